From an optimization exercise on the open Yosys and OpenROAD flow, aimed at small area, a short achievable clock period and few clock cycles per item; shortcuts taken in it are not production practice.
At most, simulation tests tie the RTL to the original design; equivalence was not proved.
Order is by start time. A run may have started before the one above it ended, and the first run may already hold edits.
Not every run is shown, and edits may drop behaviour that the tests do not exercise.
No functional check of the RTL was part of runs 3 to 7, 10 and 14.
Power figures rest on the tool's default switching activity, not on a simulated workload.

==> design/flow/design.v <==
`default_nettype none
package kuart_pkg;
    localparam int unsigned DEFAULT_TABLE_DEPTH = 16;
    localparam int unsigned MAX_OUT             = 16;
    localparam logic [31:0] USER_LIMIT          = 32'h8000_0000;
    localparam logic [31:0] PAGE_MASK           = 32'hFFFF_F000;
    localparam logic [31:0] EXEMPT_RESET        = 32'h02B4_0020;
    localparam logic [1:0] KIND_FAULT   = 2'd0;
    localparam logic [1:0] KIND_RELEASE = 2'd1;
    localparam logic [1:0] KIND_HOLDER  = 2'd2;
    localparam logic [1:0] KIND_NONE    = 2'd3;
    localparam logic REG_TARGET = 1'b0;
    localparam logic REG_EXEMPT = 1'b1;
    localparam int unsigned S_TDATA_W = 136;
    localparam int unsigned M_TDATA_W = 40;
endpackage
`default_nettype wire
`default_nettype none
module kernel_user_access_record_table_unit #(
    parameter int unsigned TABLE_DEPTH = kuart_pkg::DEFAULT_TABLE_DEPTH
) (
    input  wire logic                   aclk,
    input  wire logic                   aresetn,
    input  wire logic                   s_tvalid,
    output logic                        s_tready,
    input  wire logic [kuart_pkg::S_TDATA_W-1:0] s_tdata,
    input  wire logic [1:0]             s_tuser,
    output logic                        m_tvalid,
    input  wire logic                   m_tready,
    output logic [kuart_pkg::M_TDATA_W-1:0] m_tdata,
    output logic                        m_tlast,
    input  wire logic                   cfg_we,
    input  wire logic                   cfg_index,
    input  wire logic [31:0]            cfg_data
);
    localparam int unsigned IW = (TABLE_DEPTH > 1) ? $clog2(TABLE_DEPTH) : 1;
    localparam int unsigned CW = $clog2(TABLE_DEPTH + 1);
    localparam int unsigned OW = $clog2(kuart_pkg::MAX_OUT + 1);
    localparam logic [CW-1:0] DEPTH_C = CW'(TABLE_DEPTH);
    localparam logic [1:0] ST_IDLE = 2'd0;
    localparam logic [1:0] ST_SCAN = 2'd1;
    localparam logic [1:0] ST_DONE = 2'd2;
    logic [1:0]  state_reg, state_next;
    logic [31:0] target_reg, exempt_reg;
    logic [TABLE_DEPTH-1:0] valid_reg;
    logic [31:0] ent_ctx [TABLE_DEPTH];
    logic [31:0] ent_pc  [TABLE_DEPTH];
    logic [31:0] ent_adr [TABLE_DEPTH];
    logic [31:0] ent_thr [TABLE_DEPTH];
    logic [CW-1:0] used_reg;
    logic [CW-1:0] idx_reg;
    logic [OW-1:0] nout_reg;
    logic [1:0]  kind_reg;
    logic [31:0] ctx_reg, thr_reg, adr_reg, pc_reg;
    logic        wr_reg, pass_reg, dbl_reg, found_reg;
    logic [IW-1:0] free_reg;
    logic [31:0] keep_adr_reg;
    logic          rd_live_reg, rd_v_reg;
    logic [IW-1:0] rd_idx_reg;
    logic [31:0]   rd_ctx_reg, rd_pc_reg, rd_adr_reg, rd_thr_reg;
    logic        out_viol_reg, out_dbl_reg, out_rec_reg, out_hit_reg, out_rel_reg;
    logic        out_last_reg;
    logic [31:0] out_adr_reg;
    logic [31:0] i_ctx, i_thr, i_adr, i_pc;
    logic i_user, i_prot, i_wr, i_ac, i_ptew, i_pass;
    logic [1:0] i_rpl;
    assign i_ctx  = s_tdata[31:0];
    assign i_thr  = s_tdata[63:32];
    assign i_adr  = s_tdata[95:64];
    assign i_pc   = s_tdata[127:96];
    assign i_user = s_tdata[128];
    assign i_prot = s_tdata[129];
    assign i_wr   = s_tdata[130];
    assign i_rpl  = s_tdata[132:131];
    assign i_ac   = s_tdata[133];
    assign i_ptew = s_tdata[134];
    assign i_pass = (i_ctx == target_reg) && (i_adr < kuart_pkg::USER_LIMIT) && i_prot &&
                    !(i_wr && !i_ptew) && !i_user && (i_rpl != 2'd3) && !i_ac;
    logic is_fault, is_hold, is_rel, in_take;
    assign is_fault = (kind_reg == kuart_pkg::KIND_FAULT);
    assign is_hold  = (kind_reg == kuart_pkg::KIND_HOLDER);
    assign is_rel   = (kind_reg == kuart_pkg::KIND_RELEASE);
    assign s_tready = (state_reg == ST_IDLE);
    assign in_take  = s_tvalid && s_tready && (s_tuser != kuart_pkg::KIND_NONE);
    logic c_dbl, c_free, c_hold, c_rel;
    assign c_dbl  = rd_live_reg && rd_v_reg && (rd_adr_reg == adr_reg) &&
                    (rd_pc_reg != pc_reg) && !wr_reg;
    assign c_free = rd_live_reg && !rd_v_reg;
    assign c_hold = rd_live_reg && rd_v_reg && !found_reg &&
                    ((rd_adr_reg & kuart_pkg::PAGE_MASK) == (adr_reg & kuart_pkg::PAGE_MASK)) &&
                    (rd_thr_reg == thr_reg);
    assign c_rel  = rd_live_reg && rd_v_reg && (ctx_reg != exempt_reg) &&
                    (nout_reg < OW'(kuart_pkg::MAX_OUT)) &&
                    (((rd_ctx_reg == ctx_reg) && (rd_thr_reg == thr_reg)) ||
                     (rd_thr_reg == 32'd0));
    logic out_free, scan_stall, advance, fetch, scan_end, rel_emit, done_emit;
    logic take_fault, take_hold, take_rel, clr_en, rec_en;
    logic [IW-1:0] fetch_idx;
    assign out_free   = !m_tvalid || m_tready;
    assign scan_stall = is_rel && c_rel && found_reg && !out_free;
    assign advance    = (state_reg == ST_SCAN) && !scan_stall;
    assign fetch      = advance && (idx_reg != DEPTH_C);
    assign scan_end   = advance && (idx_reg == DEPTH_C);
    assign rel_emit   = advance && is_rel && c_rel && found_reg;
    assign done_emit  = (state_reg == ST_DONE) && out_free;
    assign take_fault = advance && is_fault && c_free && !found_reg;
    assign take_hold  = advance && is_hold && c_hold;
    assign take_rel   = advance && is_rel && c_rel;
    assign clr_en     = take_hold || take_rel;
    assign rec_en     = done_emit && is_fault && pass_reg && !dbl_reg && !wr_reg &&
                        found_reg && (used_reg < DEPTH_C);
    assign fetch_idx  = idx_reg[IW-1:0];
    always_comb begin
        state_next = state_reg;
        unique case (state_reg)
            ST_IDLE: if (in_take) state_next = ST_SCAN;
            ST_SCAN: if (scan_end) state_next = ST_DONE;
            ST_DONE: if (done_emit) state_next = ST_IDLE;
            default: state_next = ST_IDLE;
        endcase
    end
    logic        beat_viol, beat_dbl, beat_rec, beat_hit, beat_rel, beat_last;
    logic [31:0] beat_adr;
    always_comb begin
        beat_viol = 1'b0;
        beat_dbl  = 1'b0;
        beat_rec  = 1'b0;
        beat_hit  = 1'b0;
        beat_rel  = found_reg;
        beat_adr  = found_reg ? keep_adr_reg : 32'd0;
        beat_last = 1'b1;
        if (rel_emit) begin
            beat_last = 1'b0;
        end else if (is_fault) begin
            beat_viol = pass_reg;
            beat_dbl  = pass_reg && dbl_reg;
            beat_rec  = rec_en;
            beat_rel  = 1'b0;
            beat_adr  = 32'd0;
        end else if (is_hold) begin
            beat_hit = found_reg;
        end
    end
    assign m_tdata = {3'd0, out_adr_reg, out_rel_reg, out_hit_reg, out_rec_reg,
                      out_dbl_reg, out_viol_reg};
    assign m_tlast = out_last_reg;
    always_ff @(posedge aclk) begin
        if (!aresetn) begin
            state_reg   <= ST_IDLE;
            target_reg  <= 32'd0;
            exempt_reg  <= kuart_pkg::EXEMPT_RESET;
            valid_reg   <= '0;
            used_reg    <= '0;
            idx_reg     <= '0;
            nout_reg    <= '0;
            rd_live_reg <= 1'b0;
            dbl_reg     <= 1'b0;
            found_reg   <= 1'b0;
            m_tvalid    <= 1'b0;
        end else begin
            state_reg <= state_next;
            if (cfg_we) begin
                if (cfg_index == kuart_pkg::REG_TARGET) target_reg <= cfg_data;
                else                         exempt_reg <= cfg_data;
            end
            if (clr_en) begin
                valid_reg[rd_idx_reg] <= 1'b0;
                used_reg <= used_reg - CW'(1);
            end else if (rec_en) begin
                valid_reg[free_reg] <= 1'b1;
                used_reg <= used_reg + CW'(1);
            end
            if (in_take) begin
                idx_reg     <= '0;
                nout_reg    <= '0;
                rd_live_reg <= 1'b0;
                dbl_reg     <= 1'b0;
                found_reg   <= 1'b0;
            end else if (advance) begin
                if (fetch) idx_reg <= idx_reg + CW'(1);
                rd_live_reg <= fetch;
                if (take_rel) nout_reg <= nout_reg + OW'(1);
                if (is_fault && c_dbl) dbl_reg <= 1'b1;
                if (take_fault || take_hold || take_rel) found_reg <= 1'b1;
            end
            if (rel_emit || done_emit) m_tvalid <= 1'b1;
            else if (m_tready)         m_tvalid <= 1'b0;
        end
    end
    always_ff @(posedge aclk) begin
        if (in_take) begin
            kind_reg <= s_tuser;
            ctx_reg  <= i_ctx;
            thr_reg  <= i_thr;
            adr_reg  <= i_adr;
            pc_reg   <= i_pc;
            wr_reg   <= i_wr;
            pass_reg <= i_pass;
        end
        if (take_fault) free_reg <= rd_idx_reg;
        if (take_hold || take_rel) keep_adr_reg <= rd_adr_reg;
        if (rel_emit || done_emit) begin
            out_viol_reg <= beat_viol;
            out_dbl_reg  <= beat_dbl;
            out_rec_reg  <= beat_rec;
            out_hit_reg  <= beat_hit;
            out_rel_reg  <= beat_rel;
            out_adr_reg  <= beat_adr;
            out_last_reg <= beat_last;
        end
    end
    always_ff @(posedge aclk) begin
        if (rec_en) begin
            ent_ctx[free_reg] <= ctx_reg;
            ent_pc[free_reg]  <= pc_reg;
            ent_adr[free_reg] <= adr_reg;
            ent_thr[free_reg] <= thr_reg;
        end
        if (fetch) begin
            rd_idx_reg <= fetch_idx;
            rd_v_reg   <= valid_reg[fetch_idx];
            rd_ctx_reg <= ent_ctx[fetch_idx];
            rd_pc_reg  <= ent_pc[fetch_idx];
            rd_adr_reg <= ent_adr[fetch_idx];
            rd_thr_reg <= ent_thr[fetch_idx];
        end
    end
endmodule
`default_nettype wire
==> design/flow/run.sh <==
#!/bin/bash
# synth_recipe.tcl (not shown) runs the flow's synth.tcl, then flattens the netlist and writes it again
# the make line also repeats each setting of config.mk as NAME=value (left out here)
make -C /OpenROAD-flow-scripts/flow DESIGN_CONFIG=/design/flow/config.mk WORK_HOME=/design/flow/orfs CLKGATE_MAP_FILE= SYNTH_SCRIPT=/design/flow/synth_recipe.tcl finish
==> design/flow/config.mk <==
export PLATFORM = sky130hd
export DESIGN_NAME = kernel_user_access_record_table_unit
export DESIGN_NICKNAME = kernel_user_access_record_table_unit
export VERILOG_FILES = /design/flow/design.v
export SDC_FILE = /design/flow/constraint.sdc
export NUM_CORES = 4
export LEC_CHECK = 0
export CAP_MARGIN = 20
export CORE_MARGIN = 2
export CORE_UTILIZATION = 40
export SLEW_MARGIN = 20
==> design/flow/constraint.sdc <==
create_clock -name core_clock -period 6.0 [get_ports {aclk}]
set_input_delay 1.2000 -clock core_clock [delete_from_list [all_inputs] [get_ports {aclk}]]
set_output_delay 1.2000 -clock core_clock [all_outputs]
set_load 0.01 [all_outputs]
==> impl_metrics.yaml, run 1 <==
timing:
  final_max_slew_viol_count: 0
  finalCriticalPeriod_ns: 4.82
  maxSlewHeadroom: 0.300
  finalClockSkew_ns: 0.0539
  tightest_slew_ns: 1.04
  whs_ns: 0.454
  rsz0062_at_grt: "no"
  hold_viol_final: 0
  period_share: 0.803
  fmax_mhz: 208
  report.final.setup_viol: 0
die:
  die_x_um: 489
  core_area_um2: 233000
  start_util: 0.403
  die_area_um2: 239000
  fp.dieH_um: 489
  row_count: 177
  io_pins: 219
outcome:
  status: "no timing/DRC/antenna violations"
yosys:
  mappedNetlistArea_um2: 93900
  synth_ff_type: "edfxtp_1"
  synth_area_leaders: "edfxtp_1, mux4_2, dfxtp_1, xor2_1, xnor2_1"
  yosysTopAreaCellShare: 0.763
  synth_largest_area_cell: "edfxtp_1"
  async_flop_share: 0
  syn_inst: 4097
  synth.avg_cell_area_um2: 22.9
  ys_seq_area_frac: 0.785
  synth_edf_count: 2387
  yosys_register_bits: 2488
  netlist-cell-type-count: 59
  yosys_warnings: 1
  synthTopCellsByCount: "edfxtp_1, mux4_2, nand2_1"
  synth.most_common_cell: "edfxtp_1"
setup_path:
  required_ns: 6.77
  crit_path_end_kind: "register"
  reg2reg_from: "thr_reg[24]$_DFFE_PP_"
  r2r_setup_slack_ns: 1.18
  criticalPathCategory: "reg -> reg"
  worstSetupStartpointType: "register"
  arrival_ns: 5.59
  startpoint: "thr_reg[24]$_DFFE_PP_"
  critical_path_peak_fanout: 17
grt:
  grt_pass1_vias: 44700
  grt_pass1_wl_mm: 322
  gr-total-overflow: 0
  antenna_found_initial: 7
  grtUsageTotal: 0.188
  grt_max_degree: 132
cells_and_area:
  area.growth.synth_to_final_pct: 15.7
  final_area_um2: 109000
  nNetsFinal: 4650
  n_fill_cell: 19200
  drive_gt1_frac: 0.243
routing:
  dr.max_layer_used: "met5"
  route.met3.wl_mm: 12.1
  drtIter0Drc: 4180
  vias_per_cell: 5.50
  vias: 43000
  wl_met2_mm: 114
  drtAntennaViolNets: 0
  wl_met1_mm: 92.6
  dr.pass1.iters: 7
  wl_per_cell_um: 28.8
  drc: 0
  wl_mm: 225
pwr:
  switchingPower_mw: 7.41
  p_total_mw: 35.9
  internal-power_mw: 28.5
  clockPowerShare: 0.425
  sw_frac_of_total: 0.207
  vdd.ir_drop.worst_uv: 297
  pwr-share-comb: 0.032
  power_leakage_nw: 33.0
  p_seq_frac: 0.543
  cellPowerDensity_nw_per_um2: 330
clock_tree:
  cts_setup_buffers: 0
  clk_latency_ns: 0.89
  numCtsBuffers: 241
  cts_tree: "done"
  cts_resized: 0
  clk_pin_slew_ns: 0.06
  root_buffer: "clkbuf_16"
  cts.sinks: 2488
  h-tree-depth: 4
  clockBufferDepth: 3
  cts.hold.buffers_added: 0
worst_hold_path:
  hp-start: "valid_reg[10]$_SDFFE_PN0P_"
  hold_class: "reg -> reg"
placed_design:
  place_congestion: 0.773
  port_buffers: 214
  place_area_um2: 101000
  dp_hpwl_mm: 119
flow_run:
  cap_violations: 0
==> critical path, cell delays in order, from the launching register on <==
cell      delay [ns]
edfxtp_1        0.75
xor2_1          0.25
nor4_1          0.59
nand4_1         0.49
or2_2           0.48
or4_4           0.53
o21ba_4         0.24
clkinv_1        0.13
ha_1            0.28
a21o_1          0.20
a21oi_1         0.27
nor3b_1         0.29
a211oi_1        0.11
o311ai_0        0.11
==> power by group through the flow <==
stage | clock network (mW) | logic, mW | registers [mW]
floorplan | 0 | 0.736 | 19.7
global placement | 0 | 1.18 | 19.8
detailed placement | 0 | 1.18 | 19.9
CTS | 15.5 | 1.18 | 19.5
global route | 16.2 | 1.23 | 19.5
finish | 15.2 | 1.15 | 19.5
==> area by class of cell <==
type | instances | area [um2] | share of cell area
diodes | 3 | 7.51 | 0.0000691
clock buffers | 310 | 6400 | 0.0589
clock inverters | 146 | 1580 | 0.0146
inverters | 17 | 71.3 | 0.000657
multi-input cells | 1399 | 19500 | 0.180
flip-flops and latches | 2488 | 73700 | 0.679
well taps | 3132 | 3920 | 0.0361
repair buffers | 311 | 3410 | 0.0314
==> through the flow <==
step / utilization / cells / setup TNS, ns / worst slack [ns]
6_report: 0.466 / 7806 / 0 / 1.18
2_1_floorplan: - / 4099 / -1758.78 / -1.95
5_1_grt: 0.466 / 7805 / 0 / 0.944
4_1_cts: 0.466 / 7803 / 0 / 1.16
3_5_place_dp: 0.432 / 7347 / 0 / 1.08
3_3_place_gp: 0.432 / 7347 / 0 / 1.09
==> cell families (layout without fill, tap and decap cells) <==
logic type | Yosys count | count (layout) | synth area share
DFF | 2488 | 2488 | 0.785
muxes | 654 | 654 | 0.156
and+or+nand+nor | 392 | 392 | 0.0209
buffers and inverters | 212 | 784 | 0.00886
xor gates and xnor gates | 199 | 199 | 0.0186
AOI/OAI and AO/OA | 135 | 135 | 0.00898
adders and majority gates | 16 | 16 | 0.00221
other | 1 | 6 | 0.0000399
==> path summary, 6_finish.rpt <==
check,endpoint,cells past startpoint
max,used_reg[4]$_SDFFE_PN0P_,13
min,valid_reg[10]$_SDFFE_PN0P_,2
max reg2reg,used_reg[4]$_SDFFE_PN0P_,13
min reg2reg,valid_reg[10]$_SDFFE_PN0P_,2
==> metal layers <==
metal,vias to the layer above,track usage
li1,17900,-
met4,2,0.0539
met5,-,0
met2,1297,0.318
met3,301,0.0254
met1,23500,0.256
==> cell usage in the layout, fill, tap and decap left out, types with 5 or more instances in the layout <==
cell type,netlist,routed
and2_1,45,35
clkinvlp_4,0,12
clkinv_4,0,7
clkbuf_8,0,9
clkbuf_1,123,59
nor3_1,12,8
xor2_1,111,111
bufinv_16,0,27
nand4_1,33,33
a211oi_1,9,9
nor2b_1,6,5
xnor2_1,88,88
mux2i_1,9,9
clkbuf_16,0,242
nor2_1,27,22
clkinv_8,0,5
ha_1,15,15
clkinv_1,0,44
a21oi_1,85,85
and2_4,0,9
mux4_2,645,645
inv_1,17,14
clkdlybuf4s50_1,0,214
nand2b_1,6,5
edfxtp_1,2387,2387
clkinv_2,0,44
buf_12,0,43
a21o_1,6,6
or3_1,6,6
nor4_1,45,42
nand2_1,171,170
dfxtp_1,101,97
nand3_1,19,19
buf_4,8,54
Testbench counts, summed over its fixed seeds: cycles 91,208, items 4,800.
==> inputs of run 2 (changes only) <==
==> design/flow/design.v (replaced) <==
`default_nettype none
package kuart_pkg;
    localparam int unsigned DEFAULT_TABLE_DEPTH = 16;
    localparam int unsigned MAX_OUT             = 16;
    localparam logic [31:0] USER_LIMIT          = 32'h8000_0000;
    localparam logic [31:0] PAGE_MASK           = 32'hFFFF_F000;
    localparam logic [31:0] EXEMPT_RESET        = 32'h02B4_0020;
    localparam logic [1:0] KIND_FAULT   = 2'd0;
    localparam logic [1:0] KIND_RELEASE = 2'd1;
    localparam logic [1:0] KIND_HOLDER  = 2'd2;
    localparam logic [1:0] KIND_NONE    = 2'd3;
    localparam logic REG_TARGET = 1'b0;
    localparam logic REG_EXEMPT = 1'b1;
    localparam int unsigned S_TDATA_W = 136;
    localparam int unsigned M_TDATA_W = 40;
endpackage
`default_nettype wire
`default_nettype none
module kernel_user_access_record_table_unit #(
    parameter int unsigned TABLE_DEPTH = kuart_pkg::DEFAULT_TABLE_DEPTH
) (
    input  wire logic                   aclk,
    input  wire logic                   aresetn,
    input  wire logic                   s_tvalid,
    output logic                        s_tready,
    input  wire logic [kuart_pkg::S_TDATA_W-1:0] s_tdata,
    input  wire logic [1:0]             s_tuser,
    output logic                        m_tvalid,
    input  wire logic                   m_tready,
    output logic [kuart_pkg::M_TDATA_W-1:0] m_tdata,
    output logic                        m_tlast,
    input  wire logic                   cfg_we,
    input  wire logic                   cfg_index,
    input  wire logic [31:0]            cfg_data
);
    localparam int unsigned N = TABLE_DEPTH;
    logic [31:0] target_reg, exempt_reg;
    logic [N-1:0] valid_reg, pend_reg;
    logic [31:0] ent_ctx [N];
    logic [31:0] ent_thr [N];
    logic [30:0] ent_adr [N];
    logic [31:0] ent_pc  [N];
    logic [N-1:0] ent_thr0;
    logic        r_valid;
    logic        r_fault, r_rel, r_hold;
    logic        r_viol, r_rd, r_relok, r_thr0, r_lowpg;
    logic [31:0] r_ctx, r_thr, r_pc;
    logic [30:0] r_adr;
    logic        out_viol_reg, out_dbl_reg, out_rec_reg, out_hit_reg, out_rel_reg;
    logic        out_last_reg;
    logic [30:0] out_adr_reg;
    logic [31:0] i_ctx, i_thr, i_adr, i_pc;
    logic i_user, i_prot, i_wr, i_ac, i_ptew, i_pass;
    logic [1:0] i_rpl;
    assign i_ctx  = s_tdata[31:0];
    assign i_thr  = s_tdata[63:32];
    assign i_adr  = s_tdata[95:64];
    assign i_pc   = s_tdata[127:96];
    assign i_user = s_tdata[128];
    assign i_prot = s_tdata[129];
    assign i_wr   = s_tdata[130];
    assign i_rpl  = s_tdata[132:131];
    assign i_ac   = s_tdata[133];
    assign i_ptew = s_tdata[134];
    assign i_pass = (i_ctx == target_reg) && !i_adr[31] && i_prot &&
                    !(i_wr && !i_ptew) && !i_user && (i_rpl != 2'd3) && !i_ac;
    logic [N-1:0] m_dbl, m_rel, m_hold;
    for (genvar i = 0; i < N; i++) begin : g_cmp
        logic adr_eq, pg_eq, pc_eq, ctx_eq, thr_eq;
        assign pg_eq  = (ent_adr[i][30:12] == r_adr[30:12]);
        assign adr_eq = pg_eq && (ent_adr[i][11:0] == r_adr[11:0]);
        assign pc_eq  = (ent_pc[i] == r_pc);
        assign ctx_eq = (ent_ctx[i] == r_ctx);
        assign thr_eq = (ent_thr[i] == r_thr);
        assign m_dbl[i]  = valid_reg[i] && adr_eq && !pc_eq;
        assign m_rel[i]  = valid_reg[i] && ((ctx_eq && thr_eq) || ent_thr0[i]);
        assign m_hold[i] = valid_reg[i] && thr_eq && pg_eq;
    end
    function automatic logic [N-1:0] lowest(input logic [N-1:0] v);
        lowest = v & (~v + {{(N-1){1'b0}}, 1'b1});
    endfunction
    logic [N-1:0] free_v, free_1h, rel_v, hold_1h, sel_v, sel_1h, pend_rest;
    logic dbl_any, free_any, rec, rel_any, hold_any;
    logic out_free, go, emit_p, pend_any;
    assign free_v   = ~valid_reg & ~pend_reg;
    assign free_1h  = lowest(free_v);
    assign free_any = |free_v;
    assign dbl_any  = |m_dbl;
    assign rec      = r_rd && !dbl_any && free_any;
    assign rel_v    = r_relok ? m_rel : '0;
    assign rel_any  = |rel_v;
    assign hold_1h  = r_lowpg ? lowest(m_hold) : '0;
    assign hold_any = r_lowpg && |m_hold;
    assign pend_any = |pend_reg;
    assign out_free = !m_tvalid || m_tready;
    assign go       = r_valid && !pend_any && out_free;
    assign emit_p   = pend_any && out_free;
    assign s_tready = !r_valid || go;
    assign sel_v  = pend_any ? pend_reg : (r_hold ? hold_1h : rel_v);
    assign sel_1h = lowest(sel_v);
    assign pend_rest = sel_v & ~sel_1h;
    logic [30:0] sel_adr;
    always_comb begin
        sel_adr = '0;
        for (int i = 0; i < N; i++)
            if (sel_1h[i]) sel_adr = sel_adr | ent_adr[i];
    end
    assign m_tdata = {3'd0, 1'b0, out_adr_reg, out_rel_reg, out_hit_reg, out_rec_reg,
                      out_dbl_reg, out_viol_reg};
    assign m_tlast = out_last_reg;
    always_ff @(posedge aclk) begin
        if (!aresetn) begin
            target_reg <= 32'd0;
            exempt_reg <= kuart_pkg::EXEMPT_RESET;
            valid_reg  <= '0;
            pend_reg   <= '0;
            r_valid    <= 1'b0;
            m_tvalid   <= 1'b0;
        end else begin
            if (cfg_we) begin
                if (cfg_index == kuart_pkg::REG_TARGET) target_reg <= cfg_data;
                else                                    exempt_reg <= cfg_data;
            end
            if (s_tvalid && s_tready) r_valid <= (s_tuser != kuart_pkg::KIND_NONE);
            else if (go)              r_valid <= 1'b0;
            if (go) begin
                if (r_fault && rec) valid_reg <= valid_reg | free_1h;
                else if (r_rel)     valid_reg <= valid_reg & ~rel_v;
                else if (r_hold)    valid_reg <= valid_reg & ~hold_1h;
            end
            if (go && r_rel)  pend_reg <= pend_rest;
            else if (emit_p)  pend_reg <= pend_rest;
            if (go || emit_p)  m_tvalid <= 1'b1;
            else if (m_tready) m_tvalid <= 1'b0;
        end
    end
    always_ff @(posedge aclk) begin
        if (s_tvalid && s_tready) begin
            r_fault <= (s_tuser == kuart_pkg::KIND_FAULT);
            r_rel   <= (s_tuser == kuart_pkg::KIND_RELEASE);
            r_hold  <= (s_tuser == kuart_pkg::KIND_HOLDER);
            r_viol  <= i_pass;
            r_rd    <= i_pass && !i_wr;
            r_relok <= (i_ctx != exempt_reg);
            r_thr0  <= (i_thr == 32'd0);
            r_lowpg <= !i_adr[31];
            r_ctx   <= i_ctx;
            r_thr   <= i_thr;
            r_adr   <= i_adr[30:0];
            r_pc    <= i_pc;
        end
    end
    always_ff @(posedge aclk) begin
        if (emit_p) begin
            out_viol_reg <= 1'b0;
            out_dbl_reg  <= 1'b0;
            out_rec_reg  <= 1'b0;
            out_hit_reg  <= 1'b0;
            out_rel_reg  <= 1'b1;
            out_adr_reg  <= sel_adr;
            out_last_reg <= !(|pend_rest);
        end else if (go) begin
            out_viol_reg <= r_fault && r_viol;
            out_dbl_reg  <= r_fault && r_rd && dbl_any;
            out_rec_reg  <= r_fault && rec;
            out_hit_reg  <= r_hold && hold_any;
            out_rel_reg  <= (r_hold && hold_any) || (r_rel && rel_any);
            out_adr_reg  <= (r_hold || r_rel) ? sel_adr : 31'd0;
            out_last_reg <= !(r_rel && |pend_rest);
        end
    end
    always_ff @(posedge aclk) begin
        for (int i = 0; i < N; i++) begin
            if (free_1h[i]) begin
                ent_ctx[i]  <= r_ctx;
                ent_thr[i]  <= r_thr;
                ent_adr[i]  <= r_adr;
                ent_pc[i]   <= r_pc;
                ent_thr0[i] <= r_thr0;
            end
        end
    end
endmodule
`default_nettype wire
==> run 2 against run 1 <==
Largest cell class unchanged. Utilization increased by 0.21 points. Register-to-register slack got worse by 0.77 ns. Critical path depth increased by 2. Hold slack improved by 0.021 ns. Critical endpoint is now out_adr_reg[22]$_DFFE_PP_. Final area increased by 7.3%. Area after synthesis increased by 6.6%. Sequential share of layout area decreased by 9.0 points. Via count increased by 33%. Clock skew increased by 0.033 ns. Sequential power decreased by 6%. Highest routed layer is now met4.
==> impl_metrics.yaml, run 2 <==
routing:
  dr.pass1.iters: 5
  wl_mm: 279
  vias: 57300
  drtAntennaViolNets: 0
  wl_per_cell_um: 26.1
  vias_per_cell: 5.36
  drtIter0Drc: 5547
  drc: 0
setup_path:
  r2r-end: "out_adr_reg[22]$_DFFE_PP_"
  worstSetupStartpointType: "register"
  worst_r2r_path_depth: 15
  crit_path_end_kind: "register"
  critical_path_peak_fanout: 26
  max_stage_delay_ns: 0.63
  crit_family: "simple AND/OR/NAND/NOR gates"
  crit_chain: "buf_4 > xnor2_1 > nand4_1 > nor3_1 > buf_4 > nand4_1 > and4_4 > and2_4 > a211o_1 > and3_1 > buf_12 > a221o_1 > a2111oi_2 > buf_4 > a41oi_1"
  path_buf_inv: 4
  r2r_setup_slack_ns: 0.41
  required_ns: 6.55
  worst_path_max_delay_cell: "edfxtp_1"
  cp.depth: 15
  reg2reg_from: "r_adr[15]$_DFFE_PP_"
  worst_path_most_repeated_cell: "buf_4"
  criticalPathCategory: "reg -> reg"
  arrival_ns: 6.14
yosys:
  synth_area_leaders: "edfxtp_1, xnor2_1, xor2_1, nand4_1, nor4_1"
  netlist-cell-type-count: 78
  synthTopCellsByCount: "edfxtp_1, xnor2_1, xor2_1"
  mappedNetlistArea_um2: 100000
  synth.most_common_cell: "edfxtp_1"
  synth_edf_count: 2215
  synth_largest_area_cell: "edfxtp_1"
  async_flop_share: 0
  yosys_register_bits: 2317
  synth_ff_type: "edfxtp_1"
  yosysTopAreaCellShare: 0.664
  ys_seq_area_frac: 0.685
  yosys_warnings: 5
  syn_inst: 6613
  synth.avg_cell_area_um2: 15.1
clock_tree:
  clk_pin_slew_ns: 0.06
  cts.sinks: 2317
  h-tree-depth: 4
  cts_tree: "done"
  clockBufferDepth: 3
  cts_resized: 0
  root_buffer: "clkbuf_16"
  numCtsBuffers: 239
  clk_latency_ns: 0.89
  cts_setup_buffers: 0
  cts.hold.buffers_added: 0
placed_design:
  dp_hpwl_mm: 189
  port_buffers: 213
  place_congestion: 0.925
  dpl_worst_slack_ns: 0.639
cells_and_area:
  final_cell_mix: "edfxtp_1, xnor2_1, xor2_1, buf_4, nand4_1"
  nNetsFinal: 7335
  reg.largest.list: "ent_ctx: 512 flops, ent_pc: 512 flops, ent_thr: 512 flops"
  drive_gt1_frac: 0.117
  final_common_cell: "edfxtp_1"
  area.growth.synth_to_final_pct: 16.4
  fin_util: 0.468
outcome:
  status: "no timing/DRC/antenna violations"
pwr:
  sw_frac_of_total: 0.226
  cellPowerDensity_nw_per_um2: 298
  p_seq_frac: 0.526
  internal-power_mw: 26.8
  switchingPower_mw: 7.85
  power_leakage_nw: 37.0
  pwr-share-comb: 0.061
  vdd.ir_drop.worst_uv: 313
  clockPowerShare: 0.412
timing:
  tightest_slew_ns: 1.17
  finalCriticalPeriod_ns: 5.59
  final_max_slew_viol_count: 0
  finalClockSkew_ns: 0.0867
  period_share: 0.931
  maxSlewHeadroom: 0.223
  finalWorstSetupSlack_ns: 0.414
  hold_viol_final: 0
  setup-tns-final_ns: 0
  fmax_mhz: 179
  report.final.setup_viol: 0
  rsz0062_at_grt: "no"
die:
  core_area_um2: 249000
  io_pins: 219
  die_x_um: 504
  start_util: 0.402
  fp.dieH_um: 504
  die_area_um2: 254000
  row_count: 183
grt:
  grt_max_degree: 130
  antenna_found_initial: 7
  grt_pass1_wl_mm: 402
  grtUsageTotal: 0.214
  grt_pass1_vias: 55900
  gr-total-overflow: 0
worst_hold_path:
  hp-start: "target_reg[27]$_SDFFE_PN0P_"
  hold_depth: 2
  min_to: "target_reg[27]$_SDFFE_PN0P_"
  hold_class: "reg -> reg"
flow_run:
  cap_violations: 0
[run 2: changes by cell type after synthesis, moves of 87 or more]
| cell | before | now |
|---|---|---|
| buf_2 | 3 | 160 |
| edfxtp_1 | 2387 | 2215 |
| mux4_2 | 645 | 0 |
| nand2_1 | 171 | 278 |
| nand4_1 | 33 | 357 |
| nor2_1 | 27 | 114 |
| nor4_1 | 45 | 334 |
| xnor2_1 | 88 | 1148 |
| xor2_1 | 111 | 945 |
[run 2: area by class of cell]
class,instances,area (um2)
timing repair buffer,669,6230
multi-input combinational,3916,30100
sequential,2317,68600
inverter,16,65.1
fill,21500,132000
clock inverter,146,1230
clock buffer,299,6250
tap,3330,4170
antenna,5,12.5
[run 2: layer usage]
| layer | GRT usage | part of all wire |
|---|---|---|
| met5 | 0 | 0 |
| met4 | 0.0709 | 0.033 |
| met3 | 0.0254 | 0.047 |
| met2 | 0.343 | 0.47 |
| met1 | 0.303 | 0.45 |
[run 2: worst max path at each step]
stage / startpoint / to / slack [ns]
2_1_floorplan: valid_reg[0]$_SDFFE_PN0P_ / ent_adr[1][0]$_DFFE_PP_ / -6.01
3_3_place_gp: r_thr[15]$_DFFE_PP_ / out_adr_reg[22]$_DFFE_PP_ / 0.69
3_5_place_dp: r_thr[15]$_DFFE_PP_ / out_adr_reg[23]$_DFFE_PP_ / 0.64
4_1_cts: r_thr[15]$_DFFE_PP_ / out_adr_reg[23]$_DFFE_PP_ / 0.60
5_1_grt: r_thr[28]$_DFFE_PP_ / out_adr_reg[23]$_DFFE_PP_ / 0.35
6_report: r_adr[15]$_DFFE_PP_ / out_adr_reg[22]$_DFFE_PP_ / 0.41
[run 2: power by group through the flow]
stage	Clock, mW	Sequential (mW)	Combinational, mW
floorplan	0	18.5	1.25
global placement	0	18.6	2.12
detailed placement	0	18.6	2.15
CTS	14.6	18.3	2.16
global route	15.2	18.3	2.30
finish	14.3	18.3	2.13
[run 2: cell families after synthesis]
logic type,synth area share
other,0.0000374
AOI/OAI and AO/OA,0.0385
and+or+nand+nor,0.0753
buffers and inverters,0.0185
xor gates and xnor gates,0.183
DFF,0.685
[run 2: per-stage QoR]
step / total power, mW / instances / hold WS (ns) / area (um2)
floorplan: 19.8 / 6616 / 0.426 / 100000
global placement: 20.7 / 10200 / 0.447 / 109000
detailed placement: 20.7 / 10200 / 0.460 / 109000
CTS: 35.0 / 10700 / 0.480 / 117000
global route: 35.8 / 10700 / 0.494 / 117000
finish: 34.7 / 10700 / 0.475 / 117000
[run 2: worst reg2reg max path: stages, from the launching register on]
cell,delay [ns]
edfxtp_1,0.63
buf_4,0.37
xnor2_1,0.53
nand4_1,0.18
nor3_1,0.44
buf_4,0.24
nand4_1,0.24
and4_4,0.32
and2_4,0.18
a211o_1,0.33
and3_1,0.35
buf_12,0.22
a221o_1,0.36
a2111oi_2,0.48
buf_4,0.21
a41oi_1,0.19
Testbench counts for the RTL of run 2, summed over its fixed seeds: cycles 5,223, items 4,800.
==> inputs of run 3 (changes only) <==
--- a/design/flow/design.v
+++ b/design/flow/design.v
@@ -46,9 +46,22 @@
     logic        r_viol, r_rd, r_relok, r_thr0, r_lowpg;
     logic [31:0] r_ctx, r_thr, r_pc;
     logic [30:0] r_adr;
+    logic        q_valid;
+    logic        q_fault, q_viol, q_rd, q_thr0;
+    logic [31:0] q_ctx, q_thr, q_pc;
+    logic [30:0] q_adr;
+    logic [N-1:0] q_vd, q_vr, q_vh;
     logic        out_viol_reg, out_dbl_reg, out_rec_reg, out_hit_reg, out_rel_reg;
     logic        out_last_reg;
     logic [30:0] out_adr_reg;
+    function automatic logic [N-1:0] lowest(input logic [N-1:0] v);
+        logic seen;
+        seen = 1'b0;
+        for (int k = 0; k < N; k++) begin
+            lowest[k] = v[k] && !seen;
+            seen = seen || v[k];
+        end
+    endfunction
     logic [31:0] i_ctx, i_thr, i_adr, i_pc;
     logic i_user, i_prot, i_wr, i_ac, i_ptew, i_pass;
     logic [1:0] i_rpl;
@@ -64,7 +77,22 @@
     assign i_ptew = s_tdata[134];
     assign i_pass = (i_ctx == target_reg) && !i_adr[31] && i_prot &&
                     !(i_wr && !i_ptew) && !i_user && (i_rpl != 2'd3) && !i_ac;
-    logic [N-1:0] m_dbl, m_rel, m_hold;
+    logic [N-1:0] free_v, free_1h;
+    assign free_v  = ~valid_reg & ~pend_reg;
+    assign free_1h = lowest(free_v);
+    logic f_dbl, f_rel, f_hold;
+    always_comb begin
+        logic pg_eq, adr_eq, pc_eq, ctx_eq, thr_eq;
+        pg_eq  = (q_adr[30:12] == r_adr[30:12]);
+        adr_eq = pg_eq && (q_adr[11:0] == r_adr[11:0]);
+        pc_eq  = (q_pc == r_pc);
+        ctx_eq = (q_ctx == r_ctx);
+        thr_eq = (q_thr == r_thr);
+        f_dbl  = adr_eq && !pc_eq;
+        f_rel  = (ctx_eq && thr_eq) || q_thr0;
+        f_hold = thr_eq && pg_eq;
+    end
+    logic [N-1:0] c_dbl, c_rel, c_hold;
     for (genvar i = 0; i < N; i++) begin : g_cmp
         logic adr_eq, pg_eq, pc_eq, ctx_eq, thr_eq;
         assign pg_eq  = (ent_adr[i][30:12] == r_adr[30:12]);
@@ -72,33 +100,28 @@
         assign pc_eq  = (ent_pc[i] == r_pc);
         assign ctx_eq = (ent_ctx[i] == r_ctx);
         assign thr_eq = (ent_thr[i] == r_thr);
-        assign m_dbl[i]  = valid_reg[i] && adr_eq && !pc_eq;
-        assign m_rel[i]  = valid_reg[i] && ((ctx_eq && thr_eq) || ent_thr0[i]);
-        assign m_hold[i] = valid_reg[i] && thr_eq && pg_eq;
-    end
-    function automatic logic [N-1:0] lowest(input logic [N-1:0] v);
-        lowest = v & (~v + {{(N-1){1'b0}}, 1'b1});
-    endfunction
-    logic [N-1:0] free_v, free_1h, rel_v, hold_1h, sel_v, sel_1h, pend_rest;
-    logic dbl_any, free_any, rec, rel_any, hold_any;
-    logic out_free, go, emit_p, pend_any;
-    assign free_v   = ~valid_reg & ~pend_reg;
-    assign free_1h  = lowest(free_v);
+        assign c_dbl[i]  = free_1h[i] ? f_dbl  : (adr_eq && !pc_eq);
+        assign c_rel[i]  = free_1h[i] ? f_rel  : ((ctx_eq && thr_eq) || ent_thr0[i]);
+        assign c_hold[i] = free_1h[i] ? f_hold : (thr_eq && pg_eq);
+    end
+    logic [N-1:0] vd, rel_v, hold_1h, sel_v, sel_1h, sel_rest;
+    logic dbl_any, free_any, rec, pend_any;
+    logic out_free, go, emit_p, adv;
+    assign vd       = q_vd & valid_reg;
+    assign dbl_any  = |vd;
     assign free_any = |free_v;
-    assign dbl_any  = |m_dbl;
-    assign rec      = r_rd && !dbl_any && free_any;
-    assign rel_v    = r_relok ? m_rel : '0;
-    assign rel_any  = |rel_v;
-    assign hold_1h  = r_lowpg ? lowest(m_hold) : '0;
-    assign hold_any = r_lowpg && |m_hold;
+    assign rec      = q_fault && q_rd && !dbl_any && free_any;
+    assign rel_v    = q_vr & valid_reg;
+    assign hold_1h  = lowest(q_vh & valid_reg);
     assign pend_any = |pend_reg;
     assign out_free = !m_tvalid || m_tready;
-    assign go       = r_valid && !pend_any && out_free;
+    assign go       = q_valid && !pend_any && out_free;
     assign emit_p   = pend_any && out_free;
-    assign s_tready = !r_valid || go;
-    assign sel_v  = pend_any ? pend_reg : (r_hold ? hold_1h : rel_v);
-    assign sel_1h = lowest(sel_v);
-    assign pend_rest = sel_v & ~sel_1h;
+    assign adv      = r_valid && (!q_valid || go);
+    assign s_tready = !r_valid || !q_valid || go;
+    assign sel_v    = pend_any ? pend_reg : (rel_v | hold_1h);
+    assign sel_1h   = lowest(sel_v);
+    assign sel_rest = sel_v & ~sel_1h;
     logic [30:0] sel_adr;
     always_comb begin
         sel_adr = '0;
@@ -115,6 +138,7 @@
             valid_reg  <= '0;
             pend_reg   <= '0;
             r_valid    <= 1'b0;
+            q_valid    <= 1'b0;
             m_tvalid   <= 1'b0;
         end else begin
             if (cfg_we) begin
@@ -122,14 +146,11 @@
                 else                                    exempt_reg <= cfg_data;
             end
             if (s_tvalid && s_tready) r_valid <= (s_tuser != kuart_pkg::KIND_NONE);
-            else if (go)              r_valid <= 1'b0;
-            if (go) begin
-                if (r_fault && rec) valid_reg <= valid_reg | free_1h;
-                else if (r_rel)     valid_reg <= valid_reg & ~rel_v;
-                else if (r_hold)    valid_reg <= valid_reg & ~hold_1h;
-            end
-            if (go && r_rel)  pend_reg <= pend_rest;
-            else if (emit_p)  pend_reg <= pend_rest;
+            else if (adv)             r_valid <= 1'b0;
+            if (adv)     q_valid <= 1'b1;
+            else if (go) q_valid <= 1'b0;
+            if (go) valid_reg <= (valid_reg | (rec ? free_1h : '0)) & ~rel_v & ~hold_1h;
+            if (go || emit_p) pend_reg <= sel_rest;
             if (go || emit_p)  m_tvalid <= 1'b1;
             else if (m_tready) m_tvalid <= 1'b0;
         end
@@ -151,32 +172,39 @@
         end
     end
     always_ff @(posedge aclk) begin
-        if (emit_p) begin
-            out_viol_reg <= 1'b0;
-            out_dbl_reg  <= 1'b0;
-            out_rec_reg  <= 1'b0;
-            out_hit_reg  <= 1'b0;
-            out_rel_reg  <= 1'b1;
+        if (adv) begin
+            q_fault <= r_fault;
+            q_viol  <= r_viol;
+            q_rd    <= r_rd;
+            q_thr0  <= r_thr0;
+            q_ctx   <= r_ctx;
+            q_thr   <= r_thr;
+            q_adr   <= r_adr;
+            q_pc    <= r_pc;
+            q_vd    <= (r_fault && r_rd) ? c_dbl : '0;
+            q_vr    <= (r_rel && r_relok) ? c_rel : '0;
+            q_vh    <= (r_hold && r_lowpg) ? c_hold : '0;
+        end
+    end
+    always_ff @(posedge aclk) begin
+        if (go || emit_p) begin
+            out_viol_reg <= !pend_any && q_fault && q_viol;
+            out_dbl_reg  <= !pend_any && dbl_any;
+            out_rec_reg  <= !pend_any && rec;
+            out_hit_reg  <= !pend_any && (|hold_1h);
+            out_rel_reg  <= |sel_v;
             out_adr_reg  <= sel_adr;
-            out_last_reg <= !(|pend_rest);
-        end else if (go) begin
-            out_viol_reg <= r_fault && r_viol;
-            out_dbl_reg  <= r_fault && r_rd && dbl_any;
-            out_rec_reg  <= r_fault && rec;
-            out_hit_reg  <= r_hold && hold_any;
-            out_rel_reg  <= (r_hold && hold_any) || (r_rel && rel_any);
-            out_adr_reg  <= (r_hold || r_rel) ? sel_adr : 31'd0;
-            out_last_reg <= !(r_rel && |pend_rest);
+            out_last_reg <= !(|sel_rest);
         end
     end
     always_ff @(posedge aclk) begin
         for (int i = 0; i < N; i++) begin
             if (free_1h[i]) begin
-                ent_ctx[i]  <= r_ctx;
-                ent_thr[i]  <= r_thr;
-                ent_adr[i]  <= r_adr;
-                ent_pc[i]   <= r_pc;
-                ent_thr0[i] <= r_thr0;
+                ent_ctx[i]  <= q_ctx;
+                ent_thr[i]  <= q_thr;
+                ent_adr[i]  <= q_adr;
+                ent_pc[i]   <= q_pc;
+                ent_thr0[i] <= q_thr0;
             end
         end
     end
==> run 3 against run 2 <==
Still clean. Clock power rose by 17%. Register-to-register slack improved by 0.85 ns. Final cell count rose by 4.6%. Global-route usage rose by 3.0 points. Final area rose by 5.6%. Combinational power barely moved. Non-clock buffer count fell by 124. Sequential power rose by 7%. Critical path depth fell by 8. Utilization fell by 0.34 points. Clock-buffer cell count rose by 66. Via count rose by 11%. Critical endpoint is now s_tready. Highest routed layer is now met5.
==> impl_metrics.yaml, run 3 <==
clock_tree:
  cts.sinks: 2497
  cts_resized: 0
  cts.hold.buffers_added: 0
  clockBufferDepth: 4
  clk_latency_ns: 0.97
  root_buffer: "clkbuf_16"
  cts_tree: "done"
  cts_setup_buffers: 0
  numCtsBuffers: 291
  h-tree-depth: 5
  clk_pin_slew_ns: 0.06
cells_and_area:
  drive_gt1_frac: 0.102
  nNetsFinal: 7628
  reg.largest.list: "ent_ctx: 512 flops, ent_pc: 512 flops, ent_thr: 512 flops"
  final_area_um2: 123000
  layout.area.seq_um2: 74000
  n_fill_cell: 22800
  fin_util: 0.465
  area.growth.synth_to_final_pct: 15.8
  multiInputGateArea_um2: 30900
  final_cell_mix: "edfxtp_1, xor2_1, xnor2_1, nor4_1, nand4_1"
  final_common_cell: "edfxtp_1"
die:
  row_count: 189
  die_area_um2: 270000
  core_area_um2: 265000
  fp.dieH_um: 519
  start_util: 0.401
  io_pins: 219
  die_x_um: 519
timing:
  hold_viol_final: 0
  rsz0062_at_grt: "no"
  tightest_slew_ns: 1.28
  period_share: 0.900
  report.final.setup_viol: 0
  maxSlewHeadroom: 0.124
  setup-tns-final_ns: 0
  finalWorstSetupSlack_ns: 0.599
  finalClockSkew_ns: 0.0908
  finalCriticalPeriod_ns: 5.40
  fmax_mhz: 185
  final_max_slew_viol_count: 0
pwr:
  sw_frac_of_total: 0.224
  cellPowerDensity_nw_per_um2: 313
  power_leakage_nw: 39.6
  switchingPower_mw: 8.64
  p_seq_frac: 0.509
  clockPowerShare: 0.436
  p_total_mw: 38.5
  vdd.ir_drop.worst_uv: 293
  pwr-share-comb: 0.055
  internal-power_mw: 29.8
yosys:
  synth.avg_cell_area_um2: 15.2
  netlist-cell-type-count: 83
  synth_ff_type: "edfxtp_1"
  async_flop_share: 0
  synth_area_leaders: "edfxtp_1, xor2_1, xnor2_1, nor4_1, nand4_1"
  synth.most_common_cell: "edfxtp_1"
  synth_largest_area_cell: "edfxtp_1"
  synthTopCellsByCount: "edfxtp_1, xor2_1, xnor2_1"
  yosysTopAreaCellShare: 0.678
  syn_inst: 6990
  synth_edf_count: 2399
  yosys_register_bits: 2497
  yosys_warnings: 5
  mappedNetlistArea_um2: 106000
  ys_seq_area_frac: 0.697
worst_hold_path:
  hold_class: "reg -> reg"
  min_to: "q_viol$_DFFE_PP_"
  hold_depth: 0
  hp-start: "r_viol$_DFFE_PP_"
setup_path:
  r2r_setup_slack_ns: 1.26
  arrival_ns: 4.20
  worstSetupStartpointType: "register"
  reg2reg_from: "pend_reg[1]$_SDFFE_PN0P_"
  worst_r2r_path_depth: 10
  critical_path_peak_fanout: 19
  crit_path_end_kind: "output pin"
  criticalPathCategory: "reg -> out"
  required_ns: 4.80
  r2r-end: "out_adr_reg[5]$_DFFE_PP_"
routing:
  drc: 0
  vias_per_cell: 5.70
  drtIter0Drc: 8103
  wl_mm: 339
  vias: 63800
  wl_per_cell_um: 30.3
  drtAntennaViolNets: 0
  dr.pass1.iters: 8
grt:
  grt_pass1_vias: 61800
  grt_pass1_wl_mm: 469
  grtUsageTotal: 0.244
  antenna_found_initial: 30
  grt_max_degree: 134
  gr-total-overflow: 0
placed_design:
  place_congestion: 0.901
  dp_hpwl_mm: 209
  dpl_worst_slack_ns: 1.44
  place_area_um2: 114000
  port_buffers: 213
outcome:
  status: "no timing/DRC/antenna violations"
flow_run:
  cap_violations: 0
## run 3: cell types whose count changed after synthesis, sizes merged, moves of 35 or more
cell,before,now
a21oi,68,148
a221o,60,0
a222oi,0,65
a22oi,8,54
a41oi,35,0
buf,220,52
clkbuf,147,327
edfxtp,2215,2399
nand3,72,119
nand4,358,320
nor4,335,407
xnor2,1148,894
xor2,945,1329
## run 3: power by group through the flow
stage | combinational [mW] | clock (mW) | sequential (mW)
after floorplan | 1.15 | 0 | 19.8
after global placement | 2.07 | 0 | 19.9
after detailed placement | 2.10 | 0 | 19.9
after CTS | 2.11 | 17.0 | 19.6
after global routing | 2.23 | 17.6 | 19.6
final | 2.12 | 16.8 | 19.6
## run 3: final cells by class
class | instances | share of cell area
antenna | 6 | 0.000122
clock buffer | 365 | 0.0629
clock inverter | 129 | 0.00885
inverter | 18 | 0.000783
multi-input combinational | 4099 | 0.251
sequential | 2497 | 0.601
tap | 3533 | 0.0359
timing repair buffer | 545 | 0.0390
## run 3: worst max path at each step
stage | startpoint | endpoint | slack [ns] | depth (start not counted)
final | pend_reg[1]$_SDFFE_PN0P_ | s_tready | 0.60 | 7
after global routing | pend_reg[1]$_SDFFE_PN0P_ | s_tready | 0.52 | 7
after CTS | pend_reg[1]$_SDFFE_PN0P_ | s_tready | 0.58 | 7
after detailed placement | pend_reg[1]$_SDFFE_PN0P_ | out_adr_reg[5]$_DFFE_PP_ | 1.44 | 10
after global placement | m_tready | s_tready | 1.44 | 6
after floorplan | valid_reg[0]$_SDFFE_PN0P_ | q_vr[1]$_SDFFCE_PN0P_ | -6.89 | 4
## run 3: kinds of logic (layout without fill, tap and decap cells)
kind of cell / count (synthesis) / count (layout) / synth area share
xor+xnor: 2223 / 2223 / 0.183
buf+inv: 397 / 1057 / 0.0154
compound gates: 524 / 524 / 0.0357
flops: 2497 / 2497 / 0.697
simple gates: 1345 / 1345 / 0.0687
other cells: 1 / 10 / 0.0000353
fa+ha+maj: 2 / 2 / 0.000188
mux: 1 / 1 / 0.0000942
## run 3: metal layers
layer	wire [um]	GRT usage
met1	142000	0.348
met2	154000	0.378
met3	31700	0.0450
met4	11100	0.0804
met5	74	0
## run 3: per-stage QoR
stage	hold WS, ns	std cells
2_1_floorplan	0.400	6993
3_3_place_gp	0.406	10700
3_5_place_dp	0.407	10700
4_1_cts	0.422	11200
5_1_grt	0.435	11200
6_report	0.417	11200
## run 3: worst max-delay path: stages (launching register included)
cell and delay, ns:
dfxtp_1 0.42, or3_1 0.56, or4_4 0.60, nor2_8 0.38, nand3_1 0.13, buf_4 0.23
nand3_1 0.35, clkdlybuf4s50_1 0.63
==> inputs of run 4 (changes only) <==
==> design/flow/design.v (replaced) <==
`default_nettype none
package kuart_pkg;
    localparam int unsigned DEFAULT_TABLE_DEPTH = 16;
    localparam int unsigned MAX_OUT             = 16;
    localparam logic [31:0] USER_LIMIT          = 32'h8000_0000;
    localparam logic [31:0] PAGE_MASK           = 32'hFFFF_F000;
    localparam logic [31:0] EXEMPT_RESET        = 32'h02B4_0020;
    localparam logic [1:0] KIND_FAULT   = 2'd0;
    localparam logic [1:0] KIND_RELEASE = 2'd1;
    localparam logic [1:0] KIND_HOLDER  = 2'd2;
    localparam logic [1:0] KIND_NONE    = 2'd3;
    localparam logic REG_TARGET = 1'b0;
    localparam logic REG_EXEMPT = 1'b1;
    localparam int unsigned S_TDATA_W = 136;
    localparam int unsigned M_TDATA_W = 40;
endpackage
`default_nettype wire
`default_nettype none
module kernel_user_access_record_table_unit #(
    parameter int unsigned TABLE_DEPTH = kuart_pkg::DEFAULT_TABLE_DEPTH
) (
    input  wire logic                   aclk,
    input  wire logic                   aresetn,
    input  wire logic                   s_tvalid,
    output logic                        s_tready,
    input  wire logic [kuart_pkg::S_TDATA_W-1:0] s_tdata,
    input  wire logic [1:0]             s_tuser,
    output logic                        m_tvalid,
    input  wire logic                   m_tready,
    output logic [kuart_pkg::M_TDATA_W-1:0] m_tdata,
    output logic                        m_tlast,
    input  wire logic                   cfg_we,
    input  wire logic                   cfg_index,
    input  wire logic [31:0]            cfg_data
);
    localparam int unsigned N = TABLE_DEPTH;
    logic [31:0] target_reg, exempt_reg;
    logic [N-1:0] valid_reg, pend_reg;
    logic         pend_any;   
    logic [31:0] ent_ctx [N];
    logic [31:0] ent_thr [N];
    logic [30:0] ent_adr [N];
    logic [31:0] ent_pc  [N];
    logic [N-1:0] ent_thr0;
    logic        q_valid;
    logic        q_fault, q_viol, q_rd, q_thr0;
    logic [31:0] q_ctx, q_thr, q_pc;
    logic [30:0] q_adr;
    logic [N-1:0] q_vd, q_vr, q_vh;
    localparam int unsigned BW = 37;
    logic [BW-1:0] out_reg, sk_reg;
    logic          sk_valid;
    function automatic logic [N-1:0] lowest(input logic [N-1:0] v);
        logic seen;
        seen = 1'b0;
        for (int k = 0; k < N; k++) begin
            lowest[k] = v[k] && !seen;
            seen = seen || v[k];
        end
    endfunction
    logic [31:0] i_ctx, i_thr, i_adr, i_pc;
    logic i_user, i_prot, i_wr, i_ac, i_ptew, i_pass;
    logic i_fault, i_rel, i_hold, i_rd, i_relok, i_lowpg;
    logic [1:0] i_rpl;
    assign i_ctx  = s_tdata[31:0];
    assign i_thr  = s_tdata[63:32];
    assign i_adr  = s_tdata[95:64];
    assign i_pc   = s_tdata[127:96];
    assign i_user = s_tdata[128];
    assign i_prot = s_tdata[129];
    assign i_wr   = s_tdata[130];
    assign i_rpl  = s_tdata[132:131];
    assign i_ac   = s_tdata[133];
    assign i_ptew = s_tdata[134];
    assign i_pass = (i_ctx == target_reg) && !i_adr[31] && i_prot &&
                    !(i_wr && !i_ptew) && !i_user && (i_rpl != 2'd3) && !i_ac;
    assign i_fault = (s_tuser == kuart_pkg::KIND_FAULT);
    assign i_rel   = (s_tuser == kuart_pkg::KIND_RELEASE);
    assign i_hold  = (s_tuser == kuart_pkg::KIND_HOLDER);
    assign i_rd    = i_pass && !i_wr;
    assign i_relok = (i_ctx != exempt_reg);
    assign i_lowpg = !i_adr[31];
    logic [N-1:0] free_v, free_1h;
    assign free_v  = ~valid_reg & ~pend_reg;
    assign free_1h = lowest(free_v);
    logic f_dbl, f_rel, f_hold;
    always_comb begin
        logic pg_eq, adr_eq, pc_eq, ctx_eq, thr_eq;
        pg_eq  = (q_adr[30:12] == i_adr[30:12]);
        adr_eq = pg_eq && (q_adr[11:0] == i_adr[11:0]);
        pc_eq  = (q_pc == i_pc);
        ctx_eq = (q_ctx == i_ctx);
        thr_eq = (q_thr == i_thr);
        f_dbl  = adr_eq && !pc_eq;
        f_rel  = (ctx_eq && thr_eq) || q_thr0;
        f_hold = thr_eq && pg_eq;
    end
    logic [N-1:0] c_dbl, c_rel, c_hold;
    for (genvar i = 0; i < N; i++) begin : g_cmp
        logic adr_eq, pg_eq, pc_eq, ctx_eq, thr_eq;
        assign pg_eq  = (ent_adr[i][30:12] == i_adr[30:12]);
        assign adr_eq = pg_eq && (ent_adr[i][11:0] == i_adr[11:0]);
        assign pc_eq  = (ent_pc[i] == i_pc);
        assign ctx_eq = (ent_ctx[i] == i_ctx);
        assign thr_eq = (ent_thr[i] == i_thr);
        assign c_dbl[i]  = free_1h[i] ? f_dbl  : (adr_eq && !pc_eq);
        assign c_rel[i]  = free_1h[i] ? f_rel  : ((ctx_eq && thr_eq) || ent_thr0[i]);
        assign c_hold[i] = free_1h[i] ? f_hold : (thr_eq && pg_eq);
    end
    logic [N-1:0] rel_v, hold_1h, sel_v, sel_1h, sel_rest;
    logic dbl_any, free_any, rec;
    logic go, emit_p, beat_en, out_free, take;
    assign dbl_any  = |(q_vd & valid_reg);
    assign free_any = |free_v;
    assign rec      = q_fault && q_rd && !dbl_any && free_any;
    assign rel_v    = q_vr & valid_reg;
    assign hold_1h  = lowest(q_vh & valid_reg);
    assign go       = q_valid && !pend_any && !sk_valid;
    assign emit_p   = pend_any && !sk_valid;
    assign beat_en  = go || emit_p;
    assign s_tready = !q_valid || go;
    assign take     = s_tvalid && s_tready;
    assign out_free = !m_tvalid || m_tready;
    assign sel_v    = pend_any ? pend_reg : (rel_v | hold_1h);
    assign sel_1h   = pend_any ? lowest(pend_reg) : (lowest(rel_v) | hold_1h);
    assign sel_rest = sel_v & ~sel_1h;
    logic [30:0] sel_adr;
    always_comb begin
        sel_adr = '0;
        for (int i = 0; i < N; i++)
            if (sel_1h[i]) sel_adr = sel_adr | ent_adr[i];
    end
    logic [BW-1:0] beat;
    assign beat = {sel_adr,
                   |sel_v,                            
                   !pend_any && (|hold_1h),           
                   !pend_any && rec,                  
                   !pend_any && dbl_any,              
                   !pend_any && q_fault && q_viol,    
                   !(|sel_rest)};                     
    assign m_tdata = {3'd0, 1'b0, out_reg[BW-1:1]};
    assign m_tlast = out_reg[0];
    always_ff @(posedge aclk) begin
        if (!aresetn) begin
            target_reg <= 32'd0;
            exempt_reg <= kuart_pkg::EXEMPT_RESET;
            valid_reg  <= '0;
            pend_reg   <= '0;
            pend_any   <= 1'b0;
            q_valid    <= 1'b0;
            sk_valid   <= 1'b0;
            m_tvalid   <= 1'b0;
        end else begin
            if (cfg_we) begin
                if (cfg_index == kuart_pkg::REG_TARGET) target_reg <= cfg_data;
                else                                    exempt_reg <= cfg_data;
            end
            if (take)    q_valid <= (s_tuser != kuart_pkg::KIND_NONE);
            else if (go) q_valid <= 1'b0;
            if (go) valid_reg <= (valid_reg | (rec ? free_1h : '0)) & ~rel_v & ~hold_1h;
            if (beat_en) begin
                pend_reg <= sel_rest;
                pend_any <= |sel_rest;
            end
            if (beat_en)       m_tvalid <= 1'b1;
            else if (out_free) m_tvalid <= sk_valid;
            if (beat_en)       sk_valid <= !out_free;
            else if (out_free) sk_valid <= 1'b0;
        end
    end
    always_ff @(posedge aclk) begin
        if (out_free && (beat_en || sk_valid)) out_reg <= sk_valid ? sk_reg : beat;
        if (beat_en && !out_free) sk_reg <= beat;
    end
    always_ff @(posedge aclk) begin
        if (take) begin
            q_fault <= i_fault;
            q_viol  <= i_pass;
            q_rd    <= i_rd;
            q_thr0  <= (i_thr == 32'd0);
            q_ctx   <= i_ctx;
            q_thr   <= i_thr;
            q_adr   <= i_adr[30:0];
            q_pc    <= i_pc;
            q_vd    <= (i_fault && i_rd) ? c_dbl : '0;
            q_vr    <= (i_rel && i_relok) ? c_rel : '0;
            q_vh    <= (i_hold && i_lowpg) ? c_hold : '0;
        end
    end
    always_ff @(posedge aclk) begin
        for (int i = 0; i < N; i++) begin
            if (free_1h[i]) begin
                ent_ctx[i]  <= q_ctx;
                ent_thr[i]  <= q_thr;
                ent_adr[i]  <= q_adr;
                ent_pc[i]   <= q_pc;
                ent_thr0[i] <= q_thr0;
            end
        end
    end
endmodule
`default_nettype wire
--- a/design/flow/config.mk
+++ b/design/flow/config.mk
@@ -8,4 +8,5 @@
 export CAP_MARGIN = 20
 export CORE_MARGIN = 2
 export CORE_UTILIZATION = 40
+export SETUP_SLACK_MARGIN = 3.2
 export SLEW_MARGIN = 20
==> run 4 against run 3 <==
Sequential power shrank 4%. Critical path type is now reg -> reg. Final area grew 8.1%. Clock skew grew 0.0096 ns.
==> impl_metrics.yaml, run 4 <==
grt:
  grt_pass1_wl_mm: 581
  grt_pass1_vias: 69500
  grt_max_degree: 100
  gr-total-overflow: 0
  antenna_found_initial: 25
  grtUsageTotal: 0.310
cells_and_area:
  final_common_cell: "edfxtp_1"
  nNetsFinal: 8447
  n_fill_cell: 22400
  drive_gt1_frac: 0.216
  layout.area.seq_um2: 71200
  final_cell_mix: "edfxtp_1, xnor2_1, xor2_1, buf_4, nand4_1"
  reg.largest.list: "ent_ctx: 512 flops, ent_pc: 512 flops, ent_thr: 512 flops"
  final_area_um2: 133000
  multiInputGateArea_um2: 36800
  area.growth.synth_to_final_pct: 25.1
timing:
  setup-tns-final_ns: 0
  fmax_mhz: 325
  finalWorstSetupSlack_ns: 2.92
  final_max_slew_viol_count: 0
  hold_viol_final: 0
  period_share: 0.513
  finalClockSkew_ns: 0.100
  tightest_slew_ns: 1.24
  rsz0062_at_grt: "yes"
  maxSlewHeadroom: 0.174
  finalCriticalPeriod_ns: 3.08
  report.final.setup_viol: 0
yosys:
  async_flop_share: 0
  synth_ff_type: "edfxtp_1"
  yosys.area_share.simple: 0.0814
  synthAdderAreaFrac: 0
  netlist-cell-type-count: 81
  synthTopCellsByCount: "edfxtp_1, xnor2_1, xor2_1"
  ys_seq_area_frac: 0.668
  synthMuxAreaShare: 0.00116
  synth_comb_area_leader: "XOR/XNOR gates"
  synth_edf_count: 2301
  synth.avg_cell_area_um2: 14.6
  syn_inst: 7297
  yosys_warnings: 5
  mappedNetlistArea_um2: 106000
  synth_compound_area_frac: 0.0494
  synth_largest_area_cell: "edfxtp_1"
  synthXorXnorAreaFrac: 0.183
  synth_area_leaders: "edfxtp_1, xnor2_1, xor2_1, nand4_1, nor4_1"
  synth.most_common_cell: "edfxtp_1"
  yosysTopAreaCellShare: 0.650
  yosys_register_bits: 2400
clock_tree:
  root_buffer: "clkbuf_16"
  numCtsBuffers: 284
  h-tree-depth: 5
  cts_tree: "done"
  cts.hold.buffers_added: 0
  cts.sinks: 2400
  clk_pin_slew_ns: 0.06
  clockBufferDepth: 4
  clk_latency_ns: 0.97
routing:
  vias_per_cell: 6.10
  dr.pass1.iters: 12
  drtAntennaViolNets: 0
  drc: 0
  wl_per_cell_um: 36.2
  drtIter0Drc: 11700
  wl_mm: 435
  vias: 73200
die:
  die_x_um: 520
  row_count: 189
  fp.dieH_um: 520
  start_util: 0.402
  io_pins: 219
  die_area_um2: 270000
  core_area_um2: 265000
flow_run:
  cap_violations: 0
setup_path:
  worst_path_max_delay_cell: "a222oi_1"
  critical_path_peak_fanout: 22
  criticalPathCategory: "reg -> reg"
  r2r_setup_slack_ns: 2.92
  required_ns: 6.65
  path_buf_inv: 3
  arrival_ns: 3.73
  worstSetupStartpointType: "register"
  max_stage_delay_ns: 0.46
  crit_chain: "buf_4 > buf_4 > and2_1 > a32oi_4 > o22ai_2 > buf_12 > a222oi_1 > nand4_1 > o31a_1"
  worst_path_most_repeated_cell: "buf_4"
  crit_path_end_kind: "register"
  crit_family: "compound AO/OA/AOI/OAI gates"
placed_design:
  place_area_um2: 115000
  dpl_worst_slack_ns: 1.04
  port_buffers: 213
  dp_hpwl_mm: 260
  place_congestion: 0.990
outcome:
  status: "no timing/DRC/antenna violations"
worst_hold_path:
  hold_class: "reg -> reg"
pwr:
  vdd.ir_drop.worst_uv: 291
  cellPowerDensity_nw_per_um2: 288
  power_leakage_nw: 44.0
==> run 4: cell count changes in the layout (fill, tap and decap cells not counted), moves of 77 or more <==
cell and delta:
buf_4 +294, xor2_1 -279, xnor2_1 +267, nor4_1 -179, clkdlybuf4s50_1 -154, buf_12 +121, edfxtp_1 -98, buf_6 +90
nor4_2 +85, a21oi_1 -77
==> run 4: logic make-up (layout without fill, tap and decap cells) <==
group                  after synthesis  after routing
AO/OA/AOI/OAI                      659            659
buffers and inverters              453           1617
XOR/XNOR                          2223           2223
multiplexers                        11             11
flip-flops                        2400           2400
other                                1             15
AND/OR/NAND/NOR                   1550           1552
==> run 4: per-layer routing <==
layer	share of wire	GRT usage	vias up
met5	0.00032	0	-
met4	0.054	0.138	22
met3	0.11	0.0581	1071
met2	0.45	0.479	5004
met1	0.39	0.425	37700
li1	-	-	29400
==> run 4: through the flow <==
| stage | total power, mW | hold slack (ns) | instances | util |
|---|---|---|---|---|
| after floorplan | 20.4 | 0.455 | 7300 | - |
| after global placement | 21.7 | 0.430 | 11100 | 0.435 |
| after detailed placement | 21.7 | 0.433 | 11100 | 0.435 |
| after CTS | 38.3 | 0.455 | 11900 | 0.495 |
| after global routing | 39.1 | 0.468 | 12000 | 0.502 |
| final | 38.3 | 0.449 | 12000 | 0.502 |
==> run 4: power breakdown <==
| group | switching, mW | internal, mW |
|---|---|---|
| Sequential | 0.174 | 18.6 |
| Clock | 6.88 | 9.71 |
| Combinational | 1.91 | 0.997 |
==> run 4: path summary, 6_finish.rpt <==
kind                               from                        to  depth (start not counted)
setup reg to reg  q_vr[3]$_SDFFCE_PN0P_     out_reg[10]$_DFFE_PP_                          9
hold / removal       q_ctx[6]$_DFFE_PP_  ent_ctx[13][6]$_DFFE_PP_                          0
hold reg to reg      q_ctx[6]$_DFFE_PP_  ent_ctx[13][6]$_DFFE_PP_                          0
setup / recovery  q_vr[3]$_SDFFCE_PN0P_     out_reg[10]$_DFFE_PP_                          9
==> run 4: cell type report <==
type	count	area share
tap	3533	0.0332
sequential	2400	0.535
multi-input combinational	4449	0.277
antenna	11	0.000207
clock inverter	133	0.00898
timing repair inverter	10	0.00101
clock buffer	348	0.0562
inverter	28	0.00171
timing repair buffer	1098	0.0867
==> run 4: timing repair <==
action                                  in CTS  in global routing
gates cloned                                31                 11
endpoints found under the setup margin    1680                461
setup buffers                              331                 94
resized for setup                         1064                239
pin swaps                                  192                141
endpoints found under the hold margin        0                  0
==> inputs of run 5 (changes only) <==
--- a/design/flow/design.v
+++ b/design/flow/design.v
@@ -46,10 +46,10 @@
     logic        q_fault, q_viol, q_rd, q_thr0;
     logic [31:0] q_ctx, q_thr, q_pc;
     logic [30:0] q_adr;
-    logic [N-1:0] q_vd, q_vr, q_vh;
+    logic        q_rel, q_hold;
+    logic [N-1:0] q_v;    
     localparam int unsigned BW = 37;
-    logic [BW-1:0] out_reg, sk_reg;
-    logic          sk_valid;
+    logic [BW-1:0] out_reg;
     function automatic logic [N-1:0] lowest(input logic [N-1:0] v);
         logic seen;
         seen = 1'b0;
@@ -109,18 +109,19 @@
     end
     logic [N-1:0] rel_v, hold_1h, sel_v, sel_1h, sel_rest;
     logic dbl_any, free_any, rec;
-    logic go, emit_p, beat_en, out_free, take;
-    assign dbl_any  = |(q_vd & valid_reg);
+    logic [N-1:0] hit_v;
+    logic go, emit_p, out_free, take;
+    assign hit_v    = q_v & valid_reg;
+    assign dbl_any  = q_fault && (|hit_v);
     assign free_any = |free_v;
-    assign rec      = q_fault && q_rd && !dbl_any && free_any;
-    assign rel_v    = q_vr & valid_reg;
-    assign hold_1h  = lowest(q_vh & valid_reg);
-    assign go       = q_valid && !pend_any && !sk_valid;
-    assign emit_p   = pend_any && !sk_valid;
-    assign beat_en  = go || emit_p;
+    assign rec      = q_fault && q_rd && !(|hit_v) && free_any;
+    assign rel_v    = q_rel ? hit_v : '0;
+    assign hold_1h  = q_hold ? lowest(hit_v) : '0;
+    assign out_free = !m_tvalid || m_tready;
+    assign go       = q_valid && !pend_any && out_free;
+    assign emit_p   = pend_any && out_free;
     assign s_tready = !q_valid || go;
     assign take     = s_tvalid && s_tready;
-    assign out_free = !m_tvalid || m_tready;
     assign sel_v    = pend_any ? pend_reg : (rel_v | hold_1h);
     assign sel_1h   = pend_any ? lowest(pend_reg) : (lowest(rel_v) | hold_1h);
     assign sel_rest = sel_v & ~sel_1h;
@@ -148,7 +149,6 @@
             pend_reg   <= '0;
             pend_any   <= 1'b0;
             q_valid    <= 1'b0;
-            sk_valid   <= 1'b0;
             m_tvalid   <= 1'b0;
         end else begin
             if (cfg_we) begin
@@ -158,19 +158,16 @@
             if (take)    q_valid <= (s_tuser != kuart_pkg::KIND_NONE);
             else if (go) q_valid <= 1'b0;
             if (go) valid_reg <= (valid_reg | (rec ? free_1h : '0)) & ~rel_v & ~hold_1h;
-            if (beat_en) begin
+            if (go || emit_p) begin
                 pend_reg <= sel_rest;
                 pend_any <= |sel_rest;
             end
-            if (beat_en)       m_tvalid <= 1'b1;
-            else if (out_free) m_tvalid <= sk_valid;
-            if (beat_en)       sk_valid <= !out_free;
-            else if (out_free) sk_valid <= 1'b0;
-        end
-    end
-    always_ff @(posedge aclk) begin
-        if (out_free && (beat_en || sk_valid)) out_reg <= sk_valid ? sk_reg : beat;
-        if (beat_en && !out_free) sk_reg <= beat;
+            if (go || emit_p)  m_tvalid <= 1'b1;
+            else if (m_tready) m_tvalid <= 1'b0;
+        end
+    end
+    always_ff @(posedge aclk) begin
+        if (go || emit_p) out_reg <= beat;
     end
     always_ff @(posedge aclk) begin
         if (take) begin
@@ -182,9 +179,11 @@
             q_thr   <= i_thr;
             q_adr   <= i_adr[30:0];
             q_pc    <= i_pc;
-            q_vd    <= (i_fault && i_rd) ? c_dbl : '0;
-            q_vr    <= (i_rel && i_relok) ? c_rel : '0;
-            q_vh    <= (i_hold && i_lowpg) ? c_hold : '0;
+            q_rel   <= i_rel;
+            q_hold  <= i_hold;
+            q_v     <= (i_fault && i_rd)    ? c_dbl  :
+                       (i_rel && i_relok)   ? c_rel  :
+                       (i_hold && i_lowpg)  ? c_hold : '0;
         end
     end
     always_ff @(posedge aclk) begin
==> run 5 against run 4 <==
Final cell count is 6.7% lower. Still clean. Register-to-register slack better by 0.07 ns. Total power is 6.2% lower. Critical endpoint is now s_tready.
==> impl_metrics.yaml, run 5 <==
yosys:
  synthTopCellsByCount: "edfxtp_1, xnor2_1, xor2_1"
  async_flop_share: 0
  mappedNetlistArea_um2: 101000
  synth_edf_count: 2234
  synth_largest_area_cell: "edfxtp_1"
  synth_area_leaders: "edfxtp_1, xnor2_1, xor2_1, nand4_1, dfxtp_1"
  yosys_register_bits: 2332
  ys_seq_area_frac: 0.687
  syn_inst: 6703
  synth.avg_cell_area_um2: 15.0
  netlist-cell-type-count: 67
  synth.most_common_cell: "edfxtp_1"
  synth_ff_type: "edfxtp_1"
  yosysTopAreaCellShare: 0.667
  yosys_warnings: 5
routing:
  drc: 0
  vias_per_cell: 5.76
  wl_per_cell_um: 32.5
  drtAntennaViolNets: 0
  wl_mm: 364
  vias: 64500
  dr.pass1.iters: 8
  drtIter0Drc: 9133
clock_tree:
  root_buffer: "clkbuf_16"
  clk_pin_slew_ns: 0.06
  h-tree-depth: 4
  numCtsBuffers: 235
  cts.sinks: 2332
  clockBufferDepth: 3
  clk_latency_ns: 0.90
  cts.hold.buffers_added: 0
  cts_tree: "done"
pwr:
  pwr-share-comb: 0.083
  sw_frac_of_total: 0.233
  p_total_mw: 35.9
  vdd.ir_drop.worst_uv: 305
  cellPowerDensity_nw_per_um2: 288
  internal-power_mw: 27.5
  switchingPower_mw: 8.36
  p_seq_frac: 0.507
  power_leakage_nw: 40.2
  clockPowerShare: 0.411
setup_path:
  worst_path_max_delay_cell: "or2_4"
  max_stage_delay_ns: 0.27
  worst_path_most_repeated_cell: "buf_6"
  worstSetupStartpointType: "input port"
  worst_r2r_path_depth: 11
  reg2reg_from: "q_v[2]$_DFFE_PP_"
  crit_chain: "buf_6 > nand2b_4 > nand2_4 > or2_4 > nand2_8 > buf_6"
  crit_path_end_kind: "output pin"
  critical_path_peak_fanout: 3
  r2r_setup_slack_ns: 2.99
  criticalPathCategory: "in -> out"
  arrival_ns: 2.02
  r2r-end: "pend_any$_SDFFE_PN0P_"
  required_ns: 4.80
die:
  die_x_um: 505
  fp.dieH_um: 505
  core_area_um2: 251000
  io_pins: 219
  row_count: 184
  start_util: 0.401
  die_area_um2: 255000
timing:
  setup-tns-final_ns: 0
  finalClockSkew_ns: 0.0322
  tightest_slew_ns: 1.02
  maxSlewHeadroom: 0.317
  hold_viol_final: 0
  period_share: 0.537
  report.final.setup_viol: 0
  finalCriticalPeriod_ns: 3.22
  fmax_mhz: 310
  finalWorstSetupSlack_ns: 2.78
  rsz0062_at_grt: "yes"
  whs_ns: 0.461
  final_max_slew_viol_count: 0
placed_design:
  place_area_um2: 109000
  place_congestion: 0.922
  port_buffers: 213
  dpl_worst_slack_ns: 0.887
  dp_hpwl_mm: 217
grt:
  grt_pass1_wl_mm: 494
  grt_max_degree: 134
  gr-total-overflow: 0
  antenna_found_initial: 20
  grtUsageTotal: 0.276
  grt_pass1_vias: 61800
cells_and_area:
  nNetsFinal: 7823
  final_cell_mix: "edfxtp_1, xnor2_1, xor2_1, buf_4, nand4_1"
  area.growth.synth_to_final_pct: 23.8
  final_area_um2: 125000
  final_common_cell: "edfxtp_1"
  n_fill_cell: 21000
  drive_gt1_frac: 0.207
  reg.largest.list: "ent_ctx: 512 flops, ent_pc: 512 flops, ent_thr: 512 flops"
outcome:
  status: "no timing/DRC/antenna violations"
flow_run:
  cap_violations: 0
worst_hold_path:
  hold_class: "reg -> reg"
  hold_depth: 0
  min_to: "ent_pc[13][27]$_DFFE_PP_"
  hp-start: "q_pc[27]$_DFFE_PP_"
==> run 5: timing repair <==
| item | 4_1_cts | 5_1_grt |
|---|---|---|
| pin swaps | 102 | 122 |
| gates resized for setup | 886 | 302 |
| endpoints found under the setup margin | 1351 | 625 |
| setup buffers | 244 | 168 |
| gates cloned | 21 | 11 |
==> run 5: logic make-up after synthesis <==
group / Yosys count / share of synthesized area
flip-flops: 2332 / 0.687
XOR/XNOR: 2223 / 0.194
AND/OR/NAND/NOR: 1347 / 0.0723
AO/OA/AOI/OAI: 422 / 0.0327
buffers and inverters: 371 / 0.0141
multiplexers: 7 / 0.000697
other: 1 / 0.0000373
==> run 5: metal layers <==
layer	vias to the layer above	track usage	wire length, um
met2	3774	0.430	165000
met5	-	0	46
met4	8	0.103	15500
met1	33200	0.383	146000
met3	675	0.0529	37000
li1	26800	-	-
==> run 5: worst max-delay path by stage <==
stage	startpoint	to	slack (ns)
final	m_tready	s_tready	2.78
after detailed placement	s_tdata[100]	q_v[1]$_DFFE_PP_	0.89
after global placement	s_tdata[100]	q_v[1]$_DFFE_PP_	0.90
after CTS	m_tready	s_tready	2.76
after global routing	m_tready	s_tready	2.76
after floorplan	valid_reg[0]$_SDFFE_PN0P_	q_v[1]$_DFFE_PP_	-7.08
==> run 5: critical path: cells and delay by family <==
kind | cells | cell delay (ns)
and+or+nand+nor | 4 | 0.63
buffers and inverters | 2 | 0.17
==> run 5: power by group through the flow <==
| stage | sequential (mW) | clock, mW | combinational [mW] |
|---|---|---|---|
| 6_report | 18.2 | 14.7 | 2.97 |
| 5_1_grt | 18.2 | 15.5 | 3.07 |
| 4_1_cts | 18.2 | 14.9 | 2.77 |
| 3_5_place_dp | 18.6 | 0 | 2.47 |
| 3_3_place_gp | 18.6 | 0 | 2.45 |
| 2_1_floorplan | 18.6 | 0 | 1.19 |
==> run 5: per-stage QoR <==
step,utilization,cells
after floorplan,-,6706
after global placement,0.435,10300
after detailed placement,0.435,10300
after CTS,0.486,11000
after global routing,0.497,11200
final,0.497,11200
==> run 5: area by class of cell <==
cell class | instances | area, um2 | area share
Timing Repair inverter | 3 | 26.3 | 0.000211
Sequential cell | 2332 | 69100 | 0.555
Timing Repair Buffer | 1056 | 10900 | 0.0872
Antenna cell | 5 | 12.5 | 0.000100
Multi-Input combinational cell | 4004 | 32600 | 0.262
Clock inverter | 123 | 1260 | 0.0101
Tap cell | 3348 | 4190 | 0.0336
Inverter | 15 | 169 | 0.00136
Clock buffer | 315 | 6360 | 0.0511
==> inputs of run 6 (changes only) <==
--- a/design/flow/design.v
+++ b/design/flow/design.v
@@ -46,10 +46,12 @@
     logic        q_fault, q_viol, q_rd, q_thr0;
     logic [31:0] q_ctx, q_thr, q_pc;
     logic [30:0] q_adr;
-    logic        q_rel, q_hold;
+    logic        q_rel, q_hold, q_relhold;
     logic [N-1:0] q_v;    
     localparam int unsigned BW = 37;
-    logic [BW-1:0] out_reg;
+    logic [BW-1:0] out_reg, sk_reg;
+    logic          sk_valid;
+    logic          rdy_reg;    
     function automatic logic [N-1:0] lowest(input logic [N-1:0] v);
         logic seen;
         seen = 1'b0;
@@ -57,6 +59,17 @@
             lowest[k] = v[k] && !seen;
             seen = seen || v[k];
         end
+    endfunction
+    function automatic logic many(input logic [N-1:0] v);
+        logic [N-1:0] any_t, many_t;
+        any_t  = v;
+        many_t = '0;
+        for (int w = 1; w < N; w = w * 2)
+            for (int k = 0; k + w < N; k = k + 2 * w) begin
+                many_t[k] = many_t[k] || many_t[k + w] || (any_t[k] && any_t[k + w]);
+                any_t[k]  = any_t[k] || any_t[k + w];
+            end
+        many = many_t[0];
     endfunction
     logic [31:0] i_ctx, i_thr, i_adr, i_pc;
     logic i_user, i_prot, i_wr, i_ac, i_ptew, i_pass;
@@ -107,24 +120,37 @@
         assign c_rel[i]  = free_1h[i] ? f_rel  : ((ctx_eq && thr_eq) || ent_thr0[i]);
         assign c_hold[i] = free_1h[i] ? f_hold : (thr_eq && pg_eq);
     end
-    logic [N-1:0] rel_v, hold_1h, sel_v, sel_1h, sel_rest;
+    logic [N-1:0] hit_v, hit_1h, pend_1h, sel_1h;
+    logic hit_any, hit_many, pend_many, rest_any;
     logic dbl_any, free_any, rec;
-    logic [N-1:0] hit_v;
-    logic go, emit_p, out_free, take;
-    assign hit_v    = q_v & valid_reg;
-    assign dbl_any  = q_fault && (|hit_v);
-    assign free_any = |free_v;
-    assign rec      = q_fault && q_rd && !(|hit_v) && free_any;
-    assign rel_v    = q_rel ? hit_v : '0;
-    assign hold_1h  = q_hold ? lowest(hit_v) : '0;
+    logic go, emit_p, beat_en, out_free, take;
+    assign hit_v     = q_v & valid_reg;
+    assign hit_1h    = lowest(hit_v);
+    assign hit_any   = |hit_v;
+    assign hit_many  = many(hit_v);
+    assign pend_1h   = lowest(pend_reg);
+    assign pend_many = many(pend_reg);
+    assign dbl_any   = q_fault && hit_any;
+    assign free_any  = |free_v;
+    assign rec       = q_fault && q_rd && !hit_any && free_any;
     assign out_free = !m_tvalid || m_tready;
-    assign go       = q_valid && !pend_any && out_free;
-    assign emit_p   = pend_any && out_free;
-    assign s_tready = !q_valid || go;
+    assign go       = q_valid && !pend_any && !sk_valid;
+    assign emit_p   = pend_any && !sk_valid;
+    assign beat_en  = go || emit_p;
+    assign s_tready = rdy_reg;    
     assign take     = s_tvalid && s_tready;
-    assign sel_v    = pend_any ? pend_reg : (rel_v | hold_1h);
-    assign sel_1h   = pend_any ? lowest(pend_reg) : (lowest(rel_v) | hold_1h);
-    assign sel_rest = sel_v & ~sel_1h;
+    logic q_valid_n, pend_any_n, sk_valid_n;
+    always_comb begin
+        q_valid_n = q_valid;
+        if (take)    q_valid_n = (s_tuser != kuart_pkg::KIND_NONE);
+        else if (go) q_valid_n = 1'b0;
+        pend_any_n = beat_en ? rest_any : pend_any;
+        sk_valid_n = sk_valid;
+        if (beat_en)       sk_valid_n = !out_free;
+        else if (out_free) sk_valid_n = 1'b0;
+    end
+    assign sel_1h   = pend_any ? pend_1h : (q_relhold ? hit_1h : '0);
+    assign rest_any = pend_any ? pend_many : (q_rel && hit_many);
     logic [30:0] sel_adr;
     always_comb begin
         sel_adr = '0;
@@ -133,12 +159,12 @@
     end
     logic [BW-1:0] beat;
     assign beat = {sel_adr,
-                   |sel_v,                            
-                   !pend_any && (|hold_1h),           
+                   pend_any || (q_relhold && hit_any),  
+                   !pend_any && q_hold && hit_any,    
                    !pend_any && rec,                  
                    !pend_any && dbl_any,              
                    !pend_any && q_fault && q_viol,    
-                   !(|sel_rest)};                     
+                   !rest_any};                        
     assign m_tdata = {3'd0, 1'b0, out_reg[BW-1:1]};
     assign m_tlast = out_reg[0];
     always_ff @(posedge aclk) begin
@@ -149,25 +175,29 @@
             pend_reg   <= '0;
             pend_any   <= 1'b0;
             q_valid    <= 1'b0;
+            sk_valid   <= 1'b0;
+            rdy_reg    <= 1'b1;
             m_tvalid   <= 1'b0;
         end else begin
             if (cfg_we) begin
                 if (cfg_index == kuart_pkg::REG_TARGET) target_reg <= cfg_data;
                 else                                    exempt_reg <= cfg_data;
             end
-            if (take)    q_valid <= (s_tuser != kuart_pkg::KIND_NONE);
-            else if (go) q_valid <= 1'b0;
-            if (go) valid_reg <= (valid_reg | (rec ? free_1h : '0)) & ~rel_v & ~hold_1h;
-            if (go || emit_p) begin
-                pend_reg <= sel_rest;
-                pend_any <= |sel_rest;
-            end
-            if (go || emit_p)  m_tvalid <= 1'b1;
-            else if (m_tready) m_tvalid <= 1'b0;
-        end
-    end
-    always_ff @(posedge aclk) begin
-        if (go || emit_p) out_reg <= beat;
+            q_valid  <= q_valid_n;
+            sk_valid <= sk_valid_n;
+            rdy_reg  <= !q_valid_n || (!pend_any_n && !sk_valid_n);
+            if (go) valid_reg <= (valid_reg | (rec ? free_1h : '0)) &
+                                 ~(q_rel ? hit_v : '0) & ~(q_hold ? hit_1h : '0);
+            if (beat_en) pend_reg <= pend_any ? (pend_reg & ~pend_1h) :
+                                     (q_rel ? (hit_v & ~hit_1h) : '0);
+            pend_any <= pend_any_n;
+            if (beat_en)       m_tvalid <= 1'b1;
+            else if (out_free) m_tvalid <= sk_valid;
+        end
+    end
+    always_ff @(posedge aclk) begin
+        if (out_free && (beat_en || sk_valid)) out_reg <= sk_valid ? sk_reg : beat;
+        if (beat_en && !out_free) sk_reg <= beat;
     end
     always_ff @(posedge aclk) begin
         if (take) begin
@@ -181,6 +211,7 @@
             q_pc    <= i_pc;
             q_rel   <= i_rel;
             q_hold  <= i_hold;
+            q_relhold <= i_rel || i_hold;
             q_v     <= (i_fault && i_rd)    ? c_dbl  :
                        (i_rel && i_relok)   ? c_rel  :
                        (i_hold && i_lowpg)  ? c_hold : '0;
--- a/design/flow/config.mk
+++ b/design/flow/config.mk
@@ -10,3 +10,4 @@
 export CORE_UTILIZATION = 40
 export SETUP_SLACK_MARGIN = 3.2
 export SLEW_MARGIN = 20
+export TNS_END_PERCENT = 5
==> run 6 against run 5 <==
Still clean on timing, DRC and antenna. Synthesized cell count up 5.5%. Total power up 3.8%. Combinational power down 12%. Sequential power about the same. Sequential share of layout area up 0.27 points. Flip-flop and latch count up 40. Final area up 1.2%. Area after synthesis up 3.7%. First-iteration DRC count up 15%. Worst setup slack better by 0.050 ns. Via count up 7.5%. Non-clock buffer count down 176. Largest cell class unchanged. Largest power group unchanged.
==> impl_metrics.yaml, run 6 <==
yosys:
  synth.most_common_cell: "edfxtp_1"
  ys_seq_area_frac: 0.673
  mappedNetlistArea_um2: 104000
  synthTopCellsByCount: "edfxtp_1, xnor2_1, xor2_1"
  syn_inst: 7072
  netlist-cell-type-count: 92
  synth_edf_count: 2272
  yosys_warnings: 5
  synth.avg_cell_area_um2: 14.7
  synth_largest_area_cell: "edfxtp_1"
  yosys_register_bits: 2372
  synth_area_leaders: "edfxtp_1, xnor2_1, xor2_1, nand4_1, dfxtp_1"
  yosysTopAreaCellShare: 0.654
  synth_ff_type: "edfxtp_1"
  async_flop_share: 0
timing:
  rsz0062_at_grt: "yes"
  setup-tns-final_ns: 0
  maxSlewHeadroom: 0.175
  finalWorstSetupSlack_ns: 2.83
  final_max_slew_viol_count: 0
  hold_viol_final: 0
  period_share: 0.529
  whs_ns: 0.445
  finalClockSkew_ns: 0.0548
  fmax_mhz: 315
  tightest_slew_ns: 1.23
  report.final.setup_viol: 0
  finalCriticalPeriod_ns: 3.17
routing:
  dr.pass1.iters: 10
  vias: 69300
  wl_mm: 411
  drtAntennaViolNets: 0
  drc: 0
  vias_per_cell: 6.06
  drtIter0Drc: 10500
  wl_per_cell_um: 35.9
grt:
  grt_pass1_wl_mm: 552
  grt_pass1_vias: 65600
  gr-total-overflow: 0
  antenna_found_initial: 28
  grtUsageTotal: 0.303
  grt_max_degree: 111
clock_tree:
  clk_pin_slew_ns: 0.06
  clockBufferDepth: 4
  root_buffer: "clkbuf_16"
  numCtsBuffers: 278
  cts_tree: "done"
  cts.sinks: 2372
  h-tree-depth: 5
  clk_latency_ns: 0.95
setup_path:
  critical_path_peak_fanout: 6
  arrival_ns: 3.87
  required_ns: 6.70
  worstSetupStartpointType: "register"
  criticalPathCategory: "reg -> reg"
  crit_path_end_kind: "register"
pwr:
  vdd.ir_drop.worst_uv: 339
  power_leakage_nw: 40.6
  cellPowerDensity_nw_per_um2: 296
  p_total_mw: 37.3
flow_run:
  cap_violations: 0
outcome:
  status: "no timing/DRC/antenna violations"
placed_design:
  dpl.cell_count: 10800
  place_congestion: 1.01
  dpl_worst_slack_ns: 1.19
  dp_hpwl_mm: 259
  port_buffers: 213
  place_area_um2: 113000
cells_and_area:
  reg.largest.list: "ent_ctx: 512 flops, ent_pc: 512 flops, ent_thr: 512 flops"
  final_area_um2: 126000
  fin_util: 0.486
  final_cell_mix: "edfxtp_1, xnor2_1, xor2_1, buf_4, nand4_1"
  nNetsFinal: 8027
  final_common_cell: "edfxtp_1"
  layoutNonFillerInstCount: 11400
  area.growth.synth_to_final_pct: 20.9
  drive_gt1_frac: 0.183
die:
  core_area_um2: 259000
  die_area_um2: 265000
  row_count: 187
  fp.dieH_um: 515
  start_util: 0.402
  die_x_um: 515
  io_pins: 219
worst_hold_path:
  hold_class: "reg -> reg"
==> run 6: cell types whose count changed after synthesis, moves of 38 or more <==
| cell | before | now |
|---|---|---|
| a21boi_0 | 62 | 2 |
| a21oi_1 | 49 | 127 |
| a22oi_1 | 40 | 112 |
| buf_2 | 5 | 58 |
| clkbuf_1 | 321 | 274 |
| edfxtp_1 | 2234 | 2272 |
| nand2_1 | 378 | 291 |
| xnor2_1 | 1604 | 1471 |
| xor2_1 | 619 | 752 |
==> run 6: layer usage <==
metal	vias up	wire (um)	global-route usage
met2	4595	182000	0.459
li1	28100	-	-
met1	35800	161000	0.415
met5	-	117	0
met4	18	18400	0.115
met3	876	48600	0.0791
==> run 6: path summary, 6_finish.rpt <==
check	startpoint	to	slack, ns	cells past startpoint
max	q_v[6]$_DFFE_PP_	out_reg[17]$_DFFE_PP_	2.83	9
min	q_ctx[31]$_DFFE_PP_	ent_ctx[11][31]$_DFFE_PP_	0.45	0
max reg2reg	q_v[6]$_DFFE_PP_	out_reg[17]$_DFFE_PP_	2.83	9
min reg2reg	q_ctx[31]$_DFFE_PP_	ent_ctx[11][31]$_DFFE_PP_	0.45	0
==> run 6: power by group <==
| group | switching, mW | internal [mW] | total [mW] |
|---|---|---|---|
| Sequential | 0.149 | 18.3 | 18.4 |
| Combinational | 1.71 | 0.884 | 2.60 |
| Clock | 6.77 | 9.44 | 16.2 |
| Total | 8.63 | 28.6 | 37.3 |
==> run 6: final cells by class <==
class / instances / area [um2]
timing repair inverter: 8 / 70.1
tap: 3402 / 4260
inverter: 44 / 472
clock buffer: 351 / 7380
fill: 22100 / 133000
sequential: 2372 / 70300
clock inverter: 115 / 1050
antenna: 9 / 22.5
timing repair buffer: 880 / 8300
multi-input combinational: 4263 / 34200
==> run 6: critical path, cell delays in order (launching register included) <==
cell	delay, ns
edfxtp_1	0.50
a22o_1	0.32
nor2_1	0.77
a21o_4	0.34
buf_12	0.14
buf_8	0.14
buf_4	0.13
a211o_1	0.18
nor3_2	0.07
a31oi_2	0.36
==> run 6: what timing repair did <==
| item | CTS | global route |
|---|---|---|
| cloned | 16 | 3 |
| setup buffers | 164 | 23 |
| resized for setup | 857 | 73 |
| setup endpoints to repair | 1512 | 608 |
| hold buffers | 0 | 0 |
| pin swaps | 128 | 27 |
==> run 6: cells by family after synthesis <==
family / share of synthesized area
compound gates: 0.0450
buf+inv: 0.0175
other cells: 0.0000360
simple gates: 0.0735
xor+xnor: 0.187
flops: 0.673
mux: 0.00322
fa+ha+maj: 0.000672
==> inputs of run 7 (changes only) <==
--- a/design/flow/config.mk
+++ b/design/flow/config.mk
@@ -7,7 +7,6 @@
 export LEC_CHECK = 0
 export CAP_MARGIN = 20
 export CORE_MARGIN = 2
-export CORE_UTILIZATION = 40
+export CORE_UTILIZATION = 60
 export SETUP_SLACK_MARGIN = 3.2
 export SLEW_MARGIN = 20
-export TNS_END_PERCENT = 5
==> run 7 against run 6 <==
Clock power down 12%. Area after synthesis unchanged. Non-clock buffer count up 165. Fmax up 1.9%. Final cell count down 8.2%. Hold slack better by 0.010 ns. Clock-buffer cell count down 33. Worst setup slack better by 0.059 ns. Routed wire length down 2.7%. Final area up 0.33%. Largest cell class unchanged. Largest power group unchanged.
==> impl_metrics.yaml, run 7 <==
timing:
  finalClockSkew_ns: 0.0371
  finalCriticalPeriod_ns: 3.11
  whs_ns: 0.455
  setup-tns-final_ns: 0
  report.final.setup_viol: 0
  fmax_mhz: 321
  rsz0062_at_grt: "yes"
  tightest_slew_ns: 1.09
  period_share: 0.519
  maxSlewHeadroom: 0.270
  hold_viol_final: 0
  final_max_slew_viol_count: 0
routing:
  vias_per_cell: 6.79
  drc: 0
  wl_mm: 400
  wl_per_cell_um: 38.0
  vias: 71300
  dr.pass1.iters: 9
  drtIter0Drc: 12100
  drtAntennaViolNets: 0
cells_and_area:
  drive_gt1_frac: 0.212
  area.growth.synth_to_final_pct: 21.3
  nNetsFinal: 8157
  final_common_cell: "edfxtp_1"
  reg.largest.list: "ent_ctx: 512 flops, ent_pc: 512 flops, ent_thr: 512 flops"
  final_cell_mix: "edfxtp_1, xnor2_1, xor2_1, buf_4, nand4_1"
  n_fill_cell: 11200
setup_path:
  max_stage_delay_ns: 0.53
  worst_path_max_delay_cell: "edfxtp_1"
  worst_path_most_repeated_cell: "buf_12"
  worst_r2r_path_depth: 10
  startpoint: "q_relhold$_DFFE_PP_"
  endpoint: "out_reg[15]$_DFFE_PP_"
  r2r-end: "out_reg[15]$_DFFE_PP_"
  required_ns: 6.64
  r2r_setup_slack_ns: 2.89
  crit_chain: "nor2b_4 > buf_12 > nand4_1 > o21bai_4 > buf_12 > buf_12 > a221oi_2 > nand4_1 > or3b_4 > mux2_4"
  critical_path_peak_fanout: 8
  arrival_ns: 3.76
  reg2reg_from: "q_relhold$_DFFE_PP_"
  criticalPathCategory: "reg -> reg"
  crit_path_end_kind: "register"
  worstSetupStartpointType: "register"
yosys:
  synth_ff_type: "edfxtp_1"
  synth_largest_area_cell: "edfxtp_1"
  yosys_warnings: 5
  netlist-cell-type-count: 92
  synth_edf_count: 2272
  yosysTopAreaCellShare: 0.654
  ys_seq_area_frac: 0.673
  yosys_register_bits: 2372
  synth_area_leaders: "edfxtp_1, xnor2_1, xor2_1, nand4_1, dfxtp_1"
  synthTopCellsByCount: "edfxtp_1, xnor2_1, xor2_1"
  synth.most_common_cell: "edfxtp_1"
  synth.avg_cell_area_um2: 14.7
  mappedNetlistArea_um2: 104000
  syn_inst: 7072
  async_flop_share: 0
grt:
  grt_pass1_vias: 66500
  grt_max_degree: 118
  grtUsageTotal: 0.437
  grt_pass1_wl_mm: 535
  gr-total-overflow: 0
  antenna_found_initial: 11
die:
  die_area_um2: 177000
  die_x_um: 421
  row_count: 153
  io_pins: 219
  start_util: 0.602
  core_area_um2: 173000
  fp.dieH_um: 421
clock_tree:
  root_buffer: "clkbuf_16"
  h-tree-depth: 4
  clockBufferDepth: 3
  numCtsBuffers: 236
  clk_latency_ns: 0.90
  clk_pin_slew_ns: 0.06
  cts_tree: "done"
  cts.sinks: 2372
pwr:
  vdd.ir_drop.worst_uv: 304
  power_leakage_nw: 41.6
  cellPowerDensity_nw_per_um2: 279
flow_run:
  cap_violations: 0
worst_hold_path:
  hold_class: "reg -> reg"
placed_design:
  port_buffers: 213
  place_congestion: 1.06
  dp_hpwl_mm: 244
outcome:
  status: "no timing/DRC/antenna violations"
-- run 7: metal layers --
metal,up-vias,part of all wire,global-route usage
met5,-,0.00012,0
met2,5938,0.44,0.648
met1,35700,0.35,0.582
li1,28400,-,-
met3,1321,0.14,0.115
met4,6,0.077,0.267
-- run 7: cells by family (layout without fill, tap and decap cells) --
kind of cell,count (synthesis),count (layout),synth area share
AO/OA/AOI/OAI,630,631,0.0450
adder cells (fa/ha/maj),6,6,0.000672
XOR/XNOR,2223,2223,0.187
flip-flops,2372,2372,0.673
AND/OR/NAND/NOR,1370,1374,0.0735
buffers and inverters,440,1533,0.0175
other,1,12,0.0000360
multiplexers,30,30,0.00322
-- run 7: final cells by class --
type	instances	area [um2]	share of cell area
Timing Repair Buffer	1045	10400	0.0822
Clock inverter	116	875	0.00692
Antenna cell	8	20.0	0.000158
Multi-Input combinational cell	4268	35200	0.278
Inverter	44	338	0.00267
Timing Repair inverter	10	80.1	0.000633
Clock buffer	318	6380	0.0504
Sequential cell	2372	70300	0.556
Tap cell	2325	2910	0.0230
-- run 7: worst min-delay path by stage --
stage                                      from                     endpoint  slack, ns  depth (start not counted)
floorplan           target_reg[31]$_SDFFE_PN0P_  target_reg[31]$_SDFFE_PN0P_       0.45                          2
global placement             q_ctx[9]$_DFFE_PP_     ent_ctx[11][9]$_DFFE_PP_       0.43                          0
detailed placement          q_thr[21]$_DFFE_PP_     ent_thr[0][21]$_DFFE_PN_       0.44                          0
CTS                         q_thr[26]$_DFFE_PP_     ent_thr[2][26]$_DFFE_PP_       0.45                          0
global route                 q_ctx[9]$_DFFE_PP_     ent_ctx[11][9]$_DFFE_PP_       0.47                          0
finish                      q_thr[26]$_DFFE_PP_     ent_thr[2][26]$_DFFE_PP_       0.46                          0
-- run 7: critical path, delay by kind of cell, from the launching register on --
family,cells,cell delay (ns)
buf+inv,3,0.42
flops,1,0.53
simple gates,4,1.19
compound gates,2,0.43
mux,1,0.28
-- run 7: metrics by stage --
stage	area, um2	total power [mW]	std cells	util	worst slack, ns
final	126000	35.3	10500	0.730	2.89
after global placement	111000	21.1	9652	0.643	1.03
after CTS	124000	35.1	10400	0.715	3.00
after floorplan	104000	20.0	7075	-	0.983
after detailed placement	111000	21.1	9652	0.643	1.04
after global routing	126000	36.0	10500	0.730	2.95
-- run 7: report_power, final --
group,leakage (nW),switching (mW),total (mW),internal (mW)
Sequential,21.6,0.124,18.4,18.3
Combinational,16.4,1.74,2.69,0.949
Clock,3.56,6.33,14.2,7.87
Total,41.6,8.19,35.3,27.1
-- run 7: repair_timing --
item | in CTS | in global routing
setup endpoints to repair | 1813 | 655
gates resized for setup | 1034 | 378
hold buffers | 0 | 0
pin swaps | 121 | 148
gates cloned | 23 | 10
setup buffers | 260 | 119
endpoints found under the hold margin | 0 | 0
==> inputs of run 8 (changes only) <==
--- a/design/flow/design.v
+++ b/design/flow/design.v
@@ -46,7 +46,7 @@
     logic        q_fault, q_viol, q_rd, q_thr0;
     logic [31:0] q_ctx, q_thr, q_pc;
     logic [30:0] q_adr;
-    logic        q_rel, q_hold, q_relhold;
+    logic        q_rel, q_hold;
     logic [N-1:0] q_v;    
     localparam int unsigned BW = 37;
     logic [BW-1:0] out_reg, sk_reg;
@@ -59,17 +59,6 @@
             lowest[k] = v[k] && !seen;
             seen = seen || v[k];
         end
-    endfunction
-    function automatic logic many(input logic [N-1:0] v);
-        logic [N-1:0] any_t, many_t;
-        any_t  = v;
-        many_t = '0;
-        for (int w = 1; w < N; w = w * 2)
-            for (int k = 0; k + w < N; k = k + 2 * w) begin
-                many_t[k] = many_t[k] || many_t[k + w] || (any_t[k] && any_t[k + w]);
-                any_t[k]  = any_t[k] || any_t[k + w];
-            end
-        many = many_t[0];
     endfunction
     logic [31:0] i_ctx, i_thr, i_adr, i_pc;
     logic i_user, i_prot, i_wr, i_ac, i_ptew, i_pass;
@@ -120,19 +109,16 @@
         assign c_rel[i]  = free_1h[i] ? f_rel  : ((ctx_eq && thr_eq) || ent_thr0[i]);
         assign c_hold[i] = free_1h[i] ? f_hold : (thr_eq && pg_eq);
     end
-    logic [N-1:0] hit_v, hit_1h, pend_1h, sel_1h;
-    logic hit_any, hit_many, pend_many, rest_any;
+    logic [N-1:0] rel_v, hold_1h, sel_v, sel_1h, sel_rest;
     logic dbl_any, free_any, rec;
+    logic [N-1:0] hit_v;
     logic go, emit_p, beat_en, out_free, take;
-    assign hit_v     = q_v & valid_reg;
-    assign hit_1h    = lowest(hit_v);
-    assign hit_any   = |hit_v;
-    assign hit_many  = many(hit_v);
-    assign pend_1h   = lowest(pend_reg);
-    assign pend_many = many(pend_reg);
-    assign dbl_any   = q_fault && hit_any;
-    assign free_any  = |free_v;
-    assign rec       = q_fault && q_rd && !hit_any && free_any;
+    assign hit_v    = q_v & valid_reg;
+    assign dbl_any  = q_fault && (|hit_v);
+    assign free_any = |free_v;
+    assign rec      = q_fault && q_rd && !(|hit_v) && free_any;
+    assign rel_v    = q_rel ? hit_v : '0;
+    assign hold_1h  = q_hold ? lowest(hit_v) : '0;
     assign out_free = !m_tvalid || m_tready;
     assign go       = q_valid && !pend_any && !sk_valid;
     assign emit_p   = pend_any && !sk_valid;
@@ -144,13 +130,14 @@
         q_valid_n = q_valid;
         if (take)    q_valid_n = (s_tuser != kuart_pkg::KIND_NONE);
         else if (go) q_valid_n = 1'b0;
-        pend_any_n = beat_en ? rest_any : pend_any;
+        pend_any_n = beat_en ? (|sel_rest) : pend_any;
         sk_valid_n = sk_valid;
         if (beat_en)       sk_valid_n = !out_free;
         else if (out_free) sk_valid_n = 1'b0;
     end
-    assign sel_1h   = pend_any ? pend_1h : (q_relhold ? hit_1h : '0);
-    assign rest_any = pend_any ? pend_many : (q_rel && hit_many);
+    assign sel_v    = pend_any ? pend_reg : (rel_v | hold_1h);
+    assign sel_1h   = pend_any ? lowest(pend_reg) : (lowest(rel_v) | hold_1h);
+    assign sel_rest = sel_v & ~sel_1h;
     logic [30:0] sel_adr;
     always_comb begin
         sel_adr = '0;
@@ -159,12 +146,12 @@
     end
     logic [BW-1:0] beat;
     assign beat = {sel_adr,
-                   pend_any || (q_relhold && hit_any),  
-                   !pend_any && q_hold && hit_any,    
+                   |sel_v,                            
+                   !pend_any && (|hold_1h),           
                    !pend_any && rec,                  
                    !pend_any && dbl_any,              
                    !pend_any && q_fault && q_viol,    
-                   !rest_any};                        
+                   !(|sel_rest)};                     
     assign m_tdata = {3'd0, 1'b0, out_reg[BW-1:1]};
     assign m_tlast = out_reg[0];
     always_ff @(posedge aclk) begin
@@ -186,10 +173,8 @@
             q_valid  <= q_valid_n;
             sk_valid <= sk_valid_n;
             rdy_reg  <= !q_valid_n || (!pend_any_n && !sk_valid_n);
-            if (go) valid_reg <= (valid_reg | (rec ? free_1h : '0)) &
-                                 ~(q_rel ? hit_v : '0) & ~(q_hold ? hit_1h : '0);
-            if (beat_en) pend_reg <= pend_any ? (pend_reg & ~pend_1h) :
-                                     (q_rel ? (hit_v & ~hit_1h) : '0);
+            if (go) valid_reg <= (valid_reg | (rec ? free_1h : '0)) & ~rel_v & ~hold_1h;
+            if (beat_en) pend_reg <= sel_rest;
             pend_any <= pend_any_n;
             if (beat_en)       m_tvalid <= 1'b1;
             else if (out_free) m_tvalid <= sk_valid;
@@ -211,7 +196,6 @@
             q_pc    <= i_pc;
             q_rel   <= i_rel;
             q_hold  <= i_hold;
-            q_relhold <= i_rel || i_hold;
             q_v     <= (i_fault && i_rd)    ? c_dbl  :
                        (i_rel && i_relok)   ? c_rel  :
                        (i_hold && i_lowpg)  ? c_hold : '0;
==> run 8 against run 7 <==
Final area decreased by 2.9%. Hold slack improved by 0.018 ns. Critical path depth decreased by 1. Largest cell class unchanged. Largest power group unchanged. Routed wire length decreased by 12%.
==> impl_metrics.yaml, run 8 <==
timing:
  finalCriticalPeriod_ns: 3.07
  maxSlewHeadroom: 0.310
  period_share: 0.512
  finalClockSkew_ns: 0.0382
  report.final.setup_viol: 0
  hold_viol_final: 0
  setup-tns-final_ns: 0
  rsz0062_at_grt: "yes"
  whs_ns: 0.473
  tightest_slew_ns: 1.04
  fmax_mhz: 325
  final_max_slew_viol_count: 0
setup_path:
  worst_r2r_path_depth: 9
  criticalPathCategory: "reg -> reg"
  critical_path_peak_fanout: 16
  required_ns: 6.72
  arrival_ns: 3.79
  worstSetupStartpointType: "register"
  crit_path_end_kind: "register"
yosys:
  synth_compound_area_frac: 0.0418
  synth_edf_count: 2271
  synth_comb_area_leader: "XOR/XNOR gates"
  netlist-cell-type-count: 83
  synth_largest_area_cell: "edfxtp_1"
  synthTopCellsByCount: "edfxtp_1, xnor2_1, xor2_1"
  mappedNetlistArea_um2: 103000
  yosys.area_share.simple: 0.0723
  yosys_warnings: 5
  synthXorXnorAreaFrac: 0.189
  yosys_register_bits: 2371
  async_flop_share: 0
  ys_seq_area_frac: 0.682
  synth_area_leaders: "edfxtp_1, xnor2_1, xor2_1, nand4_1, dfxtp_1"
  synth.most_common_cell: "edfxtp_1"
  yosysTopAreaCellShare: 0.662
  synth.avg_cell_area_um2: 15.1
  syn_inst: 6842
  synthAdderAreaFrac: 0
  synth_ff_type: "edfxtp_1"
  synthMuxAreaShare: 0.000316
routing:
  drtIter0Drc: 10400
  wl_per_cell_um: 35.1
  wl_mm: 351
  vias_per_cell: 6.60
  drc: 0
  dr.pass1.iters: 9
  vias: 66100
  drtAntennaViolNets: 0
clock_tree:
  numCtsBuffers: 236
  clk_latency_ns: 0.89
  h-tree-depth: 4
  root_buffer: "clkbuf_16"
  clk_pin_slew_ns: 0.07
  cts_tree: "done"
  cts.sinks: 2371
  clockBufferDepth: 3
cells_and_area:
  final_cell_mix: "edfxtp_1, xnor2_1, xor2_1, buf_4, nand4_1"
  final_area_um2: 123000
  final_common_cell: "edfxtp_1"
  area.growth.synth_to_final_pct: 19.3
  fin_util: 0.718
  nNetsFinal: 7759
  drive_gt1_frac: 0.193
  reg.largest.list: "ent_ctx: 512 flops, ent_pc: 512 flops, ent_thr: 512 flops"
  n_fill_cell: 11400
die:
  io_pins: 219
  fp.dieH_um: 418
  die_area_um2: 175000
  die_x_um: 418
  core_area_um2: 171000
  start_util: 0.602
  row_count: 152
pwr:
  p_total_mw: 35.2
  cellPowerDensity_nw_per_um2: 287
  vdd.ir_drop.worst_uv: 274
  power_leakage_nw: 39.6
grt:
  gr-total-overflow: 0
  grt_pass1_vias: 62200
  antenna_found_initial: 17
  grt_pass1_wl_mm: 481
  grtUsageTotal: 0.396
  grt_max_degree: 133
placed_design:
  dp_hpwl_mm: 213
  place_congestion: 0.939
  port_buffers: 213
  place_area_um2: 110000
flow_run:
  cap_violations: 0
worst_hold_path:
  hold_depth: 0
  hold_class: "reg -> reg"
outcome:
  status: "no timing/DRC/antenna violations"
[run 8: cell types whose count changed in the layout (fill, tap and decap cells not counted), moves of 34 or more]
cell,change
a32oi_1,-34
buf_4,-139
nor4_1,-49
xnor2_2,-39
a21oi_1,-84
xor2_1,-166
a22oi_1,-49
a21boi_0,+62
xnor2_1,+215
[run 8: repair_timing]
action,CTS,global route
gates cloned,21,5
setup buffers,129,107
endpoints found under the setup margin,1592,325
pin swaps,117,133
hold buffers,0,0
gates resized for setup,763,401
[run 8: where the power goes]
part	switching (mW)	internal (mW)
Clock	6.31	7.88
Combinational	1.68	0.956
Sequential	0.127	18.3
Total	8.11	27.1
[run 8: routing by layer]
| metal | vias up | part of all wire | global-route usage |
|---|---|---|---|
| met5 | - | 0.00024 | 0 |
| met4 | 12 | 0.046 | 0.149 |
| met2 | 4567 | 0.45 | 0.600 |
| met3 | 786 | 0.13 | 0.0929 |
| met1 | 33600 | 0.38 | 0.562 |
| li1 | 27100 | - | - |
[run 8: critical path, cell delays in order (launching register included)]
cell and delay, ns:
edfxtp_1 0.44, a222oi_1 0.38, buf_4 0.22, a41o_4 0.30
buf_12 0.19, a211o_1 0.14, o2111ai_1 0.16, or4_4 0.50
nor4_4 0.38, a21o_1 0.21
[run 8: through the flow]
stage          std cells  setup slack (ns)
6_report           10000              2.93
5_1_grt            10000              2.90
4_1_cts             9896              3.01
3_5_place_dp        9316              1.00
3_3_place_gp        9316             0.993
2_1_floorplan       6845           -0.0520
[run 8: worst paths after layout]
kind / slack, ns / to / start
worst max register to register: 2.93 / out_reg[0]$_DFFE_PP_ / q_v[2]$_DFFE_PP_
worst min-delay path: 0.47 / ent_ctx[14][30]$_DFFE_PP_ / q_ctx[30]$_DFFE_PP_
worst max-delay path: 2.93 / out_reg[0]$_DFFE_PP_ / q_v[2]$_DFFE_PP_
worst min register to register: 0.47 / ent_ctx[14][30]$_DFFE_PP_ / q_ctx[30]$_DFFE_PP_
[run 8: area by class of cell]
cell class	instances	area [um2]	share of cell area
clock inverter	126	993	0.00809
tap	2233	2790	0.0227
multi-input combinational	4092	33800	0.275
timing repair inverter	10	87.6	0.000713
sequential	2371	70200	0.572
timing repair buffer	854	8310	0.0676
antenna	6	15.0	0.000122
inverter	18	279	0.00227
clock buffer	304	6310	0.0513
[run 8: cells by family (layout without fill, tap and decap cells)]
kind of cell / count (synthesis) / in the layout
compound gates: 504 / 504
flops: 2371 / 2371
mux: 3 / 3
buf+inv: 385 / 1312
xor+xnor: 2223 / 2223
simple gates: 1355 / 1358
other cells: 1 / 10
Testbench counts for the RTL of run 8, summed over its fixed seeds: cycles 5,223, items 4,800.
==> inputs of run 9 (changes only) <==
==> design/flow/flow/run.sh (new file) <==
#!/bin/bash
# Standard layout, with two changes: the floorplan step's timing repair runs without the
# setup margin (it only has wire-load estimates then), and CTS inserts no dummy loads.
set -euo pipefail
bash standard.sh SETUP_SLACK_MARGIN=0 floorplan > floorplan.log 2>&1
bash standard.sh "CTS_ARGS=-sink_clustering_enable -repair_clock_nets -dont_use_dummy_load" finish > finish.log 2>&1
==> design/flow/standard.sh (new file) <==
#!/bin/bash
# synth_recipe.tcl (not shown) runs the flow's synth.tcl, then flattens the netlist and writes it again
# the make line also repeats each setting of config.mk as NAME=value (left out here)
make -C /OpenROAD-flow-scripts/flow DESIGN_CONFIG=/design/flow/config.mk WORK_HOME=/design/flow/orfs CLKGATE_MAP_FILE= SYNTH_SCRIPT=/design/flow/synth_recipe.tcl "${@:-finish}"
removed: design/flow/run.sh
==> run 9 against run 8 <==
Still clean. Synthesized cell count unchanged. Critical path depth unchanged. Clock skew increased by 0.016 ns. Final area is 0.53% lower. Die area stayed put. Via count is 0.73% lower. Routed wire length hardly changed. Register-to-register slack is essentially flat. Clock-buffer cell count shrank 68. Non-clock buffer count is 71 higher. Flip-flop and latch count unchanged. First-iteration DRC count down 2.8%. Largest cell class unchanged. Largest power group unchanged.
==> impl_metrics.yaml, run 9 <==
clock_tree:
  h-tree-depth: 4
  cts.sinks: 2371
  numCtsBuffers: 236
  clk_latency_ns: 0.88
  cts.hold.buffers_added: 0
  clk_pin_slew_ns: 0.06
  root_buffer: "clkbuf_16"
  clockBufferDepth: 3
  cts_tree: "done"
grt:
  grt_pass1_wl_mm: 478
  gr-total-overflow: 0
  antenna_found_initial: 18
  grt_pass1_vias: 61400
  grtUsageTotal: 0.395
  grt_max_degree: 134
yosys:
  ys_seq_area_frac: 0.682
  synth.most_common_cell: "edfxtp_1"
  synth_edf_count: 2271
  synth_largest_area_cell: "edfxtp_1"
  synth_ff_type: "edfxtp_1"
  synthTopCellsByCount: "edfxtp_1, xnor2_1, xor2_1"
  yosys_register_bits: 2371
  async_flop_share: 0
  syn_inst: 6842
  mappedNetlistArea_um2: 103000
  yosysTopAreaCellShare: 0.662
  synth_area_leaders: "edfxtp_1, xnor2_1, xor2_1, nand4_1, dfxtp_1"
  netlist-cell-type-count: 83
  synth.avg_cell_area_um2: 15.1
  yosys_warnings: 5
setup_path:
  max_stage_delay_ns: 0.58
  crit_chain: "a222oi_1 > buf_4 > buf_4 > nand3_4 > o31ai_4 > buf_12 > a222oi_1 > nand3_1 > o32a_1"
  worstSetupStartpointType: "register"
  criticalPathCategory: "reg -> reg"
  required_ns: 6.56
  path_buf_inv: 3
  crit_path_end_kind: "register"
  crit_family: "compound AO/OA/AOI/OAI gates"
  arrival_ns: 3.63
  worst_path_max_delay_cell: "a222oi_1"
  critical_path_peak_fanout: 32
pwr:
  cellPowerDensity_nw_per_um2: 275
  p_total_mw: 33.6
  power_leakage_nw: 39.4
  vdd.ir_drop.worst_uv: 323
timing:
  finalClockSkew_ns: 0.0543
  tightest_slew_ns: 1.09
  finalWorstSetupSlack_ns: 2.93
  final_max_slew_viol_count: 0
  whs_ns: 0.457
  fmax_mhz: 325
  report.final.setup_viol: 0
  finalCriticalPeriod_ns: 3.07
  maxSlewHeadroom: 0.272
  period_share: 0.512
  hold_viol_final: 0
  rsz0062_at_grt: "yes"
  setup-tns-final_ns: 0
placed_design:
  dpl_worst_slack_ns: 1.00
  dpl.cell_count: 9301
  place_area_um2: 110000
  port_buffers: 213
  dp_hpwl_mm: 209
  place_congestion: 0.949
outcome:
  status: "no timing/DRC/antenna violations"
routing:
  vias: 65600
  drtIter0Drc: 10100
  drc: 0
  dr.pass1.iters: 9
  wl_mm: 352
  wl_per_cell_um: 35.6
  vias_per_cell: 6.63
  drtAntennaViolNets: 0
cells_and_area:
  nNetsFinal: 7832
  drive_gt1_frac: 0.191
  fin_util: 0.714
  final_cell_mix: "edfxtp_1, xnor2_1, xor2_1, buf_4, nand4_1"
  final_common_cell: "edfxtp_1"
  n_fill_cell: 11300
  layoutNonFillerInstCount: 9890
  area.growth.synth_to_final_pct: 18.6
  reg.largest.list: "ent_ctx: 512 flops, ent_pc: 512 flops, ent_thr: 512 flops"
  final_area_um2: 122000
flow_run:
  cap_violations: 0
die:
  die_x_um: 418
  core_area_um2: 171000
  io_pins: 219
  row_count: 152
  die_area_um2: 175000
  start_util: 0.602
  fp.dieH_um: 418
worst_hold_path:
  hold_class: "reg -> reg"
-- run 9: power by group --
part           internal (mW)  total [mW]  leakage [nW]  switching [mW]
Clock                   6.82        12.5          2.91            5.71
Combinational          0.975        2.65          15.0            1.67
Sequential              18.3        18.4          21.5           0.128
-- run 9: path summary, 6_finish.rpt --
kind,from,endpoint,slack [ns],cells after the start
worst max-delay path,q_v[0]$_DFFE_PP_,out_reg[10]$_DFFE_PP_,2.93,9
worst min-delay path,q_ctx[31]$_DFFE_PP_,ent_ctx[7][31]$_DFFE_PP_,0.46,0
worst max register to register,q_v[0]$_DFFE_PP_,out_reg[10]$_DFFE_PP_,2.93,9
worst min register to register,q_ctx[31]$_DFFE_PP_,ent_ctx[7][31]$_DFFE_PP_,0.46,0
-- run 9: per-layer routing --
layer | up-vias | part of all wire | GRT usage
met5 | - | 0.00019 | 0
met4 | 10 | 0.045 | 0.151
met3 | 720 | 0.13 | 0.104
met2 | 4415 | 0.45 | 0.599
met1 | 33400 | 0.38 | 0.552
li1 | 27100 | - | -
-- run 9: cells by family (layout without fill, tap and decap cells) --
logic type             Yosys count  after routing  synth area share
flip-flops                    2371           2371             0.682
AND/OR/NAND/NOR               1355           1361            0.0723
other                            1              7         0.0000364
multiplexers                     3              3          0.000316
XOR/XNOR                      2223           2223             0.189
AO/OA/AOI/OAI                  504            504            0.0418
buffers and inverters          385           1188            0.0149
-- run 9: worst reg2reg max path: stages, from the launching register on --
cell and delay [ns]:
edfxtp_1 0.45, a222oi_1 0.12, buf_4 0.19, buf_4 0.15, nand3_4 0.14, o31ai_4 0.08
buf_12 0.17, a222oi_1 0.66, nand3_1 0.32, o32a_1 0.48
-- run 9: what timing repair did --
item,in CTS,in global routing
setup endpoints to repair,1437,582
gates cloned,24,10
pin swaps,115,129
resized for setup,729,363
setup buffers,166,150
-- run 9: final cells by class --
type,count,area [um2],area share
Antenna cell,3,7.51,0.0000614
Clock buffer,236,5910,0.0483
Inverter,18,246,0.00202
Multi-Input combinational cell,4095,33700,0.276
Sequential cell,2371,70200,0.575
Tap cell,2233,2790,0.0229
Timing Repair Buffer,925,9200,0.0753
Timing Repair inverter,9,81.3,0.000666
==> inputs of run 10 (changes only) <==
--- a/design/flow/design.v
+++ b/design/flow/design.v
@@ -51,6 +51,9 @@
     localparam int unsigned BW = 37;
     logic [BW-1:0] out_reg, sk_reg;
     logic          sk_valid;
+    logic          b_valid;
+    logic [5:0]    b_flags;
+    logic [N-1:0]  b_sel;
     logic          rdy_reg;    
     function automatic logic [N-1:0] lowest(input logic [N-1:0] v);
         logic seen;
@@ -112,7 +115,7 @@
     logic [N-1:0] rel_v, hold_1h, sel_v, sel_1h, sel_rest;
     logic dbl_any, free_any, rec;
     logic [N-1:0] hit_v;
-    logic go, emit_p, beat_en, out_free, take;
+    logic go, emit_p, beat_en, out_free, take, b_free, b_adv;
     assign hit_v    = q_v & valid_reg;
     assign dbl_any  = q_fault && (|hit_v);
     assign free_any = |free_v;
@@ -120,38 +123,42 @@
     assign rel_v    = q_rel ? hit_v : '0;
     assign hold_1h  = q_hold ? lowest(hit_v) : '0;
     assign out_free = !m_tvalid || m_tready;
-    assign go       = q_valid && !pend_any && !sk_valid;
-    assign emit_p   = pend_any && !sk_valid;
+    assign b_free   = !b_valid || !sk_valid;
+    assign b_adv    = b_valid && !sk_valid;
+    assign go       = q_valid && !pend_any && b_free;
+    assign emit_p   = pend_any && b_free;
     assign beat_en  = go || emit_p;
     assign s_tready = rdy_reg;    
     assign take     = s_tvalid && s_tready;
-    logic q_valid_n, pend_any_n, sk_valid_n;
+    logic q_valid_n, pend_any_n, sk_valid_n, b_valid_n;
     always_comb begin
         q_valid_n = q_valid;
         if (take)    q_valid_n = (s_tuser != kuart_pkg::KIND_NONE);
         else if (go) q_valid_n = 1'b0;
         pend_any_n = beat_en ? (|sel_rest) : pend_any;
         sk_valid_n = sk_valid;
-        if (beat_en)       sk_valid_n = !out_free;
+        if (b_adv)         sk_valid_n = !out_free;
         else if (out_free) sk_valid_n = 1'b0;
+        b_valid_n = beat_en || (b_valid && !b_adv);
     end
     assign sel_v    = pend_any ? pend_reg : (rel_v | hold_1h);
     assign sel_1h   = pend_any ? lowest(pend_reg) : (lowest(rel_v) | hold_1h);
     assign sel_rest = sel_v & ~sel_1h;
-    logic [30:0] sel_adr;
-    always_comb begin
-        sel_adr = '0;
-        for (int i = 0; i < N; i++)
-            if (sel_1h[i]) sel_adr = sel_adr | ent_adr[i];
-    end
-    logic [BW-1:0] beat;
-    assign beat = {sel_adr,
-                   |sel_v,                            
+    logic [5:0] flags;
+    assign flags = {|sel_v,                           
                    !pend_any && (|hold_1h),           
                    !pend_any && rec,                  
                    !pend_any && dbl_any,              
                    !pend_any && q_fault && q_viol,    
                    !(|sel_rest)};                     
+    logic [30:0] b_adr;
+    always_comb begin
+        b_adr = '0;
+        for (int i = 0; i < N; i++)
+            if (b_sel[i]) b_adr = b_adr | ent_adr[i];
+    end
+    logic [BW-1:0] beat;
+    assign beat = {b_adr, b_flags};
     assign m_tdata = {3'd0, 1'b0, out_reg[BW-1:1]};
     assign m_tlast = out_reg[0];
     always_ff @(posedge aclk) begin
@@ -163,6 +170,7 @@
             pend_any   <= 1'b0;
             q_valid    <= 1'b0;
             sk_valid   <= 1'b0;
+            b_valid    <= 1'b0;
             rdy_reg    <= 1'b1;
             m_tvalid   <= 1'b0;
         end else begin
@@ -172,17 +180,22 @@
             end
             q_valid  <= q_valid_n;
             sk_valid <= sk_valid_n;
-            rdy_reg  <= !q_valid_n || (!pend_any_n && !sk_valid_n);
+            b_valid  <= b_valid_n;
+            rdy_reg  <= !q_valid_n || (!pend_any_n && (!b_valid_n || !sk_valid_n));
             if (go) valid_reg <= (valid_reg | (rec ? free_1h : '0)) & ~rel_v & ~hold_1h;
             if (beat_en) pend_reg <= sel_rest;
             pend_any <= pend_any_n;
-            if (beat_en)       m_tvalid <= 1'b1;
+            if (b_adv)         m_tvalid <= 1'b1;
             else if (out_free) m_tvalid <= sk_valid;
         end
     end
     always_ff @(posedge aclk) begin
-        if (out_free && (beat_en || sk_valid)) out_reg <= sk_valid ? sk_reg : beat;
-        if (beat_en && !out_free) sk_reg <= beat;
+        if (beat_en) begin
+            b_flags <= flags;
+            b_sel   <= sel_1h;
+        end
+        if (out_free && (b_adv || sk_valid)) out_reg <= sk_valid ? sk_reg : beat;
+        if (b_adv && !out_free) sk_reg <= beat;
     end
     always_ff @(posedge aclk) begin
         if (take) begin
@@ -203,7 +216,7 @@
     end
     always_ff @(posedge aclk) begin
         for (int i = 0; i < N; i++) begin
-            if (free_1h[i]) begin
+            if (free_1h[i] && !(b_valid && sk_valid && b_sel[i])) begin
                 ent_ctx[i]  <= q_ctx;
                 ent_thr[i]  <= q_thr;
                 ent_adr[i]  <= q_adr;
==> design/flow/run.sh (new file) <==
#!/bin/bash
# synth_recipe.tcl (not shown) runs the flow's synth.tcl, then flattens the netlist and writes it again
# the make line also repeats each setting of config.mk as NAME=value (left out here)
make -C /OpenROAD-flow-scripts/flow DESIGN_CONFIG=/design/flow/config.mk WORK_HOME=/design/flow/orfs CLKGATE_MAP_FILE= SYNTH_SCRIPT=/design/flow/synth_recipe.tcl finish
removed: design/flow/flow/run.sh
removed: design/flow/standard.sh
==> run 10 against run 9 <==
Worst setup slack improved by 0.12 ns. Register-to-register slack improved by 0.22 ns. Fmax grew 3.9%. Sequential power about the same. Sequential share of layout area is 0.75 points higher. Critical path depth fell by 2. Final area down 0.36%. Global-route usage is 0.56 points higher. Utilization fell by 0.26 points. Non-clock buffer count down 161. Flip-flop and latch count increased by 23. Critical path type is now in -> reg. Largest cell class unchanged.
==> impl_metrics.yaml, run 10 <==
timing:
  hold_viol_final: 0
  finalClockSkew_ns: 0.0343
  fmax_mhz: 338
  setup-tns-final_ns: 0
  maxSlewHeadroom: 0.240
  report.final.setup_viol: 0
  tightest_slew_ns: 1.14
  period_share: 0.493
  finalCriticalPeriod_ns: 2.96
  rsz0062_at_grt: "yes"
  whs_ns: 0.449
  final_max_slew_viol_count: 0
clock_tree:
  root_buffer: "clkbuf_16"
  cts.hold.buffers_added: 0
  clk_latency_ns: 0.89
  cts_tree: "done"
  cts.sinks: 2394
  clockBufferDepth: 3
  clk_pin_slew_ns: 0.06
  numCtsBuffers: 237
  h-tree-depth: 4
setup_path:
  max_stage_delay_ns: 0.62
  required_ns: 6.73
  worst_path_max_delay_cell: "nor4_4"
  crit_chain: "clkdlybuf4s15_2 > xor2_1 > nor4_2 > nand4_1 > nor4_4 > a21oi_2 > mux2i_1"
  arrival_ns: 3.68
  worstSetupStartpointType: "input port"
  critical_path_peak_fanout: 15
  crit_path_end_kind: "register"
  r2r_setup_slack_ns: 3.15
  criticalPathCategory: "in -> reg"
die:
  fp.dieH_um: 419
  die_x_um: 419
  io_pins: 219
  core_area_um2: 171000
  row_count: 152
  start_util: 0.603
  die_area_um2: 175000
placed_design:
  port_buffers: 213
  dp_hpwl_mm: 219
  place_congestion: 0.972
  place_area_um2: 110000
yosys:
  async_flop_share: 0
  synth_edf_count: 2293
  synth_largest_area_cell: "edfxtp_1"
  synth.avg_cell_area_um2: 15.3
  yosys_register_bits: 2394
  synth_ff_type: "edfxtp_1"
  synth_area_leaders: "edfxtp_1, xnor2_1, xor2_1, nand4_1, dfxtp_1"
  yosys_warnings: 5
  synthTopCellsByCount: "edfxtp_1, xnor2_1, xor2_1"
  ys_seq_area_frac: 0.687
  mappedNetlistArea_um2: 103000
  yosysTopAreaCellShare: 0.667
  syn_inst: 6759
  synth.most_common_cell: "edfxtp_1"
  netlist-cell-type-count: 89
cells_and_area:
  n_fill_cell: 11300
  multiInputGateArea_um2: 33000
  layout.area.seq_um2: 70900
  reg.largest.list: "ent_ctx: 512 flops, ent_pc: 512 flops, ent_thr: 512 flops"
  drive_gt1_frac: 0.174
  final_common_cell: "edfxtp_1"
  final_cell_mix: "edfxtp_1, xnor2_1, xor2_1, nand4_1, buf_4"
  final_area_um2: 122000
  area.growth.synth_to_final_pct: 18.0
  fin_util: 0.711
  nNetsFinal: 7577
routing:
  drc: 0
  drtAntennaViolNets: 0
  drtIter0Drc: 10200
  vias: 65200
  wl_mm: 354
  wl_per_cell_um: 36.0
  vias_per_cell: 6.62
  dr.pass1.iters: 7
pwr:
  cellPowerDensity_nw_per_um2: 295
  vdd.ir_drop.worst_uv: 320
  p_total_mw: 35.9
  power_leakage_nw: 38.6
outcome:
  status: "no timing/DRC/antenna violations"
grt:
  grtUsageTotal: 0.401
  grt_pass1_vias: 62000
  grt_max_degree: 129
  grt_pass1_wl_mm: 484
  gr-total-overflow: 0
  antenna_found_initial: 14
worst_hold_path:
  hold_class: "reg -> reg"
flow_run:
  cap_violations: 0
run 10: cell count changes after synthesis, sizes merged, moves of 20 or more:
cell    delta
a22oi     -40
nand2     -88
edfxtp    +22
a221oi    +74
nor4      -20
a222oi    -61
nand3     -38
nor2      -20
a41oi     -21
nand4     +28
xor2      -46
a22o      +98
xnor2     +46
mux2      +35
run 10: routing by layer:
metal	vias up	global-route usage	wire [um]
met5	-	0	26
met4	4	0.168	17000
met3	763	0.0885	43500
met2	4607	0.619	162000
met1	33200	0.555	132000
li1	26600	-	-
run 10: kinds of logic after synthesis:
kind of cell              after synthesis  share of synthesized area
xor gates and xnor gates             2223                      0.189
muxes                                  40                    0.00433
buffers and inverters                 374                     0.0144
other                                   1                  0.0000363
DFF                                  2394                      0.687
AOI/OAI and AO/OA                     527                     0.0403
and+or+nand+nor                      1200                     0.0654
run 10: worst paths after layout:
check,depth (start not counted),endpoint,start
max reg2reg,9,q_v[2]$_DFFE_PP_,target_reg[8]$_SDFFE_PN0P_
max,7,q_v[11]$_DFFE_PP_,s_tdata[90]
min,0,sk_reg[3]$_DFFE_PP_,b_flags[3]$_DFFE_PN_
min reg2reg,0,sk_reg[3]$_DFFE_PP_,b_flags[3]$_DFFE_PN_
run 10: layout make-up:
| class | count | area share |
|---|---|---|
| sequential | 2394 | 0.582 |
| multi-input combinational | 3995 | 0.271 |
| timing repair buffer | 764 | 0.0615 |
| clock buffer | 301 | 0.0522 |
| tap | 2233 | 0.0229 |
| clock inverter | 143 | 0.00975 |
| inverter | 9 | 0.000277 |
| antenna | 7 | 0.000144 |
run 10: stage by stage:
step	worst slack, ns	cells
after global placement	1.11	9232
final	3.04	9846
after CTS	2.86	9794
after global routing	3.03	9842
after floorplan	2.00	6762
after detailed placement	0.996	9233
run 10: repair_timing:
item,in CTS,in global routing
setup buffers,110,40
hold endpoints to repair,0,0
pin swaps,57,73
gates resized for setup,711,243
cloned,7,5
setup endpoints to repair,1610,984
run 10: where the power goes:
group	internal [mW]	total [mW]	switching, mW
clock network	8.29	14.6	6.34
registers	18.5	18.6	0.137
logic	0.929	2.65	1.72
run 10: critical path, delay by kind of cell:
| kind | cells | cell delay [ns] |
|---|---|---|
| compound gates | 1 | 0.11 |
| xor+xnor | 1 | 0.32 |
| buf+inv | 1 | 0.59 |
| mux | 1 | 0.14 |
| simple gates | 3 | 1.31 |
==> inputs of run 11 (changes only) <==
==> design/flow/design.v: back to that of run 8 <==
--- a/design/flow/config.mk
+++ b/design/flow/config.mk
@@ -8,5 +8,7 @@
 export CAP_MARGIN = 20
 export CORE_MARGIN = 2
 export CORE_UTILIZATION = 60
+export CTS_CLUSTER_DIAMETER = 60
+export CTS_CLUSTER_SIZE = 20
 export SETUP_SLACK_MARGIN = 3.2
 export SLEW_MARGIN = 20
==> run 11 against run 10 <==
Still clean on timing, DRC and antenna. Sequential share of layout area down 0.18 points. Hold slack better by 0.026 ns. First-iteration DRC count up 6.0%. Final area down 0.64%. Combinational power about the same. Critical path type is now reg -> reg. Highest routed layer unchanged.
==> impl_metrics.yaml, run 11 <==
pwr:
  power_leakage_nw: 38.7
  cellPowerDensity_nw_per_um2: 271
  p_total_mw: 32.8
  sw_frac_of_total: 0.236
  internal-power_mw: 25.0
  p_seq_frac: 0.561
  switchingPower_mw: 7.75
  clockPowerShare: 0.359
  vdd.ir_drop.worst_uv: 318
  pwr-share-comb: 0.080
setup_path:
  r2r_setup_slack_ns: 2.91
  worst_path_most_repeated_cell: "a211o_1"
  criticalPathCategory: "reg -> reg"
  crit_chain: "a222oi_1 > buf_4 > a41o_4 > buf_12 > a211o_1 > o2111ai_1 > or4_4 > nor4_4 > a211o_1"
  worst_r2r_path_depth: 9
  worstSetupStartpointType: "register"
  reg2reg_from: "q_v[2]$_DFFE_PP_"
  required_ns: 6.75
  r2r-end: "rdy_reg$_SDFF_PN1_"
  arrival_ns: 3.84
  startpoint: "q_v[2]$_DFFE_PP_"
  cp.depth: 9
  max_stage_delay_ns: 0.50
  endpoint: "rdy_reg$_SDFF_PN1_"
  path_buf_inv: 2
  crit_family: "compound AO/OA/AOI/OAI gates"
  worst_path_max_delay_cell: "or4_4"
  critical_path_peak_fanout: 16
  crit_path_end_kind: "register"
yosys:
  yosys_warnings: 5
  synthTopCellsByCount: "edfxtp_1, xnor2_1, xor2_1"
  synth_largest_area_cell: "edfxtp_1"
  syn_inst: 6842
  netlist-cell-type-count: 83
  synth.most_common_cell: "edfxtp_1"
  synth_area_leaders: "edfxtp_1, xnor2_1, xor2_1, nand4_1, dfxtp_1"
  yosysTopAreaCellShare: 0.662
  synth.avg_cell_area_um2: 15.1
  async_flop_share: 0
  synth_edf_count: 2271
  mappedNetlistArea_um2: 103000
  ys_seq_area_frac: 0.682
  synth_ff_type: "edfxtp_1"
  yosys_register_bits: 2371
timing:
  finalClockSkew_ns: 0.0390
  whs_ns: 0.475
  fmax_mhz: 324
  tightest_slew_ns: 1.06
  report.final.setup_viol: 0
  finalWorstSetupSlack_ns: 2.91
  period_share: 0.515
  final_max_slew_viol_count: 0
  hold_viol_final: 0
  finalCriticalPeriod_ns: 3.09
  maxSlewHeadroom: 0.291
  setup-tns-final_ns: 0
  rsz0062_at_grt: "yes"
grt:
  grt_max_degree: 133
  antenna_found_initial: 10
  grt_pass1_wl_mm: 478
  gr-total-overflow: 0
  grtUsageTotal: 0.395
  grt_pass1_vias: 61400
die:
  core_area_um2: 171000
  die_area_um2: 175000
  die_x_um: 418
  io_pins: 219
  row_count: 152
  fp.dieH_um: 418
  start_util: 0.602
routing:
  drc: 0
  vias: 65600
  drtIter0Drc: 10800
  wl_mm: 349
  vias_per_cell: 6.64
  dr.pass1.iters: 10
  wl_per_cell_um: 35.4
  drtAntennaViolNets: 0
cells_and_area:
  reg.largest.list: "ent_ctx: 512 flops, ent_pc: 512 flops, ent_thr: 512 flops"
  final_cell_mix: "edfxtp_1, xnor2_1, xor2_1, buf_4, nand4_1"
  final_common_cell: "edfxtp_1"
  fin_util: 0.707
  nNetsFinal: 7690
  area.growth.synth_to_final_pct: 17.5
  drive_gt1_frac: 0.187
clock_tree:
  cts.sinks: 2371
  root_buffer: "clkbuf_16"
  numCtsBuffers: 163
  h-tree-depth: 4
  clockBufferDepth: 3
  clk_pin_slew_ns: 0.08
  clk_latency_ns: 0.85
  cts_tree: "done"
placed_design:
  place_congestion: 0.939
  port_buffers: 213
  dp_hpwl_mm: 213
  dpl_worst_slack_ns: 1.00
outcome:
  status: "no timing/DRC/antenna violations"
worst_hold_path:
  hold_class: "reg -> reg"
flow_run:
  cap_violations: 0
[run 11: cell types whose count changed after synthesis, moves of 20 or more]
cell and delta:
a221oi_1 -94, edfxtp_1 -22, nand4_1 -27, mux2_2 -35, a22o_1 -98, a41oi_2 +21
a22oi_1 +40, nand3_1 +37, xor2_1 +46, nand2_1 +88, nor2_1 +22, xnor2_1 -46
a222oi_1 +61, a221oi_2 +20
[run 11: logic make-up after synthesis]
kind of cell	Yosys count	synth area share
compound gates	504	0.0418
simple gates	1355	0.0723
other cells	1	0.0000364
flops	2371	0.682
xor+xnor	2223	0.189
buf+inv	385	0.0149
mux	3	0.000316
[run 11: metrics by stage]
stage	instance area, um2	std cells
final	121000	9872
after global routing	121000	9864
after CTS	119000	9749
after detailed placement	110000	9316
after global placement	110000	9316
after floorplan	103000	6845
[run 11: final cells by class]
class | count | area, um2
Clock buffer | 186 | 4350
Tap cell | 2233 | 2790
Timing Repair Buffer | 857 | 8390
Antenna cell | 9 | 22.5
Sequential cell | 2371 | 70200
Timing Repair inverter | 11 | 98.8
Multi-Input combinational cell | 4092 | 33800
Inverter | 18 | 254
Fill cell | 11500 | 50200
Clock inverter | 95 | 1010
[run 11: how the worst min path moves through the flow]
stage	end	from	cells after the start
floorplan	exempt_reg[28]$_SDFFE_PN0P_	exempt_reg[28]$_SDFFE_PN0P_	2
global placement	ent_ctx[14][30]$_DFFE_PP_	q_ctx[30]$_DFFE_PP_	0
detailed placement	ent_ctx[14][30]$_DFFE_PP_	q_ctx[30]$_DFFE_PP_	0
CTS	ent_ctx[14][30]$_DFFE_PP_	q_ctx[30]$_DFFE_PP_	0
global route	ent_ctx[14][30]$_DFFE_PP_	q_ctx[30]$_DFFE_PP_	0
finish	ent_ctx[14][30]$_DFFE_PP_	q_ctx[30]$_DFFE_PP_	0
[run 11: layer usage]
layer / vias up / wire length, um / GRT usage
met5: - / 32 / 0
met4: 6 / 14800 / 0.142
met3: 742 / 43000 / 0.0881
met2: 4421 / 158000 / 0.602
met1: 33600 / 134000 / 0.562
li1: 26900 / - / -
[run 11: what timing repair did]
item,in CTS,in global routing
gates resized for setup,820,371
setup buffers,131,109
hold buffers,0,0
gates cloned,21,5
pin swaps,123,151
endpoints found under the setup margin,1587,390
[run 11: power by group through the flow]
stage	combinational [mW]	clock, mW	sequential [mW]
global placement	2.30	0	18.8
global route	2.70	12.4	18.4
detailed placement	2.32	0	18.8
floorplan	1.18	0	18.8
CTS	2.47	11.8	18.4
finish	2.63	11.8	18.4
Testbench counts for the RTL of run 11, summed over its fixed seeds: cycles 5,223, items 4,800.
==> inputs of run 12 (changes only) <==
--- a/design/flow/design.v
+++ b/design/flow/design.v
@@ -46,11 +46,14 @@
     logic        q_fault, q_viol, q_rd, q_thr0;
     logic [31:0] q_ctx, q_thr, q_pc;
     logic [30:0] q_adr;
-    logic        q_rel, q_hold;
+    logic        q_rel, q_hold, q_relhold;
     logic [N-1:0] q_v;    
     localparam int unsigned BW = 37;
     logic [BW-1:0] out_reg, sk_reg;
     logic          sk_valid;
+    logic          b_valid;
+    logic [5:0]    b_flags;
+    logic [N-1:0]  b_sel;
     logic          rdy_reg;    
     function automatic logic [N-1:0] lowest(input logic [N-1:0] v);
         logic seen;
@@ -59,6 +62,17 @@
             lowest[k] = v[k] && !seen;
             seen = seen || v[k];
         end
+    endfunction
+    function automatic logic many(input logic [N-1:0] v);
+        logic [N-1:0] any_t, many_t;
+        any_t  = v;
+        many_t = '0;
+        for (int w = 1; w < N; w = w * 2)
+            for (int k = 0; k + w < N; k = k + 2 * w) begin
+                many_t[k] = many_t[k] || many_t[k + w] || (any_t[k] && any_t[k + w]);
+                any_t[k]  = any_t[k] || any_t[k + w];
+            end
+        many = many_t[0];
     endfunction
     logic [31:0] i_ctx, i_thr, i_adr, i_pc;
     logic i_user, i_prot, i_wr, i_ac, i_ptew, i_pass;
@@ -109,49 +123,55 @@
         assign c_rel[i]  = free_1h[i] ? f_rel  : ((ctx_eq && thr_eq) || ent_thr0[i]);
         assign c_hold[i] = free_1h[i] ? f_hold : (thr_eq && pg_eq);
     end
-    logic [N-1:0] rel_v, hold_1h, sel_v, sel_1h, sel_rest;
+    logic [N-1:0] hit_v, hit_1h, pend_1h, sel_1h;
+    logic hit_any, hit_many, pend_many, rest_any;
     logic dbl_any, free_any, rec;
-    logic [N-1:0] hit_v;
-    logic go, emit_p, beat_en, out_free, take;
-    assign hit_v    = q_v & valid_reg;
-    assign dbl_any  = q_fault && (|hit_v);
-    assign free_any = |free_v;
-    assign rec      = q_fault && q_rd && !(|hit_v) && free_any;
-    assign rel_v    = q_rel ? hit_v : '0;
-    assign hold_1h  = q_hold ? lowest(hit_v) : '0;
+    logic go, emit_p, beat_en, out_free, take, b_free, b_adv;
+    assign hit_v     = q_v & valid_reg;
+    assign hit_1h    = lowest(hit_v);
+    assign hit_any   = |hit_v;
+    assign hit_many  = many(hit_v);
+    assign pend_1h   = lowest(pend_reg);
+    assign pend_many = many(pend_reg);
+    assign dbl_any   = q_fault && hit_any;
+    assign free_any  = |free_v;
+    assign rec       = q_fault && q_rd && !hit_any && free_any;
     assign out_free = !m_tvalid || m_tready;
-    assign go       = q_valid && !pend_any && !sk_valid;
-    assign emit_p   = pend_any && !sk_valid;
+    assign b_free   = !b_valid || !sk_valid;
+    assign b_adv    = b_valid && !sk_valid;
+    assign go       = q_valid && !pend_any && b_free;
+    assign emit_p   = pend_any && b_free;
     assign beat_en  = go || emit_p;
     assign s_tready = rdy_reg;    
     assign take     = s_tvalid && s_tready;
-    logic q_valid_n, pend_any_n, sk_valid_n;
+    logic q_valid_n, pend_any_n, sk_valid_n, b_valid_n;
     always_comb begin
         q_valid_n = q_valid;
         if (take)    q_valid_n = (s_tuser != kuart_pkg::KIND_NONE);
         else if (go) q_valid_n = 1'b0;
-        pend_any_n = beat_en ? (|sel_rest) : pend_any;
+        pend_any_n = beat_en ? rest_any : pend_any;
         sk_valid_n = sk_valid;
-        if (beat_en)       sk_valid_n = !out_free;
+        if (b_adv)         sk_valid_n = !out_free;
         else if (out_free) sk_valid_n = 1'b0;
-    end
-    assign sel_v    = pend_any ? pend_reg : (rel_v | hold_1h);
-    assign sel_1h   = pend_any ? lowest(pend_reg) : (lowest(rel_v) | hold_1h);
-    assign sel_rest = sel_v & ~sel_1h;
-    logic [30:0] sel_adr;
-    always_comb begin
-        sel_adr = '0;
-        for (int i = 0; i < N; i++)
-            if (sel_1h[i]) sel_adr = sel_adr | ent_adr[i];
-    end
-    logic [BW-1:0] beat;
-    assign beat = {sel_adr,
-                   |sel_v,                            
-                   !pend_any && (|hold_1h),           
+        b_valid_n = beat_en || (b_valid && !b_adv);
+    end
+    assign sel_1h   = pend_any ? pend_1h : (q_relhold ? hit_1h : '0);
+    assign rest_any = pend_any ? pend_many : (q_rel && hit_many);
+    logic [5:0] flags;
+    assign flags = {pend_any || (q_relhold && hit_any),  
+                   !pend_any && q_hold && hit_any,    
                    !pend_any && rec,                  
                    !pend_any && dbl_any,              
                    !pend_any && q_fault && q_viol,    
-                   !(|sel_rest)};                     
+                   !rest_any};                        
+    logic [30:0] b_adr;
+    always_comb begin
+        b_adr = '0;
+        for (int i = 0; i < N; i++)
+            if (b_sel[i]) b_adr = b_adr | ent_adr[i];
+    end
+    logic [BW-1:0] beat;
+    assign beat = {b_adr, b_flags};
     assign m_tdata = {3'd0, 1'b0, out_reg[BW-1:1]};
     assign m_tlast = out_reg[0];
     always_ff @(posedge aclk) begin
@@ -163,6 +183,7 @@
             pend_any   <= 1'b0;
             q_valid    <= 1'b0;
             sk_valid   <= 1'b0;
+            b_valid    <= 1'b0;
             rdy_reg    <= 1'b1;
             m_tvalid   <= 1'b0;
         end else begin
@@ -172,17 +193,24 @@
             end
             q_valid  <= q_valid_n;
             sk_valid <= sk_valid_n;
-            rdy_reg  <= !q_valid_n || (!pend_any_n && !sk_valid_n);
-            if (go) valid_reg <= (valid_reg | (rec ? free_1h : '0)) & ~rel_v & ~hold_1h;
-            if (beat_en) pend_reg <= sel_rest;
+            b_valid  <= b_valid_n;
+            rdy_reg  <= !q_valid_n || (!pend_any_n && (!b_valid_n || !sk_valid_n));
+            if (go) valid_reg <= (valid_reg | (rec ? free_1h : '0)) &
+                                 ~(q_rel ? hit_v : '0) & ~(q_hold ? hit_1h : '0);
+            if (beat_en) pend_reg <= pend_any ? (pend_reg & ~pend_1h) :
+                                     (q_rel ? (hit_v & ~hit_1h) : '0);
             pend_any <= pend_any_n;
-            if (beat_en)       m_tvalid <= 1'b1;
+            if (b_adv)         m_tvalid <= 1'b1;
             else if (out_free) m_tvalid <= sk_valid;
         end
     end
     always_ff @(posedge aclk) begin
-        if (out_free && (beat_en || sk_valid)) out_reg <= sk_valid ? sk_reg : beat;
-        if (beat_en && !out_free) sk_reg <= beat;
+        if (beat_en) begin
+            b_flags <= flags;
+            b_sel   <= sel_1h;
+        end
+        if (out_free && (b_adv || sk_valid)) out_reg <= sk_valid ? sk_reg : beat;
+        if (b_adv && !out_free) sk_reg <= beat;
     end
     always_ff @(posedge aclk) begin
         if (take) begin
@@ -196,6 +224,7 @@
             q_pc    <= i_pc;
             q_rel   <= i_rel;
             q_hold  <= i_hold;
+            q_relhold <= i_rel || i_hold;
             q_v     <= (i_fault && i_rd)    ? c_dbl  :
                        (i_rel && i_relok)   ? c_rel  :
                        (i_hold && i_lowpg)  ? c_hold : '0;
@@ -203,7 +232,7 @@
     end
     always_ff @(posedge aclk) begin
         for (int i = 0; i < N; i++) begin
-            if (free_1h[i]) begin
+            if (free_1h[i] && !(b_valid && sk_valid && b_sel[i])) begin
                 ent_ctx[i]  <= q_ctx;
                 ent_thr[i]  <= q_thr;
                 ent_adr[i]  <= q_adr;
==> design/flow/flow/run.sh (new file) <==
#!/bin/bash
# Standard layout, with two changes: the port buffers are buf_4 cells instead of delay
# buffers, and timing repair may resize a cell to any drive strength of its function,
# not only to cells of the same footprint.
set -euo pipefail
bash standard.sh "BUFFER_PORTS_ARGS=-buffer_cell sky130_fd_sc_hd__buf_4" MATCH_CELL_FOOTPRINT=0 finish > layout.log 2>&1
==> design/flow/standard.sh (new file) <==
#!/bin/bash
# synth_recipe.tcl (not shown) runs the flow's synth.tcl, then flattens the netlist and writes it again
# the make line also repeats each setting of config.mk as NAME=value (left out here)
make -C /OpenROAD-flow-scripts/flow DESIGN_CONFIG=/design/flow/config.mk WORK_HOME=/design/flow/orfs CLKGATE_MAP_FILE= SYNTH_SCRIPT=/design/flow/synth_recipe.tcl "${@:-finish}"
--- a/design/flow/config.mk
+++ b/design/flow/config.mk
@@ -8,7 +8,5 @@
 export CAP_MARGIN = 20
 export CORE_MARGIN = 2
 export CORE_UTILIZATION = 60
-export CTS_CLUSTER_DIAMETER = 60
-export CTS_CLUSTER_SIZE = 20
 export SETUP_SLACK_MARGIN = 3.2
 export SLEW_MARGIN = 20
removed: design/flow/run.sh
==> run 12 against run 11 <==
Utilization decreased by 1.9 points. Clock power rose by 26%. Routed wire length is 2.3% lower. Area after synthesis up 0.39%. Final area decreased by 2.5%. Critical path depth stayed put. Final cell count shrank 2.1%. Critical path type is now in -> reg. Largest power group unchanged. Highest routed layer unchanged.
==> impl_metrics.yaml, run 12 <==
timing:
  finalClockSkew_ns: 0.0339
  maxSlewHeadroom: 0.270
  period_share: 0.480
  tightest_slew_ns: 1.10
  report.final.setup_viol: 0
  finalCriticalPeriod_ns: 2.88
  hold_viol_final: 0
  fmax_mhz: 347
  rsz0062_at_grt: "yes"
  final_max_slew_viol_count: 0
  setup-tns-final_ns: 0
grt:
  use_met3: 0.0744
  grt_max_degree: 129
  busiest_layer: "met2"
  grt_pass1_wl_mm: 467
  gr-total-overflow: 0
  grtUsageTotal: 0.385
  grtUsageMet1: 0.538
  antenna_found_initial: 14
  grt_pass1_vias: 60300
  grtUsageMet2: 0.602
die:
  core_area_um2: 171000
  io_pins: 219
  row_count: 152
  die_x_um: 419
  die_area_um2: 176000
  start_util: 0.603
  fp.dieH_um: 419
yosys:
  synth_edf_count: 2294
  synthTopCellsByCount: "edfxtp_1, xnor2_1, xor2_1"
  synth_ff_type: "edfxtp_1"
  yosysTopAreaCellShare: 0.666
  synth_area_leaders: "edfxtp_1, xnor2_1, xor2_1, nand4_1, dfxtp_1"
  netlist-cell-type-count: 76
  synth_largest_area_cell: "edfxtp_1"
  synth.most_common_cell: "edfxtp_1"
  ys_seq_area_frac: 0.686
  syn_inst: 6774
  yosys_warnings: 5
  mappedNetlistArea_um2: 103000
  synth.avg_cell_area_um2: 15.3
  async_flop_share: 0
  yosys_register_bits: 2395
setup_path:
  required_ns: 6.73
  arrival_ns: 3.61
  criticalPathCategory: "in -> reg"
  startpoint: "s_tdata[92]"
  worst_r2r_path_depth: 8
  r2r_setup_slack_ns: 3.18
  critical_path_peak_fanout: 18
  r2r-end: "ent_pc[14][9]$_DFFE_PP_"
  worstSetupStartpointType: "input port"
  endpoint: "q_v[14]$_DFFE_PP_"
  reg2reg_from: "valid_reg[0]$_SDFFE_PN0P_"
  crit_path_end_kind: "register"
clock_tree:
  numCtsBuffers: 237
  cts.hold.buffers_added: 0
  clockBufferDepth: 3
  cts.sinks: 2395
  root_buffer: "clkbuf_16"
  clk_latency_ns: 0.91
  cts_tree: "done"
  h-tree-depth: 4
  clk_pin_slew_ns: 0.06
placed_design:
  port_buffers: 213
  dpl.cell_count: 9136
  place_congestion: 0.944
  dp_hpwl_mm: 197
cells_and_area:
  nNetsFinal: 7313
  reg.largest.list: "ent_ctx: 512 flops, ent_pc: 512 flops, ent_thr: 512 flops"
  final_common_cell: "edfxtp_1"
  final_cell_mix: "edfxtp_1, xnor2_1, xor2_1, nand4_1, buf_4"
  drive_gt1_frac: 0.138
  layoutNonFillerInstCount: 9660
  n_fill_cell: 11600
  fin_util: 0.688
  area.growth.synth_to_final_pct: 14.1
pwr:
  vdd.ir_drop.worst_uv: 333
  cellPowerDensity_nw_per_um2: 304
  power_leakage_nw: 36.9
  p_total_mw: 35.9
flow_run:
  cap_violations: 0
routing:
  vias_per_cell: 6.56
  wl_per_cell_um: 35.3
  dr.pass1.iters: 5
  vias: 63400
  drtAntennaViolNets: 0
  wl_mm: 341
  drtIter0Drc: 10100
  drc: 0
outcome:
  status: "no timing/DRC/antenna violations"
worst_hold_path:
  hold_class: "reg -> reg"
-- run 12: critical path, cell delays in order --
cell      delay, ns
buf_4          0.21
xnor2_1        0.35
nand4_1        0.32
nor4_2         0.49
nand4_1        0.13
buf_4          0.19
a211oi_2       0.41
a21oi_1        0.13
o211ai_1       0.18
-- run 12: repair_timing --
item / 4_1_cts / 5_1_grt
gates cloned: 6 / 8
setup endpoints to repair: 1278 / 1047
gates resized for setup: 127 / 75
pin swaps: 13 / 9
hold endpoints to repair: 0 / 0
setup buffers: 34 / 20
-- run 12: final cells by class --
| cell class | instances | area, um2 | share of cell area |
|---|---|---|---|
| repair buffers | 485 | 4400 | 0.0373 |
| inverters | 14 | 56.3 | 0.000477 |
| clock inverters | 166 | 1640 | 0.0139 |
| clock buffers | 283 | 6150 | 0.0522 |
| well taps | 2310 | 2890 | 0.0245 |
| diodes | 7 | 17.5 | 0.000149 |
| multi-input cells | 4000 | 31800 | 0.270 |
| flip-flops and latches | 2395 | 70900 | 0.601 |
-- run 12: per-stage QoR --
step | cell area [um2] | hold slack, ns | worst slack (ns)
floorplan | 104000 | 0.422 | 2.07
global placement | 108000 | 0.432 | 1.42
finish | 118000 | 0.451 | 3.12
CTS | 117000 | 0.451 | 3.14
global route | 118000 | 0.465 | 3.15
detailed placement | 108000 | 0.437 | 1.42
-- run 12: worst min path at each step --
stage	from	to	slack, ns	depth (start not counted)
global placement	b_flags[0]$_DFFE_PN_	sk_reg[0]$_DFFE_PP_	0.43	0
floorplan	b_flags[0]$_DFFE_PN_	sk_reg[0]$_DFFE_PP_	0.42	0
CTS	b_flags[5]$_DFFE_PN_	sk_reg[5]$_DFFE_PP_	0.45	0
finish	b_flags[5]$_DFFE_PN_	sk_reg[5]$_DFFE_PP_	0.45	0
global route	b_flags[5]$_DFFE_PN_	sk_reg[5]$_DFFE_PP_	0.47	0
detailed placement	b_flags[5]$_DFFE_PN_	sk_reg[5]$_DFFE_PP_	0.44	0
-- run 12: cells by family (layout without fill, tap and decap cells) --
logic type | Yosys count | in the layout | synth area share
compound gates | 544 | 544 | 0.0413
mux | 42 | 42 | 0.00451
other cells | 1 | 11 | 0.0000363
flops | 2395 | 2395 | 0.686
xor+xnor | 2223 | 2223 | 0.188
fa+ha+maj | 7 | 7 | 0.000775
simple gates | 1180 | 1180 | 0.0640
buf+inv | 382 | 948 | 0.0152
-- run 12: layer usage --
| metal | wire length, um | up-vias |
|---|---|---|
| met3 | 40600 | 756 |
| met2 | 158000 | 4286 |
| met4 | 15500 | 4 |
| li1 | - | 26100 |
| met1 | 128000 | 32300 |
| met5 | 27 | - |
-- run 12: power by group --
| group | switching (mW) | internal [mW] | total, mW |
|---|---|---|---|
| Sequential | 0.140 | 18.5 | 18.6 |
| Clock | 6.49 | 8.44 | 14.9 |
| Combinational | 1.59 | 0.749 | 2.34 |
| Total | 8.22 | 27.6 | 35.9 |
Testbench counts for the RTL of run 12, summed over its fixed seeds: cycles 5,231, items 4,800.
==> inputs of run 13 (changes only) <==
--- a/design/flow/config.mk
+++ b/design/flow/config.mk
@@ -8,5 +8,7 @@
 export CAP_MARGIN = 20
 export CORE_MARGIN = 2
 export CORE_UTILIZATION = 60
+export CTS_CLUSTER_DIAMETER = 60
+export CTS_CLUSTER_SIZE = 20
 export SETUP_SLACK_MARGIN = 3.2
 export SLEW_MARGIN = 20
==> run 13 against run 12 <==
First-iteration DRC count is 3.8% higher. Global-route usage fell by 0.25 points. Clock power fell by 19%. Register-to-register slack got worse by 0.02 ns. Flip-flop and latch count stayed put. Via count shrank 0.56%. Critical endpoint is now q_v[11]$_DFFE_PP_.
==> impl_metrics.yaml, run 13 <==
outcome:
  status: "no timing/DRC/antenna violations"
flow_run:
  cap_violations: 0
setup_path:
  worst_path_max_delay_cell: "xnor2_1"
  required_ns: 6.69
  criticalPathCategory: "in -> reg"
  arrival_ns: 3.67
  r2r_setup_slack_ns: 3.16
  max_stage_delay_ns: 0.53
  crit_chain: "buf_4 > xnor2_1 > nand4_1 > nor4_1 > nand3_1 > o22ai_1 > a21oi_1 > a21oi_1"
  worstSetupStartpointType: "input port"
  worst_path_most_repeated_cell: "a21oi_1"
  critical_path_peak_fanout: 18
  crit_path_end_kind: "register"
die:
  start_util: 0.603
  core_area_um2: 171000
  io_pins: 219
  die_x_um: 419
  fp.dieH_um: 419
  die_area_um2: 176000
  row_count: 152
grt:
  grt_max_degree: 129
  grtUsageTotal: 0.383
  antenna_found_initial: 15
  grt_pass1_wl_mm: 463
  gr-total-overflow: 0
  grt_pass1_vias: 59600
cells_and_area:
  n_fill_cell: 11800
  fin_util: 0.677
  drive_gt1_frac: 0.132
  final_cell_mix: "edfxtp_1, xnor2_1, xor2_1, nand4_1, buf_4"
  final_common_cell: "edfxtp_1"
  area.growth.synth_to_final_pct: 12.2
  reg.largest.list: "ent_ctx: 512 flops, ent_pc: 512 flops, ent_thr: 512 flops"
  nNetsFinal: 7250
  final_area_um2: 116000
  multiInputGateArea_um2: 32000
  layout.area.seq_um2: 70900
yosys:
  synth_edf_count: 2294
  syn_inst: 6774
  synthTopCellsByCount: "edfxtp_1, xnor2_1, xor2_1"
  yosys_register_bits: 2395
  yosysTopAreaCellShare: 0.666
  netlist-cell-type-count: 76
  synth.most_common_cell: "edfxtp_1"
  ys_seq_area_frac: 0.686
  async_flop_share: 0
  synth.avg_cell_area_um2: 15.3
  mappedNetlistArea_um2: 103000
  synth_area_leaders: "edfxtp_1, xnor2_1, xor2_1, nand4_1, dfxtp_1"
  yosys_warnings: 5
  synth_ff_type: "edfxtp_1"
  synth_largest_area_cell: "edfxtp_1"
pwr:
  cellPowerDensity_nw_per_um2: 285
  power_leakage_nw: 35.9
  p_total_mw: 33.0
  vdd.ir_drop.worst_uv: 333
timing:
  fmax_mhz: 337
  final_max_slew_viol_count: 0
  setup-tns-final_ns: 0
  report.final.setup_viol: 0
  finalClockSkew_ns: 0.0331
  hold_viol_final: 0
  tightest_slew_ns: 1.14
  finalCriticalPeriod_ns: 2.97
  maxSlewHeadroom: 0.233
  rsz0062_at_grt: "yes"
  period_share: 0.495
  finalWorstSetupSlack_ns: 3.03
clock_tree:
  numCtsBuffers: 167
  clk_latency_ns: 0.86
  clockBufferDepth: 3
  cts_tree: "done"
  clk_pin_slew_ns: 0.08
  root_buffer: "clkbuf_16"
  cts.sinks: 2395
  h-tree-depth: 4
routing:
  wl_per_cell_um: 35.8
  vias: 63000
  dr.pass1.iters: 6
  wl_mm: 340
  drtIter0Drc: 10400
  vias_per_cell: 6.64
  drtAntennaViolNets: 0
  drc: 0
placed_design:
  dp_hpwl_mm: 197
  dpl_worst_slack_ns: 1.42
  place_area_um2: 108000
  place_congestion: 0.944
  port_buffers: 213
worst_hold_path:
  hold_class: "reg -> reg"
-- run 13: cell counts after synthesis --
Identical to the previous run, type by type.
-- run 13: final timing paths --
check                                         startpoint                  endpoint  depth (start not counted)
worst min register to register      b_flags[5]$_DFFE_PN_       sk_reg[5]$_DFFE_PP_                          0
worst min-delay path                b_flags[5]$_DFFE_PN_       sk_reg[5]$_DFFE_PP_                          0
worst max-delay path                         s_tdata[85]         q_v[11]$_DFFE_PP_                          8
worst max register to register  pend_reg[2]$_SDFFE_PN0N_  ent_adr[8][21]$_DFFE_PP_                          9
-- run 13: logic make-up after synthesis --
kind of cell             share of synthesized area
flip-flops                                   0.686
other                                    0.0000363
AND/OR/NAND/NOR                             0.0640
XOR/XNOR                                     0.188
AO/OA/AOI/OAI                               0.0413
buffers and inverters                       0.0152
adder cells (fa/ha/maj)                   0.000775
multiplexers                               0.00451
-- run 13: routing by layer --
layer,track usage,up-vias,wire length [um]
met3,0.0689,715,38000
met1,0.537,32400,129000
met5,0,-,33
met4,0.154,6,15700
li1,-,25800,-
met2,0.597,4077,157000
-- run 13: worst max-delay path, delay by kind of cell --
| kind | cells | cell delay, ns |
|---|---|---|
| AND/OR/NAND/NOR | 3 | 1.16 |
| XOR/XNOR | 1 | 0.53 |
| buffers and inverters | 1 | 0.22 |
| AO/OA/AOI/OAI | 3 | 0.53 |
-- run 13: layout make-up --
| type | instances | area share |
|---|---|---|
| Tap cell | 2310 | 0.0249 |
| Antenna cell | 8 | 0.000173 |
| Clock inverter | 92 | 0.00970 |
| Sequential cell | 2395 | 0.612 |
| Clock buffer | 190 | 0.0384 |
| Timing Repair Buffer | 492 | 0.0386 |
| Inverter | 14 | 0.000518 |
| Multi-Input combinational cell | 4000 | 0.276 |
-- run 13: repair_timing --
action	4_1_cts	5_1_grt
hold buffers	0	0
gates cloned	7	6
resized for setup	137	122
hold endpoints to repair	0	0
setup endpoints to repair	1268	990
pin swaps	14	16
setup buffers	31	31
-- run 13: power breakdown --
group | internal [mW] | switching (mW)
clock | 6.08 | 6.00
combinational | 0.758 | 1.59
sequential | 18.4 | 0.140
total | 25.3 | 7.73
-- run 13: stage by stage --
stage          hold WS, ns  instances
2_1_floorplan        0.422       6777
6_report             0.455       9501
3_5_place_dp         0.437       9136
4_1_cts              0.456       9456
3_3_place_gp         0.432       9135
5_1_grt              0.471       9499
==> inputs of run 14 (changes only) <==
--- a/design/flow/design.v
+++ b/design/flow/design.v
@@ -101,25 +101,23 @@
     assign free_1h = lowest(free_v);
     logic f_dbl, f_rel, f_hold;
     always_comb begin
-        logic pg_eq, adr_eq, pc_eq, ctx_eq, thr_eq;
+        logic pg_eq, adr_eq, ctx_eq, thr_eq;
         pg_eq  = (q_adr[30:12] == i_adr[30:12]);
         adr_eq = pg_eq && (q_adr[11:0] == i_adr[11:0]);
-        pc_eq  = (q_pc == i_pc);
         ctx_eq = (q_ctx == i_ctx);
         thr_eq = (q_thr == i_thr);
-        f_dbl  = adr_eq && !pc_eq;
+        f_dbl  = adr_eq;
         f_rel  = (ctx_eq && thr_eq) || q_thr0;
         f_hold = thr_eq && pg_eq;
     end
     logic [N-1:0] c_dbl, c_rel, c_hold;
     for (genvar i = 0; i < N; i++) begin : g_cmp
-        logic adr_eq, pg_eq, pc_eq, ctx_eq, thr_eq;
+        logic adr_eq, pg_eq, ctx_eq, thr_eq;
         assign pg_eq  = (ent_adr[i][30:12] == i_adr[30:12]);
         assign adr_eq = pg_eq && (ent_adr[i][11:0] == i_adr[11:0]);
-        assign pc_eq  = (ent_pc[i] == i_pc);
         assign ctx_eq = (ent_ctx[i] == i_ctx);
         assign thr_eq = (ent_thr[i] == i_thr);
-        assign c_dbl[i]  = free_1h[i] ? f_dbl  : (adr_eq && !pc_eq);
+        assign c_dbl[i]  = free_1h[i] ? f_dbl  : adr_eq;
         assign c_rel[i]  = free_1h[i] ? f_rel  : ((ctx_eq && thr_eq) || ent_thr0[i]);
         assign c_hold[i] = free_1h[i] ? f_hold : (thr_eq && pg_eq);
     end
@@ -133,9 +131,15 @@
     assign hit_many  = many(hit_v);
     assign pend_1h   = lowest(pend_reg);
     assign pend_many = many(pend_reg);
-    assign dbl_any   = q_fault && hit_any;
+    logic [31:0] hit_pc;
+    always_comb begin
+        hit_pc = '0;
+        for (int i = 0; i < N; i++)
+            if (hit_v[i]) hit_pc = hit_pc | ent_pc[i];
+    end
+    assign dbl_any   = q_fault && hit_any && (hit_pc != q_pc);
     assign free_any  = |free_v;
-    assign rec       = q_fault && q_rd && !hit_any && free_any;
+    assign rec       = q_fault && q_rd && !dbl_any && free_any;
     assign out_free = !m_tvalid || m_tready;
     assign b_free   = !b_valid || !sk_valid;
     assign b_adv    = b_valid && !sk_valid;
--- a/design/flow/config.mk
+++ b/design/flow/config.mk
@@ -8,7 +8,5 @@
 export CAP_MARGIN = 20
 export CORE_MARGIN = 2
 export CORE_UTILIZATION = 60
-export CTS_CLUSTER_DIAMETER = 60
-export CTS_CLUSTER_SIZE = 20
 export SETUP_SLACK_MARGIN = 3.2
 export SLEW_MARGIN = 20
==> run 14 against run 13 <==
Largest power group unchanged. Total power rose by 7.5%. Fmax is 8.0% lower. Still clean. Register-to-register slack worse by 0.39 ns. Sequential share of layout area is 3.3 points lower. Global-route usage grew 3.3 points. Clock power grew about 20%. Clock skew is 0.010 ns higher. Final cell count is 4.4% higher. Highest routed layer unchanged.
==> impl_metrics.yaml, run 14 <==
outcome:
  status: "no timing/DRC/antenna violations"
cells_and_area:
  layoutNonFillerInstCount: 9917
  drive_gt1_frac: 0.193
  final_cell_mix: "edfxtp_1, xor2_1, xnor2_1, nand3_1, buf_4"
  area.growth.synth_to_final_pct: 20.7
  final_area_um2: 123000
  reg.largest.list: "ent_ctx: 512 flops, ent_pc: 512 flops, ent_thr: 512 flops"
  nNetsFinal: 7666
  final_common_cell: "edfxtp_1"
setup_path:
  worstSetupStartpointType: "register"
  criticalPathCategory: "reg -> reg"
  crit_path_end_kind: "register"
  r2r-end: "valid_reg[9]$_SDFFE_PN0P_"
  startpoint: "q_v[8]$_DFFE_PP_"
  required_ns: 6.77
  critical_path_peak_fanout: 6
  r2r_setup_slack_ns: 2.77
  reg2reg_from: "q_v[8]$_DFFE_PP_"
  worst_r2r_path_depth: 12
  arrival_ns: 4.00
  endpoint: "valid_reg[9]$_SDFFE_PN0P_"
yosys:
  mappedNetlistArea_um2: 102000
  synth_comb_area_leader: "XOR/XNOR gates"
  yosysTopAreaCellShare: 0.678
  ys_seq_area_frac: 0.698
  netlist-cell-type-count: 82
  yosys.area_share.simple: 0.0909
  synthXorXnorAreaFrac: 0.147
  async_flop_share: 0
  synth_largest_area_cell: "edfxtp_1"
  synth.most_common_cell: "edfxtp_1"
  synth_ff_type: "edfxtp_1"
  synth.avg_cell_area_um2: 14.9
  yosys_warnings: 5
  yosys_register_bits: 2395
  synthMuxAreaShare: 0.00579
  synth_compound_area_frac: 0.0398
  synth_edf_count: 2294
  synthAdderAreaFrac: 0.000591
  syn_inst: 6810
  synthTopCellsByCount: "edfxtp_1, xor2_1, xnor2_1"
  synth_area_leaders: "edfxtp_1, xor2_1, xnor2_1, nand3_1, nand4_1"
grt:
  grt_max_degree: 90
  grt_pass1_wl_mm: 497
  grtUsageTotal: 0.416
  grt_pass1_vias: 62900
  gr-total-overflow: 0
  antenna_found_initial: 16
die:
  die_x_um: 416
  io_pins: 219
  start_util: 0.602
  die_area_um2: 173000
  row_count: 151
  fp.dieH_um: 416
  core_area_um2: 169000
clock_tree:
  cts_tree: "done"
  root_buffer: "clkbuf_16"
  clk_pin_slew_ns: 0.06
  cts.hold.buffers_added: 0
  clockBufferDepth: 3
  cts.sinks: 2395
  clk_latency_ns: 0.91
  h-tree-depth: 4
  numCtsBuffers: 237
timing:
  rsz0062_at_grt: "yes"
  finalWorstSetupSlack_ns: 2.77
  report.final.setup_viol: 0
  fmax_mhz: 310
  setup-tns-final_ns: 0
  maxSlewHeadroom: 0.220
  finalClockSkew_ns: 0.0432
  finalCriticalPeriod_ns: 3.23
  final_max_slew_viol_count: 0
  hold_viol_final: 0
  tightest_slew_ns: 1.16
  period_share: 0.538
placed_design:
  place_area_um2: 106000
  dp_hpwl_mm: 196
  dpl.cell_count: 9028
  place_congestion: 0.963
  port_buffers: 213
  dpl_worst_slack_ns: 1.20
pwr:
  vdd.ir_drop.worst_uv: 336
  sw_frac_of_total: 0.230
  p_seq_frac: 0.525
  cellPowerDensity_nw_per_um2: 289
  power_leakage_nw: 40.7
  pwr-share-comb: 0.067
  switchingPower_mw: 8.17
  internal-power_mw: 27.3
  clockPowerShare: 0.408
  p_total_mw: 35.5
routing:
  drtIter0Drc: 12700
  wl_mm: 381
  vias_per_cell: 6.96
  drc: 0
  vias: 69000
  drtAntennaViolNets: 0
  dr.pass1.iters: 8
  wl_per_cell_um: 38.5
flow_run:
  cap_violations: 0
worst_hold_path:
  hold_class: "reg -> reg"
[run 14: cell count changes in the layout (fill, tap and decap cells not counted), sizes merged, moves of 88 or more]
cell	delta
xor2	+406
buf	+320
nand3	+504
xnor2	-918
clkbuf	+165
nand4	-88
nor4	+102
[run 14: worst min-delay path by stage]
stage                                           end  cells after the start                  from  slack [ns]
after floorplan                 sk_reg[0]$_DFFE_PP_                      0  b_flags[0]$_DFFE_PN_        0.42
after detailed placement    ent_ctx[2][8]$_DFFE_PP_                      0    q_ctx[8]$_DFFE_PP_        0.44
after global routing             q_pc[28]$_DFFE_PP_                      1          s_tdata[124]        0.45
final                           sk_reg[1]$_DFFE_PP_                      0  b_flags[1]$_DFFE_PN_        0.45
after CTS                        q_pc[17]$_DFFE_PP_                      1          s_tdata[113]        0.44
after global placement    ent_ctx[11][16]$_DFFE_PP_                      0   q_ctx[16]$_DFFE_PP_        0.43
[run 14: power groups by stage]
| stage | clock network [mW] | logic [mW] | registers (mW) |
|---|---|---|---|
| 5_1_grt | 15.1 | 2.39 | 18.6 |
| 4_1_cts | 14.5 | 2.11 | 18.6 |
| 3_5_place_dp | 0 | 1.89 | 19.0 |
| 2_1_floorplan | 0 | 0.995 | 19.0 |
| 3_3_place_gp | 0 | 1.88 | 19.0 |
| 6_report | 14.5 | 2.36 | 18.6 |
[run 14: timing repair]
action                                  CTS  global route
setup endpoints to repair              1888          1087
pin swaps                                93           131
setup buffers                           144           185
endpoints found under the hold margin     0             0
cloned                                   39            69
gates resized for setup                 444           340
[run 14: cell type report]
type                    instances  area [um2]
flip-flops and latches       2395       71000
fillers                     10800       46000
multi-input cells            3974       30700
repair buffers                863       10700
clock buffers                 304        6300
well taps                    2218        2780
clock inverters               141        1150
inverters                      14        60.1
diodes                          7        17.5
repair inverters                1        5.00
[run 14: cell families (layout without fill, tap and decap cells)]
group	after synthesis	count (layout)
buf+inv	445	1323
xor+xnor	1711	1711
simple gates	1686	1686
fa+ha+maj	5	5
mux	54	54
compound gates	513	514
other cells	1	11
flops	2395	2395
[run 14: critical path, cell delays in order (launching register included)]
cell	delay, ns
edfxtp_1	0.49
buf_12	0.22
buf_6	0.17
nand3_1	0.10
nand4_1	0.13
nor4_2	0.29
xnor2_1	0.14
nor4_2	0.51
nand4_1	0.19
buf_6	0.19
o22a_4	0.26
buf_4	0.16
o41ai_2	0.22
[run 14: per-stage QoR]
| stage | hold slack (ns) | utilization |
|---|---|---|
| 2_1_floorplan | 0.422 | - |
| 3_3_place_gp | 0.429 | 0.631 |
| 3_5_place_dp | 0.437 | 0.631 |
| 4_1_cts | 0.441 | 0.699 |
| 5_1_grt | 0.452 | 0.727 |
| 6_report | 0.454 | 0.727 |
[run 14: per-layer routing]
| metal | global-route usage | routed length (um) |
|---|---|---|
| met1 | 0.588 | 137000 |
| met2 | 0.614 | 165000 |
| met3 | 0.105 | 57000 |
| met4 | 0.184 | 22200 |
| met5 | 0 | 102 |
==> inputs of run 15 (changes only) <==
--- a/design/flow/design.v
+++ b/design/flow/design.v
@@ -101,23 +101,25 @@
     assign free_1h = lowest(free_v);
     logic f_dbl, f_rel, f_hold;
     always_comb begin
-        logic pg_eq, adr_eq, ctx_eq, thr_eq;
+        logic pg_eq, adr_eq, pc_eq, ctx_eq, thr_eq;
         pg_eq  = (q_adr[30:12] == i_adr[30:12]);
         adr_eq = pg_eq && (q_adr[11:0] == i_adr[11:0]);
+        pc_eq  = (q_pc == i_pc);
         ctx_eq = (q_ctx == i_ctx);
         thr_eq = (q_thr == i_thr);
-        f_dbl  = adr_eq;
+        f_dbl  = adr_eq && !pc_eq;
         f_rel  = (ctx_eq && thr_eq) || q_thr0;
         f_hold = thr_eq && pg_eq;
     end
     logic [N-1:0] c_dbl, c_rel, c_hold;
     for (genvar i = 0; i < N; i++) begin : g_cmp
-        logic adr_eq, pg_eq, ctx_eq, thr_eq;
+        logic adr_eq, pg_eq, pc_eq, ctx_eq, thr_eq;
         assign pg_eq  = (ent_adr[i][30:12] == i_adr[30:12]);
         assign adr_eq = pg_eq && (ent_adr[i][11:0] == i_adr[11:0]);
+        assign pc_eq  = (ent_pc[i] == i_pc);
         assign ctx_eq = (ent_ctx[i] == i_ctx);
         assign thr_eq = (ent_thr[i] == i_thr);
-        assign c_dbl[i]  = free_1h[i] ? f_dbl  : adr_eq;
+        assign c_dbl[i]  = free_1h[i] ? f_dbl  : (adr_eq && !pc_eq);
         assign c_rel[i]  = free_1h[i] ? f_rel  : ((ctx_eq && thr_eq) || ent_thr0[i]);
         assign c_hold[i] = free_1h[i] ? f_hold : (thr_eq && pg_eq);
     end
@@ -131,15 +133,9 @@
     assign hit_many  = many(hit_v);
     assign pend_1h   = lowest(pend_reg);
     assign pend_many = many(pend_reg);
-    logic [31:0] hit_pc;
-    always_comb begin
-        hit_pc = '0;
-        for (int i = 0; i < N; i++)
-            if (hit_v[i]) hit_pc = hit_pc | ent_pc[i];
-    end
-    assign dbl_any   = q_fault && hit_any && (hit_pc != q_pc);
+    assign dbl_any   = q_fault && hit_any;
     assign free_any  = |free_v;
-    assign rec       = q_fault && q_rd && !dbl_any && free_any;
+    assign rec       = q_fault && q_rd && !hit_any && free_any;
     assign out_free = !m_tvalid || m_tready;
     assign b_free   = !b_valid || !sk_valid;
     assign b_adv    = b_valid && !sk_valid;
--- a/design/flow/config.mk
+++ b/design/flow/config.mk
@@ -7,6 +7,6 @@
 export LEC_CHECK = 0
 export CAP_MARGIN = 20
 export CORE_MARGIN = 2
-export CORE_UTILIZATION = 60
+export CORE_UTILIZATION = 70
 export SETUP_SLACK_MARGIN = 3.2
 export SLEW_MARGIN = 20
==> run 15 against run 14 <==
Hold slack worse by 0.0073 ns. Critical path depth shrank 5. Non-clock buffer count decreased by 378. Highest routed layer unchanged. Clock-buffer cell count is 4 lower. Fmax grew 7.6%. Critical path type is now in -> reg. Global-route usage up 1.9 points. Utilization rose by 6.9 points. Flip-flop and latch count stayed put. Sequential power about the same. Total power shrank 0.95%. Largest cell class unchanged. Largest power group unchanged.
==> impl_metrics.yaml, run 15 <==
pwr:
  internal-power_mw: 27.2
  p_seq_frac: 0.529
  sw_frac_of_total: 0.226
  vdd.ir_drop.worst_uv: 287
  clockPowerShare: 0.403
  cellPowerDensity_nw_per_um2: 300
  power_leakage_nw: 36.7
  switchingPower_mw: 7.95
  pwr-share-comb: 0.067
routing:
  vias_per_cell: 7.00
  dr.pass1.iters: 6
  vias: 64700
  wl_per_cell_um: 35.9
  drtAntennaViolNets: 0
  drc: 0
  wl_mm: 332
  drtIter0Drc: 10700
setup_path:
  criticalPathCategory: "in -> reg"
  r2r-end: "q_v[10]$_DFFE_PP_"
  crit_family: "simple AND/OR/NAND/NOR gates"
  crit_chain: "buf_4 > xnor2_1 > nand4_1 > nor4_2 > nand3_1 > o221a_2 > a21oi_1"
  worst_path_max_delay_cell: "nor4_2"
  max_stage_delay_ns: 0.59
  path_buf_inv: 1
  crit_path_end_kind: "register"
  arrival_ns: 3.72
  r2r_setup_slack_ns: 3.12
  worstSetupStartpointType: "input port"
  worst_r2r_path_depth: 6
  reg2reg_from: "ent_adr[10][22]$_DFFE_PP_"
  required_ns: 6.72
  critical_path_peak_fanout: 18
cells_and_area:
  final_common_cell: "edfxtp_1"
  n_fill_cell: 7999
  fin_util: 0.796
  drive_gt1_frac: 0.134
  final_cell_mix: "edfxtp_1, xnor2_1, xor2_1, nand4_1, buf_4"
  reg.largest.list: "ent_ctx: 512 flops, ent_pc: 512 flops, ent_thr: 512 flops"
  area.growth.synth_to_final_pct: 13.2
  nNetsFinal: 7305
yosys:
  synth.avg_cell_area_um2: 15.3
  synth_largest_area_cell: "edfxtp_1"
  yosys_register_bits: 2395
  netlist-cell-type-count: 76
  syn_inst: 6774
  synth.most_common_cell: "edfxtp_1"
  synth_area_leaders: "edfxtp_1, xnor2_1, xor2_1, nand4_1, dfxtp_1"
  ys_seq_area_frac: 0.686
  mappedNetlistArea_um2: 103000
  yosysTopAreaCellShare: 0.666
  yosys_warnings: 5
  synth_ff_type: "edfxtp_1"
  async_flop_share: 0
  synthTopCellsByCount: "edfxtp_1, xnor2_1, xor2_1"
  synth_edf_count: 2294
placed_design:
  place_congestion: 0.978
  dpl_worst_slack_ns: 1.50
  port_buffers: 213
  dp_hpwl_mm: 195
worst_hold_path:
  hold_class: "reg -> reg"
  min_to: "sk_reg[4]$_DFFE_PP_"
  hold_depth: 0
  hp-start: "b_flags[4]$_DFFE_PN_"
clock_tree:
  numCtsBuffers: 229
  cts_tree: "done"
  clk_pin_slew_ns: 0.06
  cts.sinks: 2395
  clk_latency_ns: 0.88
  root_buffer: "clkbuf_16"
  clockBufferDepth: 3
  h-tree-depth: 4
timing:
  finalWorstSetupSlack_ns: 3.00
  fmax_mhz: 333
  hold_viol_final: 0
  setup-tns-final_ns: 0
  period_share: 0.500
  report.final.setup_viol: 0
  finalClockSkew_ns: 0.0420
  finalCriticalPeriod_ns: 3.00
  rsz0062_at_grt: "yes"
  maxSlewHeadroom: 0.235
  tightest_slew_ns: 1.13
  final_max_slew_viol_count: 0
flow_run:
  cap_violations: 0
grt:
  grtUsageTotal: 0.435
  grt_max_degree: 105
  grt_pass1_vias: 62100
  antenna_found_initial: 14
  grt_pass1_wl_mm: 457
  gr-total-overflow: 0
die:
  start_util: 0.703
  fp.dieH_um: 388
  row_count: 141
  io_pins: 219
  die_area_um2: 151000
  core_area_um2: 147000
  die_x_um: 388
outcome:
  status: "no timing/DRC/antenna violations"
run 15: per-layer routing:
layer | vias up | routed length, um | global-route usage
li1 | 26000 | - | -
met1 | 32100 | 113000 | 0.589
met2 | 5506 | 151000 | 0.662
met3 | 1086 | 48100 | 0.109
met4 | 16 | 20100 | 0.220
met5 | - | 110 | 0
run 15: power groups by stage:
stage	combinational, mW	sequential [mW]	clock, mW
final	2.37	18.6	14.2
after global routing	2.41	18.6	14.8
after CTS	2.24	18.6	14.1
after detailed placement	2.16	19.0	0
after global placement	2.12	19.0	0
after floorplan	1.22	19.0	0
run 15: worst max-delay path by stage:
stage	startpoint	endpoint	slack, ns	cells past startpoint
3_3_place_gp	s_tdata[35]	q_v[1]$_DFFE_PP_	1.53	8
5_1_grt	s_tdata[49]	q_v[3]$_DFFE_PP_	3.09	8
2_1_floorplan	valid_reg[0]$_SDFFE_PN0P_	ent_adr[11][0]$_DFFE_PP_	2.07	6
3_5_place_dp	s_tdata[35]	q_v[3]$_DFFE_PP_	1.50	8
6_report	s_tdata[78]	q_v[10]$_DFFE_PP_	3.00	7
4_1_cts	s_tdata[39]	q_v[3]$_DFFE_PP_	3.16	9
run 15: layout make-up:
class                           instances  area (um2)  area share
Clock inverter                        120        1090     0.00929
Timing Repair Buffer                  485        4330      0.0370
Sequential cell                      2395       70900       0.606
Antenna cell                            6        15.0    0.000128
Clock buffer                          300        6170      0.0527
Inverter                               14        56.3    0.000481
Multi-Input combinational cell       4000       32100       0.274
Tap cell                             1930        2410      0.0206
run 15: logic make-up after synthesis:
group | synth area share
compound gates | 0.0413
xor+xnor | 0.188
fa+ha+maj | 0.000775
buf+inv | 0.0152
flops | 0.686
mux | 0.00451
other cells | 0.0000363
simple gates | 0.0640
run 15: what timing repair did:
item | CTS | global route
setup endpoints to repair | 1396 | 733
resized for setup | 125 | 126
setup buffers | 40 | 24
hold buffers | 0 | 0
cloned | 2 | 5
hold endpoints to repair | 0 | 0
pin swaps | 15 | 17
run 15: metrics by stage:
| step | area (um2) | instances | total power, mW | hold WS, ns |
|---|---|---|---|---|
| 2_1_floorplan | 104000 | 6777 | 20.2 | 0.422 |
| 3_3_place_gp | 108000 | 8752 | 21.1 | 0.430 |
| 3_5_place_dp | 108000 | 8753 | 21.2 | 0.436 |
| 4_1_cts | 116000 | 9215 | 35.0 | 0.450 |
| 5_1_grt | 117000 | 9247 | 35.8 | 0.462 |
| 6_report | 117000 | 9250 | 35.1 | 0.446 |
Testbench counts for the RTL of run 15, summed over its fixed seeds: cycles 5,231, items 4,800.
==> inputs of run 16 (changes only) <==
==> design/flow/flow/run.sh (replaced) <==
#!/bin/bash
# Standard layout, with three changes: the port buffers are buf_4 cells instead of delay
# buffers, timing repair may resize a cell to any drive strength of its function, not
# only to cells of the same footprint, and CTS inserts no dummy loads.
set -euo pipefail
bash standard.sh "BUFFER_PORTS_ARGS=-buffer_cell sky130_fd_sc_hd__buf_4" MATCH_CELL_FOOTPRINT=0 \
  "CTS_ARGS=-sink_clustering_enable -repair_clock_nets -dont_use_dummy_load" \
  finish > layout.log 2>&1
--- a/design/flow/config.mk
+++ b/design/flow/config.mk
@@ -7,6 +7,6 @@
 export LEC_CHECK = 0
 export CAP_MARGIN = 20
 export CORE_MARGIN = 2
-export CORE_UTILIZATION = 70
+export CORE_UTILIZATION = 60
 export SETUP_SLACK_MARGIN = 3.2
 export SLEW_MARGIN = 20
==> run 16 against run 15 <==
Total power fell by 4.6%. Critical path type unchanged. Critical endpoint is now q_v[2]$_DFFE_PP_. Worst setup slack gained 0.11 ns. Non-clock buffer count increased by 3. Critical path depth is 1 higher. Area after synthesis unchanged.
==> impl_metrics.yaml, run 16 <==
outcome:
  status: "no timing/DRC/antenna violations"
pwr:
  p_seq_frac: 0.555
  internal-power_mw: 26.1
  pwr-share-comb: 0.070
  p_total_mw: 33.5
  power_leakage_nw: 36.0
  switchingPower_mw: 7.46
  sw_frac_of_total: 0.223
  cellPowerDensity_nw_per_um2: 289
  clockPowerShare: 0.375
  vdd.ir_drop.worst_uv: 307
yosys:
  synth.most_common_cell: "edfxtp_1"
  yosysTopAreaCellShare: 0.666
  synth_largest_area_cell: "edfxtp_1"
  yosys_register_bits: 2395
  synth_edf_count: 2294
  synthTopCellsByCount: "edfxtp_1, xnor2_1, xor2_1"
  netlist-cell-type-count: 76
  async_flop_share: 0
  synth.avg_cell_area_um2: 15.3
  synth_ff_type: "edfxtp_1"
  yosys_warnings: 5
  syn_inst: 6774
  mappedNetlistArea_um2: 103000
  synth_area_leaders: "edfxtp_1, xnor2_1, xor2_1, nand4_1, dfxtp_1"
  ys_seq_area_frac: 0.686
routing:
  dr.pass1.iters: 7
  drc: 0
  drtAntennaViolNets: 0
  vias: 63100
  drtIter0Drc: 9889
  wl_per_cell_um: 36.0
  wl_mm: 340
  vias_per_cell: 6.68
clock_tree:
  root_buffer: "clkbuf_16"
  cts.sinks: 2395
  clockBufferDepth: 3
  clk_pin_slew_ns: 0.06
  cts.hold.buffers_added: 0
  h-tree-depth: 4
  numCtsBuffers: 237
  cts_tree: "done"
  clk_latency_ns: 0.90
cells_and_area:
  layout.area.seq_um2: 70900
  final_area_um2: 116000
  area.growth.synth_to_final_pct: 12.4
  nNetsFinal: 7316
  drive_gt1_frac: 0.127
  final_common_cell: "edfxtp_1"
  n_fill_cell: 11700
  multiInputGateArea_um2: 31900
  final_cell_mix: "edfxtp_1, xnor2_1, xor2_1, nand4_1, buf_4"
  reg.largest.list: "ent_ctx: 512 flops, ent_pc: 512 flops, ent_thr: 512 flops"
setup_path:
  criticalPathCategory: "in -> reg"
  crit_path_end_kind: "register"
  worst_path_max_delay_cell: "nor4_4"
  critical_path_peak_fanout: 18
  startpoint: "s_tdata[93]"
  reg2reg_from: "valid_reg[0]$_SDFFE_PN0P_"
  max_stage_delay_ns: 0.72
  arrival_ns: 3.60
  worstSetupStartpointType: "input port"
  crit_chain: "buf_4 > xnor2_1 > nand4_1 > nor4_4 > nand2_1 > a211oi_1 > nor3_1 > nor2_1"
  worst_r2r_path_depth: 8
  required_ns: 6.71
placed_design:
  port_buffers: 213
  place_area_um2: 108000
  place_congestion: 0.944
  dp_hpwl_mm: 197
die:
  core_area_um2: 171000
  row_count: 152
  die_x_um: 419
  fp.dieH_um: 419
  die_area_um2: 176000
  start_util: 0.603
  io_pins: 219
timing:
  setup-tns-final_ns: 0
  fmax_mhz: 346
  maxSlewHeadroom: 0.262
  finalCriticalPeriod_ns: 2.89
  report.final.setup_viol: 0
  tightest_slew_ns: 1.11
  finalClockSkew_ns: 0.0739
  whs_ns: 0.452
  hold_viol_final: 0
  rsz0062_at_grt: "yes"
  period_share: 0.482
  final_max_slew_viol_count: 0
worst_hold_path:
  hp-start: "b_flags[5]$_DFFE_PN_"
  hold_class: "reg -> reg"
  hold_depth: 0
grt:
  grt_pass1_vias: 59800
  antenna_found_initial: 18
  grtUsageTotal: 0.384
  gr-total-overflow: 0
  grt_pass1_wl_mm: 464
  grt_max_degree: 129
flow_run:
  cap_violations: 0
run 16: cell counts after synthesis:
Identical to the previous run, type by type.
run 16: per-stage QoR:
| step | setup WS (ns) | cells | utilization |
|---|---|---|---|
| 2_1_floorplan | 2.07 | 6777 | - |
| 3_3_place_gp | 1.42 | 9135 | 0.633 |
| 3_5_place_dp | 1.42 | 9136 | 0.633 |
| 4_1_cts | 3.14 | 9411 | 0.673 |
| 5_1_grt | 3.16 | 9451 | 0.678 |
| 6_report | 3.11 | 9453 | 0.678 |
run 16: per-layer routing:
layer	track usage	up-vias	routed length [um]
li1	-	25900	-
met1	0.535	32200	128000
met2	0.600	4240	157000
met3	0.0734	774	39800
met4	0.151	10	16000
met5	0	-	73
run 16: layout make-up:
cell class,count,share of cell area
Inverter,14,0.000517
Timing Repair Buffer,488,0.0383
Tap cell,2310,0.0249
Sequential cell,2395,0.610
Multi-Input combinational cell,4000,0.275
Antenna cell,9,0.000194
Clock buffer,237,0.0510
run 16: cell families (layout without fill, tap and decap cells):
| family | after synthesis | after routing | share of synthesized area |
|---|---|---|---|
| flip-flops | 2395 | 2395 | 0.686 |
| XOR/XNOR | 2223 | 2223 | 0.188 |
| AND/OR/NAND/NOR | 1180 | 1180 | 0.0640 |
| AO/OA/AOI/OAI | 544 | 544 | 0.0413 |
| buffers and inverters | 382 | 739 | 0.0152 |
| multiplexers | 42 | 42 | 0.00451 |
| adder cells (fa/ha/maj) | 7 | 7 | 0.000775 |
| other | 1 | 13 | 0.0000363 |
run 16: path summary, 6_finish.rpt:
path,end,slack [ns]
setup / recovery,q_v[2]$_DFFE_PP_,3.11
hold / removal,sk_reg[5]$_DFFE_PP_,0.45
setup reg to reg,ent_adr[15][4]$_DFFE_PP_,3.20
hold reg to reg,sk_reg[5]$_DFFE_PP_,0.45
run 16: power by group through the flow:
stage	registers [mW]	logic (mW)	clock network, mW
4_1_cts	18.6	2.28	12.7
6_report	18.6	2.35	12.6
5_1_grt	18.6	2.42	13.2
2_1_floorplan	19.0	1.22	0
3_5_place_dp	19.0	2.22	0
3_3_place_gp	19.0	2.20	0
run 16: worst max-delay path, delay by kind of cell:
family                 cells  cell delay, ns
AND/OR/NAND/NOR            5            1.47
XOR/XNOR                   1            0.35
AO/OA/AOI/OAI              1            0.32
buffers and inverters      1            0.22
run 16: what timing repair did:
item / CTS / global route
setup buffers: 33 / 25
gates cloned: 5 / 8
endpoints found under the setup margin: 1256 / 1119
resized for setup: 131 / 96
pin swaps: 14 / 12
==> inputs of run 17 (changes only) <==
--- a/design/flow/config.mk
+++ b/design/flow/config.mk
@@ -8,5 +8,5 @@
 export CAP_MARGIN = 20
 export CORE_MARGIN = 2
 export CORE_UTILIZATION = 60
-export SETUP_SLACK_MARGIN = 3.2
+export SETUP_SLACK_MARGIN = 3.4
 export SLEW_MARGIN = 20
==> run 17 against run 16 <==
Still clean on timing, DRC and antenna. Clock skew down 0.0038 ns. Area after synthesis unchanged. Fmax down 0.18%. Register-to-register slack better by 0.11 ns. Largest power group unchanged.
==> impl_metrics.yaml, run 17 <==
cells_and_area:
  layout.area.seq_um2: 71000
  fin_util: 0.696
  final_common_cell: "edfxtp_1"
  drive_gt1_frac: 0.157
  nNetsFinal: 7448
  final_area_um2: 119000
  layoutNonFillerInstCount: 9581
  area.growth.synth_to_final_pct: 15.3
  reg.largest.list: "ent_ctx: 512 flops, ent_pc: 512 flops, ent_thr: 512 flops"
  multiInputGateArea_um2: 32800
  n_fill_cell: 11400
  final_cell_mix: "edfxtp_1, xnor2_1, xor2_1, nand4_1, buf_4"
grt:
  antenna_found_initial: 15
  grt_pass1_vias: 60000
  gr-total-overflow: 0
  grtUsageTotal: 0.388
  grt_pass1_wl_mm: 469
  grt_max_degree: 101
clock_tree:
  cts.sinks: 2395
  numCtsBuffers: 237
  clk_pin_slew_ns: 0.06
  root_buffer: "clkbuf_16"
  cts_tree: "done"
  cts.hold.buffers_added: 0
  h-tree-depth: 4
  clockBufferDepth: 3
  clk_latency_ns: 0.90
setup_path:
  required_ns: 6.68
  worstSetupStartpointType: "input port"
  crit_path_end_kind: "register"
  critical_path_peak_fanout: 18
  criticalPathCategory: "in -> reg"
  arrival_ns: 3.58
yosys:
  yosys_warnings: 5
  async_flop_share: 0
  netlist-cell-type-count: 76
  synth.most_common_cell: "edfxtp_1"
  yosys_register_bits: 2395
  synth_largest_area_cell: "edfxtp_1"
  synth_edf_count: 2294
  mappedNetlistArea_um2: 103000
  syn_inst: 6774
  synth_area_leaders: "edfxtp_1, xnor2_1, xor2_1, nand4_1, dfxtp_1"
  synthTopCellsByCount: "edfxtp_1, xnor2_1, xor2_1"
  synth_ff_type: "edfxtp_1"
  synth.avg_cell_area_um2: 15.3
  yosysTopAreaCellShare: 0.666
  ys_seq_area_frac: 0.686
routing:
  wl_per_cell_um: 36.2
  vias_per_cell: 6.67
  drtIter0Drc: 10200
  route.met3.wl_mm: 40.3
  vias: 63900
  wl_met1_mm: 130
  wl_met2_mm: 161
  wl_mm: 346
  drtAntennaViolNets: 0
  drc: 0
  dr.max_layer_used: "met5"
  dr.pass1.iters: 5
timing:
  maxSlewHeadroom: 0.274
  period_share: 0.483
  rsz0062_at_grt: "yes"
  report.final.setup_viol: 0
  setup-tns-final_ns: 0
  tightest_slew_ns: 1.09
  final_max_slew_viol_count: 0
  whs_ns: 0.451
  fmax_mhz: 345
  finalWorstSetupSlack_ns: 3.10
  finalClockSkew_ns: 0.0701
  finalCriticalPeriod_ns: 2.90
  hold_viol_final: 0
die:
  core_area_um2: 171000
  io_pins: 219
  start_util: 0.603
  die_area_um2: 176000
  die_x_um: 419
  row_count: 152
  fp.dieH_um: 419
pwr:
  power_leakage_nw: 37.4
  p_total_mw: 33.7
  cellPowerDensity_nw_per_um2: 283
  vdd.ir_drop.worst_uv: 308
worst_hold_path:
  hold_class: "reg -> reg"
placed_design:
  dpl.cell_count: 9136
  dpl_worst_slack_ns: 1.42
  place_congestion: 0.944
  dp_hpwl_mm: 197
  port_buffers: 213
  place_area_um2: 108000
flow_run:
  cap_violations: 0
outcome:
  status: "no timing/DRC/antenna violations"
run 17: cell counts after synthesis:
Identical to the previous run, type by type.
run 17: cells by family after synthesis:
family	Yosys count	synth area share
compound gates	544	0.0413
other cells	1	0.0000363
mux	42	0.00451
fa+ha+maj	7	0.000775
flops	2395	0.686
buf+inv	382	0.0152
xor+xnor	2223	0.188
simple gates	1180	0.0640
run 17: worst max-delay path, stage by stage:
cell and delay (ns):
buf_4 0.30, xor2_1 0.23, nor4_1 0.69, nand3_1 0.42
o32a_1 0.45, nand2_1 0.07, a21boi_0 0.19
run 17: final timing paths:
kind / slack, ns / end / start / cells past startpoint
max reg2reg: 3.31 / q_v[3]$_DFFE_PP_ / ent_adr[3][10]$_DFFE_PP_ / 6
min reg2reg: 0.45 / sk_reg[0]$_DFFE_PP_ / b_flags[0]$_DFFE_PN_ / 0
max: 3.10 / q_v[3]$_DFFE_PP_ / s_tdata[74] / 7
min: 0.45 / sk_reg[0]$_DFFE_PP_ / b_flags[0]$_DFFE_PN_ / 0
run 17: final cells by class:
class	instances	area share
flip-flops and latches	2395	0.595
diodes	5	0.000105
repair buffers	620	0.0546
well taps	2310	0.0242
inverters	14	0.000504
multi-input cells	4000	0.275
clock buffers	237	0.0498
run 17: metal layers:
| layer | vias up | global-route usage |
|---|---|---|
| met3 | 779 | 0.0750 |
| li1 | 26100 | - |
| met5 | - | 0 |
| met1 | 32600 | 0.540 |
| met2 | 4428 | 0.610 |
| met4 | 12 | 0.149 |
run 17: report_power, final:
group	switching, mW	internal [mW]
registers	0.115	18.5
logic	1.66	0.865
clock network	5.74	6.85
total	7.51	26.2
run 17: timing repair:
action | 4_1_cts | 5_1_grt
endpoints found under the hold margin | 0 | 0
pin swaps | 33 | 59
endpoints found under the setup margin | 1784 | 1225
setup buffers | 65 | 112
cloned | 13 | 13
resized for setup | 301 | 310
==> inputs of run 18 (changes only) <==
--- a/design/flow/config.mk
+++ b/design/flow/config.mk
@@ -8,5 +8,5 @@
 export CAP_MARGIN = 20
 export CORE_MARGIN = 2
 export CORE_UTILIZATION = 60
-export SETUP_SLACK_MARGIN = 3.4
+export SETUP_SLACK_MARGIN = 3.0
 export SLEW_MARGIN = 20
==> run 18 against run 17 <==
Still clean. Utilization shrank 2.4 points. Hold slack barely moved. Clock-buffer cell count unchanged. Critical path type unchanged.
==> impl_metrics.yaml, run 18 <==
outcome:
  status: "no timing/DRC/antenna violations"
timing:
  fmax_mhz: 312
  maxSlewHeadroom: 0.204
  final_max_slew_viol_count: 0
  setup-tns-final_ns: 0
  rsz0062_at_grt: "yes"
  finalCriticalPeriod_ns: 3.21
  tightest_slew_ns: 1.19
  report.final.setup_viol: 0
  period_share: 0.535
  finalClockSkew_ns: 0.0725
  hold_viol_final: 0
  finalWorstSetupSlack_ns: 2.79
die:
  core_area_um2: 171000
  fp.dieH_um: 419
  die_area_um2: 176000
  io_pins: 219
  row_count: 152
  die_x_um: 419
  start_util: 0.603
clock_tree:
  clockBufferDepth: 3
  cts.hold.buffers_added: 0
  h-tree-depth: 4
  cts_tree: "done"
  cts.sinks: 2395
  clk_latency_ns: 0.90
  numCtsBuffers: 237
  root_buffer: "clkbuf_16"
  clk_pin_slew_ns: 0.06
grt:
  gr-total-overflow: 0
  antenna_found_initial: 16
  grtUsageTotal: 0.382
  grt_pass1_wl_mm: 462
  grt_pass1_vias: 59700
  grt_max_degree: 129
yosys:
  synthTopCellsByCount: "edfxtp_1, xnor2_1, xor2_1"
  mappedNetlistArea_um2: 103000
  yosys_register_bits: 2395
  synth_ff_type: "edfxtp_1"
  netlist-cell-type-count: 76
  synth_edf_count: 2294
  ys_seq_area_frac: 0.686
  synth_area_leaders: "edfxtp_1, xnor2_1, xor2_1, nand4_1, dfxtp_1"
  yosys_warnings: 5
  synth_largest_area_cell: "edfxtp_1"
  synth.most_common_cell: "edfxtp_1"
  syn_inst: 6774
  yosysTopAreaCellShare: 0.666
  async_flop_share: 0
  synth.avg_cell_area_um2: 15.3
cells_and_area:
  final_common_cell: "edfxtp_1"
  final_cell_mix: "edfxtp_1, xnor2_1, xor2_1, nand4_1, buf_4"
  nNetsFinal: 7271
  area.growth.synth_to_final_pct: 11.3
  n_fill_cell: 11800
  final_area_um2: 115000
  reg.largest.list: "ent_ctx: 512 flops, ent_pc: 512 flops, ent_thr: 512 flops"
  drive_gt1_frac: 0.115
routing:
  wl_per_cell_um: 35.7
  drtAntennaViolNets: 0
  vias_per_cell: 6.65
  wl_mm: 336
  drc: 0
  dr.pass1.iters: 6
  vias: 62500
  drtIter0Drc: 9861
setup_path:
  critical_path_peak_fanout: 18
  worst_path_max_delay_cell: "nor4_1"
  crit_family: "simple AND/OR/NAND/NOR gates"
  criticalPathCategory: "in -> reg"
  crit_path_end_kind: "register"
  path_buf_inv: 1
  arrival_ns: 3.79
  worstSetupStartpointType: "input port"
  crit_chain: "buf_4 > xor2_1 > nor4_1 > nand4_1 > nor2_1 > o32a_1 > nand2_1 > a21boi_0"
  max_stage_delay_ns: 0.88
  required_ns: 6.58
pwr:
  power_leakage_nw: 35.5
  cellPowerDensity_nw_per_um2: 291
  vdd.ir_drop.worst_uv: 309
placed_design:
  port_buffers: 213
  place_area_um2: 108000
  dpl_worst_slack_ns: 1.42
  place_congestion: 0.944
  dp_hpwl_mm: 197
flow_run:
  cap_violations: 0
worst_hold_path:
  hold_class: "reg -> reg"
run 18: cell counts after synthesis:
Identical to the previous run, type by type.
run 18: worst paths after layout:
kind	startpoint	to	slack (ns)	depth (start not counted)
hold reg to reg	b_flags[5]$_DFFE_PN_	sk_reg[5]$_DFFE_PP_	0.45	0
hold / removal	b_flags[5]$_DFFE_PN_	sk_reg[5]$_DFFE_PP_	0.45	0
setup reg to reg	pend_reg[2]$_SDFFE_PN0N_	ent_thr[6][2]$_DFFE_PP_	2.99	4
setup / recovery	s_tdata[117]	q_v[3]$_DFFE_PP_	2.79	8
run 18: metrics by stage:
step | utilization | hold slack, ns | instances | power [mW]
detailed placement | 0.633 | 0.437 | 9136 | 21.2
floorplan | - | 0.422 | 6777 | 20.2
global route | 0.672 | 0.465 | 9405 | 34.2
global placement | 0.633 | 0.432 | 9135 | 21.2
CTS | 0.670 | 0.451 | 9393 | 33.5
finish | 0.672 | 0.451 | 9406 | 33.5
run 18: worst reg2reg max path, cell delays in order (launching register included):
cell and delay [ns]:
dfxtp_2 0.50, o221a_2 0.28, nand4b_1 0.54, a21oi_4 0.36
buf_12 0.57
run 18: area by class of cell:
class,instances,area (um2),share of cell area
flip-flops and latches,2395,70900,0.616
multi-input cells,4000,31600,0.275
clock buffers,237,5930,0.0515
repair buffers,443,3660,0.0318
well taps,2310,2890,0.0251
inverters,14,56.3,0.000489
diodes,7,17.5,0.000152
run 18: timing repair:
action / CTS / global route
resized for setup: 57 / 29
setup buffers: 19 / 5
pin swaps: 6 / 3
gates cloned: 1 / 1
hold endpoints to repair: 0 / 0
endpoints found under the setup margin: 668 / 229
run 18: cells by family after synthesis:
family,share of synthesized area
DFF,0.686
xor gates and xnor gates,0.188
and+or+nand+nor,0.0640
AOI/OAI and AO/OA,0.0413
buffers and inverters,0.0152
muxes,0.00451
adders and majority gates,0.000775
other,0.0000363
run 18: per-layer routing:
layer / track usage / vias to the layer above / wire length [um]
met5: 0 / - / 39
met4: 0.150 / 6 / 15500
met3: 0.0734 / 766 / 38400
met2: 0.595 / 4057 / 155000
met1: 0.533 / 31900 / 127000
li1: - / 25800 / -
run 18: report_power, final:
| part | internal [mW] | switching, mW | total [mW] |
|---|---|---|---|
| sequential | 18.5 | 0.154 | 18.6 |
| combinational | 0.732 | 1.57 | 2.30 |
| clock | 6.84 | 5.72 | 12.6 |

[afterwards: timing with drivers on the ports]
Ports are ideal in the flow. The routed layouts listed here were re-timed in OpenROAD.
Step 1 (the two cells are an assumption about what drives the block):
set clk [get_ports {aclk}]
set_driving_cell -lib_cell sky130_fd_sc_hd__clkbuf_16 $clk
set_driving_cell -lib_cell sky130_fd_sc_hd__buf_2 [delete_from_list [all_inputs] $clk]
Step 2 times the ports against the registers' clock, not the clock port: input delays grow and output delays shrink by t, the midpoint of the rising clock arrivals with the driver on.
Three values: ideal ports, drivers, drivers and shift; two values: the first two.
run | shift t [ns] | slack for setup (ns) | worst setup path at the end | latest minus earliest clock arrival (ns) | cell pins on the clock port's net
run 1 | 0.958 | 1.181 / 1.181 / 1.026 | input to register | 0.057 / 0.057 | 1
run 2 | 0.931 | 0.414 / 0.414 / 0.414 | register to register | 0.087 / 0.088 | 1
run 3 | 1.022 | 0.599 / 0.499 / 1.258 | register to register | 0.095 / 0.094 | 1
run 4 | 1.032 | 2.923 / 2.923 / 2.040 | input to register | 0.101 / 0.101 | 1
run 5 | 0.978 | 2.778 / 2.735 / 2.182 | input to register | 0.035 / 0.035 | 1
run 6 | 1.018 | 2.829 / 2.829 / 1.962 | input to register | 0.062 / 0.061 | 1
run 7 | 0.978 | 2.887 / 2.887 / 2.100 | input to register | 0.039 / 0.039 | 1
run 8 | 0.964 | 2.927 / 2.927 / 2.231 | input to register | 0.039 / 0.039 | 1
run 9 | 0.953 | 2.927 / 2.927 / 2.232 | input to register | 0.071 / 0.071 | 1
run 10 | 0.962 | 3.044 / 3.095 / 2.133 | input to register | 0.036 / 0.036 | 1
run 11 | 0.923 | 2.910 / 2.910 / 2.296 | input to register | 0.040 / 0.040 | 1
run 12 | 0.980 | 3.117 / 3.134 / 2.154 | input to register | 0.034 / 0.035 | 1
run 13 | 0.934 | 3.028 / 3.038 / 2.104 | input to register | 0.036 / 0.036 | 1
run 14 | 0.989 | 2.771 / 2.771 / 2.065 | input to register | 0.043 / 0.043 | 1
run 15 | 0.947 | 2.998 / 3.051 / 2.104 | input to register | 0.042 / 0.042 | 1
run 16 | 0.953 | 3.109 / 3.140 / 2.187 | input to register | 0.075 / 0.074 | 1
run 17 | 0.957 | 3.104 / 3.129 / 2.173 | input to register | 0.072 / 0.071 | 1
run 18 | 0.956 | 2.792 / 2.853 / 1.898 | input to register | 0.073 / 0.073 | 1
After both steps every run listed still meets setup and hold. The setup slack of run 12, which loses most, moves by +0.017 ns with the drivers and by -0.963 ns with both steps.
